Source: an optimization exercise on an open RTL-to-GDS flow (aim: small area, a short achievable clock period and few clock cycles). Production flows keep margins and buffers that such runs may drop. The RTL was checked by simulation tests, not by an equivalence proof against the original design. Order is by start time. A run may have started before the one above it ended, and the first run may already hold edits. Some runs may be left out. An edit can pass the tests and still lose a function that they never use. Power is estimated from default activity; no workload was simulated.

<file path="run.sh">
#!/bin/bash
# synth_recipe.tcl (not shown) runs the flow's synth.tcl, then flattens the netlist and writes it again
# the make line also repeats each setting of config.mk as NAME=value (left out here)
make -C /OpenROAD-flow-scripts/flow DESIGN_CONFIG=/design/flow/config.mk WORK_HOME=/design/flow/orfs CLKGATE_MAP_FILE= SYNTH_SCRIPT=/design/flow/synth_recipe.tcl finish
</file>
<file path="config.mk">
export PLATFORM = sky130hd
export DESIGN_NAME = act_buffer_sparse
export DESIGN_NICKNAME = act_buffer_sparse
export VERILOG_FILES = /design/flow/design.v
export SDC_FILE = /design/flow/constraint.sdc
export NUM_CORES = 4
export LEC_CHECK = 0
export CAP_MARGIN = 20
export CORE_MARGIN = 2
export CORE_UTILIZATION = 40
export SLEW_MARGIN = 20
export SYNTH_MEMORY_MAX_BITS = 8192
</file>
<file path="constraint.sdc">
create_clock -name core_clock -period 8.0 [get_ports {clk}]
set_input_delay 1.6000 -clock core_clock [delete_from_list [all_inputs] [get_ports {clk}]]
set_output_delay 1.6000 -clock core_clock [all_outputs]
set_load 0.01 [all_outputs]
</file>
<file path="design.v">
module lsb_index_enc #(
  parameter int NUM_COL   = 16,
  parameter int IDX_WIDTH = $clog2(NUM_COL)
) (
  input  logic [NUM_COL-1:0]   mask,
  output logic [IDX_WIDTH-1:0] index,
  output logic                 any_set,
  output logic [NUM_COL-1:0]   rest
);
  always_comb begin
    index = '0;
    for (int i = NUM_COL - 1; i >= 0; i--) begin
      if (mask[i]) begin
        index = IDX_WIDTH'(i);
      end
    end
  end
  assign any_set = |mask;
  assign rest    = mask & (mask - NUM_COL'(1));
endmodule
module act_buffer_sparse #(
  parameter int DATA_WIDTH = 8,
  parameter int NUM_COL    = 16,
  parameter int DEPTH      = 32,
  parameter int IDX_WIDTH  = $clog2(NUM_COL),
  parameter int ADDR_WIDTH = $clog2(DEPTH)
) (
  input  logic                             clk,
  input  logic                             reset,
  input  logic                             mode,
  input  logic                             wr_valid,
  output logic                             wr_ready,
  input  logic [NUM_COL-1:0]               wr_flag,
  input  logic [NUM_COL*DATA_WIDTH-1:0]    wr_data,
  input  logic                             rd_start,
  output logic                             rd_busy,
  output logic                             out_valid,
  input  logic                             out_ready,
  output logic [IDX_WIDTH-1:0]             out_index,
  output logic [DATA_WIDTH-1:0]            out_serial,
  output logic [NUM_COL*DATA_WIDTH-1:0]    out_parallel,
  output logic [NUM_COL-1:0]               out_flag,
  output logic [IDX_WIDTH:0]               row_nnz,
  output logic                             row_done,
  output logic [ADDR_WIDTH:0]              count,
  output logic                             empty,
  output logic                             full
);
  localparam int ROW_W  = NUM_COL * DATA_WIDTH;
  localparam int WORD_W = ROW_W + NUM_COL;
  localparam logic [ADDR_WIDTH:0] DEPTH_CNT = (ADDR_WIDTH + 1)'(DEPTH);
  localparam logic MODE_SERIAL   = 1'b0;
  localparam logic MODE_PARALLEL = 1'b1;
  localparam logic [2:0] IDLE  = 3'd0;
  localparam logic [2:0] LOAD  = 3'd1;
  localparam logic [2:0] FETCH = 3'd2;
  localparam logic [2:0] SER   = 3'd3;
  localparam logic [2:0] PAR   = 3'd4;
  localparam logic [2:0] DONE  = 3'd5;
  logic [WORD_W-1:0]     mem [DEPTH];
  logic [WORD_W-1:0]     rd_word;
  logic [ADDR_WIDTH-1:0] wr_ptr;
  logic [ADDR_WIDTH-1:0] rd_ptr;
  logic [2:0]            state;
  logic                  mode_q;
  logic [ROW_W-1:0]      row_q;
  logic [NUM_COL-1:0]    mask_q;
  logic [NUM_COL-1:0]    flag_q;
  logic [IDX_WIDTH:0]    nnz_q;
  logic [NUM_COL-1:0]    fetch_flag;
  logic [ROW_W-1:0]      fetch_row;
  logic [IDX_WIDTH:0]    fetch_nnz;
  logic [IDX_WIDTH-1:0]  enc_index;
  logic                  enc_any;
  logic [NUM_COL-1:0]    enc_rest;
  logic                  wr_fire;
  logic                  retire;
  assign full     = (count == DEPTH_CNT);
  assign empty    = (count == '0);
  assign wr_ready = !full;
  assign wr_fire  = wr_valid && wr_ready;
  assign retire   = (state == DONE);
  always_ff @(posedge clk) begin
    if (wr_fire) begin
      mem[wr_ptr] <= {wr_flag, wr_data};
    end
  end
  always_ff @(posedge clk) begin
    if (state == LOAD) begin
      rd_word <= mem[rd_ptr];
    end
  end
  assign fetch_flag = rd_word[ROW_W +: NUM_COL];
  always_comb begin
    fetch_row = '0;
    fetch_nnz = '0;
    for (int c = 0; c < NUM_COL; c++) begin
      if (fetch_flag[c]) begin
        fetch_row[c*DATA_WIDTH +: DATA_WIDTH] = rd_word[c*DATA_WIDTH +: DATA_WIDTH];
        fetch_nnz = fetch_nnz + (IDX_WIDTH + 1)'(1);
      end
    end
  end
  lsb_index_enc #(
    .NUM_COL   (NUM_COL),
    .IDX_WIDTH (IDX_WIDTH)
  ) u_enc (
    .mask    (mask_q),
    .index   (enc_index),
    .any_set (enc_any),
    .rest    (enc_rest)
  );
  always_ff @(posedge clk) begin
    if (reset) begin
      wr_ptr <= '0;
      count  <= '0;
    end else begin
      if (wr_fire) begin
        wr_ptr <= wr_ptr + ADDR_WIDTH'(1);
      end
      if (wr_fire && !retire) begin
        count <= count + (ADDR_WIDTH + 1)'(1);
      end else if (!wr_fire && retire) begin
        count <= count - (ADDR_WIDTH + 1)'(1);
      end
    end
  end
  always_ff @(posedge clk) begin
    if (reset) begin
      state     <= IDLE;
      mode_q    <= MODE_SERIAL;
      rd_ptr    <= '0;
      row_q     <= '0;
      mask_q    <= '0;
      flag_q    <= '0;
      nnz_q     <= '0;
      out_valid <= 1'b0;
      row_done  <= 1'b0;
      rd_busy   <= 1'b0;
    end else begin
      row_done <= 1'b0;
      case (state)
        IDLE: begin
          if (rd_start && !empty) begin
            state   <= LOAD;
            mode_q  <= mode;
            rd_busy <= 1'b1;
          end
        end
        LOAD: begin
          state <= FETCH;
        end
        FETCH: begin
          row_q  <= fetch_row;
          mask_q <= fetch_flag;
          flag_q <= fetch_flag;
          nnz_q  <= fetch_nnz;
          if (mode_q == MODE_PARALLEL) begin
            state     <= PAR;
            out_valid <= 1'b1;
          end else if (fetch_flag == '0) begin
            state    <= DONE;
            row_done <= 1'b1;
          end else begin
            state     <= SER;
            out_valid <= 1'b1;
          end
        end
        SER: begin
          if (out_ready) begin
            mask_q <= enc_rest;
            if (enc_rest == '0) begin
              state     <= DONE;
              out_valid <= 1'b0;
              row_done  <= 1'b1;
            end
          end
        end
        PAR: begin
          if (out_ready) begin
            state     <= DONE;
            out_valid <= 1'b0;
            row_done  <= 1'b1;
          end
        end
        DONE: begin
          state   <= IDLE;
          rd_busy <= 1'b0;
          rd_ptr  <= rd_ptr + ADDR_WIDTH'(1);
          mask_q  <= '0;
          flag_q  <= '0;
          nnz_q   <= '0;
        end
        default: begin
          state <= IDLE;
        end
      endcase
    end
  end
  assign out_index    = (state == SER) ? enc_index : '0;
  assign out_parallel = (state == PAR) ? row_q : '0;
  assign out_flag     = flag_q;
  assign row_nnz      = nnz_q;
  always_comb begin
    out_serial = '0;
    for (int c = 0; c < NUM_COL; c++) begin
      if (state == SER && enc_any && enc_index == IDX_WIDTH'(c)) begin
        out_serial = row_q[c*DATA_WIDTH +: DATA_WIDTH];
      end
    end
  end
endmodule
</file>
==> results.yml, run 1 <==
die:
  die_area_um2: 479000
  rows: 252
  die_h_um: 692
  start_util: 0.402
  fp.dieW_um: 692
  coreArea_um2: 471000
  ios: 323
synth:
  netlist.area_leader.share: 0.753
  synth_flop_cell: "edfxtp_1"
  synth_xor_area_frac: 0.00387
  yosysTopAreaCell: "edfxtp_1"
  yosys.cell_count.top_type: "edfxtp_1"
  synthAdderAreaFrac: 0.00205
  synth_compound_area_frac: 0.0115
  ys_seq_elements: 4940
  mappedNetlistArea_um2: 189000
  ys_top_cells_by_area: "edfxtp_1 (75%), mux4_2 (17%), dfxtp_1 (2.0%)"
  yosys_warnings: 2
  syn_inst: 8255
  synth-simple-area-share: 0.0189
  avgSynthCellArea_um2: 22.9
  async_flop_share: 0
  syn_nets: 8433
  synth_edf_count: 4752
  muxShareOfSynthArea: 0.180
  seq_area_frac_synth: 0.773
  synth_cell_types: 72
  synth_comb_area_leader: "multiplexers"
  synthTopCellsByCount: "edfxtp_1 (4752), mux4_2 (1440), clkbuf_1 (351), nand2_1 (256), a21oi_1 (209)"
global_route:
  first_global_vias: 92622
  grt_pass1_wl_um: 752000
  antenna_found_initial: 99
  grt_overflow: 0
  grt_max_degree: 149
  track_usage: 0.224
setup_path:
  worstSetupPathType: "flip-flop to output port"
  cp-end-kind: "output port"
  cp.arrival_ps: 5980
  r2r_setup_slack_ps: 500
  reg2reg_depth: 42
  r2r-start: "rd_word[128]"
  critPathLaunchType: "flip-flop"
  critPathMaxFanout: 14
  required_ps: 6400
  reg2reg_to: "nnz_q[1]"
cells_and_area:
  fin_area_um2: 217000
  instances_no_fill: 15459
  finalNetCount: 8961
  n_fill_cell: 38379
  drive_gt1_frac: 0.282
  syn_to_final_growth_pct: 14.5
timing:
  min_period_over_period: 0.947
  setup_violations: 0
  worstMarginPinSlew_ps: 1150
  finClkSkew_ps: 92.1
  period_needed_ps: 7580
  slew_headroom: 0.234
  final-max-slew-violation-count: 0
  hold_viol: 0
  max_freq_ghz: 0.132
clock_network:
  cts-root-buf: "clkbuf_16"
  htreeDepth: 5
  clockBufferDepth: 4
  numClockSinks: 4940
  clk_latency_ps: 1060
  clk_pin_slew_worst_paths_ps: 60
  cts_hold_buffers: 0
  cts_made_buffers: 479
  cts_tree: "done"
place:
  dp.cells: 14520
  placed_cell_area_um2: 201000
  hpwl_um: 292000
  portBuffers: 322
  place_congestion: 0.884
min_path:
  worst_hold_startpoint: "flag_q[9]"
  worstHoldPathType: "flip-flop to flip-flop"
  min_path_cells: 2
  min_to: "flag_q[9]"
detailed_routing:
  first_pass_iters: 6
  ant_nets: 0
  drt_iter0_drc: 11967
  via_per_inst: 6.03
  num_vias: 93245
  routed_wl_um: 545000
  wl_per_cell_um: 35.3
  route.detailed.drc: 0
power:
  powerDensity_nw_per_um2: 273
  power_mw: 59.1
  p_leak_nw: 64.7
  vdd_drop_max_v: 0.000418
run_status:
  status: "no timing/DRC/antenna violations"
flow_run:
  drv_cap: 0
## where the power goes
| group | internal, mW | switching, mW |
|---|---|---|
| combinational | 2.64 | 4.29 |
| clock | 12.7 | 9.75 |
| sequential | 29.1 | 0.691 |
| total | 44.4 | 14.7 |
## logic make-up after synthesis
family | count (synthesis)
compound gates | 360
xor+xnor | 69
fa+ha+maj | 31
buf+inv | 500
flops | 4940
mux | 1597
simple gates | 758
## area by class of cell
type,count,area [µm²],area share
Antenna cell,38,95.1,0.000438
Clock buffer,591,12600,0.0583
Clock inverter,305,2920,0.0135
Inverter,26,97.6,0.000450
Multi-Input combinational cell,2815,41400,0.191
Sequential cell,4940,146000,0.675
Tap cell,6223,7790,0.0359
Timing Repair Buffer,521,5540,0.0255
## layer usage
| layer | vias to the layer above | global-route usage | routed length (µm) |
|---|---|---|---|
| met2 | 4752 | 0.351 | 256000 |
| met5 | - | 0 | 247 |
| li1 | 36223 | - | - |
| met4 | 36 | 0.0490 | 12800 |
| met3 | 806 | 0.0546 | 56100 |
| met1 | 51428 | 0.320 | 221000 |
## registers in the layout (all words and copies together) (netlist names)
register	count
count	6
flag_q	16
mask_q	16
mem	4608
mode_q	1
nnz_q	5
out_valid	1
rd_busy	1
rd_ptr	5
rd_word	144
row_done	1
row_q	128
state	3
wr_ptr	5
## stage by stage
| stage | setup WS, ps | setup TNS, ps | util | hold slack, ps |
|---|---|---|---|---|
| after floorplan | -914 | -3849300 | - | 437 |
| after global placement | -173 | -248 | 0.427 | 447 |
| after detailed placement | 124 | 0 | 0.427 | 446 |
| after CTS | 95.9 | 0 | 0.460 | 454 |
| after global routing | -21.5 | -21.5 | 0.460 | 482 |
| final | 424 | 0 | 0.460 | 455 |
## worst max-delay path, stage by stage, from the launching register on
cell             delay, ps
dfxtp_1                340
nand2b_1               150
a21oi_1                150
o21ai_0                 90
a21oi_1                170
o21bai_1                90
a21oi_1                190
o21bai_1                80
buf_4                  180
a21oi_2                610
nand2_1                280
nor2_1                 660
a221o_1                220
a2111oi_0               70
o31ai_1                930
clkdlybuf4s50_1        710
## cell usage in the layout, fill, tap and decap left out, types with 109 or more instances in the layout
| cell | count |
|---|---|
| nand3_1 | 145 |
| edfxtp_1 | 4752 |
| mux2_2 | 148 |
| buf_4 | 121 |
| clkbuf_16 | 487 |
| nand2_1 | 255 |
| mux4_2 | 1440 |
| clkinv_1 | 109 |
| a21oi_1 | 205 |
| and3_1 | 132 |
| clkdlybuf4s50_1 | 289 |
| dfxtp_1 | 182 |
## how the worst max path moves through the flow
stage	from	endpoint	slack [ps]	depth (start not counted)
final	mask_q[14]	out_serial[3]	420	15
after global routing	rd_word[128]	nnz_q[1]	-20	42
after CTS	rd_word[129]	nnz_q[1]	100	41
after detailed placement	rd_word[129]	nnz_q[1]	120	41
after global placement	rd_word[128]	nnz_q[1]	-170	40
after floorplan	wr_valid	mem[23][0]	-910	4
## what timing repair did
action	CTS	global route
setup endpoints to repair	0	4
gates resized for setup	0	16
setup buffers	0	4
Testbench counts, summed over its fixed seeds: cycles 32,952.
==> run 2, diff against run 1 <==
==> design.v (replaced) <==
module lsb_index_enc #(
  parameter int NUM_COL   = 16,
  parameter int IDX_WIDTH = $clog2(NUM_COL)
) (
  input  logic [NUM_COL-1:0]   mask,
  output logic [NUM_COL-1:0]   low,
  output logic [IDX_WIDTH-1:0] index,
  output logic                 any_set,
  output logic [NUM_COL-1:0]   rest
);
  localparam int LVL = $clog2(NUM_COL);
  logic [NUM_COL-1:0] pre [LVL+1];
  logic [NUM_COL-1:0] below;
  always_comb begin
    pre[0] = mask;
    for (int k = 1; k <= LVL; k++) begin
      for (int i = 0; i < NUM_COL; i++) begin
        if (i >= (1 << (k - 1))) pre[k][i] = pre[k-1][i] | pre[k-1][i - (1 << (k - 1))];
        else                     pre[k][i] = pre[k-1][i];
      end
    end
  end
  assign below = {pre[LVL][NUM_COL-2:0], 1'b0};
  assign low   = mask & ~below;
  assign rest  = mask & below;
  always_comb begin
    index = '0;
    for (int i = 0; i < NUM_COL; i++) begin
      if (low[i]) index = index | IDX_WIDTH'(i);
    end
  end
  assign any_set = pre[LVL][NUM_COL-1];
endmodule
module act_buffer_sparse #(
  parameter int DATA_WIDTH = 8,
  parameter int NUM_COL    = 16,
  parameter int DEPTH      = 32,
  parameter int IDX_WIDTH  = $clog2(NUM_COL),
  parameter int ADDR_WIDTH = $clog2(DEPTH)
) (
  input  logic                             clk,
  input  logic                             reset,
  input  logic                             mode,
  input  logic                             wr_valid,
  output logic                             wr_ready,
  input  logic [NUM_COL-1:0]               wr_flag,
  input  logic [NUM_COL*DATA_WIDTH-1:0]    wr_data,
  input  logic                             rd_start,
  output logic                             rd_busy,
  output logic                             out_valid,
  input  logic                             out_ready,
  output logic [IDX_WIDTH-1:0]             out_index,
  output logic [DATA_WIDTH-1:0]            out_serial,
  output logic [NUM_COL*DATA_WIDTH-1:0]    out_parallel,
  output logic [NUM_COL-1:0]               out_flag,
  output logic [IDX_WIDTH:0]               row_nnz,
  output logic                             row_done,
  output logic [ADDR_WIDTH:0]              count,
  output logic                             empty,
  output logic                             full
);
  localparam int ROW_W  = NUM_COL * DATA_WIDTH;
  localparam int WORD_W = ROW_W + NUM_COL;
  localparam int HEAD   = DEPTH - 1;
  localparam int LVL    = $clog2(DEPTH);
  localparam logic [ADDR_WIDTH:0] DEPTH_CNT = (ADDR_WIDTH + 1)'(DEPTH);
  logic [WORD_W-1:0] stg [DEPTH];    
  logic [DEPTH-1:0]  vld;            
  logic              consumed;       
  logic [DEPTH-1:0]  hole;           
  logic [DEPTH-1:0]  mv;             
  logic              wr_fire;
  assign hole = {~vld[HEAD] | consumed, ~vld[HEAD-1:0]};
  logic [DEPTH-1:0] suf [LVL+1];
  always_comb begin
    suf[0] = hole;
    for (int k = 1; k <= LVL; k++) begin
      for (int i = 0; i < DEPTH; i++) begin
        if (i + (1 << (k - 1)) < DEPTH) suf[k][i] = suf[k-1][i] | suf[k-1][i + (1 << (k - 1))];
        else                            suf[k][i] = suf[k-1][i];
      end
    end
  end
  assign mv = suf[LVL];
  always_ff @(posedge clk) begin
    if (mv[0]) stg[0] <= {wr_flag, wr_data};
    for (int i = 1; i < DEPTH; i++) begin
      if (mv[i]) stg[i] <= stg[i-1];
    end
  end
  always_ff @(posedge clk) begin
    if (reset) begin
      vld <= '0;
    end else begin
      if (mv[0]) vld[0] <= wr_fire;
      for (int i = 1; i < DEPTH; i++) begin
        if (mv[i]) vld[i] <= vld[i-1];
      end
    end
  end
  logic [NUM_COL-1:0]    hflag;
  logic [ROW_W-1:0]      hdata;
  logic                  hv;
  logic [NUM_COL-1:0]    h_low, h_rest;
  logic [IDX_WIDTH-1:0]  h_idx;
  logic                  h_any;
  logic [DATA_WIDTH-1:0] h_byte;
  logic [IDX_WIDTH:0]    h_nnz;
  logic [NUM_COL-1:0]    rem;        
  logic [NUM_COL-1:0]    r_low, r_rest;
  logic [IDX_WIDTH-1:0]  r_idx;
  logic                  r_any;
  logic [DATA_WIDTH-1:0] r_byte;
  assign hflag = stg[HEAD][ROW_W +: NUM_COL];
  assign hdata = stg[HEAD][ROW_W-1:0];
  assign hv    = vld[HEAD] && !consumed;
  lsb_index_enc #(.NUM_COL(NUM_COL), .IDX_WIDTH(IDX_WIDTH)) u_henc (
    .mask(hflag), .low(h_low), .index(h_idx), .any_set(h_any), .rest(h_rest)
  );
  lsb_index_enc #(.NUM_COL(NUM_COL), .IDX_WIDTH(IDX_WIDTH)) u_renc (
    .mask(rem), .low(r_low), .index(r_idx), .any_set(r_any), .rest(r_rest)
  );
  always_comb begin
    h_byte = '0;
    r_byte = '0;
    h_nnz  = '0;
    for (int c = 0; c < NUM_COL; c++) begin
      h_byte = h_byte | (hdata[c*DATA_WIDTH +: DATA_WIDTH] & {DATA_WIDTH{h_low[c]}});
      r_byte = r_byte | (hdata[c*DATA_WIDTH +: DATA_WIDTH] & {DATA_WIDTH{r_low[c]}});
      h_nnz  = h_nnz + (IDX_WIDTH + 1)'(hflag[c]);
    end
  end
  logic                  busy, outv, pmode, pend, mode_q, rdone;
  logic [IDX_WIDTH-1:0]  oidx;
  logic [DATA_WIDTH-1:0] oser;
  logic [NUM_COL-1:0]    pv;         
  logic [NUM_COL-1:0]    oflag;
  logic [IDX_WIDTH:0]    onnz;
  logic [ADDR_WIDTH:0]   cnt;
  logic                  full_q, empty_q, wrdy_q;
  logic                  acc, go, gmode, xfer;
  logic [ADDR_WIDTH:0]   cnt_n;
  assign wr_fire = wr_valid && wrdy_q;
  assign acc     = rd_start && !busy && !empty_q;
  assign go      = (acc || pend) && hv;
  assign gmode   = busy ? mode_q : mode;
  assign xfer    = outv && out_ready;
  assign cnt_n   = cnt + (ADDR_WIDTH + 1)'(wr_fire) - (ADDR_WIDTH + 1)'(rdone);
  always_ff @(posedge clk) begin
    if (reset) begin
      cnt     <= '0;
      full_q  <= 1'b0;
      empty_q <= 1'b1;
      wrdy_q  <= 1'b1;
    end else begin
      cnt     <= cnt_n;
      full_q  <= (cnt_n == DEPTH_CNT);
      empty_q <= (cnt_n == '0);
      wrdy_q  <= (cnt_n != DEPTH_CNT);
    end
  end
  always_ff @(posedge clk) begin
    if (reset) begin
      busy     <= 1'b0;
      outv     <= 1'b0;
      pmode    <= 1'b0;
      pend     <= 1'b0;
      mode_q   <= 1'b0;
      rdone    <= 1'b0;
      consumed <= 1'b0;
      oidx     <= '0;
      oser     <= '0;
      pv       <= '0;
      oflag    <= '0;
      onnz     <= '0;
      rem      <= '0;
    end else begin
      if (mv[HEAD]) consumed <= 1'b0;
      if (acc) begin
        busy   <= 1'b1;
        mode_q <= mode;
        if (!hv) pend <= 1'b1;
      end
      if (go) begin
        pend  <= 1'b0;
        oflag <= hflag;
        onnz  <= h_nnz;
        pmode <= gmode;
        if (gmode) begin
          outv <= 1'b1;
          pv   <= hflag;
        end else if (!h_any) begin
          rdone    <= 1'b1;
          consumed <= 1'b1;
        end else begin
          outv <= 1'b1;
          oidx <= h_idx;
          oser <= h_byte;
          rem  <= h_rest;
          if (h_rest == '0) consumed <= 1'b1;
        end
      end else if (xfer) begin
        if (pmode) begin
          outv     <= 1'b0;
          pv       <= '0;
          rdone    <= 1'b1;
          consumed <= 1'b1;
        end else if (r_any) begin
          oidx <= r_idx;
          oser <= r_byte;
          rem  <= r_rest;
          if (r_rest == '0) consumed <= 1'b1;
        end else begin
          outv  <= 1'b0;
          oidx  <= '0;
          oser  <= '0;
          rdone <= 1'b1;
        end
      end
      if (rdone) begin
        rdone <= 1'b0;
        busy  <= 1'b0;
        oflag <= '0;
        onnz  <= '0;
      end
    end
  end
  always_comb begin
    for (int c = 0; c < NUM_COL; c++) begin
      out_parallel[c*DATA_WIDTH +: DATA_WIDTH] = hdata[c*DATA_WIDTH +: DATA_WIDTH] & {DATA_WIDTH{pv[c]}};
    end
  end
  assign out_index  = oidx;
  assign out_serial = oser;
  assign out_flag   = oflag;
  assign row_nnz    = onnz;
  assign row_done   = rdone;
  assign rd_busy    = busy;
  assign out_valid  = outv;
  assign count      = cnt;
  assign empty      = empty_q;
  assign full       = full_q;
  assign wr_ready   = wrdy_q;
endmodule
==> run 2 against run 1 <==
Compared with the run above: critical endpoint is now stg[1][63]; total power down 17%; setup slack better by 3000 ps; clock-buffer cell count down 38; maximum frequency up 67%; clock skew down 21 ps; still clean; largest cell class unchanged; first-iteration DRC count down 72%; critical path depth down 7; flip-flop and latch count down 220; critical path type is now flip-flop to flip-flop; non-clock buffer count down 137; die area down 22%; global-route usage down 11 points; sequential power down 3%.
==> results.yml, run 2 <==
cells_and_area:
  final_cell_mix: "edfxtp_1 (4608), clkbuf_16 (447), clkdlybuf4s50_1 (321), and2_1 (130), nand2_1 (121)"
  drive_gt1_frac: 0.109
  syn_to_final_growth_pct: 16.4
  fin_area_um2: 171000
  post-route-util: 0.467
  n_fill_cell: 29192
  top_register: "stg"
  largestRegisters: "stg: 4608 flops, vld: 32 flops"
  layout_commonest_cell: "edfxtp_1"
  finalNetCount: 6642
  largest_reg_flops: 4608
  instances_no_fill: 11647
synth:
  synth_edf_count: 4608
  syn_inst: 5719
  avgSynthCellArea_um2: 25.6
  mappedNetlistArea_um2: 147000
  yosys.cell_count.top_type: "edfxtp_1"
  yosys_warnings: 5
  ys_seq_elements: 4720
  ys_top_cells_by_area: "edfxtp_1 (94%), dfxtp_1 (1.5%), and2_1 (0.55%)"
  seq_area_frac_synth: 0.959
  netlist.area_leader.share: 0.944
  synthTopCellsByCount: "edfxtp_1 (4608), and2_1 (130), nand2_1 (130), dfxtp_1 (112), a21oi_1 (102)"
  yosysTopAreaCell: "edfxtp_1"
  synth_flop_cell: "edfxtp_1"
  synth_cell_types: 83
  syn_nets: 5894
  async_flop_share: 0
place:
  placed_cell_area_um2: 156000
  place_congestion: 0.835
  dp.cells: 10845
  hpwl_um: 135000
  portBuffers: 322
  dp_slack_ps: 3360
die:
  rows: 222
  ios: 323
  fp.dieW_um: 609
  coreArea_um2: 365000
  start_util: 0.401
  die_h_um: 609
  die_area_um2: 371000
power:
  p_leak_nw: 60.3
  combPwrFrac: 0.009
  switching_power_mw: 8.93
  p_int_mw: 40.4
  powerDensity_nw_per_um2: 289
  p_clk_frac: 0.407
  power_mw: 49.3
  vdd_drop_max_v: 0.000184
  p_sw_frac: 0.181
  seq_power_share: 0.584
run_status:
  status: "no timing/DRC/antenna violations"
detailed_routing:
  wl_met1_um: 91000
  first_pass_iters: 8
  route.detailed.drc: 0
  routed_wl_um: 206000
  num_vias: 50265
  wl_per_cell_um: 17.7
  highest_layer: "met4"
  via_per_inst: 4.32
  wl_met2_um: 97600
  ant_nets: 0
  met3_length_um: 10700
  drt_iter0_drc: 3378
timing:
  min_period_over_period: 0.569
  setup_violations: 0
  worstMarginPinSlew_ps: 1050
  slew_headroom: 0.280
  finClkSkew_ps: 71.0
  final-max-slew-violation-count: 0
  tns_ps: 0
  hold_ws_ps: 373
  hold_viol: 0
  period_needed_ps: 4550
  max_freq_ghz: 0.220
  rsz0062_at_grt: "no"
  fin_ws_ps: 3450
global_route:
  grt_max_degree: 148
  grt_overflow: 0
  track_usage: 0.111
  antenna_found_initial: 14
  grt_pass1_wl_um: 320000
  first_global_vias: 51704
setup_path:
  critPathMaxFanout: 81
  worstSetupPathType: "flip-flop to flip-flop"
  critPathLaunchType: "flip-flop"
  required_ps: 8540
  cp.arrival_ps: 5090
  cp-end-kind: "flip-flop"
clock_network:
  clockBufferDepth: 4
  post-cts-setup-buffer-count: 0
  htreeDepth: 5
  cts_hold_buffers: 0
  cts_resized: 0
  cts_tree: "done"
  cts-root-buf: "clkbuf_16"
  numClockSinks: 4720
  clk_pin_slew_worst_paths_ps: 70
  cts_made_buffers: 435
  clk_latency_ps: 910
min_path:
  worstHoldPathType: "flip-flop to flip-flop"
flow_run:
  drv_cap: 0
[run 2: cell count changes after synthesis, sizes merged, moves of 125 or more]
cell,previous run,this run
clkbuf,351,51
nand2,256,130
and2,6,131
mux4,1440,0
edfxtp,4752,4608
mux2,148,1
[run 2: final timing paths]
check	startpoint	endpoint	slack, ps	cells past startpoint
hold / removal	stg[30][132]	stg[31][132]	370	0
setup reg to reg	vld[23]	stg[1][63]	3450	8
setup / recovery	vld[23]	stg[1][63]	3450	8
hold reg to reg	stg[30][132]	stg[31][132]	370	0
[run 2: layout make-up]
class	instances	area (µm²)	share of cell area
flip-flops and latches	4720	141000	0.824
clock buffers	553	11700	0.0688
well taps	4816	6030	0.0353
multi-input cells	858	5660	0.0332
repair buffers	384	3750	0.0220
clock inverters	242	2550	0.0149
inverters	68	302	0.00177
diodes	6	15.0	0.0000880
[run 2: cells by family (layout without fill, tap and decap cells)]
logic type | after synthesis | after routing | share of synthesized area
flip-flops | 4720 | 4720 | 0.959
AND/OR/NAND/NOR | 510 | 510 | 0.0189
AO/OA/AOI/OAI | 311 | 311 | 0.0147
buffers and inverters | 141 | 1247 | 0.00389
adder cells (fa/ha/maj) | 28 | 28 | 0.00290
XOR/XNOR | 7 | 7 | 0.000418
multiplexers | 2 | 2 | 0.000145
other | 0 | 6 | 0
[run 2: power by group through the flow]
stage | Combinational (mW) | Sequential [mW] | Clock (mW)
global placement | 0.438 | 29.3 | 0
detailed placement | 0.423 | 29.4 | 0
floorplan | 0.229 | 29.1 | 0
global route | 0.460 | 28.9 | 21.7
CTS | 0.426 | 28.8 | 20.7
finish | 0.425 | 28.8 | 20.1
[run 2: layer usage]
layer,vias to the layer above,global-route usage
met5,-,0
met4,0,0.0384
met3,393,0.0226
met2,1138,0.178
met1,24247,0.152
li1,24487,-
[run 2: worst max-delay path: stages, from the launching register on]
cell and delay [ps]:
dfxtp_1 510, nand4_1 220, nor4_2 320, buf_4 240, and3_1 470, inv_4 410, nor2_2 670, nand2_4 620
buf_4 600
Testbench counts for the RTL of run 2, summed over its fixed seeds: cycles 26,800.
==> run 3, diff against run 2 <==
--- a/design.v
+++ b/design.v
@@ -68,11 +68,16 @@
   logic [DEPTH-1:0]  vld;            
   logic              consumed;       
-  logic [DEPTH-1:0]  hole;           
   logic [DEPTH-1:0]  mv;             
   logic              wr_fire;
-  assign hole = {~vld[HEAD] | consumed, ~vld[HEAD-1:0]};
+  logic              consumed_n;
+  logic [DEPTH-1:0]  vld_n;
+  logic [DEPTH-1:0]  free_n;         
+  always_comb begin
+    vld_n[0] = mv[0] ? wr_fire : vld[0];
+    for (int i = 1; i < DEPTH; i++) vld_n[i] = mv[i] ? vld[i-1] : vld[i];
+  end
   logic [DEPTH-1:0] suf [LVL+1];
   always_comb begin
-    suf[0] = hole;
+    suf[0] = ~vld_n;
     for (int k = 1; k <= LVL; k++) begin
       for (int i = 0; i < DEPTH; i++) begin
@@ -82,5 +87,9 @@
     end
   end
-  assign mv = suf[LVL];
+  assign free_n = suf[LVL];
+  always_ff @(posedge clk) begin
+    if (reset) mv <= '1;
+    else       mv <= free_n | {DEPTH{consumed_n}};
+  end
   always_ff @(posedge clk) begin
     if (mv[0]) stg[0] <= {wr_flag, wr_data};
@@ -147,4 +156,16 @@
   assign xfer    = outv && out_ready;
   assign cnt_n   = cnt + (ADDR_WIDTH + 1)'(wr_fire) - (ADDR_WIDTH + 1)'(rdone);
+  always_comb begin
+    consumed_n = consumed && !mv[HEAD];
+    if (go) begin
+      if (!gmode && h_rest == '0) consumed_n = 1'b1;
+    end else if (xfer) begin
+      if (pmode || (r_any && r_rest == '0)) consumed_n = 1'b1;
+    end
+  end
+  always_ff @(posedge clk) begin
+    if (reset) consumed <= 1'b0;
+    else       consumed <= consumed_n;
+  end
   always_ff @(posedge clk) begin
     if (reset) begin
@@ -168,5 +189,4 @@
       mode_q   <= 1'b0;
       rdone    <= 1'b0;
-      consumed <= 1'b0;
       oidx     <= '0;
       oser     <= '0;
@@ -176,5 +196,4 @@
       rem      <= '0;
     end else begin
-      if (mv[HEAD]) consumed <= 1'b0;
       if (acc) begin
         busy   <= 1'b1;
@@ -192,5 +211,4 @@
         end else if (!h_any) begin
           rdone    <= 1'b1;
-          consumed <= 1'b1;
         end else begin
           outv <= 1'b1;
@@ -198,5 +216,4 @@
           oser <= h_byte;
           rem  <= h_rest;
-          if (h_rest == '0) consumed <= 1'b1;
         end
       end else if (xfer) begin
@@ -205,10 +222,8 @@
           pv       <= '0;
           rdone    <= 1'b1;
-          consumed <= 1'b1;
         end else if (r_any) begin
           oidx <= r_idx;
           oser <= r_byte;
           rem  <= r_rest;
-          if (r_rest == '0) consumed <= 1'b1;
         end else begin
           outv  <= 1'b0;
==> run 3 against run 2 <==
Compared with the run above: setup slack better by 410 ps; final area is 0.41% higher; hold slack gained 4.1 ps; register-to-register slack better by 410 ps; sequential power about the same; non-clock buffer count is 2 higher; clock skew shrank 17 ps; synthesized area rose by 0.77%; via count increased by 1.6%; maximum frequency up 9.9%.
==> results.yml, run 3 <==
clock_network:
  clockBufferDepth: 4
  cts-root-buf: "clkbuf_16"
  htreeDepth: 5
  clk_latency_ps: 930
  cts_hold_buffers: 0
  cts_tree: "done"
  post-cts-setup-buffer-count: 0
  cts_resized: 0
  numClockSinks: 4752
  clk_pin_slew_worst_paths_ps: 60
  cts_made_buffers: 446
place:
  hpwl_um: 129000
  place_congestion: 0.921
  portBuffers: 322
  dp_slack_ps: 3430
  dp.cells: 10955
  placed_cell_area_um2: 157000
setup_path:
  cpMostUsedCell: "fa_1"
  worstSetupPathType: "flip-flop to flip-flop"
  required_ps: 8790
  critPathMaxStageDelay_ps: 790
  critPathMaxFanout: 15
  critPathLaunchType: "flip-flop"
  critical_path.cell_chain: "inv_1 > fa_1 > fa_1 > fa_1 > fa_1 > inv_1 > ha_1 > fa_1 > a21o_1 > nand3_1 > a21oi_1"
  cp.arrival_ps: 4920
  cp_slowest_cell: "edfxtp_1"
  cp-end-kind: "flip-flop"
die:
  fp.dieW_um: 612
  rows: 223
  coreArea_um2: 368000
  start_util: 0.401
  die_area_um2: 374000
  die_h_um: 612
  ios: 323
cells_and_area:
  largest_reg_flops: 4608
  instances_no_fill: 11775
  finalNetCount: 6742
  final_cell_mix: "edfxtp_1 (4608), clkbuf_16 (449), clkdlybuf4s50_1 (321), nand2_1 (135), and2_1 (130)"
  largestRegisters: "stg: 4608 flops, mv: 32 flops, vld: 32 flops"
  fin_area_um2: 171000
  post-route-util: 0.465
  top_register: "stg"
  syn_to_final_growth_pct: 16.0
  drive_gt1_frac: 0.108
  layout_commonest_cell: "edfxtp_1"
synth:
  synth_cell_types: 80
  syn_nets: 5987
  synth_flop_cell: "edfxtp_1"
  syn_inst: 5812
  mappedNetlistArea_um2: 148000
  synth_edf_count: 4608
  avgSynthCellArea_um2: 25.4
  ys_top_cells_by_area: "edfxtp_1 (94%), dfxtp_1 (2.0%), and2_1 (0.55%)"
  ys_seq_elements: 4752
  async_flop_share: 0
  yosys.cell_count.top_type: "edfxtp_1"
  seq_area_frac_synth: 0.956
  yosysTopAreaCell: "edfxtp_1"
  synthTopCellsByCount: "edfxtp_1 (4608), dfxtp_1 (144), nand2_1 (135), and2_1 (130), nor2_1 (93)"
  yosys_warnings: 5
  netlist.area_leader.share: 0.936
detailed_routing:
  wl_per_cell_um: 17.5
  route.detailed.drc: 0
  routed_wl_um: 206000
  num_vias: 51052
  ant_nets: 0
  first_pass_iters: 10
  drt_iter0_drc: 3275
  via_per_inst: 4.34
global_route:
  track_usage: 0.111
  grt_max_degree: 80
  grt_overflow: 0
  antenna_found_initial: 27
  grt_pass1_wl_um: 322000
  first_global_vias: 52680
power:
  vdd_drop_max_v: 0.000201
  powerDensity_nw_per_um2: 287
  power_mw: 49.1
  seq_power_share: 0.589
  p_sw_frac: 0.185
  p_clk_frac: 0.402
  p_int_mw: 40.0
  p_leak_nw: 60.7
  switching_power_mw: 9.10
  combPwrFrac: 0.009
flow_run:
  drv_cap: 0
timing:
  min_period_over_period: 0.517
  period_needed_ps: 4140
  setup_violations: 0
  max_freq_ghz: 0.242
  worstMarginPinSlew_ps: 1040
  tns_ps: 0
  final-max-slew-violation-count: 0
  fin_ws_ps: 3860
  rsz0062_at_grt: "no"
  hold_viol: 0
  slew_headroom: 0.306
  finClkSkew_ps: 53.5
  hold_ws_ps: 377
run_status:
  status: "no timing/DRC/antenna violations"
min_path:
  worstHoldPathType: "flip-flop to flip-flop"
## run 3: cell types whose count changed after synthesis, sizes merged, moves of 9 or more
cell / delta
and3: -10
dfxtp: +32
nor2: +32
mux2i: +31
o221ai: +10
a22oi: +38
a21oi: -12
a221oi: -19
nand3: -9
a211oi: -12
o21ai: +16
## run 3: final cells by class
cell class                      count  area (µm²)
Inverter                           61         229
Antenna cell                        5        12.5
Multi-Input combinational cell    920        5980
Fill cell                       29849      197000
Sequential cell                  4752      141000
Clock inverter                    255        2360
Timing Repair Buffer              386        3720
Tap cell                         4837        6050
Clock buffer                      559       11600
## run 3: logic make-up after synthesis
family	synth area share
multiplexers	0.00232
buffers and inverters	0.00379
adder cells (fa/ha/maj)	0.00268
AO/OA/AOI/OAI	0.0155
flip-flops	0.956
XOR/XNOR	0.000474
AND/OR/NAND/NOR	0.0192
## run 3: final timing paths
check	from	to	slack, ps	cells past startpoint
max	stg[31][128]	onnz[4]	3860	11
min	stg[0][108]	stg[1][108]	380	0
max reg2reg	stg[31][128]	onnz[4]	3860	11
min reg2reg	stg[0][108]	stg[1][108]	380	0
## run 3: metal layers
layer | global-route usage | part of all wire
met1 | 0.151 | 0.44
met4 | 0.0428 | 0.037
met3 | 0.0225 | 0.050
met5 | 0 | 0.000053
met2 | 0.177 | 0.47
## run 3: power by group through the flow
stage          Clock (mW)  Combinational, mW  Sequential, mW
2_1_floorplan           0              0.229            29.2
3_3_place_gp            0              0.429            29.4
3_5_place_dp            0              0.424            29.5
4_1_cts              20.5              0.430            28.9
5_1_grt              21.5              0.471            29.0
6_report             19.8              0.425            28.9
## run 3: critical path: cells and delay by family (launching register included)
kind	cells	cell delay [ps]
adder cells (fa/ha/maj)	6	2630
flip-flops	1	790
buffers and inverters	2	250
AO/OA/AOI/OAI	2	250
AND/OR/NAND/NOR	1	90
Testbench counts for the RTL of run 3, summed over its fixed seeds: cycles 26,800.
==> run 4, diff against run 3 <==
--- a/config.mk
+++ b/config.mk
@@ -8,5 +8,6 @@
 export CAP_MARGIN = 20
 export CORE_MARGIN = 2
-export CORE_UTILIZATION = 40
+export CORE_UTILIZATION = 60
+export SETUP_SLACK_MARGIN = 5
 export SLEW_MARGIN = 20
 export SYNTH_MEMORY_MAX_BITS = 8192
==> run 4 against run 3 <==
Compared with the run above: still clean on timing, DRC and antenna; sequential power hardly changed; flip-flop and latch count is the same; setup slack improved by 560 ps; clock power hardly changed; global-route usage increased by 5.9 points; first-iteration DRC count is 9.4% higher; critical path depth unchanged; non-clock buffer count rose by 223; maximum frequency up 16%; clock-buffer cell count did not move; via count is 2.9% higher.
==> results.yml, run 4 <==
global_route:
  first_global_vias: 52836
  use_met2: 0.255
  track_usage: 0.170
  grt_pass1_wl_um: 321000
  grt_max_degree: 80
  grt_overflow: 0
  grt.met1_usage: 0.255
  use_met3: 0.0326
  busiest_layer: "met2"
  antenna_found_initial: 3
setup_path:
  critPathLaunchType: "flip-flop"
  worstSetupPathType: "flip-flop to flip-flop"
  cp-end-kind: "flip-flop"
  cp.arrival_ps: 4400
  critPathMaxFanout: 2
  required_ps: 8820
die:
  die_h_um: 500
  die_area_um2: 250000
  coreArea_um2: 245000
  start_util: 0.602
  rows: 182
  ios: 323
  fp.dieW_um: 500
synth:
  ys_top_cells_by_area: "edfxtp_1 (94%), dfxtp_1 (2.0%), and2_1 (0.55%)"
  avgSynthCellArea_um2: 25.4
  synth_flop_cell: "edfxtp_1"
  syn_inst: 5812
  yosys.cell_count.top_type: "edfxtp_1"
  yosys_warnings: 5
  synthTopCellsByCount: "edfxtp_1 (4608), dfxtp_1 (144), nand2_1 (135), and2_1 (130), nor2_1 (93)"
  mappedNetlistArea_um2: 148000
  seq_area_frac_synth: 0.956
  async_flop_share: 0
  yosysTopAreaCell: "edfxtp_1"
  ys_seq_elements: 4752
  syn_nets: 5987
  synth_cell_types: 80
  netlist.area_leader.share: 0.936
  synth_edf_count: 4608
timing:
  worstMarginPinSlew_ps: 1110
  hold_ws_ps: 319
  setup_violations: 0
  rsz0062_at_grt: "yes"
  period_needed_ps: 3580
  hold_viol: 0
  tns_ps: 0
  finClkSkew_ps: 125
  max_freq_ghz: 0.279
  final-max-slew-violation-count: 0
  min_period_over_period: 0.448
  slew_headroom: 0.257
clock_network:
  cts_made_buffers: 450
  numClockSinks: 4752
  clk_latency_ps: 1010
  clockBufferDepth: 4
  clk_pin_slew_worst_paths_ps: 60
  cts_tree: "done"
  htreeDepth: 5
  cts-root-buf: "clkbuf_16"
detailed_routing:
  route.detailed.drc: 0
  wl_per_cell_um: 20.2
  via_per_inst: 5.06
  num_vias: 52552
  drt_iter0_drc: 3583
  ant_nets: 0
  routed_wl_um: 209000
  first_pass_iters: 6
cells_and_area:
  drive_gt1_frac: 0.188
  final_cell_mix: "edfxtp_1 (4608), clkbuf_16 (456), buf_4 (253), clkdlybuf4s50_1 (147), nand2_1 (121)"
  largestRegisters: "stg: 4608 flops, mv: 32 flops, vld: 32 flops"
  syn_to_final_growth_pct: 16.5
  finalNetCount: 6972
  regArea_um2: 142000
  top_register: "stg"
  layout_commonest_cell: "edfxtp_1"
  n_fill_cell: 14546
  fin_area_um2: 172000
  multi_input_area_um2: 6700
  largest_reg_flops: 4608
place:
  placed_cell_area_um2: 156000
  hpwl_um: 125000
  place_congestion: 0.831
  portBuffers: 322
run_status:
  status: "no timing/DRC/antenna violations"
power:
  powerDensity_nw_per_um2: 287
  vdd_drop_max_v: 0.000247
  p_leak_nw: 62.7
min_path:
  worstHoldPathType: "flip-flop to flip-flop"
flow_run:
  drv_cap: 0
[run 4: worst paths after layout]
kind                     start     endpoint  slack [ps]  depth (start not counted)
hold / removal     stg[28][76]  stg[29][76]         320                          0
setup reg to reg  stg[31][128]      onnz[4]        4420                         11
hold reg to reg    stg[28][76]  stg[29][76]         320                          0
setup / recovery  stg[31][128]      onnz[4]        4420                         11
[run 4: layout make-up]
class / instances / share of cell area
multi-input combinational: 923 / 0.0389
timing repair buffer: 609 / 0.0319
antenna: 4 / 0.0000581
inverter: 61 / 0.00137
clock inverter: 248 / 0.0139
clock buffer: 559 / 0.0685
tap: 3220 / 0.0234
sequential: 4752 / 0.822
[run 4: stage by stage]
stage / total power, mW / std cells / setup WS, ps / utilization
floorplan: 29.5 / 5812 / 4420 / -
global placement: 29.8 / 9346 / 3300 / 0.633
detailed placement: 29.9 / 9347 / 3220 / 0.634
CTS: 50.1 / 10340 / 4390 / 0.698
global route: 51.2 / 10373 / 4310 / 0.701
finish: 49.5 / 10376 / 4420 / 0.701
[run 4: logic make-up after synthesis]
logic type,after synthesis,synth area share
multiplexers,34,0.00232
adder cells (fa/ha/maj),25,0.00268
XOR/XNOR,8,0.000474
flip-flops,4752,0.956
AO/OA/AOI/OAI,326,0.0155
AND/OR/NAND/NOR,527,0.0192
buffers and inverters,140,0.00379
[run 4: power breakdown]
part,internal [mW],leakage (nW),switching (mW)
registers,28.5,50.0,0.399
clock network,11.8,6.91,8.22
logic,0.311,5.79,0.294
total,40.6,62.7,8.91
[run 4: repair_timing]
action / CTS / global route
gates resized for setup: 1001 / 92
pin swaps: 145 / 29
setup buffers: 184 / 27
cloned: 2 / 5
hold buffers: 0 / 0
setup endpoints to repair: 271 / 249
[run 4: critical path, stage by stage, from the launching register on]
cell	delay (ps)
edfxtp_1	520
inv_4	110
fa_2	450
fa_2	550
fa_1	430
fa_1	520
inv_2	50
ha_4	160
fa_2	350
a21o_1	160
nand3_1	70
a21oi_1	70
[run 4: layer usage]
layer | wire (µm) | part of all wire
met1 | 97500 | 0.47
met2 | 96000 | 0.46
met3 | 9570 | 0.046
met4 | 6120 | 0.029
met5 | 0 | 0
==> run 5, diff against run 4 <==
--- a/config.mk
+++ b/config.mk
@@ -6,7 +6,8 @@
 export NUM_CORES = 4
 export LEC_CHECK = 0
+export ABC_CLOCK_PERIOD_IN_PS = 2500
 export CAP_MARGIN = 20
 export CORE_MARGIN = 2
-export CORE_UTILIZATION = 60
+export CORE_UTILIZATION = 70
 export SETUP_SLACK_MARGIN = 5
 export SLEW_MARGIN = 20
==> run 5 against run 4 <==
Compared with the run above: the flow now stops in 4_1_cts; synthesized area unchanged; synthesized cell count unchanged.
==> results.yml, run 5 <==
synth:
  async_flop_share: 0
  yosysTopAreaCell: "edfxtp_1"
  yosys.cell_count.top_type: "edfxtp_1"
  synth_cell_types: 80
  mappedNetlistArea_um2: 148000
  syn_nets: 5987
  syn_inst: 5812
  synth_flop_cell: "edfxtp_1"
  avgSynthCellArea_um2: 25.4
  ys_seq_elements: 4752
  ys_top_cells_by_area: "edfxtp_1 (94%), dfxtp_1 (2.0%), and2_1 (0.55%)"
  synth_edf_count: 4608
  seq_area_frac_synth: 0.956
  yosys_warnings: 5
  netlist.area_leader.share: 0.936
  synthTopCellsByCount: "edfxtp_1 (4608), dfxtp_1 (144), nand2_1 (135), and2_1 (130), nor2_1 (93)"
place:
  hpwl_um: 156000
  dp_slack_ps: 2070
  placed_cell_area_um2: 155000
  place_congestion: 0.855
  portBuffers: 322
  dp.cells: 8914
clock_network:
  cts_made_buffers: 428
  cts-root-buf: "clkbuf_16"
  htreeDepth: 5
  clockBufferDepth: 4
  post-cts-setup-buffer-count: 217
  cts_hold_buffers: 0
  cts_resized: 951
  numClockSinks: 4752
run_status:
  haltStage: "4_1_cts"
  firstError: "[ERROR DPL-0033] detailed placement checks failed during check placement."
  status: "stopped before the end"
die:
  ios: 323
  fp.dieW_um: 463
  die_h_um: 463
  rows: 168
  start_util: 0.704
-- run 5: cell counts after synthesis --
Identical to the previous run, type by type.
-- run 5: worst min-delay path by stage --
| stage | from | slack [ps] | depth (start not counted) | end |
|---|---|---|---|---|
| 2_1_floorplan | stg[9][0] | 400 | 0 | stg[10][0] |
| 3_3_place_gp | stg[30][15] | 400 | 0 | stg[31][15] |
| 3_5_place_dp | stg[9][107] | 400 | 0 | stg[10][107] |
-- run 5: power groups by stage --
stage	Sequential, mW	Clock (mW)	Combinational [mW]
2_1_floorplan	29.2	0	0.254
3_3_place_gp	29.4	0	0.438
3_5_place_dp	29.6	0	0.455
-- run 5: cell families after synthesis --
kind of cell,count (synthesis),share of synthesized area
adder cells (fa/ha/maj),25,0.00268
multiplexers,34,0.00232
AND/OR/NAND/NOR,527,0.0192
buffers and inverters,140,0.00379
AO/OA/AOI/OAI,326,0.0155
flip-flops,4752,0.956
XOR/XNOR,8,0.000474
==> run 6, diff against run 5 <==
--- a/design.v
+++ b/design.v
@@ -64,13 +64,16 @@
   localparam int HEAD   = DEPTH - 1;
   localparam int LVL    = $clog2(DEPTH);
+  localparam int HALF   = NUM_COL / 2;
+  localparam int HC_W   = $clog2(HALF + 1);
+  localparam int NNZ_W  = IDX_WIDTH + 1;
   localparam logic [ADDR_WIDTH:0] DEPTH_CNT = (ADDR_WIDTH + 1)'(DEPTH);
   logic [WORD_W-1:0] stg [DEPTH];    
   logic [DEPTH-1:0]  vld;            
   logic              consumed;       
+  logic              consumed_n;
   logic [DEPTH-1:0]  mv;             
-  logic              wr_fire;
-  logic              consumed_n;
   logic [DEPTH-1:0]  vld_n;
   logic [DEPTH-1:0]  free_n;         
+  logic              wr_fire;
   always_comb begin
     vld_n[0] = mv[0] ? wr_fire : vld[0];
@@ -99,15 +102,30 @@
   end
   always_ff @(posedge clk) begin
-    if (reset) begin
-      vld <= '0;
-    end else begin
-      if (mv[0]) vld[0] <= wr_fire;
-      for (int i = 1; i < DEPTH; i++) begin
-        if (mv[i]) vld[i] <= vld[i-1];
-      end
-    end
+    if (reset) vld <= '0;
+    else       vld <= vld_n;
+  end
+  logic [NUM_COL-1:0]  pflag;
+  logic [HC_W-1:0]     pc_lo, pc_hi;
+  logic [HC_W-1:0]     pc_lo_q, pc_hi_q;
+  logic [NNZ_W-1:0]    h_nnz;
+  assign pflag = stg[HEAD-2][ROW_W +: NUM_COL];
+  always_comb begin
+    pc_lo = '0;
+    pc_hi = '0;
+    for (int c = 0; c < HALF; c++) begin
+      pc_lo = pc_lo + HC_W'(pflag[c]);
+      pc_hi = pc_hi + HC_W'(pflag[HALF + c]);
+    end
+  end
+  always_ff @(posedge clk) begin
+    if (mv[HEAD-1]) begin
+      pc_lo_q <= pc_lo;
+      pc_hi_q <= pc_hi;
+    end
+    if (mv[HEAD]) h_nnz <= NNZ_W'(pc_lo_q) + NNZ_W'(pc_hi_q);
   end
   logic [NUM_COL-1:0]    hflag;
   logic [ROW_W-1:0]      hdata;
+  logic [ROW_W-1:0]      hmask;      
   logic                  hv;
   logic [NUM_COL-1:0]    h_low, h_rest;
@@ -115,5 +133,4 @@
   logic                  h_any;
   logic [DATA_WIDTH-1:0] h_byte;
-  logic [IDX_WIDTH:0]    h_nnz;
   logic [NUM_COL-1:0]    rem;        
   logic [NUM_COL-1:0]    r_low, r_rest;
@@ -133,9 +150,8 @@
     h_byte = '0;
     r_byte = '0;
-    h_nnz  = '0;
     for (int c = 0; c < NUM_COL; c++) begin
+      hmask[c*DATA_WIDTH +: DATA_WIDTH] = hdata[c*DATA_WIDTH +: DATA_WIDTH] & {DATA_WIDTH{hflag[c]}};
       h_byte = h_byte | (hdata[c*DATA_WIDTH +: DATA_WIDTH] & {DATA_WIDTH{h_low[c]}});
       r_byte = r_byte | (hdata[c*DATA_WIDTH +: DATA_WIDTH] & {DATA_WIDTH{r_low[c]}});
-      h_nnz  = h_nnz + (IDX_WIDTH + 1)'(hflag[c]);
     end
   end
@@ -143,44 +159,34 @@
   logic [IDX_WIDTH-1:0]  oidx;
   logic [DATA_WIDTH-1:0] oser;
-  logic [NUM_COL-1:0]    pv;         
+  logic [ROW_W-1:0]      opar;
   logic [NUM_COL-1:0]    oflag;
-  logic [IDX_WIDTH:0]    onnz;
+  logic [NNZ_W-1:0]      onnz;
   logic [ADDR_WIDTH:0]   cnt;
   logic                  full_q, empty_q, wrdy_q;
-  logic                  acc, go, gmode, xfer;
-  logic [ADDR_WIDTH:0]   cnt_n;
+  logic                  acc_ok;     
+  logic                  pgo_s, pgo_p;
+  logic                  out_last;   
+  logic                  h_multi, r_multi;
+  logic [IDX_WIDTH-1:0]  r_idx_n;
+  logic [DATA_WIDTH-1:0] r_byte_n;
+  assign acc_ok   = !busy && !empty_q && hv;
+  assign pgo_s    = pend && hv && !mode_q;
+  assign pgo_p    = pend && hv && mode_q;
+  assign out_last = pmode || !r_any;
+  assign h_multi  = (h_rest != '0);
+  assign r_multi  = (r_rest != '0);
+  assign r_idx_n  = out_last ? '0 : r_idx;
+  assign r_byte_n = out_last ? '0 : r_byte;
+  logic                  acc, st_s, st_p, xfer;
   assign wr_fire = wr_valid && wrdy_q;
   assign acc     = rd_start && !busy && !empty_q;
-  assign go      = (acc || pend) && hv;
-  assign gmode   = busy ? mode_q : mode;
+  assign st_s    = (rd_start && !mode && acc_ok) || pgo_s;
+  assign st_p    = (rd_start && mode && acc_ok) || pgo_p;
   assign xfer    = outv && out_ready;
-  assign cnt_n   = cnt + (ADDR_WIDTH + 1)'(wr_fire) - (ADDR_WIDTH + 1)'(rdone);
-  always_comb begin
-    consumed_n = consumed && !mv[HEAD];
-    if (go) begin
-      if (!gmode && h_rest == '0) consumed_n = 1'b1;
-    end else if (xfer) begin
-      if (pmode || (r_any && r_rest == '0)) consumed_n = 1'b1;
-    end
-  end
-  always_ff @(posedge clk) begin
-    if (reset) consumed <= 1'b0;
-    else       consumed <= consumed_n;
-  end
+  assign consumed_n = (consumed && !mv[HEAD]) || (st_s && !h_multi) ||
+                      (xfer && (pmode || (r_any && !r_multi)));
   always_ff @(posedge clk) begin
     if (reset) begin
-      cnt     <= '0;
-      full_q  <= 1'b0;
-      empty_q <= 1'b1;
-      wrdy_q  <= 1'b1;
-    end else begin
-      cnt     <= cnt_n;
-      full_q  <= (cnt_n == DEPTH_CNT);
-      empty_q <= (cnt_n == '0);
-      wrdy_q  <= (cnt_n != DEPTH_CNT);
-    end
-  end
-  always_ff @(posedge clk) begin
-    if (reset) begin
+      consumed <= 1'b0;
       busy     <= 1'b0;
       outv     <= 1'b0;
@@ -191,49 +197,30 @@
       oidx     <= '0;
       oser     <= '0;
-      pv       <= '0;
+      opar     <= '0;
       oflag    <= '0;
       onnz     <= '0;
       rem      <= '0;
     end else begin
-      if (acc) begin
-        busy   <= 1'b1;
-        mode_q <= mode;
-        if (!hv) pend <= 1'b1;
-      end
-      if (go) begin
-        pend  <= 1'b0;
+      consumed <= consumed_n;
+      busy     <= acc || (busy && !rdone);
+      if (!busy) mode_q <= mode;
+      pend     <= (acc || pend) && !hv;
+      if (st_p || st_s) pmode <= st_p;
+      outv     <= st_p || (st_s && h_any) || (outv && !(out_ready && out_last));
+      rdone    <= (st_s && !h_any) || (xfer && out_last);
+      if (st_s) begin
+        oidx <= h_idx;
+        oser <= h_byte;
+        rem  <= h_rest;
+      end else if (xfer) begin
+        oidx <= r_idx_n;
+        oser <= r_byte_n;
+        rem  <= r_rest;
+      end
+      opar <= ({ROW_W{st_p}} & hmask) | ({ROW_W{!out_ready}} & opar);
+      if (st_p || st_s) begin
         oflag <= hflag;
         onnz  <= h_nnz;
-        pmode <= gmode;
-        if (gmode) begin
-          outv <= 1'b1;
-          pv   <= hflag;
-        end else if (!h_any) begin
-          rdone    <= 1'b1;
-        end else begin
-          outv <= 1'b1;
-          oidx <= h_idx;
-          oser <= h_byte;
-          rem  <= h_rest;
-        end
-      end else if (xfer) begin
-        if (pmode) begin
-          outv     <= 1'b0;
-          pv       <= '0;
-          rdone    <= 1'b1;
-        end else if (r_any) begin
-          oidx <= r_idx;
-          oser <= r_byte;
-          rem  <= r_rest;
-        end else begin
-          outv  <= 1'b0;
-          oidx  <= '0;
-          oser  <= '0;
-          rdone <= 1'b1;
-        end
-      end
-      if (rdone) begin
-        rdone <= 1'b0;
-        busy  <= 1'b0;
+      end else if (rdone) begin
         oflag <= '0;
         onnz  <= '0;
@@ -241,19 +228,42 @@
     end
   end
-  always_comb begin
-    for (int c = 0; c < NUM_COL; c++) begin
-      out_parallel[c*DATA_WIDTH +: DATA_WIDTH] = hdata[c*DATA_WIDTH +: DATA_WIDTH] & {DATA_WIDTH{pv[c]}};
-    end
-  end
-  assign out_index  = oidx;
-  assign out_serial = oser;
-  assign out_flag   = oflag;
-  assign row_nnz    = onnz;
-  assign row_done   = rdone;
-  assign rd_busy    = busy;
-  assign out_valid  = outv;
-  assign count      = cnt;
-  assign empty      = empty_q;
-  assign full       = full_q;
-  assign wr_ready   = wrdy_q;
+  logic                  inc, dec;
+  logic [ADDR_WIDTH:0]   cnt_p1, cnt_m1;
+  logic                  cnt_top, cnt_one;
+  assign inc     = wr_fire && !rdone;
+  assign dec     = !wr_fire && rdone;
+  assign cnt_p1  = cnt + (ADDR_WIDTH + 1)'(1);
+  assign cnt_m1  = cnt - (ADDR_WIDTH + 1)'(1);
+  assign cnt_top = (cnt == DEPTH_CNT - (ADDR_WIDTH + 1)'(1));
+  assign cnt_one = (cnt == (ADDR_WIDTH + 1)'(1));
+  always_ff @(posedge clk) begin
+    if (reset) begin
+      cnt     <= '0;
+      full_q  <= 1'b0;
+      empty_q <= 1'b1;
+      wrdy_q  <= 1'b1;
+    end else if (inc) begin
+      cnt     <= cnt_p1;
+      full_q  <= cnt_top;
+      empty_q <= 1'b0;
+      wrdy_q  <= !cnt_top;
+    end else if (dec) begin
+      cnt     <= cnt_m1;
+      full_q  <= 1'b0;
+      empty_q <= cnt_one;
+      wrdy_q  <= 1'b1;
+    end
+  end
+  assign out_parallel = opar;
+  assign out_index    = oidx;
+  assign out_serial   = oser;
+  assign out_flag     = oflag;
+  assign row_nnz      = onnz;
+  assign row_done     = rdone;
+  assign rd_busy      = busy;
+  assign out_valid    = outv;
+  assign count        = cnt;
+  assign empty        = empty_q;
+  assign full         = full_q;
+  assign wr_ready     = wrdy_q;
 endmodule
--- a/config.mk
+++ b/config.mk
@@ -6,8 +6,7 @@
 export NUM_CORES = 4
 export LEC_CHECK = 0
-export ABC_CLOCK_PERIOD_IN_PS = 2500
 export CAP_MARGIN = 20
 export CORE_MARGIN = 2
-export CORE_UTILIZATION = 70
+export CORE_UTILIZATION = 60
 export SETUP_SLACK_MARGIN = 5
 export SLEW_MARGIN = 20
==> run 6 against run 5 <==
Compared with the run above: now clean on timing, DRC and antenna; synthesized area rose by 2.2%; synthesized cell count rose by 4.5%.
==> results.yml, run 6 <==
run_status:
  status: "no timing/DRC/antenna violations"
cells_and_area:
  largest_reg_flops: 4608
  largestRegisters: "stg: 4608 flops, opar: 128 flops"
  syn_to_final_growth_pct: 15.9
  n_fill_cell: 14686
  final_cell_mix: "edfxtp_1 (4621), clkbuf_16 (467), nor2_1 (217), buf_4 (211), a22oi_1 (187)"
  post-route-util: 0.698
  regArea_um2: 144000
  drive_gt1_frac: 0.180
  layout_commonest_cell: "edfxtp_1"
  multi_input_area_um2: 6840
  finalNetCount: 7139
  top_register: "stg"
synth:
  mappedNetlistArea_um2: 151000
  yosys.cell_count.top_type: "edfxtp_1"
  avgSynthCellArea_um2: 24.9
  ys_top_cells_by_area: "edfxtp_1 (92%), dfxtp_1 (3.4%), a22oi_1 (0.94%)"
  seq_area_frac_synth: 0.953
  ys_seq_elements: 4877
  async_flop_share: 0
  yosys_warnings: 5
  synthTopCellsByCount: "edfxtp_1 (4621), dfxtp_1 (256), nor2_1 (219), a22oi_1 (190), clkbuf_1 (106)"
  synth_cell_types: 80
  synth_flop_cell: "edfxtp_1"
  syn_inst: 6072
  netlist.area_leader.share: 0.919
  synth_edf_count: 4621
  yosysTopAreaCell: "edfxtp_1"
  syn_nets: 6245
clock_network:
  clk_latency_ps: 980
  clk_pin_slew_worst_paths_ps: 60
  clockBufferDepth: 4
  cts_hold_buffers: 0
  htreeDepth: 5
  cts_tree: "done"
  numClockSinks: 4877
  cts_made_buffers: 465
  cts-root-buf: "clkbuf_16"
die:
  die_h_um: 506
  rows: 184
  fp.dieW_um: 506
  coreArea_um2: 251000
  start_util: 0.602
  die_area_um2: 256000
  ios: 323
power:
  vdd_drop_max_v: 0.000258
  power_mw: 50.1
  powerDensity_nw_per_um2: 286
  p_leak_nw: 63.2
setup_path:
  critPathMaxFanout: 2
  reg2reg_depth: 9
  critPathTopFamily: "flip-flops"
  cp_slowest_cell: "dfxtp_4"
  critical_path.cell_chain: "buf_6"
  worst-path-buf-inv: 1
  critPathLaunchType: "flip-flop"
  required_ps: 6400
  cp-end-kind: "output port"
  cp.depth: 1
  critPathMaxStageDelay_ps: 400
  worstSetupPathType: "flip-flop to output port"
  cp.arrival_ps: 1440
timing:
  max_freq_ghz: 0.329
  worstMarginPinSlew_ps: 1130
  final-max-slew-violation-count: 0
  tns_ps: 0
  rsz0062_at_grt: "yes"
  setup_violations: 0
  finClkSkew_ps: 105
  period_needed_ps: 3040
  min_period_over_period: 0.380
  slew_headroom: 0.245
  hold_viol: 0
min_path:
  min_path_cells: 0
  worstHoldPathType: "flip-flop to flip-flop"
detailed_routing:
  first_pass_iters: 5
  num_vias: 55645
  wl_per_cell_um: 21.5
  route.detailed.drc: 0
  routed_wl_um: 230000
  via_per_inst: 5.21
  ant_nets: 0
  drt_iter0_drc: 4099
place:
  portBuffers: 322
  hpwl_um: 140000
  place_congestion: 0.850
flow_run:
  drv_cap: 0
global_route:
  first_global_vias: 56163
  antenna_found_initial: 8
  grt_max_degree: 129
  track_usage: 0.182
  grt_pass1_wl_um: 349000
  grt_overflow: 0
-- run 6: cell count changes after synthesis, moves of 13 or more --
cell      before   now
edfxtp_1    4608  4621
clkbuf_1      50   106
o211ai_1       1    15
nand3_1       42    59
nand2_1      135    64
a22oi_1       68   190
nor2_1        93   219
a221oi_1       0    17
dfxtp_1      144   256
a222oi_1      14     1
and2_1       130    14
-- run 6: final timing paths --
kind / start / slack, ps / endpoint
setup / recovery: oidx[2] / 4960 / out_index[2]
hold / removal: stg[26][41] / 340 / stg[27][41]
setup reg to reg: stg[29][131] / 4970 / pc_lo_q[1]
hold reg to reg: stg[26][41] / 340 / stg[27][41]
-- run 6: final cells by class --
type,instances,share of cell area
sequential,4877,0.824
clock buffer,574,0.0693
multi-input combinational,1023,0.0391
timing repair buffer,549,0.0303
tap,3348,0.0239
clock inverter,264,0.0123
inverter,50,0.00108
antenna,5,0.0000715
-- run 6: repair_timing --
| item | CTS | global route |
|---|---|---|
| setup buffers | 93 | 32 |
| pin swaps | 2 | 12 |
| endpoints found under the setup margin | 374 | 319 |
| gates cloned | 2 | 1 |
| gates resized for setup | 1129 | 33 |
-- run 6: where the power goes --
| group | internal, mW | total (mW) | switching (mW) |
|---|---|---|---|
| combinational | 0.165 | 0.357 | 0.191 |
| sequential | 29.2 | 29.6 | 0.444 |
| clock | 11.6 | 20.2 | 8.51 |
-- run 6: metal layers --
layer  part of all wire  GRT usage
met1               0.45      0.267
met2               0.47      0.282
met3              0.047     0.0293
met4              0.037     0.0682
met5                  0          0
-- run 6: cells by family (layout without fill, tap and decap cells) --
| logic type | after synthesis | count (layout) | synth area share |
|---|---|---|---|
| DFF | 4877 | 4877 | 0.953 |
| xor gates and xnor gates | 10 | 10 | 0.000580 |
| buffers and inverters | 175 | 1437 | 0.00462 |
| AOI/OAI and AO/OA | 448 | 450 | 0.0212 |
| muxes | 34 | 34 | 0.00231 |
| other | 0 | 5 | 0 |
| and+or+nand+nor | 504 | 505 | 0.0163 |
| adders and majority gates | 24 | 24 | 0.00242 |
-- run 6: stage by stage --
| stage | setup WS, ps | hold WS (ps) | area, µm² | std cells |
|---|---|---|---|---|
| after floorplan | 4690 | 400 | 151000 | 6072 |
| after global placement | 3540 | 400 | 159000 | 9719 |
| after detailed placement | 3490 | 405 | 159000 | 9719 |
| after CTS | 4890 | 343 | 175000 | 10652 |
| after global routing | 4870 | 335 | 175000 | 10687 |
| final | 4960 | 345 | 175000 | 10690 |
Testbench counts for the RTL of run 6, summed over its fixed seeds: cycles 26,800.
==> run 7, diff against run 6 <==
--- a/config.mk
+++ b/config.mk
@@ -9,4 +9,6 @@
 export CORE_MARGIN = 2
 export CORE_UTILIZATION = 60
+export CTS_CLUSTER_DIAMETER = 90
+export CTS_CLUSTER_SIZE = 35
 export SETUP_SLACK_MARGIN = 5
 export SLEW_MARGIN = 20
==> run 7 against run 6 <==
Compared with the run above: critical endpoint is now pc_lo_q[1]; maximum frequency decreased by 0.12%; largest power group unchanged; via count decreased by 4.5%; flip-flop and latch count unchanged; still clean.
==> results.yml, run 7 <==
run_status:
  status: "no timing/DRC/antenna violations"
detailed_routing:
  drt_iter0_drc: 4414
  first_pass_iters: 6
  wl_per_cell_um: 21.8
  routed_wl_um: 219000
  num_vias: 53131
  ant_nets: 0
  via_per_inst: 5.28
  route.detailed.drc: 0
global_route:
  first_global_vias: 52435
  grt_pass1_wl_um: 329000
  grt_overflow: 0
  grt_max_degree: 129
  track_usage: 0.171
  antenna_found_initial: 8
die:
  ios: 323
  rows: 184
  die_area_um2: 256000
  coreArea_um2: 251000
  fp.dieW_um: 506
  die_h_um: 506
  start_util: 0.602
clock_network:
  clk_pin_slew_worst_paths_ps: 120
  cts_hold_buffers: 0
  numClockSinks: 4877
  clk_latency_ps: 850
  htreeDepth: 4
  cts_tree: "done"
  cts-root-buf: "clkbuf_16"
  clockBufferDepth: 3
  cts_made_buffers: 165
place:
  place_congestion: 0.850
  hpwl_um: 140000
  portBuffers: 322
  placed_cell_area_um2: 159000
  dp.cells: 9719
cells_and_area:
  layout_commonest_cell: "edfxtp_1"
  final_cell_mix: "edfxtp_1 (4621), nor2_1 (217), buf_4 (206), a22oi_1 (189), clkbuf_16 (174)"
  syn_to_final_growth_pct: 9.34
  drive_gt1_frac: 0.130
  n_fill_cell: 15792
  largest_reg_flops: 4608
  top_register: "stg"
  instances_no_fill: 10067
  fin_area_um2: 165000
  largestRegisters: "stg: 4608 flops, opar: 128 flops"
  finalNetCount: 6831
timing:
  max_freq_ghz: 0.329
  tns_ps: 0
  rsz0062_at_grt: "yes"
  setup_violations: 0
  min_period_over_period: 0.380
  period_needed_ps: 3040
  final-max-slew-violation-count: 0
  worstMarginPinSlew_ps: 1040
  slew_headroom: 0.308
  hold_viol: 0
  finClkSkew_ps: 43.8
min_path:
  worst_hold_startpoint: "stg[27][122]"
  min_path_cells: 0
  min_to: "stg[28][122]"
  worstHoldPathType: "flip-flop to flip-flop"
setup_path:
  required_ps: 8620
  reg2reg_to: "pc_lo_q[1]"
  cp_slowest_cell: "fa_1"
  critPathMaxStageDelay_ps: 570
  r2r-start: "stg[29][131]"
  critPathTopFamily: "adder cells"
  worst-path-buf-inv: 4
  reg2reg_depth: 9
  critPathMaxFanout: 2
  r2r_setup_slack_ps: 4960
  critPathLaunchType: "flip-flop"
  cp-end-kind: "flip-flop"
  worstSetupPathType: "flip-flop to flip-flop"
  critical_path.cell_chain: "fa_1 > inv_2 > fa_1 > fa_1 > inv_1 > ha_2 > inv_2 > fa_2 > inv_2"
  cp.arrival_ps: 3660
power:
  vdd_drop_max_v: 0.000316
  p_leak_nw: 58.5
  powerDensity_nw_per_um2: 246
synth:
  seq_area_frac_synth: 0.953
  netlist.area_leader.share: 0.919
  async_flop_share: 0
  synth_edf_count: 4621
  yosysTopAreaCell: "edfxtp_1"
  synth_cell_types: 80
  mappedNetlistArea_um2: 151000
  synth_flop_cell: "edfxtp_1"
  ys_top_cells_by_area: "edfxtp_1 (92%), dfxtp_1 (3.4%), a22oi_1 (0.94%)"
  syn_nets: 6245
  yosys_warnings: 5
  ys_seq_elements: 4877
  avgSynthCellArea_um2: 24.9
  syn_inst: 6072
  yosys.cell_count.top_type: "edfxtp_1"
  synthTopCellsByCount: "edfxtp_1 (4621), dfxtp_1 (256), nor2_1 (219), a22oi_1 (190), clkbuf_1 (106)"
flow_run:
  drv_cap: 0
run 7: cell types whose count changed in the layout (fill, tap and decap cells not counted), moves of 28 or more:
cell,previous run,this run
clkbuf_1,103,32
buf_6,178,79
clkbuf_16,467,174
clkinv_2,90,2
buf_2,0,91
bufinv_16,29,1
clkinv_1,112,2
run 7: power by group:
part,switching [mW],internal [mW]
clock,6.67,4.07
sequential,0.431,29.1
combinational,0.189,0.164
total,7.29,33.3
run 7: worst max path at each step:
stage	depth (start not counted)	end	slack, ps	start
2_1_floorplan	8	mv[0]	4690	mv[15]
3_3_place_gp	8	mv[10]	3540	rd_start
3_5_place_dp	8	mv[10]	3490	rd_start
4_1_cts	9	oser[5]	4950	stg[31][128]
5_1_grt	9	pc_lo_q[1]	4870	stg[29][131]
6_report	9	pc_lo_q[1]	4960	stg[29][131]
run 7: kinds of logic (layout without fill, tap and decap cells):
family,after synthesis,in the layout,share of synthesized area
AO/OA/AOI/OAI,448,450,0.0212
XOR/XNOR,10,10,0.000580
adder cells (fa/ha/maj),24,24,0.00242
buffers and inverters,175,818,0.00462
flip-flops,4877,4877,0.953
multiplexers,34,34,0.00231
other,0,1,0
AND/OR/NAND/NOR,504,505,0.0163
run 7: what timing repair did:
action                      CTS  global route
cloned                        2             4
gates resized for setup    1023            48
setup endpoints to repair   380           225
setup buffers                93            21
pin swaps                     8            12
run 7: metrics by stage:
stage / utilization / hold WS, ps / setup slack (ps) / total power, mW
2_1_floorplan: - / 400 / 4690 / 30.0
3_3_place_gp: 0.633 / 400 / 3540 / 30.4
3_5_place_dp: 0.633 / 405 / 3490 / 30.5
4_1_cts: 0.656 / 394 / 4950 / 41.1
5_1_grt: 0.658 / 390 / 4870 / 42.0
6_report: 0.658 / 403 / 4960 / 40.6
run 7: final cells by class:
cell class              count  area [µm²]  area share
inverters                  50         189     0.00114
clock buffers             202        4370      0.0265
multi-input cells        1023        6880      0.0416
repair buffers            541        4750      0.0288
flip-flops and latches   4877      144000       0.874
diodes                      1        2.50   0.0000152
clock inverters            25         493     0.00298
well taps                3348        4190      0.0254
run 7: layer usage:
metal  vias up  routed length, µm  share of wire  GRT usage
li1      25153                  -              -          -
met1     26622             100000           0.46      0.256
met2      1068             102000           0.47      0.268
met3       288               9160          0.042     0.0242
met4         0               7560          0.034     0.0549
met5         -                  0              0          0
==> run 8, diff against run 7 <==
==> flow/run.sh (new file) <==
#!/bin/bash
set -euo pipefail
bash standard.sh SETUP_SLACK_MARGIN=5.2 finish > standard_flow.log 2>&1
==> standard.sh (new file) <==
#!/bin/bash
# synth_recipe.tcl (not shown) runs the flow's synth.tcl, then flattens the netlist and writes it again
# the make line also repeats each setting of config.mk as NAME=value (left out here)
make -C /OpenROAD-flow-scripts/flow DESIGN_CONFIG=/design/flow/config.mk WORK_HOME=/design/flow/orfs CLKGATE_MAP_FILE= SYNTH_SCRIPT=/design/flow/synth_recipe.tcl "${@:-finish}"
--- a/config.mk
+++ b/config.mk
@@ -9,7 +9,6 @@
 export CORE_MARGIN = 2
 export CORE_UTILIZATION = 60
-export CTS_CLUSTER_DIAMETER = 90
-export CTS_CLUSTER_SIZE = 35
-export SETUP_SLACK_MARGIN = 5
+export CTS_CLUSTER_DIAMETER = 80
+export CTS_CLUSTER_SIZE = 30
 export SLEW_MARGIN = 20
 export SYNTH_MEMORY_MAX_BITS = 8192
removed: run.sh
==> run 8 against run 7 <==
Compared with the run above: sequential share of layout area down 1.5 points; setup slack worse by 5.3 ps; largest power group unchanged; total power up 2.1%; maximum frequency down 0.17%; clock skew up 15 ps; still clean on timing, DRC and antenna; clock power up 8%; hold slack better by 1.6 ps; flip-flop and latch count unchanged; highest routed layer unchanged.
==> results.yml, run 8 <==
min_path:
  worst_hold_startpoint: "stg[4][124]"
  worstHoldPathType: "flip-flop to flip-flop"
  min_to: "stg[5][124]"
  min_path_cells: 0
place:
  place_congestion: 0.863
  portBuffers: 322
  dp_slack_ps: 3520
  hpwl_um: 135000
detailed_routing:
  first_pass_iters: 6
  ant_nets: 0
  wl_per_cell_um: 20.8
  routed_wl_um: 212000
  route.detailed.drc: 0
  num_vias: 53199
  via_per_inst: 5.21
  drt_iter0_drc: 4279
cells_and_area:
  regArea_um2: 144000
  final_cell_mix: "edfxtp_1 (4621), buf_4 (271), nor2_1 (214), buf_6 (197), clkbuf_16 (194)"
  largest_reg_flops: 4608
  multi_input_area_um2: 7560
  drive_gt1_frac: 0.167
  layout_commonest_cell: "edfxtp_1"
  largestRegisters: "stg: 4608 flops, opar: 128 flops"
  finalNetCount: 6955
  syn_to_final_growth_pct: 11.3
  n_fill_cell: 15530
  post-route-util: 0.670
  top_register: "stg"
synth:
  syn_inst: 6072
  mappedNetlistArea_um2: 151000
  synth_flop_cell: "edfxtp_1"
  yosys.cell_count.top_type: "edfxtp_1"
  synthTopCellsByCount: "edfxtp_1 (4621), dfxtp_1 (256), nor2_1 (219), a22oi_1 (190), clkbuf_1 (106)"
  async_flop_share: 0
  yosys_warnings: 5
  seq_area_frac_synth: 0.953
  avgSynthCellArea_um2: 24.9
  syn_nets: 6245
  synth_edf_count: 4621
  ys_top_cells_by_area: "edfxtp_1 (92%), dfxtp_1 (3.4%), a22oi_1 (0.94%)"
  netlist.area_leader.share: 0.919
  synth_cell_types: 80
  ys_seq_elements: 4877
  yosysTopAreaCell: "edfxtp_1"
global_route:
  grt_pass1_wl_um: 325000
  antenna_found_initial: 3
  grt_max_degree: 94
  first_global_vias: 52920
  grt_overflow: 0
  track_usage: 0.168
timing:
  rsz0062_at_grt: "yes"
  final-max-slew-violation-count: 0
  tns_ps: 0
  fin_ws_ps: 4950
  setup_violations: 0
  finClkSkew_ps: 59.3
  slew_headroom: 0.265
  worstMarginPinSlew_ps: 1100
  min_period_over_period: 0.381
  max_freq_ghz: 0.328
  period_needed_ps: 3050
  hold_viol: 0
power:
  p_leak_nw: 59.6
  vdd_drop_max_v: 0.000267
  power_mw: 41.5
  powerDensity_nw_per_um2: 247
clock_network:
  clockBufferDepth: 3
  cts_made_buffers: 192
  clk_pin_slew_worst_paths_ps: 100
  cts-root-buf: "clkbuf_16"
  cts_tree: "done"
  htreeDepth: 4
  numClockSinks: 4877
  clk_latency_ps: 860
  cts_hold_buffers: 0
setup_path:
  r2r_setup_slack_ps: 4950
  cp.arrival_ps: 3660
  critPathMaxFanout: 2
  reg2reg_depth: 9
  cp-end-kind: "flip-flop"
  reg2reg_to: "pc_lo_q[1]"
  critPathLaunchType: "flip-flop"
  required_ps: 8610
  worstSetupPathType: "flip-flop to flip-flop"
  r2r-start: "stg[29][131]"
die:
  die_area_um2: 256000
  fp.dieW_um: 506
  rows: 184
  die_h_um: 506
  ios: 323
  coreArea_um2: 251000
  start_util: 0.602
flow_run:
  drv_cap: 0
run_status:
  status: "no timing/DRC/antenna violations"
[run 8: worst max path at each step]
stage,startpoint,endpoint,slack (ps)
final,stg[29][131],pc_lo_q[1],4950
after global routing,stg[29][131],pc_lo_q[1],4840
after CTS,opar[60],out_parallel[60],4940
after detailed placement,rd_start,mv[10],3520
after global placement,rd_start,mv[3],3540
after floorplan,mv[15],mv[0],4690
[run 8: worst max-delay path: stages, from the launching register on]
cell and delay (ps):
edfxtp_1 430, fa_1 590, inv_2 50, fa_1 530
fa_1 440, inv_2 80, ha_4 120, inv_2 30
fa_2 500, inv_1 30
[run 8: power by group]
part	total (mW)	leakage, nW	internal (mW)	switching, mW
combinational	0.389	5.79	0.188	0.201
sequential	29.5	51.1	29.1	0.419
clock	11.6	2.74	4.66	6.90
[run 8: cell families (layout without fill, tap and decap cells)]
kind of cell | after synthesis | count (layout) | synth area share
mux | 34 | 34 | 0.00231
xor+xnor | 10 | 10 | 0.000580
buf+inv | 175 | 956 | 0.00462
compound gates | 448 | 449 | 0.0212
simple gates | 504 | 506 | 0.0163
other cells | 0 | 3 | 0
flops | 4877 | 4877 | 0.953
fa+ha+maj | 24 | 24 | 0.00242
[run 8: layer usage]
| layer | vias up | GRT usage | wire [µm] |
|---|---|---|---|
| li1 | 25433 | - | - |
| met1 | 26427 | 0.246 | 95800 |
| met2 | 1018 | 0.267 | 101000 |
| met3 | 321 | 0.0230 | 7910 |
| met4 | 0 | 0.0557 | 7810 |
| met5 | - | 0 | 0 |
[run 8: cell type report]
class | count | area share
antenna | 3 | 0.0000447
clock buffer | 228 | 0.0296
clock inverter | 40 | 0.00424
inverter | 50 | 0.00113
multi-input combinational | 1023 | 0.0450
sequential | 4877 | 0.858
tap | 3348 | 0.0249
timing repair buffer | 638 | 0.0368
[run 8: what timing repair did]
| item | CTS | global route |
|---|---|---|
| hold endpoints to repair | 0 | 0 |
| setup endpoints to repair | 393 | 243 |
| resized for setup | 1210 | 69 |
| setup buffers | 178 | 33 |
| pin swaps | 23 | 30 |
| cloned | 6 | 3 |
[run 8: metrics by stage]
stage                     hold WS, ps  cell area (µm²)  std cells
after floorplan                   400           152000       6072
after global placement            400           159000       9716
after detailed placement          405           159000       9716
after CTS                         397           168000      10168
after global routing              401           168000      10206
final                             405           168000      10207
==> run 9, diff against run 8 <==
==> run.sh (new file) <==
#!/bin/bash
# synth_recipe.tcl (not shown) runs the flow's synth.tcl, then flattens the netlist and writes it again
# the make line also repeats each setting of config.mk as NAME=value (left out here)
make -C /OpenROAD-flow-scripts/flow DESIGN_CONFIG=/design/flow/config.mk WORK_HOME=/design/flow/orfs CLKGATE_MAP_FILE= SYNTH_SCRIPT=/design/flow/synth_recipe.tcl finish
--- a/config.mk
+++ b/config.mk
@@ -11,4 +11,5 @@
 export CTS_CLUSTER_DIAMETER = 80
 export CTS_CLUSTER_SIZE = 30
+export SETUP_SLACK_MARGIN = 5
 export SLEW_MARGIN = 20
 export SYNTH_MEMORY_MAX_BITS = 8192
removed: flow/run.sh
removed: standard.sh
==> run 9 against run 8 <==
Compared with the run above: still clean on timing, DRC and antenna; register-to-register slack better by 90 ps; wire length is 3.0% higher; synthesized cell count stayed put; sequential power hardly changed; critical endpoint is now mv[10]; highest routed layer is now met5.
==> results.yml, run 9 <==
min_path:
  min_path_cells: 0
  worstHoldPathType: "flip-flop to flip-flop"
synth:
  ys_seq_elements: 4877
  mappedNetlistArea_um2: 151000
  avgSynthCellArea_um2: 24.9
  ys_top_cells_by_area: "edfxtp_1 (92%), dfxtp_1 (3.4%), a22oi_1 (0.94%)"
  synth_xor_area_frac: 0.000580
  synth_compound_area_frac: 0.0212
  seq_area_frac_synth: 0.953
  synth_flop_cell: "edfxtp_1"
  syn_inst: 6072
  yosys_warnings: 5
  synth_edf_count: 4621
  muxShareOfSynthArea: 0.00231
  syn_nets: 6245
  synth-simple-area-share: 0.0163
  synthTopCellsByCount: "edfxtp_1 (4621), dfxtp_1 (256), nor2_1 (219), a22oi_1 (190), clkbuf_1 (106)"
  yosysTopAreaCell: "edfxtp_1"
  async_flop_share: 0
  synth_comb_area_leader: "compound AO/OA/AOI/OAI gates"
  netlist.area_leader.share: 0.919
  synthAdderAreaFrac: 0.00242
  synth_cell_types: 80
  yosys.cell_count.top_type: "edfxtp_1"
die:
  start_util: 0.602
  ios: 323
  die_h_um: 506
  rows: 184
  die_area_um2: 256000
  fp.dieW_um: 506
  coreArea_um2: 251000
power:
  seq_power_share: 0.715
  p_clk_frac: 0.277
  power_mw: 41.3
  p_leak_nw: 58.8
  vdd_drop_max_v: 0.000240
  switching_power_mw: 7.44
  p_sw_frac: 0.180
  combPwrFrac: 0.009
  powerDensity_nw_per_um2: 249
  p_int_mw: 33.9
global_route:
  grt_overflow: 0
  first_global_vias: 52705
  grt_pass1_wl_um: 330000
  grt_max_degree: 129
  track_usage: 0.172
  antenna_found_initial: 8
setup_path:
  critPathTopFamily: "buffers and inverters"
  critPathMaxFanout: 25
  worst-path-buf-inv: 3
  required_ps: 8720
  critical_path.cell_chain: "clkdlybuf4s50_1 > nand2_1 > buf_4 > a21oi_1 > a41o_1 > o311a_4 > a31oi_4 > buf_12 > nand4b_1"
  critPathLaunchType: "input pin"
  cp-end-kind: "flip-flop"
  critPathMaxStageDelay_ps: 550
  reg2reg_depth: 9
  cp_slowest_cell: "clkdlybuf4s50_1"
  cp.depth: 9
  cp.arrival_ps: 3720
  worstSetupPathType: "input pin to flip-flop"
timing:
  slew_headroom: 0.243
  finClkSkew_ps: 34.6
  max_freq_ghz: 0.334
  tns_ps: 0
  rsz0062_at_grt: "yes"
  setup_violations: 0
  worstMarginPinSlew_ps: 1140
  period_needed_ps: 2990
  hold_ws_ps: 407
  min_period_over_period: 0.374
  final-max-slew-violation-count: 0
  hold_viol: 0
clock_network:
  clk_pin_slew_worst_paths_ps: 110
  htreeDepth: 4
  clk_latency_ps: 850
  cts_made_buffers: 190
  cts_hold_buffers: 0
  numClockSinks: 4877
  cts-root-buf: "clkbuf_16"
  cts_tree: "done"
  clockBufferDepth: 3
cells_and_area:
  final_cell_mix: "edfxtp_1 (4621), nor2_1 (217), buf_4 (204), clkbuf_16 (196), a22oi_1 (188)"
  largest_reg_flops: 4608
  post-route-util: 0.660
  top_register: "stg"
  syn_to_final_growth_pct: 9.73
  largestRegisters: "stg: 4608 flops, opar: 128 flops"
  finalNetCount: 6847
  drive_gt1_frac: 0.133
  layout_commonest_cell: "edfxtp_1"
detailed_routing:
  route.detailed.drc: 0
  via_per_inst: 5.27
  drt_iter0_drc: 4330
  ant_nets: 0
  first_pass_iters: 5
  routed_wl_um: 219000
  num_vias: 53230
  wl_per_cell_um: 21.7
flow_run:
  drv_cap: 0
place:
  portBuffers: 322
  hpwl_um: 140000
  place_congestion: 0.850
run_status:
  status: "no timing/DRC/antenna violations"
run 9: cell count changes in the layout (fill, tap and decap cells not counted), moves of 10 or more:
cell and delta:
nand3_2 -10, buf_2 +90, buf_4 -67, nand3_1 +10, buf_6 -124, a22oi_2 -69
a22oi_1 +69
run 9: power by group through the flow:
| stage | Clock [mW] | Combinational (mW) | Sequential, mW |
|---|---|---|---|
| 2_1_floorplan | 0 | 0.157 | 29.9 |
| 3_3_place_gp | 0 | 0.319 | 30.1 |
| 3_5_place_dp | 0 | 0.329 | 30.2 |
| 4_1_cts | 11.9 | 0.355 | 29.6 |
| 5_1_grt | 12.7 | 0.391 | 29.7 |
| 6_report | 11.4 | 0.354 | 29.5 |
run 9: routing by layer:
metal | GRT usage | vias up | share of wire
li1 | - | 25235 | -
met1 | 0.257 | 26617 | 0.45
met2 | 0.269 | 1066 | 0.47
met3 | 0.0246 | 310 | 0.043
met4 | 0.0556 | 2 | 0.033
met5 | 0 | - | 0.000059
run 9: per-stage QoR:
step / cell area, µm² / setup slack, ps / std cells
floorplan: 151000 / 4690 / 6072
global placement: 159000 / 3540 / 9719
detailed placement: 159000 / 3490 / 9719
CTS: 165000 / 4950 / 10075
global route: 166000 / 4920 / 10105
finish: 166000 / 5010 / 10107
run 9: kinds of logic after synthesis:
| logic type | after synthesis |
|---|---|
| xor gates and xnor gates | 10 |
| buffers and inverters | 175 |
| DFF | 4877 |
| muxes | 34 |
| adders and majority gates | 24 |
| AOI/OAI and AO/OA | 448 |
| and+or+nand+nor | 504 |
run 9: worst register-to-register path: cells and delay by family (launching register included):
family,cells,cell delay (ps)
buf+inv,3,160
flops,1,440
fa+ha+maj,5,2000
xor+xnor,1,130
run 9: final cells by class:
cell class | count | area, µm²
antenna | 4 | 10.0
clock buffer | 236 | 4990
clock inverter | 37 | 596
fill | 15717 | 85200
inverter | 50 | 189
multi-input combinational | 1023 | 6850
sequential | 4877 | 144000
tap | 3348 | 4190
timing repair buffer | 532 | 4640
run 9: path summary, 6_finish.rpt:
check                    start            to  slack (ps)
setup reg to reg  stg[29][131]    pc_lo_q[2]        5040
hold reg to reg   stg[20][111]  stg[21][111]         410
hold / removal    stg[20][111]  stg[21][111]         410
setup / recovery     out_ready        mv[10]        5010
run 9: what timing repair did:
item | CTS | global route
resized for setup | 1018 | 42
endpoints found under the hold margin | 0 | 0
setup buffers | 81 | 25
pin swaps | 10 | 10
gates cloned | 2 | 3
setup endpoints to repair | 380 | 227
==> run 10, diff against run 9 <==
--- a/design.v
+++ b/design.v
@@ -91,12 +91,18 @@
   end
   assign free_n = suf[LVL];
-  always_ff @(posedge clk) begin
-    if (reset) mv <= '1;
-    else       mv <= free_n | {DEPTH{consumed_n}};
-  end
-  always_ff @(posedge clk) begin
-    if (mv[0]) stg[0] <= {wr_flag, wr_data};
+  logic [DEPTH-1:0]  hold;
+  always_ff @(posedge clk) begin
+    if (reset) begin
+      mv   <= '1;
+      hold <= '0;
+    end else begin
+      mv   <= free_n | {DEPTH{consumed_n}};
+      hold <= ~(free_n | {DEPTH{consumed_n}});
+    end
+  end
+  always_ff @(posedge clk) begin
+    stg[0] <= ({wr_flag, wr_data} & {WORD_W{mv[0]}}) | (stg[0] & {WORD_W{hold[0]}});
     for (int i = 1; i < DEPTH; i++) begin
-      if (mv[i]) stg[i] <= stg[i-1];
+      stg[i] <= (stg[i-1] & {WORD_W{mv[i]}}) | (stg[i] & {WORD_W{hold[i]}});
     end
   end
@@ -105,21 +111,25 @@
     else       vld <= vld_n;
   end
-  logic [NUM_COL-1:0]  pflag;
-  logic [HC_W-1:0]     pc_lo, pc_hi;
+  localparam int QTR  = NUM_COL / 4;
+  localparam int QC_W = $clog2(QTR + 1);
+  logic [NUM_COL-1:0]  qflag;
+  logic [QC_W-1:0]     qc [4];
+  logic [QC_W-1:0]     qc_q [4];
   logic [HC_W-1:0]     pc_lo_q, pc_hi_q;
   logic [NNZ_W-1:0]    h_nnz;
-  assign pflag = stg[HEAD-2][ROW_W +: NUM_COL];
-  always_comb begin
-    pc_lo = '0;
-    pc_hi = '0;
-    for (int c = 0; c < HALF; c++) begin
-      pc_lo = pc_lo + HC_W'(pflag[c]);
-      pc_hi = pc_hi + HC_W'(pflag[HALF + c]);
-    end
-  end
-  always_ff @(posedge clk) begin
+  assign qflag = stg[HEAD-3][ROW_W +: NUM_COL];
+  always_comb begin
+    for (int q = 0; q < 4; q++) begin
+      qc[q] = '0;
+      for (int c = 0; c < QTR; c++) qc[q] = qc[q] + QC_W'(qflag[q*QTR + c]);
+    end
+  end
+  always_ff @(posedge clk) begin
+    if (mv[HEAD-2]) begin
+      for (int q = 0; q < 4; q++) qc_q[q] <= qc[q];
+    end
     if (mv[HEAD-1]) begin
-      pc_lo_q <= pc_lo;
-      pc_hi_q <= pc_hi;
+      pc_lo_q <= HC_W'(qc_q[0]) + HC_W'(qc_q[1]);
+      pc_hi_q <= HC_W'(qc_q[2]) + HC_W'(qc_q[3]);
     end
     if (mv[HEAD]) h_nnz <= NNZ_W'(pc_lo_q) + NNZ_W'(pc_hi_q);
==> run 10 against run 9 <==
Compared with the run above: first-iteration DRC count grew 38%; critical path type unchanged; wire length grew 35%; still clean on timing, DRC and antenna; critical path depth grew 2; sequential power shrank 9.5%; synthesized cell count grew 94%; setup slack lost 1.6 ps; total power shrank 4.1%; highest routed layer is now met4; via count grew 66%; register-to-register slack gained 30 ps; clock-buffer cell count shrank 23; non-clock buffer count grew 45.
==> results.yml, run 10 <==
run_status:
  status: "no timing/DRC/antenna violations"
synth:
  yosys.cell_count.top_type: "dfxtp_1"
  syn_nets: 11988
  mappedNetlistArea_um2: 151000
  yosys_warnings: 7
  synth_flop_cell: "dfxtp_1"
  ys_seq_elements: 4921
  ys_top_cells_by_area: "dfxtp_1 (65%), a22o_1 (27%), clkbuf_1 (2.2%)"
  netlist.area_leader.share: 0.651
  async_flop_share: 0
  synth_edf_count: 25
  yosysTopAreaCell: "dfxtp_1"
  avgSynthCellArea_um2: 12.8
  synthTopCellsByCount: "dfxtp_1 (4896), a22o_1 (4628), clkbuf_1 (875), buf_1 (285), nor2_1 (212)"
  synth_cell_types: 64
  syn_inst: 11809
  seq_area_frac_synth: 0.656
clock_network:
  cts_made_buffers: 191
  clk_latency_ps: 870
  cts-root-buf: "clkbuf_16"
  clockBufferDepth: 3
  numClockSinks: 4921
  htreeDepth: 4
  clk_pin_slew_worst_paths_ps: 110
  cts_tree: "done"
  cts_hold_buffers: 0
place:
  hpwl_um: 204000
  dp_slack_ps: 3300
  place_congestion: 0.855
  portBuffers: 322
setup_path:
  r2r_setup_slack_ps: 5070
  required_ps: 8800
  cp-endpoint: "mv[21]"
  cp-end-kind: "flip-flop"
  cp-startpoint: "mode"
  r2r-start: "stg[31][134]"
  reg2reg_to: "mv[21]"
  cp.arrival_ps: 3790
  critPathMaxFanout: 7
  critPathLaunchType: "input pin"
  worstSetupPathType: "input pin to flip-flop"
  reg2reg_depth: 9
detailed_routing:
  route.detailed.drc: 0
  drt_iter0_drc: 5996
  first_pass_iters: 5
  wl_per_cell_um: 19.9
  num_vias: 88573
  via_per_inst: 5.99
  routed_wl_um: 295000
  ant_nets: 0
power:
  p_leak_nw: 76.7
  vdd_drop_max_v: 0.000237
  powerDensity_nw_per_um2: 245
  power_mw: 39.6
global_route:
  track_usage: 0.223
  grt_max_degree: 129
  antenna_found_initial: 1
  grt_overflow: 0
  grt_pass1_wl_um: 476000
  first_global_vias: 83079
timing:
  finClkSkew_ps: 82.0
  tns_ps: 0
  final-max-slew-violation-count: 0
  min_period_over_period: 0.374
  period_needed_ps: 3000
  fin_ws_ps: 5000
  hold_viol: 0
  slew_headroom: 0.238
  rsz0062_at_grt: "yes"
  worstMarginPinSlew_ps: 1140
  setup_violations: 0
  max_freq_ghz: 0.334
die:
  coreArea_um2: 249000
  ios: 323
  rows: 183
  die_h_um: 505
  fp.dieW_um: 505
  die_area_um2: 255000
  start_util: 0.605
cells_and_area:
  drive_gt1_frac: 0.0850
  finalNetCount: 11588
  top_register: "stg"
  largest_reg_flops: 4608
  layout_commonest_cell: "dfxtp_1"
  syn_to_final_growth_pct: 7.29
  final_cell_mix: "dfxtp_1 (4649), a22o_1 (4628), buf_4 (234), nor2_1 (210), clkbuf_16 (197)"
  largestRegisters: "stg: 4608 flops, opar: 128 flops"
flow_run:
  drv_cap: 0
min_path:
  worstHoldPathType: "flip-flop to flip-flop"
  min_path_cells: 1
## run 10: per-stage QoR
| step | utilization | area, µm² | std cells | hold slack, ps |
|---|---|---|---|---|
| after floorplan | - | 151000 | 11809 | 440 |
| after global placement | 0.622 | 155000 | 14419 | 451 |
| after detailed placement | 0.622 | 155000 | 14420 | 450 |
| after CTS | 0.647 | 161000 | 14771 | 445 |
| after global routing | 0.649 | 162000 | 14793 | 484 |
| final | 0.649 | 162000 | 14795 | 456 |
## run 10: logic make-up (layout without fill, tap and decap cells)
| group | after synthesis | count (layout) | synth area share |
|---|---|---|---|
| AOI/OAI and AO/OA | 5032 | 5033 | 0.290 |
| xor gates and xnor gates | 9 | 9 | 0.000523 |
| adders and majority gates | 31 | 31 | 0.00289 |
| buffers and inverters | 1234 | 883 | 0.0311 |
| DFF | 4921 | 4921 | 0.656 |
| muxes | 35 | 35 | 0.00233 |
| other | 0 | 3 | 0 |
| and+or+nand+nor | 547 | 550 | 0.0181 |
## run 10: per-layer routing
| metal | track usage | up-vias | share of wire |
|---|---|---|---|
| li1 | - | 45318 | - |
| met1 | 0.336 | 41468 | 0.51 |
| met2 | 0.346 | 1489 | 0.43 |
| met3 | 0.0249 | 298 | 0.037 |
| met4 | 0.0458 | 0 | 0.020 |
| met5 | 0 | - | 0 |
## run 10: cell type report
cell class / instances / area [µm²]
repair buffers: 577 / 4910
clock inverters: 33 / 504
inverters: 60 / 226
multi-input cells: 5658 / 47500
well taps: 3330 / 4170
flip-flops and latches: 4921 / 99300
fillers: 18416 / 87500
diodes: 3 / 7.51
clock buffers: 213 / 5000
## run 10: timing repair
| action | CTS | global route |
|---|---|---|
| gates cloned | 5 | 1 |
| setup endpoints to repair | 365 | 158 |
| pin swaps | 11 | 10 |
| gates resized for setup | 998 | 39 |
| setup buffers | 100 | 20 |
## run 10: worst max-delay path, stage by stage
cell and delay [ps]:
dlygate4sd2_1 280, nor4b_4 260, o21a_2 220, buf_12 120
o21ai_1 60, or4b_4 540, buf_12 170, o21ai_4 150
buf_6 170, buf_16 130, or3_1 90
## run 10: worst min-delay path by stage
stage              endpoint    startpoint  slack [ps]
4_1_cts        stg[31][106]  stg[30][106]         440
5_1_grt        stg[24][122]  stg[23][122]         480
3_5_place_dp    stg[21][72]   stg[20][72]         450
3_3_place_gp   stg[31][100]  stg[30][100]         450
2_1_floorplan    stg[10][0]     stg[9][0]         440
6_report       stg[24][122]  stg[23][122]         460
## run 10: report_power, final
group | leakage, nW | total, mW | switching (mW) | internal (mW)
clock | 2.67 | 11.6 | 7.01 | 4.61
combinational | 32.5 | 1.33 | 0.400 | 0.928
sequential | 41.6 | 26.7 | 0.865 | 25.8
Testbench counts for the RTL of run 10, summed over its fixed seeds: cycles 26,800.
==> run 11, diff against run 10 <==
==> flow/run.sh (new file) <==
#!/bin/bash
# The standard layout (standard.sh: standard synthesis and ORFS steps
# with config.mk's settings), with the ports buffered by the smallest buffer
# instead of the one buffer_ports picks; timing repair resizes them as needed.
set -euo pipefail
bash standard.sh "BUFFER_PORTS_ARGS=-buffer_cell sky130_fd_sc_hd__buf_1" finish > standard_flow.log 2>&1
==> standard.sh (new file) <==
#!/bin/bash
# synth_recipe.tcl (not shown) runs the flow's synth.tcl, then flattens the netlist and writes it again
# the make line also repeats each setting of config.mk as NAME=value (left out here)
make -C /OpenROAD-flow-scripts/flow DESIGN_CONFIG=/design/flow/config.mk WORK_HOME=/design/flow/orfs CLKGATE_MAP_FILE= SYNTH_SCRIPT=/design/flow/synth_recipe.tcl "${@:-finish}"
removed: run.sh
==> run 11 against run 10 <==
Compared with the run above: combinational power decreased by 5%; total power barely moved; first-iteration DRC count rose by 1.2%; sequential power about the same; highest routed layer unchanged; synthesized cell count unchanged; sequential share of layout area increased by 0.35 points; still clean on timing, DRC and antenna; critical path depth shrank 3; global-route usage is 0.095 points higher; clock power is essentially flat; maximum frequency fell by 0.81%; hold slack lost 6.0 ps; register-to-register slack got worse by 30 ps.
==> results.yml, run 11 <==
detailed_routing:
  first_pass_iters: 6
  wl_per_cell_um: 20.2
  via_per_inst: 6.04
  wl_met1_um: 153000
  met3_length_um: 11200
  ant_nets: 0
  route.detailed.drc: 0
  num_vias: 89083
  routed_wl_um: 297000
  drt_iter0_drc: 6065
  wl_met2_um: 126000
  highest_layer: "met4"
clock_network:
  cts_made_buffers: 189
  clockBufferDepth: 3
  htreeDepth: 4
  clk_latency_ps: 880
  cts_tree: "done"
  cts-root-buf: "clkbuf_16"
  clk_pin_slew_worst_paths_ps: 110
  numClockSinks: 4921
power:
  p_sw_frac: 0.210
  p_clk_frac: 0.294
  vdd_drop_max_v: 0.000227
  powerDensity_nw_per_um2: 246
  seq_power_share: 0.674
  p_int_mw: 31.3
  p_leak_nw: 76.1
  combPwrFrac: 0.032
  switching_power_mw: 8.30
timing:
  finClkSkew_ps: 54.5
  max_freq_ghz: 0.331
  rsz0062_at_grt: "yes"
  setup_violations: 0
  period_needed_ps: 3020
  slew_headroom: 0.344
  final-max-slew-violation-count: 0
  worstMarginPinSlew_ps: 984
  hold_viol: 0
  tns_ps: 0
  min_period_over_period: 0.378
synth:
  synth_xor_area_frac: 0.000523
  yosysTopAreaCell: "dfxtp_1"
  synthAdderAreaFrac: 0.00289
  yosys.cell_count.top_type: "dfxtp_1"
  muxShareOfSynthArea: 0.00233
  yosys_warnings: 7
  netlist.area_leader.share: 0.651
  synth-simple-area-share: 0.0181
  synth_flop_cell: "dfxtp_1"
  avgSynthCellArea_um2: 12.8
  async_flop_share: 0
  seq_area_frac_synth: 0.656
  mappedNetlistArea_um2: 151000
  syn_inst: 11809
  synth_comb_area_leader: "compound AO/OA/AOI/OAI gates"
  synth_edf_count: 25
  ys_seq_elements: 4921
  syn_nets: 11988
  synth_cell_types: 64
  ys_top_cells_by_area: "dfxtp_1 (65%), a22o_1 (27%), clkbuf_1 (2.2%)"
  synth_compound_area_frac: 0.290
  synthTopCellsByCount: "dfxtp_1 (4896), a22o_1 (4628), clkbuf_1 (875), buf_1 (285), nor2_1 (212)"
global_route:
  grt_max_degree: 111
  antenna_found_initial: 2
  track_usage: 0.224
  grt_pass1_wl_um: 479000
  grt_overflow: 0
  first_global_vias: 82939
die:
  ios: 323
  coreArea_um2: 249000
  die_h_um: 505
  die_area_um2: 255000
  start_util: 0.605
  rows: 183
  fp.dieW_um: 505
cells_and_area:
  syn_to_final_growth_pct: 6.69
  drive_gt1_frac: 0.0805
  instances_no_fill: 14747
  final_cell_mix: "dfxtp_1 (4649), a22o_1 (4628), nor2_1 (210), clkbuf_16 (195), buf_4 (194)"
  layout_commonest_cell: "dfxtp_1"
  largestRegisters: "stg: 4608 flops, opar: 128 flops"
  largest_reg_flops: 4608
  top_register: "stg"
  finalNetCount: 11543
setup_path:
  cp.arrival_ps: 3830
  cp-end-kind: "flip-flop"
  critPathLaunchType: "input pin"
  required_ps: 8810
  worstSetupPathType: "input pin to flip-flop"
  critPathMaxFanout: 14
run_status:
  status: "no timing/DRC/antenna violations"
place:
  portBuffers: 322
  place_congestion: 0.860
  hpwl_um: 206000
  dp.cells: 14412
flow_run:
  drv_cap: 0
min_path:
  worstHoldPathType: "flip-flop to flip-flop"
-- run 11: worst max-delay path, cell delays in order --
cell and delay, ps:
buf_1 130, nor4b_4 280, o21a_4 230, buf_12 170, o21ai_1 80, or4b_4 600, o21ai_4 520, or4_1 200
-- run 11: routing by layer --
metal  vias up  global-route usage
met5         -                   0
met4         0              0.0519
met3       345              0.0241
met2      1623               0.341
met1     41968               0.341
li1      45147                   -
-- run 11: repair_timing --
action | in CTS | in global routing
gates cloned | 2 | 2
hold buffers | 0 | 0
gates resized for setup | 531 | 54
setup buffers | 54 | 32
endpoints found under the setup margin | 328 | 273
pin swaps | 6 | 11
-- run 11: kinds of logic after synthesis --
family	after synthesis
AO/OA/AOI/OAI	5032
XOR/XNOR	9
adder cells (fa/ha/maj)	31
buffers and inverters	1234
flip-flops	4921
multiplexers	35
AND/OR/NAND/NOR	547
-- run 11: worst paths after layout --
kind	from	slack [ps]	depth (start not counted)	to
worst max register to register	stg[31][130]	5040	6	mv[30]
worst min register to register	stg[24][128]	450	1	stg[25][128]
worst max-delay path	mode	4980	8	mv[30]
worst min-delay path	stg[24][128]	450	1	stg[25][128]
-- run 11: metrics by stage --
step / total power, mW / utilization / setup slack, ps / instance area [µm²] / hold WS (ps)
floorplan: 28.0 / - / 4640 / 151000 / 440
global placement: 28.4 / 0.614 / 3840 / 153000 / 450
detailed placement: 28.5 / 0.614 / 3750 / 153000 / 449
CTS: 39.9 / 0.643 / 4950 / 160000 / 435
global route: 41.1 / 0.645 / 4950 / 161000 / 456
finish: 39.6 / 0.645 / 4980 / 161000 / 450
-- run 11: area by class of cell --
type	count	area, µm²
inverters	60	226
flip-flops and latches	4921	99300
repair buffers	535	4040
well taps	3330	4170
fillers	18618	88400
diodes	3	7.51
multi-input cells	5657	47500
clock inverters	26	480
clock buffers	215	4990
-- run 11: power groups by stage --
| stage | combinational, mW | clock (mW) | sequential, mW |
|---|---|---|---|
| detailed placement | 1.25 | 0 | 27.3 |
| global route | 1.42 | 12.8 | 26.8 |
| finish | 1.27 | 11.7 | 26.7 |
| floorplan | 1.08 | 0 | 26.9 |
| CTS | 1.27 | 12.0 | 26.7 |
| global placement | 1.17 | 0 | 27.2 |
==> run 12, diff against run 11 <==
==> run.sh (new file) <==
#!/bin/bash
# synth_recipe.tcl (not shown) runs the flow's synth.tcl, then flattens the netlist and writes it again
# the make line also repeats each setting of config.mk as NAME=value (left out here)
make -C /OpenROAD-flow-scripts/flow DESIGN_CONFIG=/design/flow/config.mk WORK_HOME=/design/flow/orfs CLKGATE_MAP_FILE= SYNTH_SCRIPT=/design/flow/synth_recipe.tcl finish
--- a/config.mk
+++ b/config.mk
@@ -9,4 +9,5 @@
 export CORE_MARGIN = 2
 export CORE_UTILIZATION = 60
+export CTS_BUF_LIST = sky130_fd_sc_hd__clkbuf_4 sky130_fd_sc_hd__clkbuf_8 sky130_fd_sc_hd__clkbuf_16
 export CTS_CLUSTER_DIAMETER = 80
 export CTS_CLUSTER_SIZE = 30
removed: flow/run.sh
removed: standard.sh
==> run 12 against run 11 <==
Compared with the run above: maximum frequency up 0.55%; clock power about the same; sequential power about the same; flip-flop and latch count unchanged; final area up 0.57%; clock skew up 26 ps; synthesized area unchanged; hold slack better by 9.4 ps; wire length down 0.79%; critical endpoint is now hold[22]; highest routed layer unchanged.
==> results.yml, run 12 <==
clock_network:
  cts_hold_buffers: 0
  numClockSinks: 4921
  clk_pin_slew_worst_paths_ps: 110
  cts_made_buffers: 191
  cts_tree: "done"
  cts-root-buf: "clkbuf_16"
  clockBufferDepth: 3
  htreeDepth: 4
  clk_latency_ps: 870
timing:
  period_needed_ps: 3000
  finClkSkew_ps: 80.5
  final-max-slew-violation-count: 0
  hold_viol: 0
  setup_violations: 0
  max_freq_ghz: 0.333
  worstMarginPinSlew_ps: 1130
  hold_ws_ps: 459
  tns_ps: 0
  fin_ws_ps: 5000
  min_period_over_period: 0.375
  slew_headroom: 0.245
  rsz0062_at_grt: "yes"
detailed_routing:
  routed_wl_um: 295000
  via_per_inst: 5.98
  ant_nets: 0
  first_pass_iters: 6
  num_vias: 88441
  route.detailed.drc: 0
  wl_per_cell_um: 19.9
  drt_iter0_drc: 6068
setup_path:
  required_ps: 8730
  cp.arrival_ps: 3730
  worstSetupPathType: "input pin to flip-flop"
  critical_path.cell_chain: "dlygate4sd2_1 > nor4b_4 > o21a_2 > buf_12 > o21ai_1 > or4b_4 > buf_12 > o21ai_4 > buf_4 > buf_12 > nor4_1"
  cp-end-kind: "flip-flop"
  critPathMaxStageDelay_ps: 530
  r2r_setup_slack_ps: 5040
  reg2reg_to: "hold[22]"
  critPathMaxFanout: 7
  r2r-start: "stg[31][130]"
  cpMostUsedCell: "buf_12"
  critPathLaunchType: "input pin"
  reg2reg_depth: 10
  cp_slowest_cell: "or4b_4"
die:
  die_area_um2: 255000
  ios: 323
  start_util: 0.605
  coreArea_um2: 249000
  rows: 183
  fp.dieW_um: 505
  die_h_um: 505
flow_run:
  drv_cap: 0
cells_and_area:
  fin_area_um2: 162000
  largest_reg_flops: 4608
  post-route-util: 0.649
  final_cell_mix: "dfxtp_1 (4649), a22o_1 (4628), buf_4 (232), nor2_1 (210), clkbuf_16 (197)"
  layout_commonest_cell: "dfxtp_1"
  drive_gt1_frac: 0.0860
  instances_no_fill: 14793
  largestRegisters: "stg: 4608 flops, opar: 128 flops"
  finalNetCount: 11584
  syn_to_final_growth_pct: 7.30
  top_register: "stg"
synth:
  synth_cell_types: 64
  yosys.cell_count.top_type: "dfxtp_1"
  ys_seq_elements: 4921
  avgSynthCellArea_um2: 12.8
  ys_top_cells_by_area: "dfxtp_1 (65%), a22o_1 (27%), clkbuf_1 (2.2%)"
  netlist.area_leader.share: 0.651
  mappedNetlistArea_um2: 151000
  seq_area_frac_synth: 0.656
  async_flop_share: 0
  yosysTopAreaCell: "dfxtp_1"
  synth_edf_count: 25
  yosys_warnings: 7
  syn_inst: 11809
  syn_nets: 11988
  synthTopCellsByCount: "dfxtp_1 (4896), a22o_1 (4628), clkbuf_1 (875), buf_1 (285), nor2_1 (212)"
  synth_flop_cell: "dfxtp_1"
min_path:
  min_to: "stg[24][122]"
  worstHoldPathType: "flip-flop to flip-flop"
  min_path_cells: 1
  worst_hold_startpoint: "stg[23][122]"
global_route:
  antenna_found_initial: 1
  grt_pass1_wl_um: 476000
  first_global_vias: 83072
  grt_max_degree: 129
  grt_overflow: 0
  track_usage: 0.223
place:
  place_congestion: 0.855
  placed_cell_area_um2: 155000
  dp_slack_ps: 3300
  portBuffers: 322
  hpwl_um: 204000
  dp.cells: 14420
power:
  vdd_drop_max_v: 0.000237
  p_leak_nw: 76.8
  power_mw: 39.7
  powerDensity_nw_per_um2: 245
run_status:
  status: "no timing/DRC/antenna violations"
==> run 12: cell count changes in the layout (fill, tap and decap cells not counted), sizes merged, moves of 2 or more <==
cell           previous run  this run
nor2                    212       214
buf                     533       423
inv                      71        69
clkdlybuf4s50             0       146
diode                     3         5
clkinvlp                  0         3
clkinv                   13        20
clkbuf                  217       214
dlygate4sd2               0         2
==> run 12: routing by layer <==
| layer | track usage | up-vias | share of wire |
|---|---|---|---|
| li1 | - | 45285 | - |
| met1 | 0.336 | 41413 | 0.51 |
| met2 | 0.347 | 1448 | 0.43 |
| met3 | 0.0247 | 295 | 0.036 |
| met4 | 0.0450 | 0 | 0.019 |
| met5 | 0 | - | 0 |
==> run 12: cell families after synthesis <==
logic type	count (synthesis)	synth area share
xor gates and xnor gates	9	0.000523
AOI/OAI and AO/OA	5032	0.290
DFF	4921	0.656
and+or+nand+nor	547	0.0181
adders and majority gates	31	0.00289
buffers and inverters	1234	0.0311
muxes	35	0.00233
==> run 12: worst max path at each step <==
stage                     depth (start not counted)        to  slack [ps]      from
after floorplan                                   8  hold[29]        4640      mode
after global routing                              1  count[1]        4950    cnt[1]
after CTS                                         1  count[1]        4950    cnt[1]
after global placement                            8   oidx[3]        3310      mode
final                                            11  hold[22]        5000      mode
after detailed placement                          7  opar[43]        3300  rd_start
==> run 12: worst max-delay path, delay by kind of cell <==
kind | cells | cell delay [ps]
buffers and inverters | 5 | 860
AND/OR/NAND/NOR | 3 | 840
AO/OA/AOI/OAI | 3 | 420
==> run 12: cell type report <==
cell class / instances / area, µm²
multi-input combinational: 5658 / 47600
timing repair buffer: 573 / 4860
tap: 3330 / 4170
clock inverter: 33 / 504
sequential: 4921 / 99300
inverter: 60 / 226
antenna: 5 / 12.5
clock buffer: 213 / 5050
fill: 18418 / 87500
==> run 12: power by group <==
group          internal (mW)  switching [mW]
combinational          0.927           0.400
clock                   4.66            7.01
sequential              25.8           0.866
==> run 12: timing repair <==
| action | in CTS | in global routing |
|---|---|---|
| setup buffers | 99 | 17 |
| resized for setup | 1000 | 37 |
| cloned | 6 | 0 |
| pin swaps | 10 | 8 |
| setup endpoints to repair | 365 | 158 |
==> run 13, diff against run 12 <==
--- a/config.mk
+++ b/config.mk
@@ -9,7 +9,7 @@
 export CORE_MARGIN = 2
 export CORE_UTILIZATION = 60
-export CTS_BUF_LIST = sky130_fd_sc_hd__clkbuf_4 sky130_fd_sc_hd__clkbuf_8 sky130_fd_sc_hd__clkbuf_16
-export CTS_CLUSTER_DIAMETER = 80
-export CTS_CLUSTER_SIZE = 30
+export CTS_BUF_LIST = sky130_fd_sc_hd__clkbuf_8
+export CTS_CLUSTER_DIAMETER = 50
+export CTS_CLUSTER_SIZE = 16
 export SETUP_SLACK_MARGIN = 5
 export SLEW_MARGIN = 20
==> run 13 against run 12 <==
Compared with the run above: sequential power about the same; clock skew rose by 7.5 ps; register-to-register slack got worse by 30 ps; critical path depth shrank 10; hold slack worse by 33 ps; clock-buffer cell count increased by 223; setup slack worse by 170 ps; total power increased by 5.8%; largest cell class unchanged.
==> results.yml, run 13 <==
die:
  rows: 183
  coreArea_um2: 249000
  fp.dieW_um: 505
  die_h_um: 505
  start_util: 0.605
  die_area_um2: 255000
  ios: 323
cells_and_area:
  top_register: "stg"
  drive_gt1_frac: 0.115
  instances_no_fill: 15207
  largest_reg_flops: 4608
  layout_commonest_cell: "dfxtp_1"
  final_cell_mix: "dfxtp_1 (4645), a22o_1 (4628), clkbuf_8 (436), buf_4 (250), nor2_1 (210)"
  largestRegisters: "stg: 4608 flops, opar: 128 flops"
  fin_area_um2: 165000
  finalNetCount: 11825
  syn_to_final_growth_pct: 9.64
  n_fill_cell: 18107
  post-route-util: 0.663
synth:
  ys_top_cells_by_area: "dfxtp_1 (65%), a22o_1 (27%), clkbuf_1 (2.2%)"
  synth_cell_types: 64
  syn_nets: 11988
  yosys_warnings: 7
  ys_seq_elements: 4921
  synth_edf_count: 25
  async_flop_share: 0
  synth_compound_area_frac: 0.290
  synthTopCellsByCount: "dfxtp_1 (4896), a22o_1 (4628), clkbuf_1 (875), buf_1 (285), nor2_1 (212)"
  synth_xor_area_frac: 0.000523
  yosysTopAreaCell: "dfxtp_1"
  synth_comb_area_leader: "compound AO/OA/AOI/OAI gates"
  synthAdderAreaFrac: 0.00289
  mappedNetlistArea_um2: 151000
  netlist.area_leader.share: 0.651
  muxShareOfSynthArea: 0.00233
  syn_inst: 11809
  yosys.cell_count.top_type: "dfxtp_1"
  synth-simple-area-share: 0.0181
  seq_area_frac_synth: 0.656
  synth_flop_cell: "dfxtp_1"
  avgSynthCellArea_um2: 12.8
setup_path:
  worstSetupPathType: "flip-flop to output port"
  critPathTopFamily: "flip-flops"
  required_ps: 6400
  cp.arrival_ps: 1570
  critPathLaunchType: "flip-flop"
  cp-end-kind: "output port"
  critPathMaxStageDelay_ps: 370
  worst-path-buf-inv: 1
  critPathMaxFanout: 2
  cp_slowest_cell: "dfxtp_4"
  critical_path.cell_chain: "buf_6"
detailed_routing:
  drt_iter0_drc: 5827
  routed_wl_um: 300000
  via_per_inst: 5.91
  first_pass_iters: 5
  ant_nets: 0
  wl_per_cell_um: 19.7
  num_vias: 89949
  route.detailed.drc: 0
place:
  portBuffers: 322
  place_congestion: 0.855
  hpwl_um: 204000
  placed_cell_area_um2: 155000
  dp.cells: 14420
timing:
  min_period_over_period: 0.397
  worstMarginPinSlew_ps: 1090
  hold_viol: 0
  tns_ps: 0
  finClkSkew_ps: 88.0
  rsz0062_at_grt: "yes"
  max_freq_ghz: 0.315
  final-max-slew-violation-count: 0
  setup_violations: 0
  period_needed_ps: 3170
  slew_headroom: 0.274
global_route:
  first_global_vias: 85119
  track_usage: 0.226
  grt_max_degree: 129
  grt_pass1_wl_um: 483000
  grt_overflow: 0
  antenna_found_initial: 2
clock_network:
  clk_latency_ps: 1090
  cts_tree: "done"
  clockBufferDepth: 4
  htreeDepth: 5
  numClockSinks: 4921
  clk_pin_slew_worst_paths_ps: 100
  cts-root-buf: "clkbuf_8"
  cts_made_buffers: 409
power:
  vdd_drop_max_v: 0.000188
  powerDensity_nw_per_um2: 254
  p_leak_nw: 78.5
min_path:
  worstHoldPathType: "flip-flop to flip-flop"
flow_run:
  drv_cap: 0
run_status:
  status: "no timing/DRC/antenna violations"
[run 13: where the power goes]
group,switching [mW],internal (mW),total (mW)
clock network,7.77,6.22,14.0
logic,0.401,0.929,1.33
registers,0.867,25.8,26.7
total,9.04,32.9,42.0
[run 13: repair_timing]
item | in CTS | in global routing
hold buffers | 0 | 0
setup buffers | 100 | 39
cloned | 3 | 3
endpoints found under the setup margin | 344 | 326
pin swaps | 10 | 14
resized for setup | 1125 | 38
[run 13: worst paths after layout]
kind / startpoint / end / slack [ps] / depth (start not counted)
hold reg to reg: stg[26][34] / stg[27][34] / 430 / 1
setup / recovery: cnt[2] / count[2] / 4830 / 1
setup reg to reg: stg[31][134] / mv[18] / 5010 / 9
hold / removal: stg[26][34] / stg[27][34] / 430 / 1
[run 13: layout make-up]
cell class,instances,area [µm²],area share
tap,3330,4170,0.0252
sequential,4921,99300,0.601
inverter,60,226,0.00137
multi-input combinational,5658,47600,0.288
clock inverter,195,2120,0.0128
antenna,11,27.5,0.000167
timing repair buffer,596,5760,0.0349
clock buffer,436,6000,0.0363
[run 13: routing by layer]
layer  share of wire  global-route usage  routed length (µm)
met1            0.51               0.337              153000
met2            0.43               0.347              128000
met3           0.039              0.0280               11700
met4           0.025              0.0623                7530
met5               0                   0                   0
[run 13: per-stage QoR]
| stage | hold slack [ps] | setup WS, ps | power (mW) |
|---|---|---|---|
| global route | 448 | 4700 | 43.6 |
| floorplan | 440 | 4640 | 28.0 |
| finish | 426 | 4830 | 42.0 |
| detailed placement | 450 | 3300 | 28.5 |
| global placement | 451 | 3310 | 28.4 |
| CTS | 423 | 4710 | 42.4 |
[run 13: cells by family (layout without fill, tap and decap cells)]
group | Yosys count | count (layout)
mux | 35 | 35
buf+inv | 1234 | 1287
flops | 4921 | 4921
xor+xnor | 9 | 9
fa+ha+maj | 31 | 31
compound gates | 5032 | 5034
simple gates | 547 | 549
other cells | 0 | 11
==> run 14, diff against run 13 <==
--- a/design.v
+++ b/design.v
@@ -76,4 +76,8 @@
   logic [DEPTH-1:0]  free_n;         
   logic              wr_fire;
+  logic [DEPTH-1:0]  free_q, nfree_q;
+  logic [DEPTH-1:0]  hold;
+  assign mv   = free_q | {DEPTH{consumed}};
+  assign hold = nfree_q & {DEPTH{!consumed}};
   always_comb begin
     vld_n[0] = mv[0] ? wr_fire : vld[0];
@@ -91,12 +95,11 @@
   end
   assign free_n = suf[LVL];
-  logic [DEPTH-1:0]  hold;
   always_ff @(posedge clk) begin
     if (reset) begin
-      mv   <= '1;
-      hold <= '0;
+      free_q  <= '1;
+      nfree_q <= '0;
     end else begin
-      mv   <= free_n | {DEPTH{consumed_n}};
-      hold <= ~(free_n | {DEPTH{consumed_n}});
+      free_q  <= free_n;
+      nfree_q <= ~free_n;
     end
   end
--- a/config.mk
+++ b/config.mk
@@ -9,7 +9,6 @@
 export CORE_MARGIN = 2
 export CORE_UTILIZATION = 60
-export CTS_BUF_LIST = sky130_fd_sc_hd__clkbuf_8
-export CTS_CLUSTER_DIAMETER = 50
-export CTS_CLUSTER_SIZE = 16
+export CTS_CLUSTER_DIAMETER = 80
+export CTS_CLUSTER_SIZE = 30
 export SETUP_SLACK_MARGIN = 5
 export SLEW_MARGIN = 20
==> run 14 against run 13 <==
Compared with the run above: still clean on timing, DRC and antenna; hold slack better by 16 ps; sequential share of layout area increased by 0.84 points; synthesized area grew 0.32%; clock power down 16%; clock skew down 8.3 ps; first-iteration DRC count increased by 2.1%; register-to-register slack got worse by 80 ps; maximum frequency is 3.4% higher; combinational power increased by 5%; setup slack improved by 100 ps; non-clock buffer count shrank 31; largest cell class unchanged.
==> results.yml, run 14 <==
die:
  coreArea_um2: 251000
  ios: 323
  die_area_um2: 256000
  fp.dieW_um: 506
  die_h_um: 506
  rows: 184
  start_util: 0.602
synth:
  synth-simple-area-share: 0.0226
  muxShareOfSynthArea: 0.00219
  yosys_warnings: 7
  ys_seq_elements: 4920
  synth_cell_types: 86
  yosysTopAreaCell: "dfxtp_1"
  synthTopCellsByCount: "dfxtp_1 (4895), a22o_1 (4621), clkbuf_1 (902), nor2_1 (265), buf_1 (232)"
  yosys.cell_count.top_type: "dfxtp_1"
  synth_xor_area_frac: 0.000579
  ys_top_cells_by_area: "dfxtp_1 (65%), a22o_1 (27%), clkbuf_1 (2.2%)"
  synth_compound_area_frac: 0.288
  synth_edf_count: 25
  synth_flop_cell: "dfxtp_1"
  avgSynthCellArea_um2: 12.7
  async_flop_share: 0
  syn_inst: 11902
  syn_nets: 12081
  mappedNetlistArea_um2: 151000
  netlist.area_leader.share: 0.648
  seq_area_frac_synth: 0.653
  synthAdderAreaFrac: 0.00301
  synth_comb_area_leader: "compound AO/OA/AOI/OAI gates"
detailed_routing:
  routed_wl_um: 303000
  wl_per_cell_um: 20.3
  num_vias: 89320
  first_pass_iters: 6
  ant_nets: 0
  via_per_inst: 5.99
  route.detailed.drc: 0
  drt_iter0_drc: 5950
power:
  seq_power_share: 0.671
  combPwrFrac: 0.035
  p_int_mw: 31.4
  powerDensity_nw_per_um2: 245
  p_sw_frac: 0.211
  p_leak_nw: 77.2
  vdd_drop_max_v: 0.000231
  switching_power_mw: 8.38
  p_clk_frac: 0.294
cells_and_area:
  n_fill_cell: 18351
  final_cell_mix: "dfxtp_1 (4719), a22o_1 (4621), nor2_1 (263), buf_4 (220), clkbuf_16 (192)"
  largest_reg_flops: 4608
  finalNetCount: 11697
  syn_to_final_growth_pct: 7.48
  largestRegisters: "stg: 4608 flops, opar: 128 flops"
  drive_gt1_frac: 0.0837
  top_register: "stg"
  post-route-util: 0.647
  instances_no_fill: 14915
  multi_input_area_um2: 48300
  regArea_um2: 99000
  layout_commonest_cell: "dfxtp_1"
global_route:
  grt_pass1_wl_um: 480000
  antenna_found_initial: 3
  grt_overflow: 0
  grt_max_degree: 145
  track_usage: 0.226
  first_global_vias: 83452
timing:
  min_period_over_period: 0.384
  hold_viol: 0
  setup_violations: 0
  final-max-slew-violation-count: 0
  slew_headroom: 0.290
  worstMarginPinSlew_ps: 1060
  finClkSkew_ps: 79.7
  max_freq_ghz: 0.326
  tns_ps: 0
  period_needed_ps: 3070
  rsz0062_at_grt: "yes"
clock_network:
  clk_pin_slew_worst_paths_ps: 110
  cts_made_buffers: 192
  cts-root-buf: "clkbuf_16"
  clockBufferDepth: 3
  clk_latency_ps: 910
  cts_tree: "done"
  htreeDepth: 4
  numClockSinks: 4920
  cts_hold_buffers: 0
min_path:
  worstHoldPathType: "flip-flop to flip-flop"
setup_path:
  critPathLaunchType: "flip-flop"
  cp.arrival_ps: 3840
  cp-end-kind: "flip-flop"
  r2r_setup_slack_ps: 4930
  critPathMaxFanout: 14
  worstSetupPathType: "flip-flop to flip-flop"
  required_ps: 8770
flow_run:
  drv_cap: 0
place:
  hpwl_um: 207000
  dp.cells: 14559
  place_congestion: 0.881
  portBuffers: 322
run_status:
  status: "no timing/DRC/antenna violations"
run 14: cell count changes in the layout (fill, tap and decap cells not counted), moves of 61 or more:
cell / previous run / this run
dfxtp_4: 88 / 23
a32oi_1: 129 / 0
clkbuf_16: 2 / 192
buf_2: 0 / 67
clkbuf_8: 436 / 3
buf_6: 177 / 116
dfxtp_1: 4645 / 4719
a22oi_1: 33 / 174
run 14: stage by stage:
step / power [mW] / worst slack [ps] / cell area (µm²) / hold WS, ps
after floorplan: 28.0 / 4960 / 151000 / 443
after global placement: 28.5 / 3600 / 156000 / 453
after detailed placement: 28.6 / 3470 / 156000 / 452
after CTS: 40.1 / 4900 / 162000 / 432
after global routing: 41.3 / 4890 / 162000 / 466
final: 39.8 / 4930 / 162000 / 442
run 14: cell type report:
cell class / instances / share of cell area
antenna: 2 / 0.0000308
clock buffer: 204 / 0.0300
clock inverter: 37 / 0.00447
inverter: 60 / 0.00141
multi-input combinational: 5779 / 0.297
sequential: 4920 / 0.610
tap: 3348 / 0.0258
timing repair buffer: 565 / 0.0312
run 14: power by group through the flow:
stage | clock (mW) | combinational [mW] | sequential, mW
floorplan | 0 | 1.15 | 26.9
detailed placement | 0 | 1.39 | 27.2
CTS | 12.0 | 1.41 | 26.7
global placement | 0 | 1.32 | 27.2
global route | 12.9 | 1.56 | 26.8
finish | 11.7 | 1.40 | 26.7
run 14: worst paths after layout:
path / from / endpoint / cells past startpoint
hold / removal: stg[25][13] / stg[26][13] / 1
setup reg to reg: consumed / free_q[1] / 9
hold reg to reg: stg[25][13] / stg[26][13] / 1
setup / recovery: consumed / free_q[1] / 9
run 14: cell families (layout without fill, tap and decap cells):
group,after synthesis,after routing
flip-flops,4920,4920
multiplexers,33,33
adder cells (fa/ha/maj),33,33
AND/OR/NAND/NOR,649,657
AO/OA/AOI/OAI,5046,5046
other,0,2
buffers and inverters,1211,866
XOR/XNOR,10,10
run 14: metal layers:
| metal | global-route usage | share of wire | wire length, µm |
|---|---|---|---|
| met5 | 0 | 0 | 0 |
| met4 | 0.0635 | 0.026 | 7950 |
| met3 | 0.0238 | 0.034 | 10300 |
| met2 | 0.357 | 0.44 | 133000 |
| met1 | 0.329 | 0.50 | 151000 |
run 14: worst max-delay path, stage by stage, from the launching register on:
cell     delay [ps]
dfxtp_4         440
buf_4           250
buf_12          190
or3b_4          450
a21oi_2         170
o21ai_2         110
or3_4           470
inv_4           140
nand4_1         280
or3b_1          450
run 14: repair_timing:
item,in CTS,in global routing
cloned,5,4
setup buffers,94,10
endpoints found under the setup margin,2140,313
resized for setup,1024,16
pin swaps,8,8
Testbench counts for the RTL of run 14, summed over its fixed seeds: cycles 26,800.
==> run 15, diff against run 14 <==
--- a/design.v
+++ b/design.v
@@ -80,19 +80,33 @@
   assign mv   = free_q | {DEPTH{consumed}};
   assign hold = nfree_q & {DEPTH{!consumed}};
-  always_comb begin
-    vld_n[0] = mv[0] ? wr_fire : vld[0];
-    for (int i = 1; i < DEPTH; i++) vld_n[i] = mv[i] ? vld[i-1] : vld[i];
-  end
-  logic [DEPTH-1:0] suf [LVL+1];
-  always_comb begin
-    suf[0] = ~vld_n;
+  logic [DEPTH-1:0] vld_s;           
+  logic [DEPTH-1:0] vld_r;           
+  logic [DEPTH-1:0] free_s, free_r;
+  always_comb begin
+    vld_s[0] = free_q[0] ? wr_fire : vld[0];
+    for (int i = 1; i < DEPTH; i++) vld_s[i] = free_q[i] ? vld[i-1] : vld[i];
+    vld_r = {vld[DEPTH-2:0], wr_fire};
+    vld_n = consumed ? vld_r : vld_s;
+  end
+  logic [DEPTH-1:0] sufs [LVL+1];
+  logic [DEPTH-1:0] sufr [LVL+1];
+  always_comb begin
+    sufs[0] = ~vld_s;
+    sufr[0] = ~vld_r;
     for (int k = 1; k <= LVL; k++) begin
       for (int i = 0; i < DEPTH; i++) begin
-        if (i + (1 << (k - 1)) < DEPTH) suf[k][i] = suf[k-1][i] | suf[k-1][i + (1 << (k - 1))];
-        else                            suf[k][i] = suf[k-1][i];
-      end
-    end
-  end
-  assign free_n = suf[LVL];
+        if (i + (1 << (k - 1)) < DEPTH) begin
+          sufs[k][i] = sufs[k-1][i] | sufs[k-1][i + (1 << (k - 1))];
+          sufr[k][i] = sufr[k-1][i] | sufr[k-1][i + (1 << (k - 1))];
+        end else begin
+          sufs[k][i] = sufs[k-1][i];
+          sufr[k][i] = sufr[k-1][i];
+        end
+      end
+    end
+  end
+  assign free_s = sufs[LVL];
+  assign free_r = sufr[LVL];
+  assign free_n = consumed ? free_r : free_s;
   always_ff @(posedge clk) begin
     if (reset) begin
==> run 15 against run 14 <==
Compared with the run above: total power about the same; highest routed layer unchanged; first-iteration DRC count up 8.8%; final area down 0.12%; wire length up 0.15%; largest power group unchanged.
==> results.yml, run 15 <==
detailed_routing:
  met3_length_um: 11100
  wl_per_cell_um: 20.3
  routed_wl_um: 303000
  wl_met1_um: 151000
  drt_iter0_drc: 6474
  ant_nets: 0
  route.detailed.drc: 0
  via_per_inst: 6.06
  num_vias: 90470
  highest_layer: "met4"
  first_pass_iters: 6
  wl_met2_um: 135000
cells_and_area:
  top_register: "stg"
  layout_commonest_cell: "dfxtp_1"
  drive_gt1_frac: 0.0805
  syn_to_final_growth_pct: 7.01
  n_fill_cell: 18590
  instances_no_fill: 14929
  final_cell_mix: "dfxtp_1 (4721), a22o_1 (4608), nor2_1 (225), clkbuf_16 (192), buf_4 (186)"
  largestRegisters: "stg: 4608 flops, opar: 128 flops"
  fin_area_um2: 162000
  finalNetCount: 11720
  largest_reg_flops: 4608
power:
  p_leak_nw: 77.1
  vdd_drop_max_v: 0.000252
  powerDensity_nw_per_um2: 245
setup_path:
  cp-end-kind: "flip-flop"
  reg2reg_depth: 7
  critPathLaunchType: "input pin"
  critPathMaxFanout: 21
  cp.arrival_ps: 3740
  cp-startpoint: "rd_start"
  reg2reg_to: "rem[10]"
  required_ps: 8740
  r2r-start: "rem[1]"
  r2r_setup_slack_ps: 5070
  worstSetupPathType: "input pin to flip-flop"
  cp-endpoint: "oflag[7]"
synth:
  mappedNetlistArea_um2: 152000
  syn_inst: 11980
  syn_nets: 12159
  netlist.area_leader.share: 0.646
  yosysTopAreaCell: "dfxtp_1"
  yosys_warnings: 8
  seq_area_frac_synth: 0.651
  ys_seq_elements: 4920
  async_flop_share: 0
  synth_cell_types: 80
  yosys.cell_count.top_type: "dfxtp_1"
  ys_top_cells_by_area: "dfxtp_1 (65%), a22o_1 (27%), clkbuf_1 (2.7%)"
  synth_flop_cell: "dfxtp_1"
  synthTopCellsByCount: "dfxtp_1 (4895), a22o_1 (4608), clkbuf_1 (1086), nor2_1 (227), a32oi_1 (138)"
  synth_edf_count: 25
  avgSynthCellArea_um2: 12.7
place:
  dp.cells: 14602
  portBuffers: 322
  placed_cell_area_um2: 156000
  place_congestion: 0.841
  hpwl_um: 210000
clock_network:
  clk_pin_slew_worst_paths_ps: 110
  cts-root-buf: "clkbuf_16"
  cts_made_buffers: 191
  clk_latency_ps: 890
  cts_tree: "done"
  clockBufferDepth: 3
  numClockSinks: 4920
  htreeDepth: 4
  cts_hold_buffers: 0
timing:
  final-max-slew-violation-count: 0
  hold_viol: 0
  max_freq_ghz: 0.333
  rsz0062_at_grt: "yes"
  tns_ps: 0
  setup_violations: 0
  min_period_over_period: 0.375
  finClkSkew_ps: 73.8
  period_needed_ps: 3000
  slew_headroom: 0.330
  worstMarginPinSlew_ps: 1000
die:
  fp.dieW_um: 507
  start_util: 0.603
  die_h_um: 507
  ios: 323
  die_area_um2: 257000
  coreArea_um2: 251000
  rows: 184
global_route:
  first_global_vias: 85448
  grt_overflow: 0
  antenna_found_initial: 3
  grt_max_degree: 193
  track_usage: 0.227
  grt_pass1_wl_um: 486000
flow_run:
  drv_cap: 0
run_status:
  status: "no timing/DRC/antenna violations"
min_path:
  worstHoldPathType: "flip-flop to flip-flop"
run 15: cell types whose count changed after synthesis, sizes merged, moves of 13 or more:
| cell | before | now |
|---|---|---|
| a32oi | 0 | 138 |
| a21o | 8 | 23 |
| nor2 | 265 | 227 |
| nor2b | 50 | 73 |
| nor3b | 24 | 4 |
| mux2i | 33 | 46 |
| a22o | 4621 | 4608 |
| clkbuf | 902 | 1087 |
| nand3 | 33 | 57 |
| a22oi | 175 | 64 |
| and2 | 18 | 5 |
| nand2 | 64 | 82 |
| buf | 249 | 96 |
run 15: layout make-up:
| cell class | instances | area [µm²] | share of cell area |
|---|---|---|---|
| multi-input cells | 5815 | 48700 | 0.300 |
| clock buffers | 199 | 4870 | 0.0300 |
| diodes | 3 | 7.51 | 0.0000463 |
| flip-flops and latches | 4920 | 99000 | 0.610 |
| inverters | 65 | 249 | 0.00153 |
| clock inverters | 31 | 549 | 0.00339 |
| repair buffers | 548 | 4680 | 0.0288 |
| well taps | 3348 | 4190 | 0.0258 |
run 15: stage by stage:
step                hold slack [ps]  total power, mW   util  setup slack [ps]
floorplan                       425             28.0      -              4900
global placement                452             28.5  0.621              3380
detailed placement              452             28.7  0.621              3240
CTS                             417             40.0  0.644              4960
global route                    443             41.2  0.645              4950
finish                          427             39.7  0.645              5000
run 15: worst min-delay path by stage:
stage	cells past startpoint	from	to	slack (ps)
after floorplan	2	stg[30][32]	stg[31][32]	430
after global placement	1	stg[30][103]	stg[31][103]	450
after detailed placement	1	stg[28][2]	stg[29][2]	450
after CTS	1	stg[30][45]	stg[31][45]	420
after global routing	1	stg[30][45]	stg[31][45]	440
final	1	stg[30][45]	stg[31][45]	430
run 15: cells by family (layout without fill, tap and decap cells):
family          after synthesis  count (layout)  share of synthesized area
compound gates             5112            5112                      0.291
flops                      4920            4920                      0.651
buf+inv                    1248             843                     0.0310
simple gates                612             615                     0.0201
mux                          48              48                    0.00318
fa+ha+maj                    31              31                    0.00287
xor+xnor                      9               9                   0.000520
other cells                   0               3                          0
run 15: timing repair:
action	CTS	global route
pin swaps	3	5
gates resized for setup	938	51
cloned	2	1
setup buffers	83	7
setup endpoints to repair	2494	1989
run 15: worst max-delay path, stage by stage:
cell,delay [ps]
clkdlybuf4s50_1,410
nor3b_4,150
buf_4,160
a22oi_2,380
nor2_4,90
buf_4,180
nor2_4,400
nand3_1,150
a21oi_1,210
run 15: power breakdown:
| group | internal, mW | switching, mW | total, mW |
|---|---|---|---|
| Sequential | 25.8 | 0.837 | 26.6 |
| Clock | 4.53 | 7.09 | 11.6 |
| Combinational | 0.999 | 0.444 | 1.44 |
run 15: layer usage:
layer | up-vias | GRT usage
li1 | 45295 | -
met4 | 0 | 0.0465
met3 | 309 | 0.0255
met5 | - | 0
met2 | 1513 | 0.368
met1 | 43353 | 0.329
Testbench counts for the RTL of run 15, summed over its fixed seeds: cycles 26,800.
==> run 16, diff against run 15 <==
==> flow/run.sh (new file) <==
#!/bin/bash
set -euo pipefail
bash standard.sh "BUFFER_PORTS_ARGS=-buffer_cell sky130_fd_sc_hd__buf_4" SETUP_SLACK_MARGIN=5.2 finish > standard_flow.log 2>&1
==> standard.sh (new file) <==
#!/bin/bash
# synth_recipe.tcl (not shown) runs the flow's synth.tcl, then flattens the netlist and writes it again
# the make line also repeats each setting of config.mk as NAME=value (left out here)
make -C /OpenROAD-flow-scripts/flow DESIGN_CONFIG=/design/flow/config.mk WORK_HOME=/design/flow/orfs CLKGATE_MAP_FILE= SYNTH_SCRIPT=/design/flow/synth_recipe.tcl "${@:-finish}"
removed: run.sh
==> run 16 against run 15 <==
Compared with the run above: clock-buffer cell count rose by 8; setup slack improved by 37 ps; sequential share of layout area fell by 0.37 points; cell count rose by 0.32%; hold slack improved by 27 ps; final area rose by 0.66%; synthesized area did not move.
==> results.yml, run 16 <==
synth:
  synth_edf_count: 25
  yosys.cell_count.top_type: "dfxtp_1"
  syn_nets: 12159
  ys_top_cells_by_area: "dfxtp_1 (65%), a22o_1 (27%), clkbuf_1 (2.7%)"
  yosys_warnings: 8
  synthTopCellsByCount: "dfxtp_1 (4895), a22o_1 (4608), clkbuf_1 (1086), nor2_1 (227), a32oi_1 (138)"
  yosysTopAreaCell: "dfxtp_1"
  async_flop_share: 0
  syn_inst: 11980
  seq_area_frac_synth: 0.651
  avgSynthCellArea_um2: 12.7
  ys_seq_elements: 4920
  synth_cell_types: 80
  netlist.area_leader.share: 0.646
  synth_flop_cell: "dfxtp_1"
  mappedNetlistArea_um2: 152000
die:
  coreArea_um2: 251000
  ios: 323
  start_util: 0.603
  fp.dieW_um: 507
  rows: 184
  die_area_um2: 257000
  die_h_um: 507
timing:
  slew_headroom: 0.236
  min_period_over_period: 0.371
  final-max-slew-violation-count: 0
  worstMarginPinSlew_ps: 1150
  rsz0062_at_grt: "yes"
  period_needed_ps: 2970
  max_freq_ghz: 0.337
  setup_violations: 0
  hold_viol: 0
  finClkSkew_ps: 40.6
  tns_ps: 0
global_route:
  grt_max_degree: 145
  grt_overflow: 0
  track_usage: 0.229
  first_global_vias: 84968
  grt_pass1_wl_um: 487000
  antenna_found_initial: 3
min_path:
  worstHoldPathType: "flip-flop to flip-flop"
setup_path:
  required_ps: 6400
  critPathMaxFanout: 2
  cp_slowest_cell: "dfxtp_4"
  worst-path-buf-inv: 1
  critPathLaunchType: "flip-flop"
  critPathTopFamily: "flip-flops"
  critical_path.cell_chain: "buf_6"
  critPathMaxStageDelay_ps: 410
  cp-end-kind: "output port"
  cp.arrival_ps: 1370
  worstSetupPathType: "flip-flop to output port"
place:
  place_congestion: 0.860
  hpwl_um: 211000
  dp.cells: 14601
  placed_cell_area_um2: 155000
  portBuffers: 322
flow_run:
  drv_cap: 0
clock_network:
  htreeDepth: 4
  clk_latency_ps: 880
  clockBufferDepth: 3
  numClockSinks: 4920
  cts_made_buffers: 191
  cts_tree: "done"
  cts_hold_buffers: 0
  cts-root-buf: "clkbuf_16"
  clk_pin_slew_worst_paths_ps: 100
power:
  p_sw_frac: 0.209
  p_int_mw: 31.4
  seq_power_share: 0.670
  power_mw: 39.8
  powerDensity_nw_per_um2: 244
  p_leak_nw: 77.5
  switching_power_mw: 8.32
  combPwrFrac: 0.035
  p_clk_frac: 0.294
  vdd_drop_max_v: 0.000241
detailed_routing:
  ant_nets: 0
  routed_wl_um: 306000
  first_pass_iters: 6
  wl_per_cell_um: 20.5
  route.detailed.drc: 0
  num_vias: 90185
  drt_iter0_drc: 6082
  via_per_inst: 6.02
cells_and_area:
  syn_to_final_growth_pct: 7.72
  fin_area_um2: 163000
  n_fill_cell: 18404
  drive_gt1_frac: 0.0996
  instances_no_fill: 14977
  layout_commonest_cell: "dfxtp_1"
  top_register: "stg"
  final_cell_mix: "dfxtp_1 (4707), a22o_1 (4608), buf_4 (328), nor2_1 (223), buf_6 (202)"
  post-route-util: 0.650
  finalNetCount: 11761
  largestRegisters: "stg: 4608 flops, opar: 128 flops"
  largest_reg_flops: 4608
run_status:
  status: "no timing/DRC/antenna violations"
[run 16: cell counts after synthesis]
No cell type changed its count.
[run 16: logic make-up after synthesis]
family / Yosys count / synth area share
buf+inv: 1248 / 0.0310
xor+xnor: 9 / 0.000520
fa+ha+maj: 31 / 0.00287
mux: 48 / 0.00318
flops: 4920 / 0.651
compound gates: 5112 / 0.291
simple gates: 612 / 0.0201
[run 16: path summary, 6_finish.rpt]
check	from	endpoint	slack (ps)	cells after the start
setup reg to reg	rem[5]	oser[4]	5220	6
setup / recovery	oidx[0]	out_index[0]	5030	1
hold / removal	stg[6][105]	stg[7][105]	450	1
hold reg to reg	stg[6][105]	stg[7][105]	450	1
[run 16: final cells by class]
type / instances / area [µm²] / share of cell area
Timing Repair Buffer: 568 / 5380 / 0.0330
Sequential cell: 4920 / 99000 / 0.606
Clock inverter: 31 / 553 / 0.00339
Clock buffer: 207 / 4960 / 0.0304
Multi-Input combinational cell: 5836 / 49000 / 0.300
Tap cell: 3348 / 4190 / 0.0256
Antenna cell: 2 / 5.00 / 0.0000306
Inverter: 65 / 245 / 0.00150
[run 16: stage by stage]
| step | hold WS, ps | setup WS (ps) |
|---|---|---|
| 5_1_grt | 475 | 4970 |
| 3_5_place_dp | 452 | 4230 |
| 4_1_cts | 447 | 4970 |
| 2_1_floorplan | 425 | 4900 |
| 3_3_place_gp | 454 | 4050 |
| 6_report | 454 | 5030 |
[run 16: power by group through the flow]
stage / combinational, mW / sequential, mW / clock, mW
2_1_floorplan: 1.17 / 26.9 / 0
3_5_place_dp: 1.40 / 27.2 / 0
3_3_place_gp: 1.32 / 27.2 / 0
6_report: 1.41 / 26.6 / 11.7
5_1_grt: 1.57 / 26.8 / 12.9
4_1_cts: 1.42 / 26.7 / 12.0
[run 16: layer usage]
metal	share of wire	track usage	vias up
li1	-	-	45342
met2	0.45	0.377	1677
met3	0.036	0.0245	364
met4	0.022	0.0511	0
met1	0.49	0.325	42802
met5	0	0	-
[run 16: repair_timing]
item                                    in CTS  in global routing
pin swaps                                   22                  7
endpoints found under the setup margin    2513               1471
setup buffers                               90                 22
gates resized for setup                    450                 57
cloned                                      22                  2
==> run 17, diff against run 16 <==
--- a/config.mk
+++ b/config.mk
@@ -8,8 +8,7 @@
 export CAP_MARGIN = 20
 export CORE_MARGIN = 2
-export CORE_UTILIZATION = 60
-export CTS_CLUSTER_DIAMETER = 80
-export CTS_CLUSTER_SIZE = 30
-export SETUP_SLACK_MARGIN = 5
+export CORE_UTILIZATION = 64
+export CTS_CLUSTER_DIAMETER = 70
+export CTS_CLUSTER_SIZE = 25
 export SLEW_MARGIN = 20
 export SYNTH_MEMORY_MAX_BITS = 8192
==> run 17 against run 16 <==
Compared with the run above: first-iteration DRC count fell by 2.6%; wire length up 0.88%; final area up 0.49%; setup slack worse by 34 ps; maximum frequency down 1.1%; global-route usage is 1.4 points higher; hold slack worse by 30 ps; still clean.
==> results.yml, run 17 <==
cells_and_area:
  final_cell_mix: "dfxtp_1 (4714), a22o_1 (4608), buf_4 (361), clkbuf_16 (228), nor2_1 (224)"
  largest_reg_flops: 4608
  drive_gt1_frac: 0.104
  syn_to_final_growth_pct: 8.25
  fin_area_um2: 164000
  instances_no_fill: 14838
  largestRegisters: "stg: 4608 flops, opar: 128 flops"
  finalNetCount: 11822
  top_register: "stg"
  layout_commonest_cell: "dfxtp_1"
run_status:
  status: "no timing/DRC/antenna violations"
synth:
  ys_seq_elements: 4920
  synthTopCellsByCount: "dfxtp_1 (4895), a22o_1 (4608), clkbuf_1 (1086), nor2_1 (227), a32oi_1 (138)"
  seq_area_frac_synth: 0.651
  synth-simple-area-share: 0.0201
  avgSynthCellArea_um2: 12.7
  synth_edf_count: 25
  synthAdderAreaFrac: 0.00287
  synth_comb_area_leader: "compound AO/OA/AOI/OAI gates"
  ys_top_cells_by_area: "dfxtp_1 (65%), a22o_1 (27%), clkbuf_1 (2.7%)"
  yosysTopAreaCell: "dfxtp_1"
  syn_nets: 12159
  synth_compound_area_frac: 0.291
  muxShareOfSynthArea: 0.00318
  yosys_warnings: 8
  async_flop_share: 0
  mappedNetlistArea_um2: 152000
  synth_xor_area_frac: 0.000520
  yosys.cell_count.top_type: "dfxtp_1"
  synth_cell_types: 80
  synth_flop_cell: "dfxtp_1"
  netlist.area_leader.share: 0.646
  syn_inst: 11980
setup_path:
  cp_slowest_cell: "dfxtp_2"
  cp-end-kind: "output port"
  required_ps: 6400
  critPathMaxFanout: 2
  cp.arrival_ps: 1400
  critical_path.cell_chain: "buf_6"
  critPathMaxStageDelay_ps: 370
  worstSetupPathType: "flip-flop to output port"
  critPathLaunchType: "flip-flop"
  worst-path-buf-inv: 1
  critPathTopFamily: "flip-flops"
global_route:
  use_met3: 0.0285
  grt_overflow: 0
  antenna_found_initial: 4
  busiest_layer: "met2"
  grt.met1_usage: 0.338
  grt_max_degree: 145
  grt_pass1_wl_um: 487000
  track_usage: 0.242
  use_met2: 0.402
  first_global_vias: 86449
timing:
  slew_headroom: 0.318
  setup_violations: 0
  tns_ps: 0
  period_needed_ps: 3000
  rsz0062_at_grt: "yes"
  worstMarginPinSlew_ps: 1020
  max_freq_ghz: 0.333
  finClkSkew_ps: 79.0
  final-max-slew-violation-count: 0
  min_period_over_period: 0.375
  hold_viol: 0
detailed_routing:
  routed_wl_um: 309000
  first_pass_iters: 6
  wl_per_cell_um: 20.8
  route.detailed.drc: 0
  via_per_inst: 6.18
  ant_nets: 0
  num_vias: 91719
  drt_iter0_drc: 5926
power:
  power_mw: 40.7
  p_sw_frac: 0.209
  p_int_mw: 32.2
  seq_power_share: 0.654
  combPwrFrac: 0.035
  powerDensity_nw_per_um2: 248
  p_clk_frac: 0.311
  switching_power_mw: 8.53
  p_leak_nw: 78.1
  vdd_drop_max_v: 0.000231
clock_network:
  htreeDepth: 4
  cts_hold_buffers: 0
  cts_made_buffers: 225
  clk_latency_ps: 920
  cts_tree: "done"
  clk_pin_slew_worst_paths_ps: 90
  clockBufferDepth: 3
  numClockSinks: 4920
  cts-root-buf: "clkbuf_16"
die:
  rows: 178
  coreArea_um2: 235000
  die_area_um2: 241000
  die_h_um: 491
  start_util: 0.644
  ios: 323
  fp.dieW_um: 491
place:
  portBuffers: 322
  place_congestion: 0.870
  dp.cells: 14404
  placed_cell_area_um2: 155000
  hpwl_um: 208000
min_path:
  worstHoldPathType: "flip-flop to flip-flop"
flow_run:
  drv_cap: 0
run 17: cell families (layout without fill, tap and decap cells):
group,after synthesis,in the layout
compound gates,5112,5112
xor+xnor,9,9
fa+ha+maj,31,31
other cells,0,2
flops,4920,4920
mux,48,48
buf+inv,1248,930
simple gates,612,636
run 17: cell type report:
class                           count  area (µm²)
Antenna cell                        2        5.00
Clock buffer                      235        5790
Clock inverter                     35         717
Fill cell                       15954       71300
Inverter                           65         245
Multi-Input combinational cell   5836       48900
Sequential cell                  4920       99000
Tap cell                         3150        3940
Timing Repair Buffer              595        5500
run 17: power by group through the flow:
stage	registers (mW)	clock network (mW)	logic, mW
global route	26.8	13.8	1.59
floorplan	26.9	0	1.17
CTS	26.6	12.9	1.45
detailed placement	27.2	0	1.42
global placement	27.2	0	1.34
finish	26.6	12.7	1.44
run 17: metal layers:
| metal | part of all wire | wire length [µm] | vias up |
|---|---|---|---|
| li1 | - | - | 45569 |
| met1 | 0.48 | 147000 | 43945 |
| met2 | 0.46 | 142000 | 1831 |
| met3 | 0.040 | 12300 | 372 |
| met4 | 0.024 | 7300 | 2 |
| met5 | 0.000045 | 14 | - |
run 17: timing repair:
action / 4_1_cts / 5_1_grt
cloned: 8 / 16
resized for setup: 420 / 32
pin swaps: 12 / 20
setup buffers: 106 / 32
endpoints found under the setup margin: 2533 / 2210
run 17: final timing paths:
check                   start                end  slack [ps]  cells after the start
setup reg to reg  nfree_q[31]         free_q[11]        5200                      6
setup / recovery    opar[109]  out_parallel[109]        5000                      1
hold / removal    stg[30][93]        stg[31][93]         420                      1
hold reg to reg   stg[30][93]        stg[31][93]         420                      1
run 17: stage by stage:
step | worst slack, ps | utilization | hold slack [ps]
floorplan | 4900 | - | 425
global placement | 3880 | 0.659 | 453
detailed placement | 3750 | 0.659 | 452
CTS | 4920 | 0.695 | 420
global route | 4930 | 0.697 | 439
finish | 5000 | 0.697 | 424
==> run 18, diff against run 17 <==
==> flow/run.sh (replaced) <==
#!/bin/bash
set -euo pipefail
bash standard.sh "BUFFER_PORTS_ARGS=-buffer_cell sky130_fd_sc_hd__buf_4" SETUP_SLACK_MARGIN=5.35 finish > standard_flow.log 2>&1
--- a/config.mk
+++ b/config.mk
@@ -8,7 +8,8 @@
 export CAP_MARGIN = 20
 export CORE_MARGIN = 2
-export CORE_UTILIZATION = 64
-export CTS_CLUSTER_DIAMETER = 70
-export CTS_CLUSTER_SIZE = 25
+export CORE_UTILIZATION = 60
+export CTS_CLUSTER_DIAMETER = 80
+export CTS_CLUSTER_SIZE = 30
+export SETUP_SLACK_MARGIN = 5
 export SLEW_MARGIN = 20
 export SYNTH_MEMORY_MAX_BITS = 8192
==> run 18 against run 17 <==
Compared with the run above: clock power decreased by 8%; final area about the same; critical endpoint is now out_parallel[45]; via count decreased by 1.7%; setup slack got worse by 0.56 ps; clock skew decreased by 4.4 ps; synthesized area unchanged; critical path type unchanged; still clean on timing, DRC and antenna; first-iteration DRC count increased by 7.7%; highest routed layer is now met4.
==> results.yml, run 18 <==
synth:
  ys_top_cells_by_area: "dfxtp_1 (65%), a22o_1 (27%), clkbuf_1 (2.7%)"
  syn_inst: 11980
  seq_area_frac_synth: 0.651
  yosys_warnings: 8
  netlist.area_leader.share: 0.646
  synthTopCellsByCount: "dfxtp_1 (4895), a22o_1 (4608), clkbuf_1 (1086), nor2_1 (227), a32oi_1 (138)"
  yosys.cell_count.top_type: "dfxtp_1"
  synth_flop_cell: "dfxtp_1"
  syn_nets: 12159
  yosysTopAreaCell: "dfxtp_1"
  async_flop_share: 0
  mappedNetlistArea_um2: 152000
  synth_cell_types: 80
  avgSynthCellArea_um2: 12.7
  ys_seq_elements: 4920
  synth_edf_count: 25
cells_and_area:
  final_cell_mix: "dfxtp_1 (4706), a22o_1 (4608), buf_4 (352), buf_6 (229), nor2_1 (222)"
  top_register: "stg"
  layout_commonest_cell: "dfxtp_1"
  drive_gt1_frac: 0.107
  finalNetCount: 11805
  syn_to_final_growth_pct: 8.22
  fin_area_um2: 164000
  largestRegisters: "stg: 4608 flops, opar: 128 flops"
  largest_reg_flops: 4608
die:
  rows: 184
  ios: 323
  start_util: 0.603
  die_area_um2: 257000
  coreArea_um2: 251000
  die_h_um: 507
  fp.dieW_um: 507
setup_path:
  worst-path-buf-inv: 1
  critPathLaunchType: "flip-flop"
  reg2reg_to: "oser[3]"
  cp-end-kind: "output port"
  worstSetupPathType: "flip-flop to output port"
  r2r-start: "stg[31][130]"
  critPathTopFamily: "flip-flops"
  cp_slowest_cell: "dfxtp_2"
  cp.arrival_ps: 1400
  cp-startpoint: "opar[45]"
  critPathMaxFanout: 2
  critPathMaxStageDelay_ps: 390
  required_ps: 6400
  r2r_setup_slack_ps: 5310
  reg2reg_depth: 7
  critical_path.cell_chain: "buf_6"
timing:
  tns_ps: 0
  max_freq_ghz: 0.333
  period_needed_ps: 3000
  setup_violations: 0
  hold_viol: 0
  slew_headroom: 0.317
  final-max-slew-violation-count: 0
  rsz0062_at_grt: "yes"
  fin_ws_ps: 5000
  min_period_over_period: 0.375
  finClkSkew_ps: 74.7
  worstMarginPinSlew_ps: 1020
power:
  vdd_drop_max_v: 0.000210
  p_sw_frac: 0.211
  p_int_mw: 31.4
  p_clk_frac: 0.294
  combPwrFrac: 0.036
  seq_power_share: 0.670
  powerDensity_nw_per_um2: 242
  p_leak_nw: 77.9
  switching_power_mw: 8.38
global_route:
  first_global_vias: 84367
  track_usage: 0.229
  grt_pass1_wl_um: 487000
  grt_max_degree: 174
  grt_overflow: 0
  antenna_found_initial: 2
min_path:
  min_path_cells: 1
  min_to: "stg[30][118]"
  worstHoldPathType: "flip-flop to flip-flop"
  worst_hold_startpoint: "stg[29][118]"
clock_network:
  clockBufferDepth: 3
  cts_made_buffers: 191
  clk_pin_slew_worst_paths_ps: 110
  numClockSinks: 4920
  cts-root-buf: "clkbuf_16"
  htreeDepth: 4
  cts_tree: "done"
  cts_hold_buffers: 0
  clk_latency_ps: 900
detailed_routing:
  via_per_inst: 6.00
  wl_per_cell_um: 20.4
  ant_nets: 0
  drt_iter0_drc: 6384
  first_pass_iters: 9
  route.detailed.drc: 0
  met3_length_um: 12000
  highest_layer: "met4"
  wl_met2_um: 137000
  wl_met1_um: 151000
  num_vias: 90167
  routed_wl_um: 306000
place:
  dp_slack_ps: 3980
  placed_cell_area_um2: 156000
  hpwl_um: 205000
  portBuffers: 322
  place_congestion: 0.857
flow_run:
  drv_cap: 0
run_status:
  status: "no timing/DRC/antenna violations"
-- run 18: cell count changes in the layout (fill, tap and decap cells not counted), moves of 8 or more --
| cell | before | now |
|---|---|---|
| nand3_2 | 0 | 22 |
| buf_4 | 361 | 352 |
| nand3_1 | 56 | 35 |
| buf_6 | 216 | 229 |
| dfxtp_1 | 4714 | 4706 |
| clkbuf_16 | 228 | 193 |
-- run 18: layout make-up --
| type | instances | area (µm²) |
|---|---|---|
| Sequential cell | 4920 | 99000 |
| Fill cell | 18350 | 87300 |
| Multi-Input combinational cell | 5832 | 49200 |
| Timing Repair Buffer | 616 | 5920 |
| Clock buffer | 200 | 4850 |
| Tap cell | 3348 | 4190 |
| Clock inverter | 35 | 667 |
| Inverter | 65 | 245 |
| Antenna cell | 5 | 12.5 |
-- run 18: power groups by stage --
stage	logic [mW]	registers (mW)	clock network, mW
after detailed placement	1.41	27.2	0
final	1.44	26.6	11.7
after global routing	1.59	26.8	12.9
after CTS	1.45	26.7	12.0
after floorplan	1.17	26.9	0
after global placement	1.33	27.2	0
-- run 18: per-layer routing --
| metal | track usage | vias to the layer above |
|---|---|---|
| li1 | - | 45483 |
| met5 | 0 | - |
| met4 | 0.0483 | 0 |
| met2 | 0.373 | 1613 |
| met1 | 0.327 | 42759 |
| met3 | 0.0285 | 312 |
-- run 18: logic make-up after synthesis --
kind of cell,Yosys count,synth area share
AOI/OAI and AO/OA,5112,0.291
DFF,4920,0.651
buffers and inverters,1248,0.0310
and+or+nand+nor,612,0.0201
muxes,48,0.00318
adders and majority gates,31,0.00287
xor gates and xnor gates,9,0.000520
-- run 18: how the worst max path moves through the flow --
stage | cells after the start | end
after floorplan | 9 | cnt[5]
after global placement | 6 | onnz[4]
after detailed placement | 8 | opar[47]
after CTS | 1 | out_parallel[61]
after global routing | 1 | out_parallel[45]
final | 1 | out_parallel[45]
-- run 18: repair_timing --
action                                   CTS  global route
cloned                                    21             3
setup buffers                            128            24
pin swaps                                 32             5
endpoints found under the setup margin  3073           892
resized for setup                        496            50
-- run 18: stage by stage --
stage                     cells  hold slack [ps]   util  power [mW]
final                     15021              435  0.653        39.8
after global routing      15017              459  0.653        41.3
after CTS                 14989              438  0.651        40.1
after detailed placement  14605              452  0.619        28.6
after global placement    14605              451  0.619        28.5
after floorplan           11980              425      -        28.0
==> run 19, diff against run 18 <==
==> flow/run.sh (replaced) <==
#!/bin/bash
set -euo pipefail
bash standard.sh "BUFFER_PORTS_ARGS=-buffer_cell sky130_fd_sc_hd__buf_2" SETUP_SLACK_MARGIN=5.2 finish > standard_flow.log 2>&1
==> run 19 against run 18 <==
Compared with the run above: still clean on timing, DRC and antenna; critical path depth unchanged; flip-flop and latch count is the same; non-clock buffer count down 34; hold slack lost 1.4 ps; maximum frequency shrank 0.29%; largest cell class unchanged.
==> results.yml, run 19 <==
clock_network:
  clockBufferDepth: 3
  cts_made_buffers: 191
  clk_latency_ps: 910
  cts-root-buf: "clkbuf_16"
  cts_tree: "done"
  numClockSinks: 4920
  clk_pin_slew_worst_paths_ps: 110
  htreeDepth: 4
  cts_hold_buffers: 0
global_route:
  grt_max_degree: 173
  antenna_found_initial: 3
  grt_overflow: 0
  track_usage: 0.228
  first_global_vias: 85098
  grt_pass1_wl_um: 487000
place:
  hpwl_um: 207000
  portBuffers: 322
  place_congestion: 0.867
  dp_slack_ps: 3610
  placed_cell_area_um2: 155000
timing:
  fin_ws_ps: 4990
  max_freq_ghz: 0.332
  slew_headroom: 0.295
  final-max-slew-violation-count: 0
  tns_ps: 0
  worstMarginPinSlew_ps: 1060
  min_period_over_period: 0.376
  hold_viol: 0
  setup_violations: 0
  rsz0062_at_grt: "yes"
  period_needed_ps: 3010
  finClkSkew_ps: 68.8
synth:
  ys_seq_elements: 4920
  ys_top_cells_by_area: "dfxtp_1 (65%), a22o_1 (27%), clkbuf_1 (2.7%)"
  synth_cell_types: 80
  yosys_warnings: 8
  yosys.cell_count.top_type: "dfxtp_1"
  synth_comb_area_leader: "compound AO/OA/AOI/OAI gates"
  synth_xor_area_frac: 0.000520
  avgSynthCellArea_um2: 12.7
  muxShareOfSynthArea: 0.00318
  syn_inst: 11980
  seq_area_frac_synth: 0.651
  mappedNetlistArea_um2: 152000
  synth_edf_count: 25
  synthAdderAreaFrac: 0.00287
  synth-simple-area-share: 0.0201
  netlist.area_leader.share: 0.646
  synth_compound_area_frac: 0.291
  async_flop_share: 0
  syn_nets: 12159
  synthTopCellsByCount: "dfxtp_1 (4895), a22o_1 (4608), clkbuf_1 (1086), nor2_1 (227), a32oi_1 (138)"
  yosysTopAreaCell: "dfxtp_1"
  synth_flop_cell: "dfxtp_1"
power:
  vdd_drop_max_v: 0.000263
  seq_power_share: 0.670
  p_clk_frac: 0.295
  p_sw_frac: 0.210
  p_leak_nw: 77.5
  power_mw: 39.8
  switching_power_mw: 8.36
  p_int_mw: 31.4
  powerDensity_nw_per_um2: 244
  combPwrFrac: 0.035
setup_path:
  cp.arrival_ps: 1410
  critPathTopFamily: "flip-flops"
  critPathMaxStageDelay_ps: 390
  worst-path-buf-inv: 1
  critical_path.cell_chain: "buf_6"
  critPathLaunchType: "flip-flop"
  worstSetupPathType: "flip-flop to output port"
  cp_slowest_cell: "dfxtp_2"
  cp-end-kind: "output port"
  critPathMaxFanout: 2
  required_ps: 6400
cells_and_area:
  finalNetCount: 11773
  fin_area_um2: 163000
  n_fill_cell: 18562
  layout_commonest_cell: "dfxtp_1"
  post-route-util: 0.649
  syn_to_final_growth_pct: 7.53
  top_register: "stg"
  final_cell_mix: "dfxtp_1 (4711), a22o_1 (4608), nor2_1 (223), buf_6 (222), clkbuf_16 (193)"
  largest_reg_flops: 4608
  largestRegisters: "stg: 4608 flops, opar: 128 flops"
  drive_gt1_frac: 0.0997
detailed_routing:
  wl_per_cell_um: 20.6
  num_vias: 90675
  ant_nets: 0
  first_pass_iters: 5
  via_per_inst: 6.05
  route.detailed.drc: 0
  routed_wl_um: 308000
  drt_iter0_drc: 6261
die:
  ios: 323
  fp.dieW_um: 507
  start_util: 0.603
  rows: 184
  die_area_um2: 257000
  coreArea_um2: 251000
  die_h_um: 507
flow_run:
  drv_cap: 0
min_path:
  worstHoldPathType: "flip-flop to flip-flop"
run_status:
  status: "no timing/DRC/antenna violations"
-- run 19: cell count changes in the layout (fill, tap and decap cells not counted), sizes merged --
cell,previous run,this run
inv,77,76
nor2,227,229
bufbuf,2,0
clkinvlp,0,1
buf,610,579
clkdlybuf4s15,1,0
bufinv,2,3
diode,5,3
clkinv,21,16
clkbuf,203,208
-- run 19: kinds of logic after synthesis --
group,Yosys count
AOI/OAI and AO/OA,5112
DFF,4920
buffers and inverters,1248
and+or+nand+nor,612
muxes,48
adders and majority gates,31
xor gates and xnor gates,9
-- run 19: repair_timing --
item	CTS	global route
resized for setup	440	50
setup buffers	89	37
setup endpoints to repair	2671	2119
pin swaps	18	17
cloned	11	11
-- run 19: layer usage --
metal | up-vias | global-route usage | wire [µm]
li1 | 45378 | - | -
met1 | 43303 | 0.329 | 152000
met2 | 1673 | 0.369 | 138000
met3 | 321 | 0.0231 | 11200
met4 | 0 | 0.0560 | 6920
met5 | - | 0 | 0
-- run 19: power by group through the flow --
| stage | sequential [mW] | combinational (mW) | clock [mW] |
|---|---|---|---|
| 6_report | 26.6 | 1.40 | 11.7 |
| 2_1_floorplan | 26.9 | 1.17 | 0 |
| 4_1_cts | 26.7 | 1.41 | 12.0 |
| 5_1_grt | 26.8 | 1.55 | 12.9 |
| 3_3_place_gp | 27.2 | 1.30 | 0 |
| 3_5_place_dp | 27.2 | 1.38 | 0 |
-- run 19: area by class of cell --
class                           count  area (µm²)  area share
Antenna cell                        3        7.51   0.0000460
Tap cell                         3348        4190      0.0257
Multi-Input combinational cell   5834       48900       0.300
Clock inverter                     31         644     0.00395
Clock buffer                      205        4920      0.0302
Sequential cell                  4920       99000       0.607
Inverter                           65         245     0.00150
Timing Repair Buffer              582        5110      0.0314
-- run 19: worst paths after layout --
path / start / depth (start not counted) / end / slack (ps)
setup / recovery: opar[115] / 1 / out_parallel[115] / 4990
hold reg to reg: stg[27][96] / 1 / stg[28][96] / 430
setup reg to reg: consumed / 7 / free_q[11] / 5220
hold / removal: stg[27][96] / 1 / stg[28][96] / 430
-- run 19: per-stage QoR --
step	instances	hold WS, ps
2_1_floorplan	11980	425
3_3_place_gp	14601	450
3_5_place_dp	14601	452
4_1_cts	14937	420
5_1_grt	14987	459
6_report	14988	433

## afterwards: timing with drivers on the ports
In the flow no input, the clock included, has a driving cell. The finished layouts below were timed again as built, in two steps. Step 1, drivers: a clkbuf_16 drives clk and a buf_2 each remaining input, both assumed. Step 2 moves the port delays by t, midway between the first and last clock arrival at a register: inputs arrive t later, outputs are due t later. That takes back most of the time a late clock gives input paths. a / b / c = ideal / step 1 / step 2; a / b = the first two.
run | t (ns) | slack for setup (ns) | worst setup path at the end | worst slew at a driven data input, ns
run 1 | 1.117 | 0.424 / 0.321 / 0.500 | register to register | 0.30
run 2 | 0.967 | 3.451 / 3.451 / 3.321 | input to register | 0.09
run 3 | 0.999 | 3.861 / 3.861 / 3.416 | input to register | 0.07
run 4 | 1.036 | 4.418 / 4.418 / 3.647 | input to register | 0.10
run 6 | 1.028 | 4.962 / 4.871 / 4.100 | input to register | 0.07
run 7 | 0.919 | 4.959 / 4.949 / 4.241 | input to register | 0.07
run 8 | 0.919 | 4.953 / 4.953 / 4.207 | input to register | 0.09
run 9 | 0.923 | 5.006 / 4.955 / 4.151 | input to register | 0.08
run 10 | 0.923 | 5.004 / 4.941 / 4.142 | input to register | 0.07
run 11 | 0.950 | 4.980 / 4.920 / 4.092 | input to register | 0.06
run 12 | 0.924 | 4.996 / 4.944 / 4.134 | input to register | 0.06
run 13 | 1.143 | 4.827 / 4.734 / 3.870 | input to register | 0.06
run 14 | 0.960 | 4.932 / 4.901 / 4.124 | input to register | 0.05
run 15 | 0.942 | 4.997 / 4.951 / 4.115 | input to register | 0.05
run 16 | 0.949 | 5.035 / 4.940 / 4.425 | input to register | 0.05
run 17 | 0.978 | 5.001 / 4.909 / 4.371 | input to register | 0.06
run 18 | 0.956 | 5.001 / 4.907 / 4.496 | input to register | 0.05
run 19 | 0.971 | 4.992 / 4.896 / 4.393 | input to register | 0.06
After both steps setup and hold are still met in every run listed. The setup slack of run 13, which loses most, moves by -0.093 ns with the drivers and by -0.957 ns with both steps.
